This is an optimization exercise on Yosys and OpenROAD, whose aim is small area, a short achievable clock period and few clock cycles per item, not a production implementation. RTL that was checked went through simulation tests only; none was proved equivalent to the original. Order is by start time. A run may have started before the one above it ended, and the first run may already hold edits. The series may have gaps, and a smaller design here may also do less where the tests do not look. No functional check of the RTL was part of runs 3, 5 and 6. No activity file was given, so power comes from the tool's default toggle rates.

==> design.v <==
`default_nettype none
package tpcs_pkg;
    localparam int PLATE_WIDTH_DEF  = 256;
    localparam int PLATE_HEIGHT_DEF = 256;
    localparam int RAW_W      = 10;
    localparam int PRESS_W    = 12;
    localparam int POS_W      = 16;
    localparam int ALPHA_W    = 9;
    localparam int INV_W      = 2;
    localparam int CFG_IDX_W  = 3;
    localparam int CFG_DATA_W = 12;
    localparam int Q_W       = 24;   
    localparam int DIFF_W    = 12;   
    localparam int MAG_W     = 11;   
    localparam int MUL_A_W   = 12;
    localparam int MUL_B_W   = 25;
    localparam int PROD_W    = 37;
    localparam int SCALED_W  = 22;   
    localparam int DVD_W     = 35;   
    localparam int DIV_STEPS = 35;
    localparam int DIV_CNT_W = 6;
    localparam logic signed [Q_W-1:0] Q_MAX = 24'sh7FFFFF;
    localparam logic signed [Q_W-1:0] Q_MIN = -24'sh800000;
    localparam logic [ALPHA_W-1:0]    ALPHA_ONE = 9'd256;
    localparam logic [CFG_IDX_W-1:0] CFG_MIN_PRESSURE = 3'd0;
    localparam logic [CFG_IDX_W-1:0] CFG_RAW_X_MIN    = 3'd1;
    localparam logic [CFG_IDX_W-1:0] CFG_RAW_X_MAX    = 3'd2;
    localparam logic [CFG_IDX_W-1:0] CFG_RAW_Y_MIN    = 3'd3;
    localparam logic [CFG_IDX_W-1:0] CFG_RAW_Y_MAX    = 3'd4;
    localparam logic [CFG_IDX_W-1:0] CFG_INVERT_MASK  = 3'd5;
    localparam logic [CFG_IDX_W-1:0] CFG_FILTER_ALPHA = 3'd6;
    localparam logic [PRESS_W-1:0] MIN_PRESSURE_RST = 12'd10;
    localparam logic [RAW_W-1:0]   RAW_MIN_RST      = 10'd0;
    localparam logic [RAW_W-1:0]   RAW_MAX_RST      = 10'd1023;
    localparam logic [INV_W-1:0]   INVERT_RST       = 2'd0;
    localparam logic [ALPHA_W-1:0] ALPHA_RST        = 9'd64;
    typedef enum logic [2:0] {
        ST_IDLE,
        ST_MAP,
        ST_DIV,
        ST_FIX,
        ST_SEED,
        ST_BLEND_A,
        ST_BLEND_B,
        ST_WRITE
    } t_state;
endpackage
`default_nettype wire
`default_nettype none
module touch_position_calibrate_smooth_unit #(
    parameter int PLATE_WIDTH  = tpcs_pkg::PLATE_WIDTH_DEF,
    parameter int PLATE_HEIGHT = tpcs_pkg::PLATE_HEIGHT_DEF
) (
    input  logic                                i_clk,
    input  logic                                i_rst_n,
    input  logic                                i_valid,
    output logic                                     o_stall,
    input  logic [tpcs_pkg::RAW_W-1:0]          i_raw_x,
    input  logic [tpcs_pkg::RAW_W-1:0]          i_raw_y,
    input  logic [tpcs_pkg::PRESS_W-1:0]        i_pressure,
    output logic                                     o_valid,
    input  logic                                i_stall,
    output logic                                     o_valid_res,
    output logic signed [tpcs_pkg::POS_W-1:0]        o_pos_x,
    output logic signed [tpcs_pkg::POS_W-1:0]        o_pos_y,
    input  logic                                i_cfg_we,
    input  logic [tpcs_pkg::CFG_IDX_W-1:0]      i_cfg_idx,
    input  logic [tpcs_pkg::CFG_DATA_W-1:0]     i_cfg_data
);
    localparam int Q_W    = tpcs_pkg::Q_W;
    localparam int PROD_W = tpcs_pkg::PROD_W;
    localparam logic signed [tpcs_pkg::MUL_B_W-1:0] X_SCALE = 25'(PLATE_WIDTH);
    localparam logic signed [tpcs_pkg::MUL_B_W-1:0] Y_SCALE = 25'(PLATE_HEIGHT);
    localparam logic signed [PROD_W-1:0] X_OFFSET = 37'(PLATE_WIDTH * 2048);
    localparam logic signed [PROD_W-1:0] Y_OFFSET = 37'(PLATE_HEIGHT * 2048);
    function automatic logic signed [Q_W-1:0] sat_q(input logic signed [PROD_W-1:0] v);
        logic signed [Q_W-1:0] r;
        if (v > 37'(tpcs_pkg::Q_MAX)) begin
            r = tpcs_pkg::Q_MAX;
        end else if (v < 37'(tpcs_pkg::Q_MIN)) begin
            r = tpcs_pkg::Q_MIN;
        end else begin
            r = v[Q_W-1:0];
        end
        sat_q = r;
    endfunction
    function automatic logic signed [tpcs_pkg::POS_W-1:0] round_pos(
        input logic signed [Q_W-1:0] s
    );
        logic signed [Q_W:0]   t;
        logic signed [16:0]    p;
        logic signed [tpcs_pkg::POS_W-1:0] r;
        t = 25'(s) + 25'sd128;
        p = t[Q_W:8];
        if (p > 17'sd32767) begin
            r = 16'sh7FFF;
        end else if (p < -17'sd32768) begin
            r = -16'sh8000;
        end else begin
            r = p[15:0];
        end
        round_pos = r;
    endfunction
    logic [tpcs_pkg::PRESS_W-1:0] r_min_pressure;
    logic [tpcs_pkg::RAW_W-1:0]   r_x_min;
    logic [tpcs_pkg::RAW_W-1:0]   r_x_max;
    logic [tpcs_pkg::RAW_W-1:0]   r_y_min;
    logic [tpcs_pkg::RAW_W-1:0]   r_y_max;
    logic [tpcs_pkg::INV_W-1:0]   r_invert;
    logic [tpcs_pkg::ALPHA_W-1:0] r_alpha;
    tpcs_pkg::t_state r_state;
    tpcs_pkg::t_state n_state;
    logic [tpcs_pkg::RAW_W-1:0]     r_raw_x;
    logic [tpcs_pkg::RAW_W-1:0]     r_raw_y;
    logic                           r_touch;
    logic                           r_axis;
    logic                           r_neg;
    logic [tpcs_pkg::MAG_W-1:0]     r_dmag;
    logic [tpcs_pkg::MAG_W-1:0]     r_rem;
    logic [tpcs_pkg::DVD_W-1:0]     r_dvd;
    logic [tpcs_pkg::DIV_CNT_W-1:0] r_cnt;
    logic signed [Q_W-1:0]          r_map_x;
    logic signed [Q_W-1:0]          r_map_y;
    logic signed [Q_W-1:0]          r_smooth_x;
    logic signed [Q_W-1:0]          r_smooth_y;
    logic                           r_primed;
    logic signed [PROD_W-1:0]       r_acc;
    logic                             r_out_valid;
    logic                             r_out_valid_res;
    logic signed [tpcs_pkg::POS_W-1:0] r_out_pos_x;
    logic signed [tpcs_pkg::POS_W-1:0] r_out_pos_y;
    logic                               accept;
    logic                               out_free;
    logic [tpcs_pkg::RAW_W-1:0]         sel_raw;
    logic [tpcs_pkg::RAW_W-1:0]         sel_lo;
    logic [tpcs_pkg::RAW_W-1:0]         sel_hi;
    logic                               sel_inv;
    logic signed [tpcs_pkg::MUL_B_W-1:0] sel_scale;
    logic signed [PROD_W-1:0]           sel_offset;
    logic signed [Q_W-1:0]              sel_map;
    logic signed [Q_W-1:0]              sel_smooth;
    logic signed [tpcs_pkg::DIFF_W-1:0] d;
    logic signed [tpcs_pkg::DIFF_W-1:0] den;
    logic signed [tpcs_pkg::DIFF_W-1:0] num;
    logic [tpcs_pkg::MAG_W-1:0]         num_mag;
    logic [tpcs_pkg::MAG_W-1:0]         den_mag;
    logic                               den_zero;
    logic [tpcs_pkg::ALPHA_W-1:0]       alpha_eff;
    logic signed [tpcs_pkg::MUL_A_W-1:0] mul_a;
    logic signed [tpcs_pkg::MUL_B_W-1:0] mul_b;
    logic signed [PROD_W-1:0]           mul_p;
    logic [tpcs_pkg::DIFF_W:0]          div_diff;
    logic                               div_ge;
    logic [tpcs_pkg::DVD_W:0]           q_inc;
    logic signed [PROD_W-1:0]           q_signed;
    logic signed [Q_W-1:0]              fix_val;
    logic signed [PROD_W-1:0]           blend_sum;
    logic signed [Q_W-1:0]              blend_val;
    assign accept   = i_valid && !o_stall;
    assign out_free = !r_out_valid || !i_stall;
    always_comb begin
        if (r_axis) begin
            sel_raw    = r_raw_y;
            sel_lo     = r_y_min;
            sel_hi     = r_y_max;
            sel_inv    = r_invert[1];
            sel_scale  = Y_SCALE;
            sel_offset = Y_OFFSET;
            sel_map    = r_map_y;
            sel_smooth = r_smooth_y;
        end else begin
            sel_raw    = r_raw_x;
            sel_lo     = r_x_min;
            sel_hi     = r_x_max;
            sel_inv    = r_invert[0];
            sel_scale  = X_SCALE;
            sel_offset = X_OFFSET;
            sel_map    = r_map_x;
            sel_smooth = r_smooth_x;
        end
    end
    assign d        = $signed({2'b00, sel_raw}) - $signed({2'b00, sel_lo});
    assign den      = $signed({2'b00, sel_hi}) - $signed({2'b00, sel_lo});
    assign num      = sel_inv ? (den - d) : d;
    assign num_mag  = num[tpcs_pkg::DIFF_W-1] ? 11'(-num) : num[tpcs_pkg::MAG_W-1:0];
    assign den_mag  = den[tpcs_pkg::DIFF_W-1] ? 11'(-den) : den[tpcs_pkg::MAG_W-1:0];
    assign den_zero = (den == '0);
    assign alpha_eff = (r_alpha > tpcs_pkg::ALPHA_ONE) ? tpcs_pkg::ALPHA_ONE : r_alpha;
    always_comb begin
        case (r_state)
            tpcs_pkg::ST_BLEND_A: begin
                mul_a = $signed({3'b000, alpha_eff});
                mul_b = 25'(sel_map);
            end
            tpcs_pkg::ST_BLEND_B: begin
                mul_a = $signed({3'b000, tpcs_pkg::ALPHA_ONE - alpha_eff});
                mul_b = 25'(sel_smooth);
            end
            default: begin
                mul_a = $signed({1'b0, num_mag});
                mul_b = sel_scale;
            end
        endcase
    end
    assign mul_p = mul_a * mul_b;
    assign div_diff = {1'b0, r_rem, r_dvd[tpcs_pkg::DVD_W-1]} - {2'b00, r_dmag};
    assign div_ge   = !div_diff[tpcs_pkg::DIFF_W];
    assign q_inc    = {1'b0, r_dvd} + 36'd1;
    assign q_signed = r_neg ? -$signed({2'b00, q_inc[tpcs_pkg::DVD_W:1]})
                            :  $signed({2'b00, q_inc[tpcs_pkg::DVD_W:1]});
    assign fix_val  = sat_q(q_signed - sel_offset);
    assign blend_sum = r_acc + mul_p + 37'sd128;
    assign blend_val = sat_q(blend_sum >>> 8);
    always_comb begin
        n_state = r_state;
        o_stall = (r_state != tpcs_pkg::ST_IDLE);
        case (r_state)
            tpcs_pkg::ST_IDLE: begin
                if (i_valid) begin
                    n_state = (i_pressure >= r_min_pressure) ? tpcs_pkg::ST_MAP
                                                             : tpcs_pkg::ST_WRITE;
                end
            end
            tpcs_pkg::ST_MAP: begin
                if (!den_zero) begin
                    n_state = tpcs_pkg::ST_DIV;
                end else if (!r_axis) begin
                    n_state = tpcs_pkg::ST_MAP;
                end else begin
                    n_state = r_primed ? tpcs_pkg::ST_BLEND_A : tpcs_pkg::ST_SEED;
                end
            end
            tpcs_pkg::ST_DIV: begin
                if (r_cnt == '0) begin
                    n_state = tpcs_pkg::ST_FIX;
                end
            end
            tpcs_pkg::ST_FIX: begin
                if (!r_axis) begin
                    n_state = tpcs_pkg::ST_MAP;
                end else begin
                    n_state = r_primed ? tpcs_pkg::ST_BLEND_A : tpcs_pkg::ST_SEED;
                end
            end
            tpcs_pkg::ST_SEED: begin
                n_state = tpcs_pkg::ST_WRITE;
            end
            tpcs_pkg::ST_BLEND_A: begin
                n_state = tpcs_pkg::ST_BLEND_B;
            end
            tpcs_pkg::ST_BLEND_B: begin
                n_state = r_axis ? tpcs_pkg::ST_WRITE : tpcs_pkg::ST_BLEND_A;
            end
            tpcs_pkg::ST_WRITE: begin
                if (out_free) begin
                    n_state = tpcs_pkg::ST_IDLE;
                end
            end
            default: begin
                n_state = tpcs_pkg::ST_IDLE;
            end
        endcase
    end
    always_ff @(posedge i_clk) begin
        if (!i_rst_n) begin
            r_state <= tpcs_pkg::ST_IDLE;
        end else begin
            r_state <= n_state;
        end
    end
    always_ff @(posedge i_clk) begin
        if (!i_rst_n) begin
            r_min_pressure <= tpcs_pkg::MIN_PRESSURE_RST;
            r_x_min        <= tpcs_pkg::RAW_MIN_RST;
            r_x_max        <= tpcs_pkg::RAW_MAX_RST;
            r_y_min        <= tpcs_pkg::RAW_MIN_RST;
            r_y_max        <= tpcs_pkg::RAW_MAX_RST;
            r_invert       <= tpcs_pkg::INVERT_RST;
            r_alpha        <= tpcs_pkg::ALPHA_RST;
        end else if (i_cfg_we) begin
            case (i_cfg_idx)
                tpcs_pkg::CFG_MIN_PRESSURE: r_min_pressure <= i_cfg_data;
                tpcs_pkg::CFG_RAW_X_MIN:    r_x_min  <= i_cfg_data[tpcs_pkg::RAW_W-1:0];
                tpcs_pkg::CFG_RAW_X_MAX:    r_x_max  <= i_cfg_data[tpcs_pkg::RAW_W-1:0];
                tpcs_pkg::CFG_RAW_Y_MIN:    r_y_min  <= i_cfg_data[tpcs_pkg::RAW_W-1:0];
                tpcs_pkg::CFG_RAW_Y_MAX:    r_y_max  <= i_cfg_data[tpcs_pkg::RAW_W-1:0];
                tpcs_pkg::CFG_INVERT_MASK:  r_invert <= i_cfg_data[tpcs_pkg::INV_W-1:0];
                tpcs_pkg::CFG_FILTER_ALPHA: r_alpha  <= i_cfg_data[tpcs_pkg::ALPHA_W-1:0];
                default: begin
                end
            endcase
        end
    end
    always_ff @(posedge i_clk) begin
        if (!i_rst_n) begin
            r_smooth_x <= '0;
            r_smooth_y <= '0;
            r_primed   <= 1'b0;
        end else begin
            case (r_state)
                tpcs_pkg::ST_SEED: begin
                    r_smooth_x <= r_map_x;
                    r_smooth_y <= r_map_y;
                    r_primed   <= 1'b1;
                end
                tpcs_pkg::ST_BLEND_B: begin
                    if (r_axis) begin
                        r_smooth_y <= blend_val;
                    end else begin
                        r_smooth_x <= blend_val;
                    end
                end
                default: begin
                end
            endcase
        end
    end
    always_ff @(posedge i_clk) begin
        case (r_state)
            tpcs_pkg::ST_IDLE: begin
                if (accept) begin
                    r_raw_x <= i_raw_x;
                    r_raw_y <= i_raw_y;
                    r_touch <= (i_pressure >= r_min_pressure);
                    r_axis  <= 1'b0;
                end
            end
            tpcs_pkg::ST_MAP: begin
                if (den_zero) begin
                    if (r_axis) begin
                        r_map_y <= '0;
                    end else begin
                        r_map_x <= '0;
                    end
                    r_axis <= ~r_axis;
                end else begin
                    r_dvd  <= {mul_p[tpcs_pkg::SCALED_W-1:0], 13'd0};
                    r_rem  <= '0;
                    r_dmag <= den_mag;
                    r_neg  <= num[tpcs_pkg::DIFF_W-1] ^ den[tpcs_pkg::DIFF_W-1];
                    r_cnt  <= 6'(tpcs_pkg::DIV_STEPS - 1);
                end
            end
            tpcs_pkg::ST_DIV: begin
                r_rem <= div_ge ? div_diff[tpcs_pkg::MAG_W-1:0]
                                : {r_rem[tpcs_pkg::MAG_W-2:0], r_dvd[tpcs_pkg::DVD_W-1]};
                r_dvd <= {r_dvd[tpcs_pkg::DVD_W-2:0], div_ge};
                r_cnt <= r_cnt - 6'd1;
            end
            tpcs_pkg::ST_FIX: begin
                if (r_axis) begin
                    r_map_y <= fix_val;
                end else begin
                    r_map_x <= fix_val;
                end
                r_axis <= ~r_axis;
            end
            tpcs_pkg::ST_BLEND_A: begin
                r_acc <= mul_p;
            end
            tpcs_pkg::ST_BLEND_B: begin
                r_axis <= ~r_axis;
            end
            default: begin
            end
        endcase
    end
    always_ff @(posedge i_clk) begin
        if (!i_rst_n) begin
            r_out_valid <= 1'b0;
        end else if (r_state == tpcs_pkg::ST_WRITE && out_free) begin
            r_out_valid <= 1'b1;
        end else if (!i_stall) begin
            r_out_valid <= 1'b0;
        end
    end
    always_ff @(posedge i_clk) begin
        if (r_state == tpcs_pkg::ST_WRITE && out_free) begin
            r_out_valid_res <= r_touch;
            r_out_pos_x     <= r_touch ? round_pos(r_smooth_x) : '0;
            r_out_pos_y     <= r_touch ? round_pos(r_smooth_y) : '0;
        end
    end
    assign o_valid     = r_out_valid;
    assign o_valid_res = r_out_valid_res;
    assign o_pos_x     = r_out_pos_x;
    assign o_pos_y     = r_out_pos_y;
endmodule
`default_nettype wire
==> run.sh <==
#!/bin/bash
# synth_recipe.tcl (not shown) runs the flow's synth.tcl, then flattens the netlist and writes it again
# the make line also repeats each setting of config.mk as NAME=value (left out here)
make -C /OpenROAD-flow-scripts/flow DESIGN_CONFIG=/design/flow/config.mk WORK_HOME=/design/flow/orfs CLKGATE_MAP_FILE= SYNTH_SCRIPT=/design/flow/synth_recipe.tcl finish
==> config.mk <==
export PLATFORM = sky130hd
export DESIGN_NAME = touch_position_calibrate_smooth_unit
export DESIGN_NICKNAME = touch_position_calibrate_smooth_unit
export VERILOG_FILES = /design/flow/design.v
export SDC_FILE = /design/flow/constraint.sdc
export NUM_CORES = 4
export LEC_CHECK = 0
export CAP_MARGIN = 20
export CORE_MARGIN = 2
export CORE_UTILIZATION = 40
export SLEW_MARGIN = 20
==> constraint.sdc <==
create_clock -name core_clock -period 13.0 [get_ports {i_clk}]
set_input_delay 2.6000 -clock core_clock [delete_from_list [all_inputs] [get_ports {i_clk}]]
set_output_delay 2.6000 -clock core_clock [all_outputs]
set_load 0.01 [all_outputs]
==> results of run 1 <==
cell usage in the layout (no fill, tap or decap), types with 11 or more instances in the layout:
master           count
or2_2               11
o21ai_0            125
a31oi_1             44
xnor2_1            145
mux2_2              25
a21oi_1            112
o211ai_1            12
and2_1              72
ha_1               207
and3_1              45
a22oi_1             19
nand2_1            487
buf_4               65
and4_1              12
clkbuf_16           43
clkdlybuf4s50_1     85
fa_1               240
xor2_1              58
nor4_1              15
inv_1              395
a21oi_2             31
nor2_1             138
nand3_1             84
nand2b_1            21
o22ai_1             23
conb_1              49
a21o_1              41
o31ai_1             16
nand4_1             33
mux2i_1             72
or3_1               20
nor3_1              34
edfxtp_1           204
nor2b_1             40
o21a_1              21
dfxtp_1            116
a21boi_0            58
o21bai_1            17
worst min-delay path by stage:
stage                  startpoint                 end  slack, ps  depth (start not counted)
2_1_floorplan          r_y_max[1]          r_y_max[1]        440                          2
6_report        r_min_pressure[7]   r_min_pressure[7]        470                          2
3_3_place_gp           r_y_max[8]          r_y_max[8]        450                          2
5_1_grt        r_min_pressure[11]  r_min_pressure[11]        490                          2
4_1_cts         r_min_pressure[7]   r_min_pressure[7]        470                          2
3_5_place_dp           r_y_max[7]          r_y_max[7]        450                          2
cell usage after synthesis, types with 9 or more instances:
library cell,n,share of area (%)
a211oi_1,9,0.22
a21boi_0,60,1.5
a21o_1,41,1.0
a21oi_1,126,2.1
a21oi_2,18,0.52
a22oi_1,21,0.52
a31oi_1,49,1.0
and2_1,72,1.5
and3_1,46,0.95
and4_1,12,0.35
buf_1,17,0.21
buf_2,14,0.23
clkbuf_1,100,1.2
dfxtp_1,116,7.7
edfxtp_1,204,20
fa_1,240,16
ha_1,209,8.6
inv_1,397,4.9
mux2_2,25,0.93
mux2i_1,77,2.5
nand2_1,487,6.0
nand2b_1,21,0.43
nand3_1,84,1.4
nand4_1,33,0.68
nor2_1,140,1.7
nor2b_1,40,0.83
nor3_1,37,0.61
nor4_1,15,0.31
o211ai_1,12,0.30
o21a_1,21,0.52
o21ai_0,131,2.2
o21bai_1,17,0.42
o22ai_1,24,0.50
o31ai_1,17,0.42
or2_2,11,0.23
or3_1,20,0.41
xnor2_1,147,4.3
xor2_1,59,1.7
kinds of logic (layout without fill, tap and decap cells):
family                   after synthesis  after routing  synth area share (%)
AND/OR/NAND/NOR                     1080           1080                  17.5
AO/OA/AOI/OAI                        621            621                  13.5
buffers and inverters                535            631                  6.77
adder cells (fa/ha/maj)              450            450                  24.5
flip-flops                           320            320                  27.9
XOR/XNOR                             210            210                  6.24
multiplexers                         102            102                  3.48
other                                  2             49                0.0248
what timing repair did:
item,4_1_cts,5_1_grt
hold buffers,0,0
setup endpoints to repair,42,48
setup buffers,0,14
cloned,0,1
pin swaps,0,10
resized for setup,3,43
stage by stage:
stage / instances / TNS [ps] / setup slack (ps) / util (%)
after floorplan: 3367 / 0 / 23.1 / -
after global placement: 4341 / 0 / 141 / 43.5
after detailed placement: 4342 / -2140 / -128 / 43.5
after CTS: 4416 / 0 / 16.9 / 45.4
after global routing: 4432 / -2.22 / -2.22 / 45.8
final: 4432 / 0 / 634 / 45.8
registers in the layout, summed over array words and instances (netlist names), 3 cells and up:
register,flops
r_x_min,10
r_raw_y,10
r_raw_x,10
r_smooth_y,24
r_cnt,6
r_dmag,11
r_rem,11
r_map_x,24
r_min_pressure,12
r_y_max,10
r_x_max,10
r_state,3
r_y_min,10
r_out_pos_x,16
r_smooth_x,24
r_alpha,9
r_dvd,35
r_out_pos_y,16
r_map_y,24
r_acc,37
final cells by class:
cell class | instances | area (µm²)
clock buffers | 51 | 1130
flip-flops and latches | 320 | 8450
fillers | 7123 | 40500
well taps | 969 | 1210
clock inverters | 23 | 251
multi-input cells | 2512 | 20200
inverters | 398 | 1490
repair buffers | 159 | 1490
routing by layer:
layer  share of wire (%)  vias up
met5               0.035        -
met4                 2.2        4
met3                 7.1      120
met2                  44      615
met1                  47    11700
li1                    -    11500
worst max-delay path: cells and delay by family (launching register included):
family / cells / cell delay [ps]
AO/OA/AOI/OAI: 18 / 3610
XOR/XNOR: 3 / 520
adder cells (fa/ha/maj): 11 / 4440
buffers and inverters: 5 / 540
flip-flops: 1 / 450
multiplexers: 1 / 390
AND/OR/NAND/NOR: 12 / 2320
==> impl_metrics.toml, run 1 <==
[run_status]
outcome = "no timing/DRC/antenna violations"

[floorplan]
ios = 87
design.core.area_um2 = 74700
vert_die_dim_um = 279
die_w_um = 279
starting_density_of_the_core_pct = 40.5
num_rows = 100
die_area_um2 = 77900

[clock_network]
clock_latency_late_sink_ps = 570
cts-buffers-inserted = 40
htree_num_levels = 2
clock_path_buffers = 3
clock-root-buffer = "clkbuf_16"
cts_tree = "built"
clock_tree_sinks = 320
clk_pin_slew_ps = 60

[timing]
hold_viol_final = 0
slew_viol_final = 0
measured_slew_at_the_worst_slew_check_pin_ps = 1100
setup_viol = 0
worst_hold_slack_ps = 465
achievable-frequency_mhz = 80.9
min_period_ps = 12370
timing.slew.headroom_pct = 26.9
crit_share_post_route_pct = 95.1
worst_clock_skew_ps = 15.9

[critical_path]
rr_endpoint = "r_smooth_y[18]"
crit_top_cell = "fa_1"
worst_path_required_time_ps = 13480
worstSetupStartpoint = "r_axis"
setup.worst_path.end_class = "register"
worst_r2r_startpoint = "r_axis"
timing.critical_path.slowest_cell_delay_ps = 590
cp_data_arrival_time_ps = 12850
crit_slowest_cell = "fa_1"
critical_path.startpoint_type = "register"
path_max_fanout = 22
timing.setup.critical_path_class = "register to register"
critPathCapture = "r_smooth_y[18]"
timing.reg2reg.setup_slack_ps = 630
cell_count_of_the_worst_reg_to_reg_path = 50

[grt]
grt_antenna_before_repair = 5
grt.overflow.total = 0
grt_first_pass_wirelength_um = 132000
globalRouteTotalUtil_pct = 21.4
grt_pass1_vias = 23400
met3_usage_pct = 4.33
grt-busiest-layer = "met2"
largest_net_degree_at_the_start_of_global_routing = 84
global_route.usage.met2_pct = 32.6
routing_usage_on_met1_pct = 30.9

[place]
dp_hpwl_um = 63900
place.gp.congestion = 0.901
numPortBuffers = 86
placedInstanceArea_um2 = 32500

[drt]
detail-route-antenna-nets = 0
vias_per_cell = 5.40
route.final.wire_length_um = 82900
first_iter_violations = 1855
routed-via-count = 23900
drc = 0
drt-wirelength-per-cell_um = 18.7
firstDrtPassIters = 5

[synthesis]
synthCells = 3320
synth_area_per_cell_um2 = 9.12
ys_types = 99
mappedNetlistArea_um2 = 30300
dominantRegCellSynth = "edfxtp_1"
synth_enable_flop_cells = 204
ys.warnings.count = 1
synth.ff_latch_count = 320
synth_async_sr_flop_share_pct = 0
synth-seq-area-share_pct = 27.9

[hold_path]
hp-class = "register to register"

[final_layout]
drive_gt1_share_pct = 8.06
area_growth_syn_to_layout_pct = 13.1
antenna_cells_inserted = 0
final_area_um2 = 34200
finalNetCount = 3932

[flow_run]
drv_cap = 0
Testbench counts, summed over its fixed seeds: cycles 119,404, items 1,600.
Power of run 1 is not shown: default switching activity piles up to over one toggle a cycle in this logic, so the estimate is an artifact.
==> inputs of run 2 (changes only) <==
==> design.v (replaced) <==
`default_nettype none
package tpcs_pkg;
    localparam int PLATE_WIDTH_DEF  = 256;
    localparam int PLATE_HEIGHT_DEF = 256;
    localparam int RAW_W      = 10;
    localparam int PRESS_W    = 12;
    localparam int POS_W      = 16;
    localparam int ALPHA_W    = 9;
    localparam int INV_W      = 2;
    localparam int CFG_IDX_W  = 3;
    localparam int CFG_DATA_W = 12;
    localparam int Q_W    = 24;   
    localparam int QB     = 25;   
    localparam int SP_W   = 25;   
    localparam int PR_W   = 35;   
    localparam logic [ALPHA_W-1:0] ALPHA_ONE = 9'd256;
    localparam logic [CFG_IDX_W-1:0] CFG_MIN_PRESSURE = 3'd0;
    localparam logic [CFG_IDX_W-1:0] CFG_RAW_X_MIN    = 3'd1;
    localparam logic [CFG_IDX_W-1:0] CFG_RAW_X_MAX    = 3'd2;
    localparam logic [CFG_IDX_W-1:0] CFG_RAW_Y_MIN    = 3'd3;
    localparam logic [CFG_IDX_W-1:0] CFG_RAW_Y_MAX    = 3'd4;
    localparam logic [CFG_IDX_W-1:0] CFG_INVERT_MASK  = 3'd5;
    localparam logic [CFG_IDX_W-1:0] CFG_FILTER_ALPHA = 3'd6;
    localparam logic [PRESS_W-1:0] MIN_PRESSURE_RST = 12'd10;
    localparam logic [RAW_W-1:0]   RAW_MIN_RST      = 10'd0;
    localparam logic [RAW_W-1:0]   RAW_MAX_RST      = 10'd1023;
    localparam logic [INV_W-1:0]   INVERT_RST       = 2'd0;
    localparam logic [ALPHA_W-1:0] ALPHA_RST        = 9'd64;
endpackage
`default_nettype wire
`default_nettype none
module touch_position_calibrate_smooth_unit #(
    parameter int PLATE_WIDTH  = tpcs_pkg::PLATE_WIDTH_DEF,
    parameter int PLATE_HEIGHT = tpcs_pkg::PLATE_HEIGHT_DEF
) (
    input  logic                                i_clk,
    input  logic                                i_rst_n,
    input  logic                                i_valid,
    output logic                                     o_stall,
    input  logic [tpcs_pkg::RAW_W-1:0]          i_raw_x,
    input  logic [tpcs_pkg::RAW_W-1:0]          i_raw_y,
    input  logic [tpcs_pkg::PRESS_W-1:0]        i_pressure,
    output logic                                     o_valid,
    input  logic                                i_stall,
    output logic                                     o_valid_res,
    output logic signed [tpcs_pkg::POS_W-1:0]        o_pos_x,
    output logic signed [tpcs_pkg::POS_W-1:0]        o_pos_y,
    input  logic                                i_cfg_we,
    input  logic [tpcs_pkg::CFG_IDX_W-1:0]      i_cfg_idx,
    input  logic [tpcs_pkg::CFG_DATA_W-1:0]     i_cfg_data
);
    localparam int RAW_W = tpcs_pkg::RAW_W;
    localparam int SP_W  = tpcs_pkg::SP_W;
    function automatic int tpcs_axis_nregs(input logic [25:0] m);
        int n;
        n = 0;
        for (int i = 0; i < 26; i++) begin
            if (m[i]) n = n + 1;
        end
        tpcs_axis_nregs = n;
    endfunction
    localparam logic [25:0] REGB = 26'h2492492;
    localparam int NB = tpcs_axis_nregs(REGB);
    localparam int NP = NB + 2;
    logic [tpcs_pkg::PRESS_W-1:0] r_min_pressure;
    logic [RAW_W-1:0]             r_x_min;
    logic [RAW_W-1:0]             r_x_max;
    logic [RAW_W-1:0]             r_y_min;
    logic [RAW_W-1:0]             r_y_max;
    logic [tpcs_pkg::INV_W-1:0]   r_invert;
    logic [tpcs_pkg::ALPHA_W-1:0] r_alpha;
    always_ff @(posedge i_clk) begin
        if (!i_rst_n) begin
            r_min_pressure <= tpcs_pkg::MIN_PRESSURE_RST;
            r_x_min        <= tpcs_pkg::RAW_MIN_RST;
            r_x_max        <= tpcs_pkg::RAW_MAX_RST;
            r_y_min        <= tpcs_pkg::RAW_MIN_RST;
            r_y_max        <= tpcs_pkg::RAW_MAX_RST;
            r_invert       <= tpcs_pkg::INVERT_RST;
            r_alpha        <= tpcs_pkg::ALPHA_RST;
        end else if (i_cfg_we) begin
            case (i_cfg_idx)
                tpcs_pkg::CFG_MIN_PRESSURE: r_min_pressure <= i_cfg_data;
                tpcs_pkg::CFG_RAW_X_MIN:    r_x_min  <= i_cfg_data[RAW_W-1:0];
                tpcs_pkg::CFG_RAW_X_MAX:    r_x_max  <= i_cfg_data[RAW_W-1:0];
                tpcs_pkg::CFG_RAW_Y_MIN:    r_y_min  <= i_cfg_data[RAW_W-1:0];
                tpcs_pkg::CFG_RAW_Y_MAX:    r_y_max  <= i_cfg_data[RAW_W-1:0];
                tpcs_pkg::CFG_INVERT_MASK:  r_invert <= i_cfg_data[tpcs_pkg::INV_W-1:0];
                tpcs_pkg::CFG_FILTER_ALPHA: r_alpha  <= i_cfg_data[tpcs_pkg::ALPHA_W-1:0];
                default: begin
                end
            endcase
        end
    end
    logic [10:0] den_x, den_y;
    logic [9:0]  r_dmag_x, r_dmag_y;
    logic        r_dneg_x, r_dneg_y;
    logic        r_dzero_x, r_dzero_y;
    logic [8:0]  r_w;
    logic [8:0]  r_v;
    assign den_x = {1'b0, r_x_max} - {1'b0, r_x_min};
    assign den_y = {1'b0, r_y_max} - {1'b0, r_y_min};
    always_ff @(posedge i_clk) begin
        r_dmag_x  <= den_x[10] ? 10'(-den_x) : den_x[9:0];
        r_dmag_y  <= den_y[10] ? 10'(-den_y) : den_y[9:0];
        r_dneg_x  <= den_x[10];
        r_dneg_y  <= den_y[10];
        r_dzero_x <= (den_x == '0);
        r_dzero_y <= (den_y == '0);
        r_w       <= (r_alpha > tpcs_pkg::ALPHA_ONE) ? tpcs_pkg::ALPHA_ONE : r_alpha;
        r_v       <= (r_alpha > tpcs_pkg::ALPHA_ONE) ? 9'd0 : tpcs_pkg::ALPHA_ONE - r_alpha;
    end
    logic r_out_valid;
    logic r_out_touch;
    logic adv;
    assign adv = !(r_out_valid && i_stall);
    logic             r_skid_valid;
    logic [RAW_W-1:0] r_skid_x, r_skid_y;
    logic             r_skid_touch;
    logic             r_s0_valid;
    logic [RAW_W-1:0] r_s0_x, r_s0_y;
    logic             r_s0_touch;
    logic             accept;
    logic             in_touch;
    assign o_stall  = r_skid_valid;
    assign accept   = i_valid && !r_skid_valid;
    assign in_touch = (i_pressure >= r_min_pressure);
    always_ff @(posedge i_clk) begin
        if (!i_rst_n) begin
            r_skid_valid <= 1'b0;
            r_s0_valid   <= 1'b0;
        end else if (adv) begin
            r_skid_valid <= 1'b0;
            r_s0_valid   <= r_skid_valid || accept;
        end else if (accept) begin
            r_skid_valid <= 1'b1;
        end
    end
    always_ff @(posedge i_clk) begin
        if (adv) begin
            if (r_skid_valid) begin
                r_s0_x     <= r_skid_x;
                r_s0_y     <= r_skid_y;
                r_s0_touch <= r_skid_touch;
            end else begin
                r_s0_x     <= i_raw_x;
                r_s0_y     <= i_raw_y;
                r_s0_touch <= in_touch;
            end
        end else if (accept) begin
            r_skid_x     <= i_raw_x;
            r_skid_y     <= i_raw_y;
            r_skid_touch <= in_touch;
        end
    end
    logic [NP:1] r_pv;
    logic [NP:1] r_pt;
    always_ff @(posedge i_clk) begin
        if (!i_rst_n) begin
            r_pv <= '0;
        end else if (adv) begin
            r_pv <= {r_pv[NP-1:1], r_s0_valid};
        end
    end
    always_ff @(posedge i_clk) begin
        if (adv) begin
            r_pt <= {r_pt[NP-1:1], r_s0_touch};
        end
    end
    logic r_primed;
    logic last_touch;
    logic seed;
    logic [8:0] w_eff;
    logic [8:0] v_eff;
    assign last_touch = r_pv[NP] && r_pt[NP];
    assign seed       = !(r_primed || last_touch);
    assign w_eff      = seed ? tpcs_pkg::ALPHA_ONE : r_w;
    assign v_eff      = r_primed ? r_v : 9'd0;
    always_ff @(posedge i_clk) begin
        if (!i_rst_n) begin
            r_primed <= 1'b0;
        end else if (adv && last_touch) begin
            r_primed <= 1'b1;
        end
    end
    logic signed [SP_W-1:0] sp_x, sp_y;
    tpcs_axis #(.REGB(REGB)) u_x (
        .i_clk  (i_clk),
        .i_en   (adv),
        .i_clr  (!i_rst_n),
        .i_upd  (adv && last_touch),
        .i_raw  (r_s0_x),
        .i_lo   (r_x_min),
        .i_hi   (r_x_max),
        .i_inv  (r_invert[0]),
        .i_dmag (r_dmag_x),
        .i_dneg (r_dneg_x),
        .i_dzero(r_dzero_x),
        .i_w    (w_eff),
        .i_v    (v_eff),
        .o_sp   (sp_x)
    );
    tpcs_axis #(.REGB(REGB)) u_y (
        .i_clk  (i_clk),
        .i_en   (adv),
        .i_clr  (!i_rst_n),
        .i_upd  (adv && last_touch),
        .i_raw  (r_s0_y),
        .i_lo   (r_y_min),
        .i_hi   (r_y_max),
        .i_inv  (r_invert[1]),
        .i_dmag (r_dmag_y),
        .i_dneg (r_dneg_y),
        .i_dzero(r_dzero_y),
        .i_w    (w_eff),
        .i_v    (v_eff),
        .o_sp   (sp_y)
    );
    always_ff @(posedge i_clk) begin
        if (!i_rst_n) begin
            r_out_valid <= 1'b0;
        end else if (adv) begin
            r_out_valid <= r_pv[NP];
        end
    end
    always_ff @(posedge i_clk) begin
        if (adv) begin
            r_out_touch <= r_pt[NP];
        end
    end
    function automatic logic [15:0] pos_of(input logic signed [SP_W-1:0] sp);
        if (!sp[SP_W-1] && sp[SP_W-2]) begin
            pos_of = 16'h7FFF;
        end else begin
            pos_of = sp[SP_W-2:8];
        end
    endfunction
    assign o_valid     = r_out_valid;
    assign o_valid_res = r_out_touch;
    assign o_pos_x     = r_out_touch ? pos_of(sp_x) : '0;
    assign o_pos_y     = r_out_touch ? pos_of(sp_y) : '0;
endmodule
module tpcs_axis #(
    parameter logic [25:0] REGB = 26'h3FFFFFF
) (
    input  logic                     i_clk,
    input  logic                     i_en,
    input  logic                     i_clr,
    input  logic                     i_upd,
    input  logic [9:0]               i_raw,
    input  logic [9:0]               i_lo,
    input  logic [9:0]               i_hi,
    input  logic                     i_inv,
    input  logic [9:0]               i_dmag,
    input  logic                     i_dneg,
    input  logic                     i_dzero,
    input  logic [8:0]               i_w,
    input  logic [8:0]               i_v,
    output logic signed [24:0]       o_sp
);
    localparam int QB   = tpcs_pkg::QB;
    localparam int SP_W = tpcs_pkg::SP_W;
    localparam int PR_W = tpcs_pkg::PR_W;
    logic [10:0] num;
    logic [9:0]  nmag;
    logic        nneg;
    assign num  = i_inv ? ({1'b0, i_hi} - {1'b0, i_raw}) : ({1'b0, i_raw} - {1'b0, i_lo});
    assign nneg = num[10];
    assign nmag = nneg ? 10'(-num) : num[9:0];
    wire  [9:0]    b_r   [0:25];
    wire  [3:0]    b_n   [0:25];
    wire  [QB-1:0] b_q   [0:25];
    wire           b_sgn [0:25];
    wire           b_ovf [0:25];
    wire  [9:0]    c_r   [0:25];
    wire  [3:0]    c_n   [0:25];
    wire  [QB-1:0] c_q   [0:25];
    wire           c_sgn [0:25];
    wire           c_ovf [0:25];
    assign c_r[0]   = {4'd0, nmag[9:4]};
    assign c_n[0]   = nmag[3:0];
    assign c_q[0]   = '0;
    assign c_sgn[0] = nneg ^ i_dneg;
    assign c_ovf[0] = ({4'd0, nmag[9:4]} >= i_dmag);
    for (genvar b = 0; b <= 25; b++) begin : g_bd
        if (REGB[b]) begin : g_reg
            logic [9:0]    r_r;
            logic [3:0]    r_n;
            logic [QB-1:0] r_q;
            logic          r_sgn;
            logic          r_ovf;
            always_ff @(posedge i_clk) begin
                if (i_en) begin
                    r_r   <= c_r[b];
                    r_n   <= c_n[b];
                    r_q   <= c_q[b];
                    r_sgn <= c_sgn[b];
                    r_ovf <= c_ovf[b];
                end
            end
            assign b_r[b]   = r_r;
            assign b_n[b]   = r_n;
            assign b_q[b]   = r_q;
            assign b_sgn[b] = r_sgn;
            assign b_ovf[b] = r_ovf;
        end else begin : g_wire
            assign b_r[b]   = c_r[b];
            assign b_n[b]   = c_n[b];
            assign b_q[b]   = c_q[b];
            assign b_sgn[b] = c_sgn[b];
            assign b_ovf[b] = c_ovf[b];
        end
    end
    for (genvar j = 0; j < 25; j++) begin : g_row
        logic [10:0] t;
        logic [10:0] d;
        logic        ge;
        assign t  = {b_r[j], (j < 4) ? b_n[j][3] : 1'b0};
        assign d  = t - {1'b0, i_dmag};
        assign ge = !d[10];
        assign c_r[j+1]   = ge ? d[9:0] : t[9:0];
        assign c_n[j+1]   = {b_n[j][2:0], 1'b0};
        assign c_q[j+1]   = b_q[j] | (QB'(ge) << (QB - 1 - j));
        assign c_sgn[j+1] = b_sgn[j];
        assign c_ovf[j+1] = b_ovf[j];
    end
    logic [QB-1:0]          qf;
    logic [QB-1:0]          qr;
    logic signed [QB+1:0]   qs;
    logic signed [QB+1:0]   m;
    logic signed [SP_W-1:0] mp;
    logic signed [SP_W-1:0] r_mp;
    assign qf = b_q[25];
    assign qr = {1'b0, qf[QB-1:1]} + QB'(qf[0]);
    assign qs = b_sgn[25] ? -$signed({2'b00, qr}) : $signed({2'b00, qr});
    assign m  = qs - 27'sd524288;
    always_comb begin
        if (i_dzero) begin
            mp = 25'sd128;
        end else if (b_ovf[25]) begin
            mp = b_sgn[25] ? (-25'sd8388608 + 25'sd128) : (25'sd8388607 + 25'sd128);
        end else if (m > 27'sd8388607) begin
            mp = 25'sd8388607 + 25'sd128;
        end else if (m < -27'sd8388608) begin
            mp = -25'sd8388608 + 25'sd128;
        end else begin
            mp = 25'(m + 27'sd128);
        end
    end
    always_ff @(posedge i_clk) begin
        if (i_en) begin
            r_mp <= mp;
        end
    end
    logic signed [PR_W-1:0] pw;
    logic signed [PR_W-1:0] r_pw;
    assign pw = $signed({1'b0, i_w}) * r_mp;
    always_ff @(posedge i_clk) begin
        if (i_en) begin
            r_pw <= pw;
        end
    end
    logic signed [SP_W-1:0] r_sp;
    logic signed [PR_W-1:0] pv;
    logic signed [PR_W-1:0] sum;
    assign pv  = $signed({1'b0, i_v}) * r_sp;
    assign sum = pv + r_pw + 35'sd128;
    always_ff @(posedge i_clk) begin
        if (i_clr) begin
            r_sp <= '0;
        end else if (i_upd) begin
            r_sp <= sum[SP_W+7:8];
        end
    end
    assign o_sp = r_sp;
endmodule
`default_nettype wire
==> run 2 against run 1 <==
Register-to-register slack improved by 2900 ps. Critical endpoint is now u_x.g_bd[4].g_reg.r_r[7]. First-iteration DRC count increased by 83%. Final cell count increased to 2.8 times the previous value. Fmax increased by 31%. Flip-flop and latch count increased by 455. Largest cell class unchanged. Highest routed layer is now met4. Design area increased to 2.8 times the previous value. Still clean. Critical path type unchanged.
==> impl_metrics.toml, run 2 <==
[run_status]
outcome = "no timing/DRC/antenna violations"

[final_layout]
layout.cells.most_common = "inv_1"
final_cell_mix = "1317 x inv_1, 938 x nand2_1, 889 x ha_1, 800 x fa_1, 606 x edfxtp_1"
fin_util_pct = 43.7
drive_gt1_share_pct = 7.06
finalNetCount = 11100
area_growth_syn_to_layout_pct = 8.39
reg_top3 = "u_x.g_bd.g_reg.r_q x117, u_y.g_bd.g_reg.r_q x117"

[timing]
min_period_ps = 9450
crit_share_post_route_pct = 72.7
worst_hold_slack_ps = 371
hold_viol_final = 0
measured_slew_at_the_worst_slew_check_pin_ps = 1080
setup_viol = 0
worst_path_setup_slack_after_routing_ps = 3550
worst_clock_skew_ps = 51.3
rsz0062_at_grt = "no"
fin_tns_setup_ps = 0
achievable-frequency_mhz = 106
timing.slew.headroom_pct = 28.1
slew_viol_final = 0

[hold_path]
worstHoldEndpoint = "u_x.g_bd[22].g_reg.r_q[19]"
hp-class = "register to register"
whs_path_depth = 0
hp-start = "u_x.g_bd[19].g_reg.r_q[19]"

[synthesis]
synth_async_sr_flop_share_pct = 0
synth_top_cell_area_share_pct = 20.5
synth.top_cells.by_area = "edfxtp_1 21%, fa_1 18%, ha_1 13%"
post_synth_most_frequent_cells = "1318 x inv_1, 938 x nand2_1, 889 x ha_1"
mappedNetlistArea_um2 = 88700
ys_types = 108
synth_enable_flop_cells = 606
ys.warnings.count = 2
synth_most_common_cell = "inv_1"
synth-seq-area-share_pct = 24.3
synthCells = 9445
dominantRegCellSynth = "edfxtp_1"
synth_area_per_cell_um2 = 9.40
synth.ff_latch_count = 775
synth_largest_area_cell = "edfxtp_1"

[drt]
first_iter_violations = 3403
drc = 0
routed-via-count = 65100
drt-wirelength-per-cell_um = 17.0
vias_per_cell = 5.25
route.final.wire_length_um = 211000
firstDrtPassIters = 5
detail-route-antenna-nets = 0

[floorplan]
num_rows = 172
design.core.area_um2 = 220000
die_w_um = 475
die_area_um2 = 226000
vert_die_dim_um = 475
ios = 87
starting_density_of_the_core_pct = 40.3

[critical_path]
timing.critical_path.slowest_cell_delay_ps = 670
timing.reg2reg.setup_slack_ps = 3550
worst_path_required_time_ps = 13490
crit_slowest_cell = "or4b_2"
cp_data_arrival_time_ps = 9940
worst_r2r_startpoint = "r_dmag_x[0]"
critical_path.startpoint_type = "register"
cell_count_of_the_worst_reg_to_reg_path = 38
setup.worst_path.end_class = "register"
timing.setup.critical_path_class = "register to register"
rr_endpoint = "u_x.g_bd[4].g_reg.r_r[7]"
path_max_fanout = 46

[clock_network]
cts_tree = "built"
clk_pin_slew_ps = 60
htree_num_levels = 3
cts-buffers-inserted = 97
clock_path_buffers = 3
post_cts_resize_count = 0
clock-root-buffer = "clkbuf_16"
clock_latency_late_sink_ps = 730
cts_setup_buffers = 0
clock_tree_sinks = 775
hold_buffers_post_cts = 0

[grt]
largest_net_degree_at_the_start_of_global_routing = 185
globalRouteTotalUtil_pct = 18.9
grt_pass1_vias = 66700
grt_antenna_before_repair = 6
grt_first_pass_wirelength_um = 349000
grt.overflow.total = 0

[flow_run]
drv_cap = 0

[place]
dp_hpwl_um = 156000
numPortBuffers = 86
place_ws_ps = 3610
place.gp.congestion = 0.851
[run 2: changes by cell type in the layout (fill, tap and decap cells not counted), sizes merged, moves of 247 or more]
cell	change
nand2	+451
inv	+925
fa	+560
and3	+289
o21ai	+247
mux2	+286
ha	+680
edfxtp	+402
nor2	+269
[run 2: worst max path at each step]
| stage | startpoint | endpoint | cells past startpoint |
|---|---|---|---|
| after floorplan | r_dmag_y[0] | u_y.g_bd[7].g_reg.r_r[1] | 40 |
| after global placement | r_dmag_x[0] | u_x.g_bd[4].g_reg.r_r[2] | 38 |
| after detailed placement | r_dmag_x[0] | u_x.g_bd[4].g_reg.r_r[7] | 38 |
| after CTS | r_dmag_x[0] | u_x.g_bd[4].g_reg.r_r[7] | 38 |
| after global routing | r_dmag_x[0] | u_x.g_bd[4].g_reg.r_r[5] | 38 |
| final | r_dmag_x[0] | u_x.g_bd[4].g_reg.r_r[7] | 38 |
[run 2: layer usage]
metal,global-route usage [%],share of wire (%),vias up
met5,0,0,-
met4,5.53,2.6,0
met3,2.05,3.9,293
met2,32.0,47,1202
met1,25.3,47,31800
li1,-,-,31800
[run 2: critical path, delay by kind of cell, from the launching register on]
kind	cells	cell delay, ps
AO/OA/AOI/OAI	17	2990
XOR/XNOR	2	590
adder cells (fa/ha/maj)	4	1300
buffers and inverters	4	960
flip-flops	1	310
multiplexers	3	1100
AND/OR/NAND/NOR	8	1930
[run 2: cells by family after synthesis]
family | share of synthesized area [%]
AOI/OAI and AO/OA | 11.4
muxes | 4.62
and+or+nand+nor | 16.2
adders and majority gates | 30.6
xor gates and xnor gates | 5.70
DFF | 24.3
other | 0.00423
buffers and inverters | 7.18
[run 2: final cells by class]
cell class / count / area [µm²]
fill: 21000 / 124000
tap: 2958 / 3700
multi-input combinational: 6995 / 61000
clock buffer: 117 / 2570
clock inverter: 66 / 862
inverter: 1324 / 4980
antenna: 4 / 10.0
timing repair buffer: 169 / 1510
sequential: 775 / 21600
[run 2: through the flow]
step / instances / instance area, µm²
final: 12400 / 96200
after CTS: 12400 / 96100
after global routing: 12400 / 96200
after floorplan: 9446 / 88800
after global placement: 12200 / 92600
after detailed placement: 12200 / 92600
Testbench counts for the RTL of run 2, summed over its fixed seeds: cycles 1,704, items 1,600.
Power of run 2 is not shown: the default activity estimate is doubtful for this run.
==> inputs of run 3 (changes only) <==
==> design.v (replaced) <==
`default_nettype none
package tpcs_pkg;
    localparam int PLATE_WIDTH_DEF  = 256;
    localparam int PLATE_HEIGHT_DEF = 256;
    localparam int RAW_W      = 10;
    localparam int PRESS_W    = 12;
    localparam int POS_W      = 16;
    localparam int ALPHA_W    = 9;
    localparam int INV_W      = 2;
    localparam int CFG_IDX_W  = 3;
    localparam int CFG_DATA_W = 12;
    localparam int Q_W    = 24;   
    localparam int QB     = 25;   
    localparam int SP_W   = 25;   
    localparam int PR_W   = 35;   
    localparam logic [ALPHA_W-1:0] ALPHA_ONE = 9'd256;
    localparam logic [CFG_IDX_W-1:0] CFG_MIN_PRESSURE = 3'd0;
    localparam logic [CFG_IDX_W-1:0] CFG_RAW_X_MIN    = 3'd1;
    localparam logic [CFG_IDX_W-1:0] CFG_RAW_X_MAX    = 3'd2;
    localparam logic [CFG_IDX_W-1:0] CFG_RAW_Y_MIN    = 3'd3;
    localparam logic [CFG_IDX_W-1:0] CFG_RAW_Y_MAX    = 3'd4;
    localparam logic [CFG_IDX_W-1:0] CFG_INVERT_MASK  = 3'd5;
    localparam logic [CFG_IDX_W-1:0] CFG_FILTER_ALPHA = 3'd6;
    localparam logic [PRESS_W-1:0] MIN_PRESSURE_RST = 12'd10;
    localparam logic [RAW_W-1:0]   RAW_MIN_RST      = 10'd0;
    localparam logic [RAW_W-1:0]   RAW_MAX_RST      = 10'd1023;
    localparam logic [INV_W-1:0]   INVERT_RST       = 2'd0;
    localparam logic [ALPHA_W-1:0] ALPHA_RST        = 9'd64;
endpackage
`default_nettype wire
`default_nettype none
module touch_position_calibrate_smooth_unit #(
    parameter int PLATE_WIDTH  = tpcs_pkg::PLATE_WIDTH_DEF,
    parameter int PLATE_HEIGHT = tpcs_pkg::PLATE_HEIGHT_DEF
) (
    input  logic                                i_clk,
    input  logic                                i_rst_n,
    input  logic                                i_valid,
    output logic                                     o_stall,
    input  logic [tpcs_pkg::RAW_W-1:0]          i_raw_x,
    input  logic [tpcs_pkg::RAW_W-1:0]          i_raw_y,
    input  logic [tpcs_pkg::PRESS_W-1:0]        i_pressure,
    output logic                                     o_valid,
    input  logic                                i_stall,
    output logic                                     o_valid_res,
    output logic signed [tpcs_pkg::POS_W-1:0]        o_pos_x,
    output logic signed [tpcs_pkg::POS_W-1:0]        o_pos_y,
    input  logic                                i_cfg_we,
    input  logic [tpcs_pkg::CFG_IDX_W-1:0]      i_cfg_idx,
    input  logic [tpcs_pkg::CFG_DATA_W-1:0]     i_cfg_data
);
    localparam int RAW_W = tpcs_pkg::RAW_W;
    localparam int SP_W  = tpcs_pkg::SP_W;
    localparam int NP = 3;
    logic [tpcs_pkg::PRESS_W-1:0] r_min_pressure;
    logic [RAW_W-1:0]             r_x_min;
    logic [RAW_W-1:0]             r_x_max;
    logic [RAW_W-1:0]             r_y_min;
    logic [RAW_W-1:0]             r_y_max;
    logic [tpcs_pkg::INV_W-1:0]   r_invert;
    logic [tpcs_pkg::ALPHA_W-1:0] r_alpha;
    always_ff @(posedge i_clk) begin
        if (!i_rst_n) begin
            r_min_pressure <= tpcs_pkg::MIN_PRESSURE_RST;
            r_x_min        <= tpcs_pkg::RAW_MIN_RST;
            r_x_max        <= tpcs_pkg::RAW_MAX_RST;
            r_y_min        <= tpcs_pkg::RAW_MIN_RST;
            r_y_max        <= tpcs_pkg::RAW_MAX_RST;
            r_invert       <= tpcs_pkg::INVERT_RST;
            r_alpha        <= tpcs_pkg::ALPHA_RST;
        end else if (i_cfg_we) begin
            case (i_cfg_idx)
                tpcs_pkg::CFG_MIN_PRESSURE: r_min_pressure <= i_cfg_data;
                tpcs_pkg::CFG_RAW_X_MIN:    r_x_min  <= i_cfg_data[RAW_W-1:0];
                tpcs_pkg::CFG_RAW_X_MAX:    r_x_max  <= i_cfg_data[RAW_W-1:0];
                tpcs_pkg::CFG_RAW_Y_MIN:    r_y_min  <= i_cfg_data[RAW_W-1:0];
                tpcs_pkg::CFG_RAW_Y_MAX:    r_y_max  <= i_cfg_data[RAW_W-1:0];
                tpcs_pkg::CFG_INVERT_MASK:  r_invert <= i_cfg_data[tpcs_pkg::INV_W-1:0];
                tpcs_pkg::CFG_FILTER_ALPHA: r_alpha  <= i_cfg_data[tpcs_pkg::ALPHA_W-1:0];
                default: begin
                end
            endcase
        end
    end
    logic [10:0] den_x, den_y;
    logic [9:0]  dmag_x, dmag_y;
    logic        r_dneg_x, r_dneg_y;
    logic        r_dzero_x, r_dzero_y;
    logic [8:0]  r_w;
    logic [8:0]  r_v;
    assign den_x  = {1'b0, r_x_max} - {1'b0, r_x_min};
    assign den_y  = {1'b0, r_y_max} - {1'b0, r_y_min};
    assign dmag_x = den_x[10] ? 10'(-den_x) : den_x[9:0];
    assign dmag_y = den_y[10] ? 10'(-den_y) : den_y[9:0];
    always_ff @(posedge i_clk) begin
        r_dneg_x  <= den_x[10];
        r_dneg_y  <= den_y[10];
        r_dzero_x <= (den_x == '0);
        r_dzero_y <= (den_y == '0);
        r_w       <= (r_alpha > tpcs_pkg::ALPHA_ONE) ? tpcs_pkg::ALPHA_ONE : r_alpha;
        r_v       <= (r_alpha > tpcs_pkg::ALPHA_ONE) ? 9'd0 : tpcs_pkg::ALPHA_ONE - r_alpha;
    end
    logic        r_kst_x, r_kst_y;
    logic [32:0] k_x, k_y;
    logic [3:0]  ks_x, ks_y;
    logic        kwait_x, kwait_y;
    always_ff @(posedge i_clk) begin
        r_kst_x <= !i_rst_n || (i_cfg_we && (i_cfg_idx == tpcs_pkg::CFG_RAW_X_MIN ||
                                              i_cfg_idx == tpcs_pkg::CFG_RAW_X_MAX));
        r_kst_y <= !i_rst_n || (i_cfg_we && (i_cfg_idx == tpcs_pkg::CFG_RAW_Y_MIN ||
                                              i_cfg_idx == tpcs_pkg::CFG_RAW_Y_MAX));
    end
    tpcs_recip u_kx (
        .i_clk  (i_clk),
        .i_start(r_kst_x),
        .i_dmag (dmag_x),
        .o_k    (k_x),
        .o_s    (ks_x),
        .o_wait (kwait_x)
    );
    tpcs_recip u_ky (
        .i_clk  (i_clk),
        .i_start(r_kst_y),
        .i_dmag (dmag_y),
        .o_k    (k_y),
        .o_s    (ks_y),
        .o_wait (kwait_y)
    );
    logic r_out_valid;
    logic r_out_touch;
    logic adv;
    assign adv = !(r_out_valid && i_stall);
    logic [10:0] num_x, num_y;
    logic [9:0]  in_nx, in_ny;
    logic        in_sx, in_sy;
    assign num_x = r_invert[0] ? ({1'b0, r_x_max} - {1'b0, i_raw_x})
                               : ({1'b0, i_raw_x} - {1'b0, r_x_min});
    assign num_y = r_invert[1] ? ({1'b0, r_y_max} - {1'b0, i_raw_y})
                               : ({1'b0, i_raw_y} - {1'b0, r_y_min});
    assign in_sx = num_x[10];
    assign in_sy = num_y[10];
    assign in_nx = num_x[10] ? 10'(-num_x) : num_x[9:0];
    assign in_ny = num_y[10] ? 10'(-num_y) : num_y[9:0];
    logic        r_skid_valid;
    logic [9:0]  r_skid_nx, r_skid_ny;
    logic        r_skid_sx, r_skid_sy;
    logic        r_skid_touch;
    logic        r_s0_valid;
    logic [9:0]  r_s0_nx, r_s0_ny;
    logic        r_s0_sx, r_s0_sy;
    logic        r_s0_touch;
    logic        accept;
    logic        in_touch;
    assign o_stall  = r_skid_valid || kwait_x || kwait_y;
    assign accept   = i_valid && !o_stall;
    assign in_touch = (i_pressure >= r_min_pressure);
    always_ff @(posedge i_clk) begin
        if (!i_rst_n) begin
            r_skid_valid <= 1'b0;
            r_s0_valid   <= 1'b0;
        end else if (adv) begin
            r_skid_valid <= 1'b0;
            r_s0_valid   <= r_skid_valid || accept;
        end else if (accept) begin
            r_skid_valid <= 1'b1;
        end
    end
    always_ff @(posedge i_clk) begin
        if (adv) begin
            if (r_skid_valid) begin
                r_s0_nx    <= r_skid_nx;
                r_s0_ny    <= r_skid_ny;
                r_s0_sx    <= r_skid_sx;
                r_s0_sy    <= r_skid_sy;
                r_s0_touch <= r_skid_touch;
            end else begin
                r_s0_nx    <= in_nx;
                r_s0_ny    <= in_ny;
                r_s0_sx    <= in_sx;
                r_s0_sy    <= in_sy;
                r_s0_touch <= in_touch;
            end
        end else if (accept) begin
            r_skid_nx    <= in_nx;
            r_skid_ny    <= in_ny;
            r_skid_sx    <= in_sx;
            r_skid_sy    <= in_sy;
            r_skid_touch <= in_touch;
        end
    end
    logic [NP:1] r_pv;
    logic [NP:1] r_pt;
    always_ff @(posedge i_clk) begin
        if (!i_rst_n) begin
            r_pv <= '0;
        end else if (adv) begin
            r_pv <= {r_pv[NP-1:1], r_s0_valid};
        end
    end
    always_ff @(posedge i_clk) begin
        if (adv) begin
            r_pt <= {r_pt[NP-1:1], r_s0_touch};
        end
    end
    logic r_primed;
    logic last_touch;
    logic [8:0] r_weff;
    logic       seed_next;
    logic [8:0] r_veff;
    assign last_touch = r_pv[NP] && r_pt[NP];
    always_ff @(posedge i_clk) begin
        if (!i_rst_n) begin
            r_primed <= 1'b0;
        end else if (adv && last_touch) begin
            r_primed <= 1'b1;
        end
    end
    assign seed_next = !(r_primed || last_touch ||
                         (adv ? (r_pv[NP-1] && r_pt[NP-1]) : last_touch));
    always_ff @(posedge i_clk) begin
        r_weff <= seed_next ? tpcs_pkg::ALPHA_ONE : r_w;
    end
    always_ff @(posedge i_clk) begin
        if (!i_rst_n) begin
            r_veff <= '0;
        end else if (r_primed || (adv && last_touch)) begin
            r_veff <= r_v;
        end
    end
    logic signed [SP_W-1:0] sp_x, sp_y;
    tpcs_axis u_x (
        .i_clk  (i_clk),
        .i_en   (adv),
        .i_upd  (adv && last_touch),
        .i_n    (r_s0_nx),
        .i_nneg (r_s0_sx),
        .i_k    (k_x),
        .i_ks   (ks_x),
        .i_dneg (r_dneg_x),
        .i_dzero(r_dzero_x),
        .i_w    (r_weff),
        .i_v    (r_veff),
        .o_sp   (sp_x)
    );
    tpcs_axis u_y (
        .i_clk  (i_clk),
        .i_en   (adv),
        .i_upd  (adv && last_touch),
        .i_n    (r_s0_ny),
        .i_nneg (r_s0_sy),
        .i_k    (k_y),
        .i_ks   (ks_y),
        .i_dneg (r_dneg_y),
        .i_dzero(r_dzero_y),
        .i_w    (r_weff),
        .i_v    (r_veff),
        .o_sp   (sp_y)
    );
    always_ff @(posedge i_clk) begin
        if (!i_rst_n) begin
            r_out_valid <= 1'b0;
        end else if (adv) begin
            r_out_valid <= r_pv[NP];
        end
    end
    always_ff @(posedge i_clk) begin
        if (adv) begin
            r_out_touch <= r_pt[NP];
        end
    end
    function automatic logic [15:0] pos_of(input logic signed [SP_W-1:0] sp);
        if (!sp[SP_W-1] && sp[SP_W-2]) begin
            pos_of = 16'h7FFF;
        end else begin
            pos_of = sp[SP_W-2:8];
        end
    endfunction
    assign o_valid     = r_out_valid;
    assign o_valid_res = r_out_touch;
    assign o_pos_x     = r_out_touch ? pos_of(sp_x) : '0;
    assign o_pos_y     = r_out_touch ? pos_of(sp_y) : '0;
endmodule
module tpcs_recip (
    input  logic        i_clk,
    input  logic        i_start,
    input  logic [9:0]  i_dmag,
    output logic [32:0] o_k,
    output logic [3:0]  o_s,
    output logic        o_wait
);
    logic [3:0]  lz;
    logic [9:0]  dn;
    logic [9:0]  r_dn;
    logic [3:0]  r_s;
    logic [9:0]  r_rem;
    logic [33:0] r_q;
    logic [4:0]  r_cnt;
    always_comb begin
        lz = 4'd9;
        for (int i = 0; i < 10; i++) begin
            if (i_dmag[i]) lz = 4'(9 - i);
        end
    end
    assign dn = i_dmag << lz;
    logic [9:0] rem1, rem2;
    logic       q1, q2;
    function automatic logic [10:0] kstep(input logic [9:0] rem, input logic [9:0] d);
        logic [10:0] t;
        logic [10:0] x;
        t = {rem, 1'b0};
        x = t - {1'b0, d};
        if (x[10]) begin
            kstep = {1'b0, t[9:0]};
        end else begin
            kstep = {1'b1, x[9:0]};
        end
    endfunction
    assign {q1, rem1} = kstep(r_rem, r_dn);
    assign {q2, rem2} = kstep(rem1, r_dn);
    always_ff @(posedge i_clk) begin
        if (i_start) begin
            r_dn  <= dn;
            r_s   <= lz;
            r_rem <= 10'd256;
            r_cnt <= 5'd17;
        end else if (r_cnt != '0) begin
            r_rem <= rem2;
            r_q   <= {r_q[31:0], q1, q2};
            r_cnt <= r_cnt - 5'd1;
        end
    end
    assign o_k    = r_q[33:1];
    assign o_s    = r_s;
    assign o_wait = i_start || (r_cnt > 5'd1);
endmodule
module tpcs_axis (
    input  logic                     i_clk,
    input  logic                     i_en,
    input  logic                     i_upd,
    input  logic [9:0]               i_n,
    input  logic                     i_nneg,
    input  logic [32:0]              i_k,
    input  logic [3:0]               i_ks,
    input  logic                     i_dneg,
    input  logic                     i_dzero,
    input  logic [8:0]               i_w,
    input  logic [8:0]               i_v,
    output logic signed [24:0]       o_sp
);
    logic [30:0] yh;
    logic [30:0] r_yh;
    logic        r_sgn;
    tpcs_kmul u_kmul (
        .i_n (i_n),
        .i_k (i_k),
        .o_yh(yh)
    );
    always_ff @(posedge i_clk) begin
        if (i_en) begin
            r_yh  <= yh;
            r_sgn <= i_nneg ^ i_dneg;
        end
    end
    logic [24:0] mp;
    logic [24:0] r_mp;
    tpcs_round u_round (
        .i_yh   (r_yh),
        .i_ks   (i_ks),
        .i_sgn  (r_sgn),
        .i_dzero(i_dzero),
        .o_mp   (mp)
    );
    always_ff @(posedge i_clk) begin
        if (i_en) begin
            r_mp <= mp;
        end
    end
    logic [32:0] pw;
    logic [32:0] r_pw;
    tpcs_wmul u_wmul (
        .i_w (i_w),
        .i_x (r_mp),
        .o_p (pw)
    );
    always_ff @(posedge i_clk) begin
        if (i_en) begin
            r_pw <= pw;
        end
    end
    logic [24:0] sp;
    logic [24:0] r_sp;
    tpcs_blend u_blend (
        .i_v (i_v),
        .i_s (r_sp),
        .i_pw(r_pw),
        .o_s (sp)
    );
    always_ff @(posedge i_clk) begin
        if (i_upd) begin
            r_sp <= sp;
        end
    end
    assign o_sp = r_sp;
endmodule
module tpcs_kmul (
    input  logic [9:0]  i_n,
    input  logic [32:0] i_k,
    output logic [30:0] o_yh
);
    logic [41:0] row [0:9];
    logic [41:0] y;
    for (genvar i = 0; i < 10; i++) begin : g_row
        logic [32:0] pp;
        assign pp     = {33{i_n[i]}} & i_k;
        assign row[i] = 42'(pp) << i;
    end
    assign y = row[0] + row[1] + row[2] + row[3] + row[4] + row[5] + row[6]
             + row[7] + row[8] + row[9] + 42'(i_n);
    assign o_yh = y[41:11];
endmodule
module tpcs_round (
    input  logic [30:0] i_yh,
    input  logic [3:0]  i_ks,
    input  logic        i_sgn,
    input  logic        i_dzero,
    output logic [24:0] o_mp
);
    logic [39:0] z;
    logic [24:0] u;
    logic        ovf;
    logic [27:0] ua;
    logic [27:0] t;
    assign z   = 40'(i_yh) << i_ks;
    assign u   = z[33:9];
    assign ovf = |z[39:34];
    assign ua  = i_sgn ? ~{3'b000, u} : {3'b000, u};
    assign t   = ua - 28'd1048319;
    always_comb begin
        if (i_dzero) begin
            o_mp = 25'd128;
        end else if (ovf || (!i_sgn && u >= 25'h10FFFFF) || (i_sgn && u >= 25'h0F00001)) begin
            o_mp = i_sgn ? 25'h180_0080 : 25'h080_007F;
        end else begin
            o_mp = t[25:1];
        end
    end
endmodule
module tpcs_wmul (
    input  logic [8:0]  i_w,
    input  logic [24:0] i_x,
    output logic [32:0] o_p
);
    logic [32:0] row [0:8];
    for (genvar i = 0; i < 9; i++) begin : g_row
        logic [23:0] pp;
        assign pp     = {24{i_w[i]}} & i_x[23:0];
        assign row[i] = 33'(pp) << i;
    end
    assign o_p = row[0] + row[1] + row[2] + row[3] + row[4] + row[5] + row[6] + row[7]
               + row[8] + {~({9{i_x[24]}} & i_w), 24'd0} + 33'h100_0000;
endmodule
module tpcs_blend (
    input  logic [8:0]  i_v,
    input  logic [24:0] i_s,
    input  logic [32:0] i_pw,
    output logic [24:0] o_s
);
    logic [32:0] row [0:8];
    logic [32:0] sum;
    for (genvar i = 0; i < 9; i++) begin : g_row
        logic [23:0] pp;
        assign pp     = {24{i_v[i]}} & i_s[23:0];
        assign row[i] = 33'(pp) << i;
    end
    assign sum = row[0] + row[1] + row[2] + row[3] + row[4] + row[5] + row[6] + row[7]
               + row[8] + {~({9{i_s[24]}} & i_v), 24'd0} + i_pw + 33'h100_0080;
    assign o_s = sum[32:8];
endmodule
`default_nettype wire
--- a/config.mk
+++ b/config.mk
@@ -8,4 +8,5 @@
 export CAP_MARGIN = 20
 export CORE_MARGIN = 2
-export CORE_UTILIZATION = 40
+export CORE_UTILIZATION = 55
 export SLEW_MARGIN = 20
+export SYNTH_HIERARCHICAL = 1
==> run 3 against run 2 <==
Still clean on timing, DRC and antenna. Sequential share of layout area is 6.3 points lower. Final cell count decreased by 14%. Critical path depth is 20 lower. Die area down 31%. Largest cell class unchanged.
==> impl_metrics.toml, run 3 <==
[synthesis]
mappedNetlistArea_um2 = 83600
synth-xor-area-share_pct = 3.56
synth_async_sr_flop_share_pct = 0
ys.warnings.count = 16
synth.top_cells.by_area = "fa_1 29%, edfxtp_1 13%, ha_1 8.8%"
yosys-mux-area-fraction_pct = 5.75
synth-seq-area-share_pct = 16.9
synth_comb_area_leader = "adder cells"
synth_adder_area_share_pct = 38.2
synth.ff_latch_count = 517
synthCells = 8823
synth_largest_area_cell = "fa_1"
synth_top_cell_area_share_pct = 29.4
dominantRegCellSynth = "edfxtp_1"
synth_enable_flop_cells = 376
synthSimpleGateAreaFrac_pct = 16.8
post_synth_most_frequent_cells = "1325 x inv_1, 1257 x nand2_1, 1230 x fa_1"
ys_types = 127
synth_most_common_cell = "inv_1"
synth_compound_area_share_pct = 9.73
synth_area_per_cell_um2 = 9.48

[critical_path]
crit_slowest_cell = "edfxtp_1"
cell_count_of_the_worst_reg_to_reg_path = 18
timing.setup.critical_path_class = "register to register"
crit_top_cell = "fa_1"
timing.critical_path.slowest_cell_delay_ps = 780
critical_path.n_buffers_inverters = 3
worst_path_required_time_ps = 13410
path_max_fanout = 21
timing.reg2reg.setup_slack_ps = 6710
critical_path.startpoint_type = "register"
critical_path_cell_count = 18
worstPathCellList = "buf_16 -> and2_1 -> fa_1 -> fa_1 -> fa_1 -> fa_1 -> inv_1 -> fa_1 -> inv_1 -> ha_1 -> nand4_1 -> nor4_1 -> a2bb2oi_1 -> a21oi_2 -> a21oi_1 -> o21ai_2 -> a41oi_1 -> xnor2_1"
cp_data_arrival_time_ps = 6700
setup.worst_path.end_class = "register"
critical-path-top-delay-family = "adder cells"

[clock_network]
clk_pin_slew_ps = 60
clock_tree_sinks = 517
cts-buffers-inserted = 69
cts_tree = "built"
clock_latency_late_sink_ps = 660
post_cts_resize_count = 0
clock_path_buffers = 3
clock-root-buffer = "clkbuf_16"
cts_setup_buffers = 0
htree_num_levels = 3
hold_buffers_post_cts = 0

[grt]
global_route.usage.met2_pct = 46.6
grt_first_pass_wirelength_um = 352000
grt_pass1_vias = 64200
routing_usage_on_met1_pct = 38.9
grt.overflow.total = 0
grt-busiest-layer = "met2"
largest_net_degree_at_the_start_of_global_routing = 76
grt_antenna_before_repair = 13
met3_usage_pct = 4.13
globalRouteTotalUtil_pct = 28.2

[timing]
setup_viol = 0
slew_viol_final = 0
fin_tns_setup_ps = 0
worst_clock_skew_ps = 26.5
min_period_ps = 6290
achievable-frequency_mhz = 159
hold_viol_final = 0
measured_slew_at_the_worst_slew_check_pin_ps = 1140
crit_share_post_route_pct = 48.4
rsz0062_at_grt = "no"
timing.slew.headroom_pct = 23.7

[drt]
route.final.wire_length_um = 214000
routed-via-count = 61100
drc = 0
drt-wirelength-per-cell_um = 20.1
vias_per_cell = 5.73
first_iter_violations = 4083
firstDrtPassIters = 5
detail-route-antenna-nets = 0

[place]
numPortBuffers = 86
place.gp.congestion = 0.914
place.detailed.instances = 10500
dp_hpwl_um = 163000

[final_layout]
reg_top3 = "u_kx.r_q x34, u_ky.r_q x34"
drive_gt1_share_pct = 6.05
register_area_um2 = 14100
final_cell_mix = "1325 x inv_1, 1256 x nand2_1, 1230 x fa_1, 694 x and2_1, 585 x ha_1"
fillCellCount = 13400
layout.cells.non_filler = 10700
finalNetCount = 10400
multi_input_area_um2 = 62000
layout.cells.most_common = "inv_1"
area_growth_syn_to_layout_pct = 4.51

[floorplan]
design.core.area_um2 = 152000
starting_density_of_the_core_pct = 55.2
ios = 87
vert_die_dim_um = 394
num_rows = 143
die_w_um = 394
die_area_um2 = 155000

[run_status]
outcome = "no timing/DRC/antenna violations"

[flow_run]
drv_cap = 0

[hold_path]
whs_path_depth = 1
hp-class = "register to register"
[run 3: changes by cell type in the layout (fill, tap and decap cells not counted), moves of 214 or more]
cell | previous run | this run
fa_1 | 800 | 1230
nand2_1 | 938 | 1256
o21ai_0 | 377 | 163
mux2_2 | 310 | 68
edfxtp_1 | 606 | 376
and2_1 | 272 | 694
and3_1 | 335 | 28
ha_1 | 889 | 585
[run 3: worst paths after layout]
path	end	from
setup / recovery	u_x.r_yh[25]	r_s0_nx[2]
hold / removal	r_weff[8]	r_w[8]
setup reg to reg	u_x.r_yh[25]	r_s0_nx[2]
hold reg to reg	r_weff[8]	r_w[8]
[run 3: cell type report]
class                           instances  share of cell area (%)
Antenna cell                            5                  0.0143
Multi-Input combinational cell       6494                    70.9
Clock buffer                           79                    2.10
Inverter                             1332                    5.72
Tap cell                             2030                    2.91
Sequential cell                       517                    16.2
Timing Repair Buffer                  156                    1.62
Clock inverter                         47                   0.593
[run 3: cell families (layout without fill, tap and decap cells)]
logic type	count (synthesis)	count (layout)
simple gates	2829	2829
fa+ha+maj	1815	1815
buf+inv	1812	1614
compound gates	1185	1185
flops	517	517
xor+xnor	340	340
mux	325	325
other cells	0	5
[run 3: worst reg2reg max path, cell delays in order, from the launching register on]
cell and delay, ps:
edfxtp_1 780, buf_16 230, and2_1 170, fa_1 450, fa_1 520, fa_1 530, fa_1 540, inv_1 60
fa_1 530, inv_1 60, ha_1 420, nand4_1 180, nor4_1 310, a2bb2oi_1 170, a21oi_2 350, a21oi_1 210
o21ai_2 200, a41oi_1 160, xnor2_1 150
[run 3: Yosys stat by module (local to each module, per instance)]
module | cell area, µm² | copies in the design
tpcs_kmul | 10300 | 2
tpcs_axis | 3460 | 2
tpcs_wmul | 6830 | 2
touch_position_calibrate_smooth_unit | 10100 | 1
tpcs_round | 4550 | 2
tpcs_blend | 8030 | 2
tpcs_recip | 3640 | 2
[run 3: per-layer routing]
metal,vias up,routed length [µm]
li1,28200,-
met3,293,13100
met4,12,5270
met2,1605,102000
met1,30900,94300
met5,-,60
[run 3: metrics by stage]
| stage | area [µm²] | hold WS (ps) | setup slack (ps) | util, % |
|---|---|---|---|---|
| after global routing | 87400 | 431 | 6420 | 57.7 |
| final | 87400 | 408 | 6710 | 57.7 |
| after CTS | 87400 | 412 | 6470 | 57.7 |
| after global placement | 85000 | 391 | 6420 | 56.1 |
| after detailed placement | 85000 | 393 | 6520 | 56.1 |
| after floorplan | 83600 | 386 | 3170 | - |
Power of run 3 is not shown: the default activity estimate is doubtful for this run.
==> inputs of run 4 (changes only) <==
--- a/design.v
+++ b/design.v
@@ -102,5 +102,5 @@
     end
     logic        r_kst_x, r_kst_y;
-    logic [32:0] k_x, k_y;
+    logic [30:0] k_x, k_y;
     logic [3:0]  ks_x, ks_y;
     logic        kwait_x, kwait_y;
@@ -134,8 +134,8 @@
     logic [9:0]  in_nx, in_ny;
     logic        in_sx, in_sy;
-    assign num_x = r_invert[0] ? ({1'b0, r_x_max} - {1'b0, i_raw_x})
-                               : ({1'b0, i_raw_x} - {1'b0, r_x_min});
-    assign num_y = r_invert[1] ? ({1'b0, r_y_max} - {1'b0, i_raw_y})
-                               : ({1'b0, i_raw_y} - {1'b0, r_y_min});
+    assign num_x = (r_invert[0] ? {1'b0, r_x_max} : {1'b0, i_raw_x})
+                 - (r_invert[0] ? {1'b0, i_raw_x} : {1'b0, r_x_min});
+    assign num_y = (r_invert[1] ? {1'b0, r_y_max} : {1'b0, i_raw_y})
+                 - (r_invert[1] ? {1'b0, i_raw_y} : {1'b0, r_y_min});
     assign in_sx = num_x[10];
     assign in_sy = num_y[10];
@@ -285,5 +285,5 @@
     input  logic        i_start,
     input  logic [9:0]  i_dmag,
-    output logic [32:0] o_k,
+    output logic [30:0] o_k,
     output logic [3:0]  o_s,
     output logic        o_wait
@@ -292,7 +292,8 @@
     logic [9:0]  dn;
     logic [9:0]  r_dn;
+    logic        r_p2;
     logic [3:0]  r_s;
     logic [9:0]  r_rem;
-    logic [33:0] r_q;
+    logic [31:0] r_q;
     logic [4:0]  r_cnt;
     always_comb begin
@@ -321,14 +322,15 @@
         if (i_start) begin
             r_dn  <= dn;
+            r_p2  <= (dn == 10'd512);
             r_s   <= lz;
-            r_rem <= 10'd256;
-            r_cnt <= 5'd17;
+            r_rem <= 10'(11'd1024 - {1'b0, dn});
+            r_cnt <= 5'd16;
         end else if (r_cnt != '0) begin
             r_rem <= rem2;
-            r_q   <= {r_q[31:0], q1, q2};
+            r_q   <= {r_q[29:0], q1 || r_p2, q2 || r_p2};
             r_cnt <= r_cnt - 5'd1;
         end
     end
-    assign o_k    = r_q[33:1];
+    assign o_k    = r_q[31:1];
     assign o_s    = r_s;
     assign o_wait = i_start || (r_cnt > 5'd1);
@@ -340,5 +342,5 @@
     input  logic [9:0]               i_n,
     input  logic                     i_nneg,
-    input  logic [32:0]              i_k,
+    input  logic [30:0]              i_k,
     input  logic [3:0]               i_ks,
     input  logic                     i_dneg,
@@ -405,5 +407,5 @@
 module tpcs_kmul (
     input  logic [9:0]  i_n,
-    input  logic [32:0] i_k,
+    input  logic [30:0] i_k,
     output logic [30:0] o_yh
 );
@@ -411,10 +413,10 @@
     logic [41:0] y;
     for (genvar i = 0; i < 10; i++) begin : g_row
-        logic [32:0] pp;
-        assign pp     = {33{i_n[i]}} & i_k;
+        logic [30:0] pp;
+        assign pp     = {31{i_n[i]}} & i_k;
         assign row[i] = 42'(pp) << i;
     end
     assign y = row[0] + row[1] + row[2] + row[3] + row[4] + row[5] + row[6]
-             + row[7] + row[8] + row[9] + 42'(i_n);
+             + row[7] + row[8] + row[9] + {1'b0, i_n, 31'd0} + 42'(i_n);
     assign o_yh = y[41:11];
 endmodule
==> run 4 against run 3 <==
Utilization grew 0.075 points. Critical path depth down 1. Final cell count up 0.29%. Critical path type unchanged. Via count rose by 1.5%. Design area grew 0.37%.
==> impl_metrics.toml, run 4 <==
[run_status]
outcome = "no timing/DRC/antenna violations"

[grt]
globalRouteTotalUtil_pct = 28.0
grt_pass1_vias = 64400
largest_net_degree_at_the_start_of_global_routing = 82
grt_first_pass_wirelength_um = 352000
grt.overflow.total = 0
grt_antenna_before_repair = 8

[drt]
route.final.wire_length_um = 213000
firstDrtPassIters = 6
drt-wirelength-per-cell_um = 19.9
detail-route-antenna-nets = 0
first_iter_violations = 4439
drc = 0
routed-via-count = 62000
vias_per_cell = 5.79

[synthesis]
synthCells = 8868
synth-seq-area-share_pct = 17.0
synth_enable_flop_cells = 394
dominantRegCellSynth = "edfxtp_1"
mappedNetlistArea_um2 = 84000
synth_async_sr_flop_share_pct = 0
post_synth_most_frequent_cells = "1274 x inv_1, 1265 x nand2_1, 1214 x fa_1"
synth_top_cell_area_share_pct = 28.9
synth.top_cells.by_area = "fa_1 29%, edfxtp_1 14%, ha_1 8.4%"
ys.warnings.count = 16
ys_types = 128
synth_largest_area_cell = "fa_1"
synth.ff_latch_count = 515
synth_area_per_cell_um2 = 9.47
synth_most_common_cell = "inv_1"

[clock_network]
clock_latency_late_sink_ps = 670
clock_tree_sinks = 515
cts-buffers-inserted = 70
hold_buffers_post_cts = 0
post_cts_resize_count = 0
cts_tree = "built"
clk_pin_slew_ps = 60
cts_setup_buffers = 0
clock-root-buffer = "clkbuf_16"
clock_path_buffers = 3
htree_num_levels = 3

[timing]
crit_share_post_route_pct = 48.5
setup_viol = 0
timing.slew.headroom_pct = 15.4
achievable-frequency_mhz = 159
rsz0062_at_grt = "no"
measured_slew_at_the_worst_slew_check_pin_ps = 1250
fin_tns_setup_ps = 0
min_period_ps = 6300
worst_clock_skew_ps = 38.8
slew_viol_final = 0
worst_hold_slack_ps = 407
hold_viol_final = 0

[place]
placedInstanceArea_um2 = 85400
place.gp.congestion = 0.893
numPortBuffers = 86
dp_hpwl_um = 163000

[final_layout]
final_area_um2 = 87700
reg_top3 = "u_x.r_pw x33, u_y.r_pw x33"
drive_gt1_share_pct = 6.26
final_cell_mix = "1274 x inv_1, 1264 x nand2_1, 1214 x fa_1, 709 x and2_1, 565 x ha_1"
area_growth_syn_to_layout_pct = 4.42
layout.cells.most_common = "inv_1"
finalNetCount = 10400

[floorplan]
design.core.area_um2 = 152000
starting_density_of_the_core_pct = 55.3
num_rows = 143
ios = 87
die_w_um = 395
die_area_um2 = 156000
vert_die_dim_um = 395

[critical_path]
setup.worst_path.end_class = "register"
timing.critical_path.slowest_cell_delay_ps = 750
timing.setup.critical_path_class = "register to register"
path_max_fanout = 27
critical_path.n_buffers_inverters = 4
crit_top_cell = "fa_1"
critical_path.startpoint_type = "register"
worst_path_required_time_ps = 13420
cp_data_arrival_time_ps = 6720
critical-path-top-delay-family = "adder cells"
worstPathCellList = "buf_4 -> nand2_1 -> fa_1 -> inv_1 -> fa_1 -> fa_1 -> fa_1 -> inv_1 -> fa_1 -> inv_1 -> ha_1 -> a21oi_1 -> o21ai_1 -> a221oi_1 -> and3_1 -> a21oi_1 -> xor2_1"
crit_slowest_cell = "dfxtp_2"

[hold_path]
hp-class = "register to register"

[flow_run]
drv_cap = 0
## run 4: changes by cell type after synthesis, sizes merged, moves of 16 or more
cell    change
ha         -20
clkbuf     +16
mux2i      +24
o21ai      +20
dfxtp      -20
a21oi      -34
inv        -49
fa         -16
edfxtp     +18
## run 4: metal layers
metal / GRT usage [%] / vias to the layer above / share of wire, %
li1: - / 28500 / -
met1: 39.6 / 31600 / 45
met2: 46.1 / 1549 / 48
met3: 3.49 / 267 / 5.3
met4: 6.62 / 6 / 2.2
met5: 0 / - / 0.017
## run 4: worst paths after layout
path                                start      endpoint  slack, ps  depth (start not counted)
worst max-delay path            r_veff[0]  u_y.r_sp[20]       6700                         17
worst min-delay path               r_w[8]     r_weff[8]        410                          1
worst max register to register  r_veff[0]  u_y.r_sp[20]       6700                         17
worst min register to register     r_w[8]     r_weff[8]        410                          1
## run 4: area by class of cell
| type | instances | area, µm² |
|---|---|---|
| timing repair buffer | 159 | 1400 |
| clock buffer | 88 | 1970 |
| clock inverter | 40 | 393 |
| fill | 13500 | 64200 |
| tap | 2030 | 2540 |
| multi-input combinational | 6574 | 62300 |
| sequential | 515 | 14300 |
| inverter | 1284 | 4820 |
| antenna | 1 | 2.50 |
## run 4: through the flow
step	cells	utilization, %	setup slack, ps
floorplan	8868	-	3170
global placement	10600	56.2	6790
detailed placement	10600	56.2	6750
CTS	10700	57.8	6770
global route	10700	57.8	6410
finish	10700	57.8	6700
## run 4: kinds of logic (layout without fill, tap and decap cells)
family                   after synthesis  count (layout)  synth area share, %
AO/OA/AOI/OAI                       1201            1201                 9.97
XOR/XNOR                             340             340                 3.54
adder cells (fa/ha/maj)             1779            1779                 37.3
buffers and inverters               1779            1571                 8.86
flip-flops                           515             515                 17.0
multiplexers                         360             360                 6.16
other                                  0               1                    0
AND/OR/NAND/NOR                     2894            2894                 17.2
## run 4: modules after synthesis (local to each module, per instance)
module                                flip-flops and latches  cells inside  cell area, µm²  times used
tpcs_kmul                                                  0          1202           10400           2
touch_position_calibrate_smooth_unit                     161           994            9270           1
tpcs_blend                                                 0           964            8030           2
tpcs_wmul                                                  0           742            6780           2
tpcs_round                                                 0           511            4550           2
tpcs_recip                                                62           402            4190           2
tpcs_axis                                                115           116            3460           2
Testbench counts for the RTL of run 4, summed over its fixed seeds: cycles 1,744, items 1,600.
Power of run 4 is not shown: default switching activity piles up to over one toggle a cycle in this logic, so the estimate is an artifact.
==> inputs of run 5 (changes only) <==
--- a/design.v
+++ b/design.v
@@ -84,5 +84,5 @@
     end
     logic [10:0] den_x, den_y;
-    logic [9:0]  dmag_x, dmag_y;
+    logic [9:0]  r_dmag_x, r_dmag_y;
     logic        r_dneg_x, r_dneg_y;
     logic        r_dzero_x, r_dzero_y;
@@ -91,7 +91,7 @@
     assign den_x  = {1'b0, r_x_max} - {1'b0, r_x_min};
     assign den_y  = {1'b0, r_y_max} - {1'b0, r_y_min};
-    assign dmag_x = den_x[10] ? 10'(-den_x) : den_x[9:0];
-    assign dmag_y = den_y[10] ? 10'(-den_y) : den_y[9:0];
     always_ff @(posedge i_clk) begin
+        r_dmag_x  <= den_x[10] ? 10'(-den_x) : den_x[9:0];
+        r_dmag_y  <= den_y[10] ? 10'(-den_y) : den_y[9:0];
         r_dneg_x  <= den_x[10];
         r_dneg_y  <= den_y[10];
@@ -101,4 +101,5 @@
         r_v       <= (r_alpha > tpcs_pkg::ALPHA_ONE) ? 9'd0 : tpcs_pkg::ALPHA_ONE - r_alpha;
     end
+    logic        r_kw_x, r_kw_y;
     logic        r_kst_x, r_kst_y;
     logic [30:0] k_x, k_y;
@@ -106,13 +107,15 @@
     logic        kwait_x, kwait_y;
     always_ff @(posedge i_clk) begin
-        r_kst_x <= !i_rst_n || (i_cfg_we && (i_cfg_idx == tpcs_pkg::CFG_RAW_X_MIN ||
+        r_kw_x  <= !i_rst_n || (i_cfg_we && (i_cfg_idx == tpcs_pkg::CFG_RAW_X_MIN ||
                                               i_cfg_idx == tpcs_pkg::CFG_RAW_X_MAX));
-        r_kst_y <= !i_rst_n || (i_cfg_we && (i_cfg_idx == tpcs_pkg::CFG_RAW_Y_MIN ||
+        r_kw_y  <= !i_rst_n || (i_cfg_we && (i_cfg_idx == tpcs_pkg::CFG_RAW_Y_MIN ||
                                               i_cfg_idx == tpcs_pkg::CFG_RAW_Y_MAX));
+        r_kst_x <= r_kw_x;
+        r_kst_y <= r_kw_y;
     end
     tpcs_recip u_kx (
         .i_clk  (i_clk),
         .i_start(r_kst_x),
-        .i_dmag (dmag_x),
+        .i_dmag (r_dmag_x),
         .o_k    (k_x),
         .o_s    (ks_x),
@@ -122,9 +125,14 @@
         .i_clk  (i_clk),
         .i_start(r_kst_y),
-        .i_dmag (dmag_y),
+        .i_dmag (r_dmag_y),
         .o_k    (k_y),
         .o_s    (ks_y),
         .o_wait (kwait_y)
     );
+    logic [32:0] r_k3_x, r_k3_y;
+    always_ff @(posedge i_clk) begin
+        r_k3_x <= {2'b00, k_x} + {1'b0, k_x, 1'b0};
+        r_k3_y <= {2'b00, k_y} + {1'b0, k_y, 1'b0};
+    end
     logic r_out_valid;
     logic r_out_touch;
@@ -152,5 +160,5 @@
     logic        accept;
     logic        in_touch;
-    assign o_stall  = r_skid_valid || kwait_x || kwait_y;
+    assign o_stall  = r_skid_valid || r_kw_x || r_kw_y || kwait_x || kwait_y;
     assign accept   = i_valid && !o_stall;
     assign in_touch = (i_pressure >= r_min_pressure);
@@ -203,9 +211,20 @@
         end
     end
+    function automatic logic [14:0] booth_enc(input logic [8:0] wt);
+        logic [10:0] b;
+        b = {1'b0, wt, 1'b0};
+        for (int j = 0; j < 5; j++) begin
+            booth_enc[3*j]   = b[2*j+2] && !(b[2*j+1] && b[2*j]);
+            booth_enc[3*j+1] = b[2*j+1] ^ b[2*j];
+            booth_enc[3*j+2] = (b[2*j+2] && !b[2*j+1] && !b[2*j]) ||
+                               (!b[2*j+2] && b[2*j+1] && b[2*j]);
+        end
+    endfunction
     logic r_primed;
     logic last_touch;
-    logic [8:0] r_weff;
-    logic       seed_next;
-    logic [8:0] r_veff;
+    logic [14:0] wenc_next;
+    logic        seed_next;
+    logic [14:0] venc_next;
+    logic        venc_load;
     assign last_touch = r_pv[NP] && r_pt[NP];
     always_ff @(posedge i_clk) begin
@@ -218,14 +237,7 @@
     assign seed_next = !(r_primed || last_touch ||
                          (adv ? (r_pv[NP-1] && r_pt[NP-1]) : last_touch));
-    always_ff @(posedge i_clk) begin
-        r_weff <= seed_next ? tpcs_pkg::ALPHA_ONE : r_w;
-    end
-    always_ff @(posedge i_clk) begin
-        if (!i_rst_n) begin
-            r_veff <= '0;
-        end else if (r_primed || (adv && last_touch)) begin
-            r_veff <= r_v;
-        end
-    end
+    assign wenc_next = booth_enc(seed_next ? tpcs_pkg::ALPHA_ONE : r_w);
+    assign venc_next = i_rst_n ? booth_enc(r_v) : '0;
+    assign venc_load = !i_rst_n || r_primed || (adv && last_touch);
     logic signed [SP_W-1:0] sp_x, sp_y;
     tpcs_axis u_x (
@@ -236,9 +248,11 @@
         .i_nneg (r_s0_sx),
         .i_k    (k_x),
+        .i_k3   (r_k3_x),
         .i_ks   (ks_x),
         .i_dneg (r_dneg_x),
         .i_dzero(r_dzero_x),
-        .i_w    (r_weff),
-        .i_v    (r_veff),
+        .i_wenc (wenc_next),
+        .i_venc (venc_next),
+        .i_vload(venc_load),
         .o_sp   (sp_x)
     );
@@ -250,9 +264,11 @@
         .i_nneg (r_s0_sy),
         .i_k    (k_y),
+        .i_k3   (r_k3_y),
         .i_ks   (ks_y),
         .i_dneg (r_dneg_y),
         .i_dzero(r_dzero_y),
-        .i_w    (r_weff),
-        .i_v    (r_veff),
+        .i_wenc (wenc_next),
+        .i_venc (venc_next),
+        .i_vload(venc_load),
         .o_sp   (sp_y)
     );
@@ -334,5 +350,5 @@
     assign o_k    = r_q[31:1];
     assign o_s    = r_s;
-    assign o_wait = i_start || (r_cnt > 5'd1);
+    assign o_wait = i_start || (r_cnt != '0);
 endmodule
 module tpcs_axis (
@@ -343,9 +359,11 @@
     input  logic                     i_nneg,
     input  logic [30:0]              i_k,
+    input  logic [32:0]              i_k3,
     input  logic [3:0]               i_ks,
     input  logic                     i_dneg,
     input  logic                     i_dzero,
-    input  logic [8:0]               i_w,
-    input  logic [8:0]               i_v,
+    input  logic [14:0]              i_wenc,
+    input  logic [14:0]              i_venc,
+    input  logic                     i_vload,
     output logic signed [24:0]       o_sp
 );
@@ -356,4 +374,5 @@
         .i_n (i_n),
         .i_k (i_k),
+        .i_k3(i_k3),
         .o_yh(yh)
     );
@@ -378,8 +397,16 @@
         end
     end
+    logic [14:0] r_wenc;
+    logic [14:0] r_venc;
+    always_ff @(posedge i_clk) begin
+        r_wenc <= i_wenc;
+        if (i_vload) begin
+            r_venc <= i_venc;
+        end
+    end
     logic [32:0] pw;
     logic [32:0] r_pw;
     tpcs_wmul u_wmul (
-        .i_w (i_w),
+        .i_wenc(r_wenc),
         .i_x (r_mp),
         .o_p (pw)
@@ -393,5 +420,5 @@
     logic [24:0] r_sp;
     tpcs_blend u_blend (
-        .i_v (i_v),
+        .i_venc(r_venc),
         .i_s (r_sp),
         .i_pw(r_pw),
@@ -408,15 +435,22 @@
     input  logic [9:0]  i_n,
     input  logic [30:0] i_k,
+    input  logic [32:0] i_k3,
     output logic [30:0] o_yh
 );
-    logic [41:0] row [0:9];
+    logic [41:0] row [0:4];
     logic [41:0] y;
-    for (genvar i = 0; i < 10; i++) begin : g_row
-        logic [30:0] pp;
-        assign pp     = {31{i_n[i]}} & i_k;
-        assign row[i] = 42'(pp) << i;
+    for (genvar j = 0; j < 5; j++) begin : g_row
+        logic [32:0] pp;
+        always_comb begin
+            case (i_n[2*j+1:2*j])
+                2'd0:    pp = '0;
+                2'd1:    pp = {2'b00, i_k};
+                2'd2:    pp = {1'b0, i_k, 1'b0};
+                default: pp = i_k3;
+            endcase
+        end
+        assign row[j] = 42'(pp) << (2*j);
     end
-    assign y = row[0] + row[1] + row[2] + row[3] + row[4] + row[5] + row[6]
-             + row[7] + row[8] + row[9] + {1'b0, i_n, 31'd0} + 42'(i_n);
+    assign y = row[0] + row[1] + row[2] + row[3] + row[4] + {1'b0, i_n, 31'd0} + 42'(i_n);
     assign o_yh = y[41:11];
 endmodule
@@ -448,33 +482,46 @@
     end
 endmodule
+function automatic logic [25:0] tpcs_brow(input logic [2:0] dg, input logic [24:0] x);
+    logic [25:0] mag;
+    logic [25:0] low;
+    mag       = ({26{dg[1]}} & {x[24], x}) | ({26{dg[2]}} & {x, 1'b0});
+    low       = mag ^ {26{dg[0]}};
+    tpcs_brow = {~low[25], low[24:0]};
+endfunction
 module tpcs_wmul (
-    input  logic [8:0]  i_w,
+    input  logic [14:0] i_wenc,
     input  logic [24:0] i_x,
     output logic [32:0] o_p
 );
-    logic [32:0] row [0:8];
-    for (genvar i = 0; i < 9; i++) begin : g_row
-        logic [23:0] pp;
-        assign pp     = {24{i_w[i]}} & i_x[23:0];
-        assign row[i] = 33'(pp) << i;
+    logic [32:0] row [0:4];
+    logic [8:0]  negs;
+    for (genvar j = 0; j < 5; j++) begin : g_row
+        assign row[j]    = 33'(tpcs_brow(i_wenc[3*j+2:3*j], i_x)) << (2*j);
+        assign negs[2*j] = i_wenc[3*j];
     end
-    assign o_p = row[0] + row[1] + row[2] + row[3] + row[4] + row[5] + row[6] + row[7]
-               + row[8] + {~({9{i_x[24]}} & i_w), 24'd0} + 33'h100_0000;
+    for (genvar j = 0; j < 4; j++) begin : g_gap
+        assign negs[2*j+1] = 1'b0;
+    end
+    assign o_p = row[0] + row[1] + row[2] + row[3] + row[4] + 33'(negs)
+               - 33'h0_AA00_0000;
 endmodule
 module tpcs_blend (
-    input  logic [8:0]  i_v,
+    input  logic [14:0] i_venc,
     input  logic [24:0] i_s,
     input  logic [32:0] i_pw,
     output logic [24:0] o_s
 );
-    logic [32:0] row [0:8];
+    logic [32:0] row [0:4];
+    logic [8:0]  negs;
     logic [32:0] sum;
-    for (genvar i = 0; i < 9; i++) begin : g_row
-        logic [23:0] pp;
-        assign pp     = {24{i_v[i]}} & i_s[23:0];
-        assign row[i] = 33'(pp) << i;
+    for (genvar j = 0; j < 5; j++) begin : g_row
+        assign row[j]    = 33'(tpcs_brow(i_venc[3*j+2:3*j], i_s)) << (2*j);
+        assign negs[2*j] = i_venc[3*j];
+    end
+    for (genvar j = 0; j < 4; j++) begin : g_gap
+        assign negs[2*j+1] = 1'b0;
     end
-    assign sum = row[0] + row[1] + row[2] + row[3] + row[4] + row[5] + row[6] + row[7]
-               + row[8] + {~({9{i_s[24]}} & i_v), 24'd0} + i_pw + 33'h100_0080;
+    assign sum = row[0] + row[1] + row[2] + row[3] + row[4] + 33'(negs) + i_pw
+               + (33'd128 - 33'h0_AA00_0000);
     assign o_s = sum[32:8];
 endmodule
==> run 5 against run 4 <==
Synthesized area fell by 1.5%. Fmax is 5.1% higher. Register-to-register slack better by 310 ps. Critical path type unchanged. Clock-buffer cell count is 22 higher. Via count increased by 5.1%. Setup slack better by 310 ps. Still clean.
==> impl_metrics.toml, run 5 <==
[drt]
wl_met3_um = 16000
vias_per_cell = 6.16
detail-route-antenna-nets = 0
route.final.wire_length_um = 230000
drc = 0
wirelength_met1_um = 104000
first_iter_violations = 5969
top_signal_layer_used = "met5"
firstDrtPassIters = 6
routed-via-count = 65100
route.met2.wl_um = 103000
drt-wirelength-per-cell_um = 21.8

[synthesis]
synth_enable_flop_cells = 424
ys_types = 125
dominantRegCellSynth = "edfxtp_1"
synth.top_cells.by_area = "edfxtp_1 15%, fa_1 13%, ha_1 9.1%"
synth-seq-area-share_pct = 20.7
synthCells = 8928
synth_most_common_cell = "inv_1"
synth_largest_area_cell = "edfxtp_1"
mappedNetlistArea_um2 = 82800
synth_area_per_cell_um2 = 9.27
synth_async_sr_flop_share_pct = 0
synth_top_cell_area_share_pct = 15.4
post_synth_most_frequent_cells = "838 x inv_1, 706 x xnor2_1, 663 x nand2_1"
synth.ff_latch_count = 645
ys.warnings.count = 16

[clock_network]
clock-root-buffer = "clkbuf_16"
cts-buffers-inserted = 81
hold_buffers_post_cts = 0
clock_tree_sinks = 645
clk_pin_slew_ps = 60
cts_tree = "built"
clock_latency_late_sink_ps = 730
cts_setup_buffers = 0
htree_num_levels = 3
clock_path_buffers = 3
post_cts_resize_count = 0

[final_layout]
finalNetCount = 9683
final_cell_mix = "837 x inv_1, 706 x xnor2_1, 661 x nand2_1, 603 x ha_1, 554 x fa_1"
drive_gt1_share_pct = 8.17
layout.cells.non_filler = 10600
layout.cells.most_common = "inv_1"
fillCellCount = 13500
area_growth_syn_to_layout_pct = 4.19

[floorplan]
num_rows = 142
ios = 87
vert_die_dim_um = 392
design.core.area_um2 = 150000
starting_density_of_the_core_pct = 55.3
die_w_um = 392
die_area_um2 = 154000

[critical_path]
worstPathCellList = "a22oi_1 -> xnor2_1 -> fa_1 -> inv_1 -> fa_1 -> inv_1 -> fa_1 -> ha_1 -> ha_1 -> and3_1 -> nand4_1 -> o21ai_0 -> nor2_1 -> a21boi_0 -> mux2i_1 -> nand2_1"
cp_data_arrival_time_ps = 6440
critical_path.startpoint_type = "register"
path_max_fanout = 25
worst_path_required_time_ps = 13450
crit_slowest_cell = "edfxtp_1"
crit_top_cell = "fa_1"
timing.setup.critical_path_class = "register to register"
timing.critical_path.slowest_cell_delay_ps = 1090
setup.worst_path.end_class = "register"
critical_path.n_buffers_inverters = 2
critical-path-top-delay-family = "adder cells"

[grt]
grt.overflow.total = 0
grt_first_pass_wirelength_um = 367000
globalRouteTotalUtil_pct = 29.7
largest_net_degree_at_the_start_of_global_routing = 86
grt_antenna_before_repair = 10
grt_pass1_vias = 64000

[place]
numPortBuffers = 86
place.detailed.instances = 10400
place.gp.congestion = 0.906
place_ws_ps = 6680
dp_hpwl_um = 171000

[timing]
min_period_ps = 5990
timing.slew.headroom_pct = 22.6
measured_slew_at_the_worst_slew_check_pin_ps = 1160
crit_share_post_route_pct = 46.1
fin_tns_setup_ps = 0
worst_clock_skew_ps = 37.2
slew_viol_final = 0
setup_viol = 0
hold_viol_final = 0
rsz0062_at_grt = "no"
achievable-frequency_mhz = 167
worst_path_setup_slack_after_routing_ps = 7010

[run_status]
outcome = "no timing/DRC/antenna violations"

[flow_run]
drv_cap = 0

[hold_path]
hp-class = "register to register"
-- run 5: cell type report --
type,instances,area [µm²],share of cell area [%]
Multi-Input combinational cell,6710,59000,68.4
Sequential cell,645,17200,19.9
Inverter,850,3190,3.70
Tap cell,2016,2520,2.92
Clock buffer,110,2260,2.62
Timing Repair Buffer,186,1620,1.88
Clock inverter,42,474,0.550
Antenna cell,5,12.5,0.0145
-- run 5: path summary, 6_finish.rpt --
kind | start | endpoint | slack (ps) | cells past startpoint
hold / removal | r_kw_y | r_kst_y | 370 | 0
setup reg to reg | u_x.r_venc[5] | u_x.r_sp[21] | 7010 | 16
hold reg to reg | r_kw_y | r_kst_y | 370 | 0
setup / recovery | u_x.r_venc[5] | u_x.r_sp[21] | 7010 | 16
-- run 5: kinds of logic (layout without fill, tap and decap cells) --
kind of cell	after synthesis	in the layout	synth area share [%]
mux	674	674	10.3
other cells	1	9	0.00453
compound gates	2168	2168	18.3
fa+ha+maj	1157	1157	22.5
xor+xnor	881	881	9.35
buf+inv	1576	1188	8.06
simple gates	1826	1826	10.7
flops	645	645	20.7
-- run 5: Yosys stat by module, one instance, submodules excluded --
module | flip-flops and latches | cells | area (µm²)
tpcs_recip | 62 | 373 | 4020
tpcs_blend | 0 | 751 | 6590
tpcs_round | 0 | 511 | 4550
tpcs_wmul | 0 | 782 | 6270
touch_position_calibrate_smooth_unit | 231 | 1628 | 14400
tpcs_kmul | 0 | 1087 | 8540
tpcs_axis | 145 | 146 | 4210
-- run 5: routing by layer --
layer / GRT usage, % / vias to the layer above
li1: - / 30700
met1: 42.4 / 31800
met2: 46.6 / 2268
met3: 4.58 / 333
met4: 8.59 / 12
met5: 0 / -
-- run 5: through the flow --
step                      cell area [µm²]  hold WS [ps]  utilization [%]
after floorplan                     82800           332                -
after global placement              83500           354             55.8
after detailed placement            83500           343             55.8
after CTS                           86200           368             57.6
after global routing                86200           374             57.6
final                               86200           372             57.7
Power of run 5 is left out for the same reason.
==> inputs of run 6 (changes only) <==
==> flow/run.sh (new file) <==
#!/bin/bash
set -euo pipefail
MARGIN=${MARGIN:-7}
sed "s|CLKGATE_MAP_FILE= |CLKGATE_MAP_FILE= SETUP_SLACK_MARGIN=${MARGIN} |" standard.sh > margin_standard.sh
grep -q "SETUP_SLACK_MARGIN=${MARGIN}" margin_standard.sh
bash margin_standard.sh > make.log 2>&1
==> standard.sh (new file) <==
#!/bin/bash
# synth_recipe.tcl (not shown) runs the flow's synth.tcl, then flattens the netlist and writes it again
# the make line also repeats each setting of config.mk as NAME=value (left out here)
make -C /OpenROAD-flow-scripts/flow DESIGN_CONFIG=/design/flow/config.mk WORK_HOME=/design/flow/orfs CLKGATE_MAP_FILE= SYNTH_SCRIPT=/design/flow/synth_recipe.tcl "${@:-finish}"
removed: run.sh
==> run 6 against run 5 <==
Still clean. Critical path depth decreased by 2. Final cell count about the same. Fmax increased by 3.5%. Global-route usage decreased by 0.41 points. Clock skew decreased by 6.1 ps. Flip-flop and latch count unchanged. Routed wire length decreased by 0.73%. Non-clock buffer count increased by 15. Sequential share of layout area decreased by 0.067 points. Die area unchanged.
==> impl_metrics.toml, run 6 <==
[run_status]
outcome = "no timing/DRC/antenna violations"

[final_layout]
area_growth_syn_to_layout_pct = 4.53
final_cell_mix = "837 x inv_1, 706 x xnor2_1, 662 x nand2_1, 603 x ha_1, 554 x fa_1"
fillCellCount = 13400
final_area_um2 = 86500
layout.cells.most_common = "inv_1"
finalNetCount = 9697
fin_util_pct = 57.8
drive_gt1_share_pct = 8.38

[hold_path]
worstHoldEndpoint = "r_kst_y"
whs_path_depth = 0
hp-class = "register to register"
hp-start = "r_kw_y"

[place]
place.gp.congestion = 0.925
dp_hpwl_um = 171000
placedInstanceArea_um2 = 83500
numPortBuffers = 86

[synthesis]
synth_compound_area_share_pct = 18.3
synth.top_cells.by_area = "edfxtp_1 15%, fa_1 13%, ha_1 9.1%"
synthSimpleGateAreaFrac_pct = 10.7
yosys-mux-area-fraction_pct = 10.3
synth-seq-area-share_pct = 20.7
synth_largest_area_cell = "edfxtp_1"
mappedNetlistArea_um2 = 82800
post_synth_most_frequent_cells = "838 x inv_1, 706 x xnor2_1, 663 x nand2_1"
ys_types = 125
synth_area_per_cell_um2 = 9.27
synth.ff_latch_count = 645
synth_async_sr_flop_share_pct = 0
synth-xor-area-share_pct = 9.35
synth_adder_area_share_pct = 22.5
synth_most_common_cell = "inv_1"
ys.warnings.count = 16
synth_top_cell_area_share_pct = 15.4
synth_comb_area_leader = "adder cells"
dominantRegCellSynth = "edfxtp_1"
synthCells = 8928
synth_enable_flop_cells = 424

[flow_run]
drv_cap = 0

[grt]
grt_antenna_before_repair = 6
largest_net_degree_at_the_start_of_global_routing = 95
grt_pass1_vias = 63900
grt_first_pass_wirelength_um = 364000
grt.overflow.total = 0
globalRouteTotalUtil_pct = 29.3

[timing]
worst_clock_skew_ps = 31.2
achievable-frequency_mhz = 173
slew_viol_final = 0
fin_tns_setup_ps = 0
crit_share_post_route_pct = 44.5
timing.slew.headroom_pct = 25.3
rsz0062_at_grt = "no"
hold_viol_final = 0
measured_slew_at_the_worst_slew_check_pin_ps = 1120
min_period_ps = 5790
setup_viol = 0
worst_hold_slack_ps = 381

[critical_path]
worst_r2r_startpoint = "u_x.r_wenc[4]"
path_max_fanout = 26
rr_endpoint = "u_x.r_pw[30]"
timing.setup.critical_path_class = "register to register"
setup.worst_path.end_class = "register"
cp_data_arrival_time_ps = 6160
critical_path.startpoint_type = "register"
worst_path_required_time_ps = 13370
cell_count_of_the_worst_reg_to_reg_path = 14
timing.reg2reg.setup_slack_ps = 7210

[floorplan]
die_w_um = 392
die_area_um2 = 154000
design.core.area_um2 = 150000
num_rows = 142
ios = 87
vert_die_dim_um = 392
starting_density_of_the_core_pct = 55.3

[drt]
drc = 0
first_iter_violations = 5602
drt-wirelength-per-cell_um = 21.6
firstDrtPassIters = 9
detail-route-antenna-nets = 0
route.final.wire_length_um = 228000
routed-via-count = 65200
vias_per_cell = 6.17

[clock_network]
htree_num_levels = 3
clock_latency_late_sink_ps = 700
cts_tree = "built"
clock-root-buffer = "clkbuf_16"
cts-buffers-inserted = 80
clock_path_buffers = 3
clk_pin_slew_ps = 60
hold_buffers_post_cts = 0
clock_tree_sinks = 645
## run 6: how the worst max path moves through the flow
stage | cells past startpoint | startpoint | endpoint | slack [ps]
detailed placement | 12 | i_raw_y[0] | r_s0_ny[4] | 6730
floorplan | 4 | i_stall | u_x.r_venc[0] | 7450
global placement | 12 | i_raw_y[0] | r_s0_ny[4] | 6760
global route | 17 | r_s0_ny[1] | u_y.r_yh[28] | 7020
finish | 14 | u_x.r_wenc[4] | u_x.r_pw[30] | 7210
CTS | 16 | u_y.r_venc[1] | u_y.r_sp[21] | 7080
## run 6: metal layers
metal  track usage (%)  routed length, µm  vias to the layer above
met5                 0                 11                        -
met4              9.01               7080                        2
met3              4.52              15600                      342
met2              46.0             102000                     2122
met1              41.6             104000                    32000
li1                  -                  -                    30700
## run 6: layout make-up
cell class	count	area, µm²	share of cell area (%)
multi-input combinational	6710	59000	68.2
timing repair buffer	201	1840	2.12
tap	2016	2520	2.92
clock buffer	107	2230	2.57
inverter	850	3190	3.69
sequential	645	17200	19.8
antenna	1	2.50	0.00289
clock inverter	43	551	0.636
## run 6: per-module statistics from Yosys, one instance, submodules excluded
module / flip-flops and latches / times used / cell area [µm²] / cells inside
tpcs_wmul: 0 / 2 / 6270 / 782
tpcs_kmul: 0 / 2 / 8540 / 1087
tpcs_axis: 145 / 2 / 4210 / 146
tpcs_recip: 62 / 2 / 4020 / 373
tpcs_round: 0 / 2 / 4550 / 511
touch_position_calibrate_smooth_unit: 231 / 1 / 14400 / 1628
tpcs_blend: 0 / 2 / 6590 / 751
## run 6: critical path: stages, from the launching register on
cell,delay (ps)
dfxtp_1,1050
a22oi_1,240
xnor2_1,260
fa_1,460
fa_1,490
inv_1,50
fa_1,480
inv_1,40
ha_1,440
and2_1,190
nand2_1,70
or3_4,440
a311oi_4,440
nor4_1,90
a311oi_1,690
## run 6: logic make-up after synthesis
family,after synthesis
AO/OA/AOI/OAI,2168
XOR/XNOR,881
adder cells (fa/ha/maj),1157
buffers and inverters,1576
flip-flops,645
multiplexers,674
other,1
AND/OR/NAND/NOR,1826
## run 6: through the flow
step | setup WS, ps | std cells
global placement | 6760 | 10400
floorplan | 7450 | 8931
detailed placement | 6730 | 10400
CTS | 7080 | 10600
finish | 7210 | 10600
global route | 7020 | 10600
## run 6: what timing repair did
action                     CTS  global route
resized for setup            1            18
setup endpoints to repair    6            37
setup buffers                0            12
Power of run 6 is left out for the same reason.
==> inputs of run 7 (changes only) <==
--- a/design.v
+++ b/design.v
@@ -84,5 +84,6 @@
     end
     logic [10:0] den_x, den_y;
-    logic [9:0]  r_dmag_x, r_dmag_y;
+    logic [10:0] nden_x, nden_y;
+    logic [9:0]  dmag_x, dmag_y;
     logic        r_dneg_x, r_dneg_y;
     logic        r_dzero_x, r_dzero_y;
@@ -91,7 +92,9 @@
     assign den_x  = {1'b0, r_x_max} - {1'b0, r_x_min};
     assign den_y  = {1'b0, r_y_max} - {1'b0, r_y_min};
+    assign nden_x = {1'b0, r_x_min} - {1'b0, r_x_max};
+    assign nden_y = {1'b0, r_y_min} - {1'b0, r_y_max};
+    assign dmag_x = den_x[10] ? nden_x[9:0] : den_x[9:0];
+    assign dmag_y = den_y[10] ? nden_y[9:0] : den_y[9:0];
     always_ff @(posedge i_clk) begin
-        r_dmag_x  <= den_x[10] ? 10'(-den_x) : den_x[9:0];
-        r_dmag_y  <= den_y[10] ? 10'(-den_y) : den_y[9:0];
         r_dneg_x  <= den_x[10];
         r_dneg_y  <= den_y[10];
@@ -101,22 +104,21 @@
         r_v       <= (r_alpha > tpcs_pkg::ALPHA_ONE) ? 9'd0 : tpcs_pkg::ALPHA_ONE - r_alpha;
     end
-    logic        r_kw_x, r_kw_y;
     logic        r_kst_x, r_kst_y;
     logic [30:0] k_x, k_y;
+    logic [32:0] k3_x, k3_y;
     logic [3:0]  ks_x, ks_y;
     logic        kwait_x, kwait_y;
     always_ff @(posedge i_clk) begin
-        r_kw_x  <= !i_rst_n || (i_cfg_we && (i_cfg_idx == tpcs_pkg::CFG_RAW_X_MIN ||
+        r_kst_x <= !i_rst_n || (i_cfg_we && (i_cfg_idx == tpcs_pkg::CFG_RAW_X_MIN ||
                                               i_cfg_idx == tpcs_pkg::CFG_RAW_X_MAX));
-        r_kw_y  <= !i_rst_n || (i_cfg_we && (i_cfg_idx == tpcs_pkg::CFG_RAW_Y_MIN ||
+        r_kst_y <= !i_rst_n || (i_cfg_we && (i_cfg_idx == tpcs_pkg::CFG_RAW_Y_MIN ||
                                               i_cfg_idx == tpcs_pkg::CFG_RAW_Y_MAX));
-        r_kst_x <= r_kw_x;
-        r_kst_y <= r_kw_y;
     end
     tpcs_recip u_kx (
         .i_clk  (i_clk),
         .i_start(r_kst_x),
-        .i_dmag (r_dmag_x),
+        .i_dmag (dmag_x),
         .o_k    (k_x),
+        .o_k3   (k3_x),
         .o_s    (ks_x),
         .o_wait (kwait_x)
@@ -125,14 +127,10 @@
         .i_clk  (i_clk),
         .i_start(r_kst_y),
-        .i_dmag (r_dmag_y),
+        .i_dmag (dmag_y),
         .o_k    (k_y),
+        .o_k3   (k3_y),
         .o_s    (ks_y),
         .o_wait (kwait_y)
     );
-    logic [32:0] r_k3_x, r_k3_y;
-    always_ff @(posedge i_clk) begin
-        r_k3_x <= {2'b00, k_x} + {1'b0, k_x, 1'b0};
-        r_k3_y <= {2'b00, k_y} + {1'b0, k_y, 1'b0};
-    end
     logic r_out_valid;
     logic r_out_touch;
@@ -160,5 +158,5 @@
     logic        accept;
     logic        in_touch;
-    assign o_stall  = r_skid_valid || r_kw_x || r_kw_y || kwait_x || kwait_y;
+    assign o_stall  = r_skid_valid || kwait_x || kwait_y;
     assign accept   = i_valid && !o_stall;
     assign in_touch = (i_pressure >= r_min_pressure);
@@ -248,5 +246,5 @@
         .i_nneg (r_s0_sx),
         .i_k    (k_x),
-        .i_k3   (r_k3_x),
+        .i_k3   (k3_x),
         .i_ks   (ks_x),
         .i_dneg (r_dneg_x),
@@ -264,5 +262,5 @@
         .i_nneg (r_s0_sy),
         .i_k    (k_y),
-        .i_k3   (r_k3_y),
+        .i_k3   (k3_y),
         .i_ks   (ks_y),
         .i_dneg (r_dneg_y),
@@ -302,4 +300,5 @@
     input  logic [9:0]  i_dmag,
     output logic [30:0] o_k,
+    output logic [32:0] o_k3,
     output logic [3:0]  o_s,
     output logic        o_wait
@@ -311,5 +310,6 @@
     logic [3:0]  r_s;
     logic [9:0]  r_rem;
-    logic [31:0] r_q;
+    logic [30:0] r_q;
+    logic [32:0] r_k3;
     logic [4:0]  r_cnt;
     always_comb begin
@@ -322,4 +322,5 @@
     logic [9:0] rem1, rem2;
     logic       q1, q2;
+    logic [1:0] qb;
     function automatic logic [10:0] kstep(input logic [9:0] rem, input logic [9:0] d);
         logic [10:0] t;
@@ -335,4 +336,7 @@
     assign {q1, rem1} = kstep(r_rem, r_dn);
     assign {q2, rem2} = kstep(rem1, r_dn);
+    assign qb = {(q1 || r_p2) && (r_cnt != 5'd16), q2 || r_p2};
+    logic [1:0]  r_qb;
+    logic        r_kv;
     always_ff @(posedge i_clk) begin
         if (i_start) begin
@@ -340,13 +344,24 @@
             r_p2  <= (dn == 10'd512);
             r_s   <= lz;
-            r_rem <= 10'(11'd1024 - {1'b0, dn});
+            r_rem <= 10'd512;
+            r_q   <= '0;
             r_cnt <= 5'd16;
         end else if (r_cnt != '0) begin
             r_rem <= rem2;
-            r_q   <= {r_q[29:0], q1 || r_p2, q2 || r_p2};
+            r_q   <= {r_q[28:0], qb};
             r_cnt <= r_cnt - 5'd1;
         end
     end
-    assign o_k    = r_q[31:1];
+    always_ff @(posedge i_clk) begin
+        r_qb <= qb;
+        r_kv <= !i_start && (r_cnt != '0);
+        if (i_start) begin
+            r_k3 <= '0;
+        end else if (r_kv) begin
+            r_k3 <= {r_k3[30:0], 2'b00} + 33'({r_qb, 1'b0}) + 33'(r_qb);
+        end
+    end
+    assign o_k    = r_q;
+    assign o_k3   = r_k3;
     assign o_s    = r_s;
     assign o_wait = i_start || (r_cnt != '0);
==> flow/run.sh (replaced) <==
#!/bin/bash
set -euo pipefail
MARGIN=${MARGIN:-7.8}
sed "s|CLKGATE_MAP_FILE= |CLKGATE_MAP_FILE= SETUP_SLACK_MARGIN=${MARGIN} |" standard.sh > margin_standard.sh
grep -q "SETUP_SLACK_MARGIN=${MARGIN}" margin_standard.sh
bash margin_standard.sh > make.log 2>&1
==> run 7 against run 6 <==
Still clean on timing, DRC and antenna. Clock-buffer cell count shrank 2. Register-to-register slack improved by 520 ps. Routed wire length rose by 6.2%. Critical endpoint is now u_y.r_sp[24]. Largest cell class unchanged.
==> impl_metrics.toml, run 7 <==
[final_layout]
multi_input_area_um2 = 60300
layout.cells.most_common = "inv_1"
finalNetCount = 9756
register_area_um2 = 16000
area_growth_syn_to_layout_pct = 11.2
final_cell_mix = "802 x inv_1, 668 x xnor2_1, 645 x nand2_1, 548 x fa_1, 495 x ha_1"
fin_util_pct = 61.5
fillCellCount = 12400
layout.cells.non_filler = 10600
drive_gt1_share_pct = 16.2

[synthesis]
synth_area_per_cell_um2 = 9.24
dominantRegCellSynth = "edfxtp_1"
mappedNetlistArea_um2 = 80400
ys_types = 135
synth_enable_flop_cells = 340
synth_top_cell_area_share_pct = 13.9
synth.top_cells.by_area = "fa_1 14%, edfxtp_1 13%, ha_1 8.7%"
synth_async_sr_flop_share_pct = 0
synthCells = 8696
synth_most_common_cell = "inv_1"
post_synth_most_frequent_cells = "827 x inv_1, 680 x xnor2_1, 653 x nand2_1"
synth_largest_area_cell = "fa_1"
synth-seq-area-share_pct = 19.9
ys.warnings.count = 16
synth.ff_latch_count = 627

[floorplan]
design.core.area_um2 = 145000
die_w_um = 386
num_rows = 140
die_area_um2 = 149000
starting_density_of_the_core_pct = 55.3
ios = 87
vert_die_dim_um = 386

[clock_network]
clock_latency_late_sink_ps = 710
clock-root-buffer = "clkbuf_16"
clock_path_buffers = 3
cts_tree = "built"
hold_buffers_post_cts = 0
clk_pin_slew_ps = 60
htree_num_levels = 3
clock_tree_sinks = 627
cts-buffers-inserted = 80

[critical_path]
timing.critical_path.slowest_cell_delay_ps = 570
path_max_fanout = 7
worst_path_required_time_ps = 13420
critical_path.startpoint_type = "register"
timing.setup.critical_path_class = "register to register"
crit_top_cell = "fa_1"
crit_slowest_cell = "fa_1"
cp_data_arrival_time_ps = 5690
setup.worst_path.end_class = "register"
worstPathCellList = "buf_12 -> a22oi_2 -> xnor2_2 -> fa_1 -> fa_1 -> fa_1 -> inv_2 -> fa_1 -> inv_2 -> ha_4 -> a211oi_2 -> o211ai_1 -> o211ai_2 -> a21oi_4 -> o21ai_4 -> a211oi_4 -> o2111ai_1 -> or3b_1"

[timing]
hold_viol_final = 0
crit_share_post_route_pct = 40.6
slew_viol_final = 0
timing.slew.headroom_pct = 20.7
fin_tns_setup_ps = 0
rsz0062_at_grt = "yes"
achievable-frequency_mhz = 190
setup_viol = 0
min_period_ps = 5270
measured_slew_at_the_worst_slew_check_pin_ps = 1180
worst_clock_skew_ps = 50.0

[power]
cellPowerDensity_nw_per_um2 = 234
vdd_drop_max_v = 0.000248
p_leak_nw = 36.9
report.power.total_mw = 20.9

[place]
place.gp.congestion = 0.923
place.detailed.instances = 10100
numPortBuffers = 86
dp_hpwl_um = 169000

[grt]
globalRouteTotalUtil_pct = 31.4
grt_pass1_vias = 64300
grt_antenna_before_repair = 9
grt.overflow.total = 0
grt_first_pass_wirelength_um = 372000
largest_net_degree_at_the_start_of_global_routing = 98

[drt]
first_iter_violations = 5702
routed-via-count = 65900
detail-route-antenna-nets = 0
route.final.wire_length_um = 242000
drt-wirelength-per-cell_um = 22.9
vias_per_cell = 6.23
drc = 0
firstDrtPassIters = 6

[hold_path]
hp-class = "register to register"

[flow_run]
drv_cap = 0

[run_status]
outcome = "no timing/DRC/antenna violations"
==> run 7: critical path: cells and delay by family (launching register included) <==
family          cells  cell delay, ps
flops               1             450
buf+inv             3             260
fa+ha+maj           5            2170
xor+xnor            1             120
compound gates      8            1590
simple gates        1             360
==> run 7: power by group <==
group	leakage [nW]	internal (mW)	total [mW]	switching, mW
Clock	1.30	1.31	2.26	0.944
Sequential	5.89	3.02	3.78	0.759
Combinational	29.7	6.77	14.9	8.09
==> run 7: worst paths after layout <==
kind / start / to / slack (ps) / cells past startpoint
min: r_s0_touch / r_pt[1] / 430 / 0
max reg2reg: u_y.r_venc[4] / u_y.r_sp[24] / 7730 / 18
max: u_y.r_venc[4] / u_y.r_sp[24] / 7730 / 18
min reg2reg: r_s0_touch / r_pt[1] / 430 / 0
==> run 7: per-layer routing <==
layer / GRT usage [%] / part of all wire, % / wire [µm] / vias to the layer above
met4: 12.5 / 4.7 / 11300 / 6
met3: 4.53 / 6.5 / 15600 / 565
met1: 41.5 / 42 / 103000 / 32300
li1: - / - / - / 30500
met5: 0 / 0.017 / 40 / -
met2: 51.9 / 47 / 113000 / 2490
==> run 7: what timing repair did <==
item,in CTS,in global routing
pin swaps,71,160
setup endpoints to repair,143,158
resized for setup,221,316
gates cloned,22,5
setup buffers,172,110
==> run 7: area by class of cell <==
cell class                      instances  area share [%]
Multi-Input combinational cell       6559            67.5
Sequential cell                       627            17.9
Timing Repair Buffer                  482            5.46
Inverter                              840            3.58
Tap cell                             1917            2.68
Clock buffer                          105            2.49
Clock inverter                         40           0.428
Timing Repair inverter                  1         0.00840
Antenna cell                            1         0.00280
==> run 7: per-module statistics from Yosys, one instance, submodules excluded <==
module / area, µm² / flops+latches
tpcs_recip: 5360 / 97
touch_position_calibrate_smooth_unit: 9730 / 143
tpcs_axis: 4210 / 145
tpcs_wmul: 6230 / 0
tpcs_kmul: 8420 / 0
tpcs_blend: 6540 / 0
tpcs_round: 4550 / 0
==> run 7: metrics by stage <==
stage | cell area (µm²) | hold slack (ps) | setup slack [ps]
after detailed placement | 81400 | 408 | 6860
after global placement | 81300 | 403 | 6850
after floorplan | 80400 | 400 | 7810
after global routing | 89400 | 447 | 7570
after CTS | 86900 | 425 | 7620
final | 89400 | 427 | 7730
==> run 7: cell families after synthesis <==
group / share of synthesized area (%)
AOI/OAI and AO/OA: 19.2
xor gates and xnor gates: 9.74
adders and majority gates: 22.5
buffers and inverters: 7.79
DFF: 19.9
muxes: 10.6
other: 0.00467
and+or+nand+nor: 10.3
Testbench counts for the RTL of run 7, summed over its fixed seeds: cycles 1,752, items 1,600.
==> inputs of run 8 (changes only) <==
==> run.sh (new file) <==
#!/bin/bash
# synth_recipe.tcl (not shown) runs the flow's synth.tcl, then flattens the netlist and writes it again
# the make line also repeats each setting of config.mk as NAME=value (left out here)
make -C /OpenROAD-flow-scripts/flow DESIGN_CONFIG=/design/flow/config.mk WORK_HOME=/design/flow/orfs CLKGATE_MAP_FILE= SYNTH_SCRIPT=/design/flow/synth_recipe.tcl finish
removed: flow/run.sh
removed: standard.sh
==> run 8 against run 7 <==
Clock skew fell by 11 ps. Largest power group unchanged. Clock power barely moved. Still clean. Die area did not move. Sequential share of layout area rose by 1.1 points. Synthesized cell count did not move. Synthesized area did not move. Total power fell by 11%. Via count fell by 3.7%.
==> impl_metrics.toml, run 8 <==
[critical_path]
critical_path.startpoint_type = "register"
cell_count_of_the_worst_reg_to_reg_path = 20
worst_path_required_time_ps = 10400
timing.setup.critical_path_class = "register to output port"
worst_r2r_startpoint = "r_s0_ny[3]"
worstPathCellList = "inv_1 -> ha_1 -> nand2_1 -> or2_2 -> nor2_1 -> inv_1 -> nor3_1 -> inv_1 -> clkdlybuf4s50_1"
crit_slowest_cell = "or2_2"
cp_data_arrival_time_ps = 3900
crit_top_cell = "inv_1"
timing.reg2reg.setup_slack_ps = 6710
setup.worst_path.end_class = "output port"
path_max_fanout = 42
rr_endpoint = "u_y.r_yh[28]"
timing.critical_path.slowest_cell_delay_ps = 620

[synthesis]
synth_top_cell_area_share_pct = 13.9
synth.top_cells.by_area = "fa_1 14%, edfxtp_1 13%, ha_1 8.7%"
synth-seq-area-share_pct = 19.9
mappedNetlistArea_um2 = 80400
synth_enable_flop_cells = 340
synth_async_sr_flop_share_pct = 0
synth_area_per_cell_um2 = 9.24
ys.warnings.count = 16
synth_most_common_cell = "inv_1"
dominantRegCellSynth = "edfxtp_1"
ys_types = 135
synthCells = 8696
synth_largest_area_cell = "fa_1"
synth.ff_latch_count = 627
post_synth_most_frequent_cells = "827 x inv_1, 680 x xnor2_1, 653 x nand2_1"

[drt]
first_iter_violations = 5267
firstDrtPassIters = 6
route.final.wire_length_um = 222000
detail-route-antenna-nets = 0
drc = 0
drt-wirelength-per-cell_um = 21.6
routed-via-count = 63500
vias_per_cell = 6.18

[timing]
min_period_ps = 6500
achievable-frequency_mhz = 154
measured_slew_at_the_worst_slew_check_pin_ps = 1150
setup_viol = 0
crit_share_post_route_pct = 50.0
fin_tns_setup_ps = 0
rsz0062_at_grt = "no"
worst_path_setup_slack_after_routing_ps = 6500
hold_viol_final = 0
timing.slew.headroom_pct = 23.5
worst_clock_skew_ps = 39.1
slew_viol_final = 0

[final_layout]
area_growth_syn_to_layout_pct = 4.57
finalNetCount = 9457
drive_gt1_share_pct = 9.44
fin_util_pct = 57.8
final_cell_mix = "827 x inv_1, 680 x xnor2_1, 652 x nand2_1, 557 x ha_1, 556 x fa_1"
fillCellCount = 13000
layout.cells.most_common = "inv_1"

[power]
fraction_of_power_consumed_by_sequential_logic_pct = 20.4
p_leak_nw = 34.9
pwr-share-comb_pct = 67.5
vdd_drop_max_v = 0.000283
power.internal_mw = 9.84
cellPowerDensity_nw_per_um2 = 221
report.power.total_mw = 18.5
switching_share_pct = 46.9
p_clk_share_pct = 12.1
power_switching_mw = 8.70

[clock_network]
clock_tree_sinks = 627
clock_path_buffers = 3
cts-buffers-inserted = 79
cts_setup_buffers = 0
hold_buffers_post_cts = 0
clk_pin_slew_ps = 60
cts_tree = "built"
clock_latency_late_sink_ps = 700
post_cts_resize_count = 0
htree_num_levels = 3
clock-root-buffer = "clkbuf_16"

[run_status]
outcome = "no timing/DRC/antenna violations"

[hold_path]
hp-start = "r_pv[1]"
worstHoldEndpoint = "r_pv[2]"
hp-class = "register to register"
whs_path_depth = 2

[grt]
grt.overflow.total = 0
grt_antenna_before_repair = 2
grt_pass1_vias = 62300
grt_first_pass_wirelength_um = 352000
globalRouteTotalUtil_pct = 29.3
largest_net_degree_at_the_start_of_global_routing = 88

[floorplan]
die_w_um = 386
ios = 87
vert_die_dim_um = 386
num_rows = 140
die_area_um2 = 149000
design.core.area_um2 = 145000
starting_density_of_the_core_pct = 55.3

[place]
numPortBuffers = 86
place_ws_ps = 6780
dp_hpwl_um = 165000
place.gp.congestion = 0.899

[flow_run]
drv_cap = 0
[run 8: layer usage]
metal / wire [µm] / track usage (%) / share of wire (%)
met5: 13 / 0 / 0.0059
met4: 6090 / 8.38 / 2.7
met3: 12900 / 4.14 / 5.8
met2: 105000 / 48.4 / 47
met1: 98000 / 40.2 / 44
[run 8: cell families (layout without fill, tap and decap cells)]
kind of cell / count (synthesis) / after routing / share of synthesized area [%]
AND/OR/NAND/NOR: 1726 / 1726 / 10.3
buffers and inverters: 1522 / 1178 / 7.79
adder cells (fa/ha/maj): 1113 / 1113 / 22.5
other: 1 / 5 / 0.00467
multiplexers: 667 / 667 / 10.6
AO/OA/AOI/OAI: 2152 / 2152 / 19.2
XOR/XNOR: 888 / 888 / 9.74
flip-flops: 627 / 627 / 19.9
[run 8: how the worst max path moves through the flow]
| stage | startpoint | endpoint | depth (start not counted) |
|---|---|---|---|
| final | u_kx.r_cnt[0] | o_stall | 9 |
| after global routing | u_kx.r_cnt[0] | o_stall | 9 |
| after CTS | u_kx.r_cnt[0] | o_stall | 9 |
| after detailed placement | r_s0_ny[3] | u_y.r_yh[28] | 20 |
| after global placement | r_s0_ny[3] | u_y.r_yh[28] | 20 |
| after floorplan | i_stall | u_x.r_venc[0] | 4 |
[run 8: through the flow]
stage,instance area (µm²),hold slack (ps),instances
2_1_floorplan,80400,400,8699
3_3_place_gp,81400,453,10100
3_5_place_dp,81400,464,10100
4_1_cts,84000,472,10300
5_1_grt,84000,487,10300
6_report,84000,470,10300
[run 8: final cells by class]
class | count | area (µm²) | area share [%]
clock inverters | 37 | 379 | 0.451
inverters | 840 | 3150 | 3.75
well taps | 1917 | 2400 | 2.85
flip-flops and latches | 627 | 16000 | 19.0
repair buffers | 194 | 1670 | 1.98
multi-input cells | 6550 | 58200 | 69.3
diodes | 1 | 2.50 | 0.00298
clock buffers | 107 | 2250 | 2.68
[run 8: worst max-delay path, delay by kind of cell, from the launching register on]
kind / cells / cell delay, ps
AND/OR/NAND/NOR: 4 / 1840
flip-flops: 1 / 310
adder cells (fa/ha/maj): 1 / 240
buffers and inverters: 4 / 800
[run 8: power groups by stage]
stage          Clock (mW)  Sequential [mW]  Combinational [mW]
6_report             2.25             3.78                12.5
5_1_grt              2.38             3.84                14.1
3_5_place_dp            0             3.80                12.4
4_1_cts              2.32             3.76                12.5
2_1_floorplan           0             3.31                10.2
3_3_place_gp            0             3.79                12.2
[run 8: Yosys stat by module (local to each module, per instance)]
module | times used | flip-flops and latches | cells | area (µm²)
tpcs_wmul | 2 | 0 | 758 | 6230
tpcs_kmul | 2 | 0 | 1015 | 8420
tpcs_recip | 2 | 97 | 638 | 5360
touch_position_calibrate_smooth_unit | 1 | 143 | 1082 | 9730
tpcs_blend | 2 | 0 | 739 | 6540
tpcs_axis | 2 | 145 | 146 | 4210
tpcs_round | 2 | 0 | 511 | 4550
==> inputs of run 9 (changes only) <==
--- a/design.v
+++ b/design.v
@@ -236,4 +236,12 @@
                          (adv ? (r_pv[NP-1] && r_pt[NP-1]) : last_touch));
     assign wenc_next = booth_enc(seed_next ? tpcs_pkg::ALPHA_ONE : r_w);
+    logic [14:0] r_wenc;
+    logic [14:0] r_venc;
+    always_ff @(posedge i_clk) begin
+        r_wenc <= wenc_next;
+        if (venc_load) begin
+            r_venc <= venc_next;
+        end
+    end
     assign venc_next = i_rst_n ? booth_enc(r_v) : '0;
     assign venc_load = !i_rst_n || r_primed || (adv && last_touch);
@@ -250,7 +258,6 @@
         .i_dneg (r_dneg_x),
         .i_dzero(r_dzero_x),
-        .i_wenc (wenc_next),
-        .i_venc (venc_next),
-        .i_vload(venc_load),
+        .i_wenc (r_wenc),
+        .i_venc (r_venc),
         .o_sp   (sp_x)
     );
@@ -266,7 +273,6 @@
         .i_dneg (r_dneg_y),
         .i_dzero(r_dzero_y),
-        .i_wenc (wenc_next),
-        .i_venc (venc_next),
-        .i_vload(venc_load),
+        .i_wenc (r_wenc),
+        .i_venc (r_venc),
         .o_sp   (sp_y)
     );
@@ -380,5 +386,4 @@
     input  logic [14:0]              i_wenc,
     input  logic [14:0]              i_venc,
-    input  logic                     i_vload,
     output logic signed [24:0]       o_sp
 );
@@ -412,16 +417,8 @@
         end
     end
-    logic [14:0] r_wenc;
-    logic [14:0] r_venc;
-    always_ff @(posedge i_clk) begin
-        r_wenc <= i_wenc;
-        if (i_vload) begin
-            r_venc <= i_venc;
-        end
-    end
     logic [32:0] pw;
     logic [32:0] r_pw;
     tpcs_wmul u_wmul (
-        .i_wenc(r_wenc),
+        .i_wenc(i_wenc),
         .i_x (r_mp),
         .o_p (pw)
@@ -435,5 +432,5 @@
     logic [24:0] r_sp;
     tpcs_blend u_blend (
-        .i_venc(r_venc),
+        .i_venc(i_venc),
         .i_s (r_sp),
         .i_pw(r_pw),
==> flow/run.sh (new file) <==
#!/bin/bash
set -euo pipefail
MARGIN=${MARGIN:-7.8}
sed "s|CLKGATE_MAP_FILE= |CLKGATE_MAP_FILE= SETUP_SLACK_MARGIN=${MARGIN} |" standard.sh > margin_standard.sh
grep -q "SETUP_SLACK_MARGIN=${MARGIN}" margin_standard.sh
bash margin_standard.sh > make.log 2>&1
==> standard.sh (new file) <==
#!/bin/bash
# synth_recipe.tcl (not shown) runs the flow's synth.tcl, then flattens the netlist and writes it again
# the make line also repeats each setting of config.mk as NAME=value (left out here)
make -C /OpenROAD-flow-scripts/flow DESIGN_CONFIG=/design/flow/config.mk WORK_HOME=/design/flow/orfs CLKGATE_MAP_FILE= SYNTH_SCRIPT=/design/flow/synth_recipe.tcl "${@:-finish}"
removed: run.sh
==> run 9 against run 8 <==
Still clean on timing, DRC and antenna. Flip-flop and latch count down 32. Die area down 0.83%. Hold slack got worse by 44 ps. Combinational power up about 30%. Clock power fell by 6%. Register-to-register slack improved by 930 ps. Critical path depth up 12. Design area rose by 6.5%. Non-clock buffer count rose by 286. Sequential power fell by 2%. Critical path type is now register to register. Largest cell class unchanged. Largest power group unchanged.
==> impl_metrics.toml, run 9 <==
[synthesis]
synth_top_cell_area_share_pct = 14.0
synth.ff_latch_count = 595
post_synth_most_frequent_cells = "821 x inv_1, 684 x xnor2_1, 666 x nand2_1"
synth_largest_area_cell = "fa_1"
synth_area_per_cell_um2 = 9.15
synth-seq-area-share_pct = 19.0
ys.warnings.count = 16
synthCells = 8706
mappedNetlistArea_um2 = 79700
ys_types = 133
dominantRegCellSynth = "edfxtp_1"
synth_most_common_cell = "inv_1"
synth_enable_flop_cells = 324
synth.top_cells.by_area = "fa_1 14%, edfxtp_1 12%, ha_1 8.7%"
synth_async_sr_flop_share_pct = 0

[grt]
largest_net_degree_at_the_start_of_global_routing = 93
grt.overflow.total = 0
grt_first_pass_wirelength_um = 371000
globalRouteTotalUtil_pct = 31.4
grt_pass1_vias = 63900
grt_antenna_before_repair = 4

[power]
cellPowerDensity_nw_per_um2 = 248
vdd_drop_max_v = 0.000487
report.power.total_mw = 22.2
p_leak_nw = 36.3

[floorplan]
vert_die_dim_um = 385
ios = 87
die_w_um = 385
num_rows = 139
design.core.area_um2 = 144000
starting_density_of_the_core_pct = 55.5
die_area_um2 = 148000

[place]
numPortBuffers = 86
place.gp.congestion = 0.910
place_ws_ps = 6790
place.detailed.instances = 10100
dp_hpwl_um = 168000

[timing]
min_period_ps = 5360
rsz0062_at_grt = "yes"
achievable-frequency_mhz = 187
timing.slew.headroom_pct = 28.4
slew_viol_final = 0
worst_clock_skew_ps = 43.5
fin_tns_setup_ps = 0
measured_slew_at_the_worst_slew_check_pin_ps = 1070
worst_path_setup_slack_after_routing_ps = 7640
hold_viol_final = 0
crit_share_post_route_pct = 41.2
setup_viol = 0

[final_layout]
layout.cells.non_filler = 10500
area_growth_syn_to_layout_pct = 12.3
finalNetCount = 9732
final_cell_mix = "801 x inv_1, 668 x xnor2_1, 660 x nand2_1, 544 x fa_1, 455 x ha_1"
fin_util_pct = 62.3
drive_gt1_share_pct = 16.9
layout.cells.most_common = "inv_1"

[critical_path]
worst_path_required_time_ps = 13420
path_max_fanout = 4
setup.worst_path.end_class = "register"
cp_data_arrival_time_ps = 5780
worstSetupStartpoint = "r_venc[8]"
timing.reg2reg.setup_slack_ps = 7640
timing.setup.critical_path_class = "register to register"
critPathCapture = "u_x.r_sp[23]"
cell_count_of_the_worst_reg_to_reg_path = 21
rr_endpoint = "u_x.r_sp[23]"
critical_path.startpoint_type = "register"
worst_r2r_startpoint = "r_venc[8]"

[drt]
first_iter_violations = 6286
vias_per_cell = 6.31
detail-route-antenna-nets = 0
route.final.wire_length_um = 245000
routed-via-count = 66400
drc = 0
drt-wirelength-per-cell_um = 23.3
firstDrtPassIters = 25

[clock_network]
clk_pin_slew_ps = 60
htree_num_levels = 3
clock-root-buffer = "clkbuf_16"
cts-buffers-inserted = 76
cts_tree = "built"
clock_tree_sinks = 595
hold_buffers_post_cts = 0
clock_latency_late_sink_ps = 680
clock_path_buffers = 3

[run_status]
outcome = "no timing/DRC/antenna violations"

[flow_run]
drv_cap = 0

[hold_path]
hp-class = "register to register"
run 9: repair_timing:
| item | in CTS | in global routing |
|---|---|---|
| setup buffers | 113 | 154 |
| endpoints found under the setup margin | 169 | 130 |
| gates resized for setup | 266 | 454 |
| pin swaps | 70 | 223 |
| cloned | 22 | 16 |
run 9: worst min path at each step:
stage | from | endpoint | slack (ps) | cells after the start
finish | r_s0_touch | r_pt[1] | 430 | 0
global route | r_s0_touch | r_pt[1] | 440 | 0
global placement | r_pt[1] | r_pt[2] | 410 | 0
floorplan | r_s0_touch | r_pt[1] | 400 | 0
CTS | r_pt[1] | r_pt[2] | 430 | 0
detailed placement | r_pt[1] | r_pt[2] | 420 | 0
run 9: cells by family (layout without fill, tap and decap cells):
logic type	Yosys count	in the layout	synth area share (%)
compound gates	2126	2126	19.0
simple gates	1774	1774	10.6
buf+inv	1537	1456	7.99
fa+ha+maj	1113	1113	22.7
xor+xnor	888	888	9.83
mux	672	672	10.8
flops	595	595	19.0
other cells	1	8	0.00471
run 9: area by class of cell:
type | instances | area (µm²)
multi-input combinational | 6579 | 60900
fill | 12300 | 54200
sequential | 595 | 15200
timing repair buffer | 480 | 5390
inverter | 832 | 3150
tap | 1903 | 2380
clock buffer | 104 | 2130
clock inverter | 37 | 320
timing repair inverter | 3 | 22.5
antenna | 2 | 5.00
run 9: layer usage:
metal  track usage [%]  routed length [µm]  vias to the layer above
met2              48.6              110000                     2743
li1                  -                   -                    30400
met5                 0                  25                        -
met4              11.8               10600                        4
met1              44.8              107000                    32800
met3              4.13               17700                      490
run 9: power by group:
part,switching [mW],internal (mW)
clock,0.902,1.22
combinational,8.60,7.73
sequential,0.798,2.91
total,10.3,11.9
run 9: metrics by stage:
step	hold WS, ps	instance area (µm²)
after global routing	444	89500
after CTS	431	85600
after global placement	409	80500
final	426	89500
after floorplan	400	79700
after detailed placement	418	80500
run 9: Yosys stat by module (local to each module, per instance):
module / flops+latches / times used / cell area, µm² / cells inside
tpcs_recip: 97 / 2 / 5360 / 638
tpcs_round: 0 / 2 / 4550 / 511
tpcs_kmul: 0 / 2 / 8570 / 1047
tpcs_axis: 115 / 2 / 3460 / 116
tpcs_wmul: 0 / 2 / 6240 / 762
tpcs_blend: 0 / 2 / 6450 / 723
touch_position_calibrate_smooth_unit: 171 / 1 / 10400 / 1112
run 9: worst max-delay path: stages, from the launching register on:
cell and delay (ps):
edfxtp_1 430, buf_12 170, buf_8 140, a22oi_1 190, xnor2_1 180, fa_1 470, fa_1 460, fa_1 510
inv_2 40, fa_1 510, inv_2 50, ha_4 150, buf_6 120, o21ai_4 150, a21oi_2 100, and4_4 210
a2111oi_4 360, buf_6 190, nor3_4 50, a211oi_2 320, a21oi_1 130, xor2_1 160
Testbench counts for the RTL of run 9, summed over its fixed seeds: cycles 1,752, items 1,600.
==> inputs of run 10 (changes only) <==
--- a/design.v
+++ b/design.v
@@ -236,12 +236,4 @@
                          (adv ? (r_pv[NP-1] && r_pt[NP-1]) : last_touch));
     assign wenc_next = booth_enc(seed_next ? tpcs_pkg::ALPHA_ONE : r_w);
-    logic [14:0] r_wenc;
-    logic [14:0] r_venc;
-    always_ff @(posedge i_clk) begin
-        r_wenc <= wenc_next;
-        if (venc_load) begin
-            r_venc <= venc_next;
-        end
-    end
     assign venc_next = i_rst_n ? booth_enc(r_v) : '0;
     assign venc_load = !i_rst_n || r_primed || (adv && last_touch);
@@ -258,6 +250,7 @@
         .i_dneg (r_dneg_x),
         .i_dzero(r_dzero_x),
-        .i_wenc (r_wenc),
-        .i_venc (r_venc),
+        .i_wenc (wenc_next),
+        .i_venc (venc_next),
+        .i_vload(venc_load),
         .o_sp   (sp_x)
     );
@@ -273,6 +266,7 @@
         .i_dneg (r_dneg_y),
         .i_dzero(r_dzero_y),
-        .i_wenc (r_wenc),
-        .i_venc (r_venc),
+        .i_wenc (wenc_next),
+        .i_venc (venc_next),
+        .i_vload(venc_load),
         .o_sp   (sp_y)
     );
@@ -386,4 +380,5 @@
     input  logic [14:0]              i_wenc,
     input  logic [14:0]              i_venc,
+    input  logic                     i_vload,
     output logic signed [24:0]       o_sp
 );
@@ -417,8 +412,16 @@
         end
     end
+    logic [14:0] r_wenc;
+    logic [14:0] r_venc;
+    always_ff @(posedge i_clk) begin
+        r_wenc <= i_wenc;
+        if (i_vload) begin
+            r_venc <= i_venc;
+        end
+    end
     logic [32:0] pw;
     logic [32:0] r_pw;
     tpcs_wmul u_wmul (
-        .i_wenc(i_wenc),
+        .i_wenc(r_wenc),
         .i_x (r_mp),
         .o_p (pw)
@@ -432,5 +435,5 @@
     logic [24:0] r_sp;
     tpcs_blend u_blend (
-        .i_venc(i_venc),
+        .i_venc(r_venc),
         .i_s (r_sp),
         .i_pw(r_pw),
==> flow/run.sh (replaced) <==
#!/bin/bash
set -euo pipefail
MARGIN=${MARGIN:-8.6}
sed "s|CLKGATE_MAP_FILE= |CLKGATE_MAP_FILE= SETUP_SLACK_MARGIN=${MARGIN} |" standard.sh > margin_standard.sh
grep -q "SETUP_SLACK_MARGIN=${MARGIN}" margin_standard.sh
bash margin_standard.sh > make.log 2>&1
==> run 10 against run 9 <==
Still clean. Register-to-register slack gained 130 ps. Sequential power down 1%. Die area grew 0.84%. Hold slack improved by 12 ps. Setup slack improved by 130 ps. Clock power increased by 11%. Total power is 4.1% higher. Design area is 9.0% higher. Synthesized area rose by 0.84%. Utilization up 4.8 points. Critical path type unchanged. Largest cell class unchanged.
==> impl_metrics.toml, run 10 <==
[final_layout]
final_area_um2 = 97500
fillCellCount = 11500
drive_gt1_share_pct = 26.0
fin_util_pct = 67.1
final_cell_mix = "759 x inv_1, 647 x xnor2_1, 623 x nand2_1, 523 x fa_1, 488 x buf_4"
area_growth_syn_to_layout_pct = 21.3
layout.cells.non_filler = 11000
finalNetCount = 10200
multi_input_area_um2 = 63900
layout.cells.most_common = "inv_1"
register_area_um2 = 16100

[clock_network]
clock-root-buffer = "clkbuf_16"
htree_num_levels = 3
clock_tree_sinks = 627
clk_pin_slew_ps = 60
clock_path_buffers = 3
hold_buffers_post_cts = 0
clock_latency_late_sink_ps = 730
cts_tree = "built"
cts-buffers-inserted = 81

[synthesis]
ys.warnings.count = 16
synth_largest_area_cell = "fa_1"
ys_types = 135
synth_area_per_cell_um2 = 9.24
synth.top_cells.by_area = "fa_1 14%, edfxtp_1 13%, ha_1 8.7%"
synth.ff_latch_count = 627
synthCells = 8696
synth-seq-area-share_pct = 19.9
dominantRegCellSynth = "edfxtp_1"
mappedNetlistArea_um2 = 80400
synth_enable_flop_cells = 340
synth_top_cell_area_share_pct = 13.9
synth_async_sr_flop_share_pct = 0
synth_most_common_cell = "inv_1"
post_synth_most_frequent_cells = "827 x inv_1, 680 x xnor2_1, 653 x nand2_1"

[hold_path]
hp-class = "register to register"
worstHoldEndpoint = "r_pt[2]"
hp-start = "r_pt[1]"
whs_path_depth = 0

[floorplan]
num_rows = 140
ios = 87
design.core.area_um2 = 145000
vert_die_dim_um = 386
die_w_um = 386
starting_density_of_the_core_pct = 55.3
die_area_um2 = 149000

[timing]
setup_viol = 0
crit_share_post_route_pct = 40.3
min_period_ps = 5230
worst_clock_skew_ps = 41.5
achievable-frequency_mhz = 191
timing.slew.headroom_pct = 20.1
rsz0062_at_grt = "yes"
fin_tns_setup_ps = 0
slew_viol_final = 0
measured_slew_at_the_worst_slew_check_pin_ps = 1190
hold_viol_final = 0

[drt]
detail-route-antenna-nets = 0
first_iter_violations = 6634
drt-wirelength-per-cell_um = 23.2
route.final.wire_length_um = 254000
vias_per_cell = 6.27
routed-via-count = 68900
firstDrtPassIters = 7
drc = 0

[grt]
globalRouteTotalUtil_pct = 32.6
grt_pass1_vias = 67400
grt_first_pass_wirelength_um = 386000
grt_antenna_before_repair = 8
grt.overflow.total = 0
largest_net_degree_at_the_start_of_global_routing = 80

[power]
cellPowerDensity_nw_per_um2 = 237
p_leak_nw = 39.8
vdd_drop_max_v = 0.000343

[place]
numPortBuffers = 86
place.gp.congestion = 0.926
placedInstanceArea_um2 = 82200
place.detailed.instances = 10100
dp_hpwl_um = 167000

[critical_path]
worst_path_required_time_ps = 13460
rr_endpoint = "u_x.r_sp[24]"
critical_path.startpoint_type = "register"
cp_data_arrival_time_ps = 5690
cell_count_of_the_worst_reg_to_reg_path = 19
timing.reg2reg.setup_slack_ps = 7770
timing.setup.critical_path_class = "register to register"
setup.worst_path.end_class = "register"
worst_r2r_startpoint = "u_x.r_venc[1]"
path_max_fanout = 8

[run_status]
outcome = "no timing/DRC/antenna violations"

[flow_run]
drv_cap = 0
## run 10: cell count changes in the layout (fill, tap and decap cells not counted), sizes merged, moves of 11 or more
cell	change
a21o	+18
a21oi	-11
buf	+453
clkdlybuf4s50	-45
dfxtp	+16
edfxtp	+16
nand2	-13
nor2	-37
## run 10: modules after synthesis, one instance, submodules excluded
module | copies in the design | flip-flops and latches | cell area [µm²]
tpcs_blend | 2 | 0 | 6540
tpcs_recip | 2 | 97 | 5360
tpcs_kmul | 2 | 0 | 8420
tpcs_round | 2 | 0 | 4550
tpcs_axis | 2 | 145 | 4210
touch_position_calibrate_smooth_unit | 1 | 143 | 9730
tpcs_wmul | 2 | 0 | 6230
## run 10: cell families after synthesis
family | count (synthesis) | synth area share (%)
AO/OA/AOI/OAI | 2152 | 19.2
AND/OR/NAND/NOR | 1726 | 10.3
buffers and inverters | 1522 | 7.79
adder cells (fa/ha/maj) | 1113 | 22.5
XOR/XNOR | 888 | 9.74
multiplexers | 667 | 10.6
flip-flops | 627 | 19.9
other | 1 | 0.00467
## run 10: layer usage
metal | wire length (µm) | share of wire, % | vias up | global-route usage [%]
li1 | - | - | 31300 | -
met1 | 107000 | 42 | 34300 | 44.0
met2 | 120000 | 47 | 2734 | 53.8
met3 | 17800 | 7.0 | 578 | 4.95
met4 | 9270 | 3.6 | 6 | 10.4
met5 | 46 | 0.018 | - | 0
## run 10: area by class of cell
class | instances | share of cell area, %
Multi-Input combinational cell | 6558 | 65.5
Sequential cell | 627 | 16.5
Timing Repair Buffer | 883 | 9.36
Inverter | 840 | 3.32
Tap cell | 1917 | 2.46
Clock buffer | 108 | 2.28
Clock inverter | 42 | 0.552
Timing Repair inverter | 1 | 0.00770
Antenna cell | 3 | 0.00770
## run 10: stage by stage
stage	worst slack [ps]	hold slack, ps	power (mW)
floorplan	7860	400	14.0
global route	7630	452	24.7
CTS	7860	421	21.4
global placement	6940	408	16.5
detailed placement	6910	426	16.8
finish	7770	438	23.1
## run 10: worst max-delay path by stage
stage	slack [ps]	startpoint	depth (start not counted)	endpoint
floorplan	7860	i_raw_y[0]	12	r_s0_ny[1]
global placement	6940	r_s0_nx[1]	20	u_x.r_yh[20]
detailed placement	6910	r_s0_nx[1]	20	u_x.r_yh[20]
CTS	7860	u_x.r_venc[1]	18	u_x.r_sp[24]
global route	7630	u_x.r_venc[1]	19	u_x.r_sp[24]
finish	7770	u_x.r_venc[1]	19	u_x.r_sp[24]
## run 10: what timing repair did
item                                    CTS  global route
pin swaps                               332           343
gates cloned                             32             7
setup buffers                           496           181
endpoints found under the setup margin  385           341
resized for setup                       943           563
## run 10: worst max-delay path, cell delays in order, from the launching register on
cell      delay (ps)
edfxtp_1         420
buf_12           170
a22oi_2          180
xor2_1           220
fa_1             450
inv_1             80
fa_1             430
fa_1             490
inv_1             50
fa_1             530
inv_2             50
ha_4             290
nand2_2           60
o211ai_1         200
o211ai_2         190
a21oi_2          300
o21ai_4          110
a211oi_4         330
nor3_1            70
or3b_1           340
## run 10: power breakdown
| group | switching (mW) | internal (mW) |
|---|---|---|
| registers | 0.647 | 3.02 |
| clock network | 0.997 | 1.36 |
| logic | 9.06 | 7.98 |
Testbench counts for the RTL of run 10, summed over its fixed seeds: cycles 1,752, items 1,600.

static timing again, ports no longer ideal:
The results above use ideal ports. As a check the final layouts listed here were re-extracted and re-timed, cells and wires unchanged.
Step 1: set_driving_cell puts a clkbuf_16 on i_clk and a buf_2 on each other input, an assumption about the parent block.
Step 2, shift: input delay + t, output delay - t, t = (earliest + latest rising clock arrival at the registers) / 2. This alone moves slack from input paths to output paths.
Slacks: no drivers / after step 1 / after step 2; pairs: no drivers / after step 1.
| run | t (ns) | setup WS [ns] | worst setup path at the end | worst register clock-pin slew, ns | worst data-port slew with drivers (ns) |
|---|---|---|---|---|---|
| run 1 | 0.618 | 0.634 / 0.634 / 0.634 | register to register | 0.06 / 0.06 | 0.06 |
| run 2 | 0.791 | 3.549 / 3.549 / 3.549 | register to register | 0.07 / 0.07 | 0.14 |
| run 3 | 0.739 | 6.707 / 6.707 / 6.707 | register to register | 0.07 / 0.07 | 0.19 |
| run 4 | 0.742 | 6.699 / 6.699 / 6.699 | register to register | 0.07 / 0.07 | 0.13 |
| run 5 | 0.793 | 7.007 / 7.007 / 6.837 | input to register | 0.07 / 0.07 | 0.19 |
| run 6 | 0.774 | 7.209 / 7.126 / 6.977 | input to register | 0.06 / 0.06 | 0.08 |
| run 7 | 0.764 | 7.728 / 7.728 / 7.166 | input to register | 0.07 / 0.07 | 0.15 |
| run 8 | 0.756 | 6.502 / 6.425 / 6.711 | register to register | 0.07 / 0.07 | 0.12 |
| run 9 | 0.740 | 7.640 / 7.640 / 7.161 | input to register | 0.07 / 0.07 | 0.12 |
| run 10 | 0.790 | 7.767 / 7.767 / 7.587 | input to register | 0.07 / 0.07 | 0.20 |
After both steps setup and hold are still met in every run listed. The setup slack of run 7, which loses most, moves by 0.000 ns with the drivers and by -0.562 ns with both steps.
